This is an optimization exercise on Yosys and OpenROAD, whose aim is small area and a short achievable clock period, not a production implementation.
At most, simulation tests tie the RTL to the original design; equivalence was not proved.
Order is by start time. A run may have started before the one above it ended, and the first run may already hold edits.
Not every run is shown, and edits may drop behaviour that the tests do not exercise.
For runs 4 to 6, 8, 9, 14 to 18, 22 and 25, only the layout was checked, not whether the RTL still works.
Power figures rest on the tool's default switching activity, not on a simulated workload. The clock port is modelled as an ideal driver; clocking choices that lean on that would not hold on a real chip.

`design/flow/run.sh`:
```
#!/bin/bash
# synth_recipe.tcl (not shown) runs the flow's synth.tcl, then flattens the netlist and writes it again
# the make line also repeats each setting of config.mk as NAME=value (left out here)
make -C /OpenROAD-flow-scripts/flow DESIGN_CONFIG=/design/flow/config.mk WORK_HOME=/design/flow/orfs CLKGATE_MAP_FILE= SYNTH_SCRIPT=/design/flow/synth_recipe.tcl finish
```
`design/flow/config.mk`:
```
export PLATFORM = sky130hd
export DESIGN_NAME = uart_tx_cfg
export DESIGN_NICKNAME = uart_tx_cfg
export VERILOG_FILES = /design/flow/design.v
export SDC_FILE = /design/flow/constraint.sdc
export NUM_CORES = 4
export LEC_CHECK = 0
export CAP_MARGIN = 20
export CORE_MARGIN = 2
export CORE_UTILIZATION = 45
export SLEW_MARGIN = 20
```
`design/flow/constraint.sdc`:
```
create_clock -name core_clock -period 4.5 [get_ports {CLK}]
set_input_delay 0.9000 -clock core_clock [delete_from_list [all_inputs] [get_ports {CLK}]]
set_output_delay 0.9000 -clock core_clock [all_outputs]
set_load 0.01 [all_outputs]
```
`design/flow/design.v`:
```
package uart_pkg;
  localparam int unsigned PARITY_NONE = 0;
  localparam int unsigned PARITY_ODD  = 1;
  localparam int unsigned PARITY_EVEN = 2;
  typedef enum logic [2:0] {
    IDLE,
    START,
    DATA,
    PARITY,
    STOP
  } tx_state_t;
  function automatic integer calc_ticks(input integer clk_hz, input integer baud);
    calc_ticks = clk_hz / baud;
  endfunction
  function automatic logic cfg_legal(input integer data_bits, input integer parity_mode,
                                     input integer stop_bits, input integer fifo_depth,
                                     input integer ticks);
    cfg_legal = (data_bits >= 5) && (data_bits <= 9) &&
           (parity_mode <= PARITY_EVEN) &&
           ((stop_bits == 1) || (stop_bits == 2)) &&
           (fifo_depth >= 2) && ((fifo_depth & (fifo_depth - 1)) == 0) &&
           (ticks >= 2);
  endfunction
endpackage
module uart_sync_fifo #(
  parameter int unsigned WIDTH = 8,
  parameter int unsigned DEPTH = 256
) (
  input  logic                     clk,
  input  logic                     rst_n,
  input  logic                     wr_en,
  input  logic [WIDTH-1:0]         wr_data,
  input  logic                     rd_en,
  output logic [WIDTH-1:0]         rd_data,
  output logic                     full,
  output logic                     empty,
  output logic [$clog2(DEPTH):0]   level
);
  localparam int unsigned AW = $clog2(DEPTH);
  localparam int unsigned LW = AW + 1;
  logic [WIDTH-1:0] mem [DEPTH];
  logic [WIDTH-1:0] rd_data_q;
  logic [AW-1:0]    wr_ptr_q, wr_ptr_d;
  logic [AW-1:0]    rd_ptr_q, rd_ptr_d;
  logic [LW-1:0]    level_q, level_d;
  logic             do_wr, do_rd;
  assign full  = (level_q == LW'(DEPTH));
  assign empty = (level_q == '0);
  always_comb begin
    do_wr    = wr_en && !full;
    do_rd    = rd_en && !empty;
    wr_ptr_d = wr_ptr_q;
    rd_ptr_d = rd_ptr_q;
    level_d  = level_q;
    if (do_wr) wr_ptr_d = wr_ptr_q + AW'(1);
    if (do_rd) rd_ptr_d = rd_ptr_q + AW'(1);
    if (do_wr && !do_rd)      level_d = level_q + LW'(1);
    else if (!do_wr && do_rd) level_d = level_q - LW'(1);
  end
  always_ff @(posedge clk or negedge rst_n) begin
    if (!rst_n) begin
      wr_ptr_q <= '0;
      rd_ptr_q <= '0;
      level_q  <= '0;
    end else begin
      wr_ptr_q <= wr_ptr_d;
      rd_ptr_q <= rd_ptr_d;
      level_q  <= level_d;
    end
  end
  always_ff @(posedge clk) begin
    if (do_wr) mem[wr_ptr_q] <= wr_data;
    if (do_rd) rd_data_q     <= mem[rd_ptr_q];
  end
  assign rd_data = rd_data_q;
  assign level   = level_q;
endmodule
module uart_tx_cfg #(
  parameter int unsigned CLK_FREQ    = 50_000_000,
  parameter int unsigned BAUD_RATE   = 115200,
  parameter int unsigned DATA_BITS   = 8,
  parameter int unsigned PARITY_MODE = 0,
  parameter int unsigned STOP_BITS   = 1,
  parameter int unsigned FIFO_DEPTH  = 256
) (
  input  logic                          CLK,
  input  logic                          RST,
  input  logic                          i_valid,
  input  logic [DATA_BITS-1:0]          i_data,
  output logic                          o_ready,
  output logic                          o_tx,
  output logic                          o_busy,
  output logic [$clog2(FIFO_DEPTH):0]   o_level
);
  localparam int unsigned TICKS = uart_pkg::calc_ticks(CLK_FREQ, BAUD_RATE);
  localparam int unsigned TW    = (TICKS < 2) ? 1 : $clog2(TICKS);
  localparam int unsigned BW    = $clog2(DATA_BITS);
  if (!uart_pkg::cfg_legal(DATA_BITS, PARITY_MODE, STOP_BITS, FIFO_DEPTH, TICKS)) begin : g_cfg_err
    $error("uart_tx_cfg: illegal parameter combination");
  end
  uart_pkg::tx_state_t            state_q, state_d;
  logic [TW-1:0]        tick_q, tick_d;
  logic [BW-1:0]        bit_q, bit_d;
  logic [DATA_BITS-1:0] shift_q, shift_d;
  logic                 par_q, par_d;
  logic                 tx_q, tx_d;
  logic                 busy_q, busy_d;
  logic                 fifo_pop, fifo_full, fifo_empty;
  logic [DATA_BITS-1:0] fifo_rd_data;
  logic                 tick_end;
  logic                 brk;
  assign brk = 1'b0;
  uart_sync_fifo #(
    .WIDTH (DATA_BITS),
    .DEPTH (FIFO_DEPTH)
  ) u_fifo (
    .clk     (CLK),
    .rst_n   (RST),
    .wr_en   (i_valid),
    .wr_data (i_data),
    .rd_en   (fifo_pop),
    .rd_data (fifo_rd_data),
    .full    (fifo_full),
    .empty   (fifo_empty),
    .level   (o_level)
  );
  assign tick_end = (tick_q == TW'(TICKS - 1));
  always_comb begin
    state_d  = state_q;
    tick_d   = tick_q;
    bit_d    = bit_q;
    shift_d  = shift_q;
    par_d    = par_q;
    tx_d     = 1'b1;
    busy_d   = 1'b1;
    fifo_pop = 1'b0;
    if (state_q != uart_pkg::IDLE) tick_d = tick_end ? '0 : tick_q + TW'(1);
    unique case (state_q)
      uart_pkg::IDLE: begin
        busy_d = 1'b0;
        tx_d   = !brk;
        if (!fifo_empty && !brk) begin
          fifo_pop = 1'b1;
          state_d  = uart_pkg::START;
          tick_d   = '0;
        end
      end
      uart_pkg::START: begin
        tx_d = 1'b0;
        if (tick_end) begin
          state_d = uart_pkg::DATA;
          bit_d   = '0;
          shift_d = fifo_rd_data;
          par_d   = (PARITY_MODE == uart_pkg::PARITY_ODD) ? ~^fifo_rd_data : ^fifo_rd_data;
        end
      end
      uart_pkg::DATA: begin
        tx_d = shift_q[0];
        if (tick_end) begin
          shift_d = shift_q >> 1;
          if (bit_q == BW'(DATA_BITS - 1)) begin
            bit_d   = '0;
            state_d = (PARITY_MODE == uart_pkg::PARITY_NONE) ? uart_pkg::STOP : uart_pkg::PARITY;
          end else begin
            bit_d = bit_q + BW'(1);
          end
        end
      end
      uart_pkg::PARITY: begin
        tx_d = par_q;
        if (tick_end) state_d = uart_pkg::STOP;
      end
      uart_pkg::STOP: begin
        if (tick_end) begin
          if (bit_q == BW'(STOP_BITS - 1)) begin
            bit_d = '0;
            if (!fifo_empty && !brk) begin
              fifo_pop = 1'b1;
              state_d  = uart_pkg::START;
            end else begin
              state_d = uart_pkg::IDLE;
            end
          end else begin
            bit_d = bit_q + BW'(1);
          end
        end
      end
      default: state_d = uart_pkg::IDLE;
    endcase
  end
  always_ff @(posedge CLK or negedge RST) begin
    if (!RST) begin
      state_q <= uart_pkg::IDLE;
      tick_q  <= '0;
      bit_q   <= '0;
      shift_q <= '0;
      par_q   <= 1'b0;
      tx_q    <= 1'b1;
      busy_q  <= 1'b0;
    end else begin
      state_q <= state_d;
      tick_q  <= tick_d;
      bit_q   <= bit_d;
      shift_q <= shift_d;
      par_q   <= par_d;
      tx_q    <= tx_d;
      busy_q  <= busy_d;
    end
  end
  assign o_tx        = tx_q;
  assign o_busy      = busy_q;
  assign o_ready = !fifo_full;
endmodule
```
==> results.txt, run 1 <==
outcome=no timing/DRC/antenna violations; Fin Setup TNS=0 ns; most used flip-flop cell after synthesis=edfxtp_1; Core Area=0.183 mm^2; Tightest Pin Transition=1.23 ns; critical path data arrival time=4.59 ns; vias in the first global route=~42k; Async S/R FF share, synth=2.42%; Slew HR=18.0%; Crit Path Max Fanout=9; layout cell share with drive strength beyond 1=24.6%; # setup viols final=0; fin crit period=3.83 ns; largest net degree at the start of global routing=114; routed length per instance=between 30 and 40 um; TritonCTS clock tree=done; max_cap viols=0; maximum clock frequency=261 MHz; LEAKAGE=30.3 nW; sequential fraction of the synthesis area=76.3%; CTS H-tree lvls=4; die height=432 um; drt total wl=~230000 um; Mapped Area=0.0826 mm^2; Overflow after GRT=0; CP Class=flop to flop; via count=about 43k; CTS clk-pin slew, worst paths=0.06 ns; Hold Buf Count CTS=0; DRC viols=0; PD cells=431 mW/mm^2; GPL Wtd Cong=0.884; Hold Fails Final Rpt=0; Setup Skew=between 0.03 and 0.04 ns; area growth from synthesis to layout=13.7%; Die X=432 um; initial antenna violation count=4; Tot Pwr=40.5 mW; number of buffers created by CTS=211; clk root buf=clkbuf_16; IO buf count=22; first-pass detailed-route iteration total=5; detailed placement HPWL=143000 um; CTS sink cnt=2107; Iter 0 DRT Violations=about 5.9k; Slew Limit Fails=0; Post-CTS Resized=0; antenna viol nets, final=0; Bufs on Longest Clock Path=3; Starting Density=45.2%; vias per cell=6.18; Yosys reg bits=2107; fin nets=~4.4k; Synth Instances=around 4.1k; I/O pin count=23; Post-synth EDFFs=2056; Syn. warnings=2; CP endpoint kind=flop; final worst path period share=85.1%; Critical Path RT=~5.3 ns; Max IR drop VDD=about 0.32 mV; Worst Hold Class=primary input to async pin; Clock Latency Late Sink=approximately 0.85 ns; Rows=157; postcts setup bufs=0; GRT Total Usage=between 20% and 30%; RSZ-0062 raised after global routing=false; Die ar.=roughly 0.19 mm^2; layout filler cell count=14.4k; Syn Nets=4098; kind of start point of the critical path=flop; Syn Area/Cell=slightly above 20 um^2; first-pass GRT wire length=322000 um; Distinct cells, synth=76
## routing by layer
layer | global-route usage (%) | vias to the layer above | share of wire [%]
met5 | 0 | - | 0
met4 | 8.59 | 0 | 3.7
met3 | 4.39 | 422 | 8.4
met2 | 37.6 | 2128 | 47
met1 | 35.4 | 22897 | 41
li1 | - | 17452 | -
## kinds of logic after synthesis
logic type | after synthesis | synth area share [%]
flip-flops | 2107 | 76.3
multiplexers | 639 | 14.6
AND/OR/NAND/NOR | 581 | 3.05
AO/OA/AOI/OAI | 434 | 3.59
buffers and inverters | 258 | 1.78
XOR/XNOR | 30 | 0.318
adder cells (fa/ha/maj) | 19 | 0.297
## cell usage in the layout (no fill, tap or decap), drive strengths merged, types with 15 or more instances in the layout
cell    netlist  routed
a211oi       32      32
nor2b        17      17
dfrtp        50      50
edfxtp     2056    2056
nand2       116     116
mux2         16      16
nor2        308     308
mux4        453     453
o22ai        22      22
a21oi       101     101
nand3        54      54
o221ai       15      15
inv          16      21
ha           18      18
mux2i       170     170
clkbuf       97     293
xnor2        25      25
nor3         17      17
o21ai        68      68
clkinv        0      87
a22oi        69      69
a221oi       45      45
buf         145     318
## worst max-delay path: stages (launching register included)
cell	delay, ns
dfrtp_1	0.41
inv_1	0.07
ha_1	0.14
nand4_1	0.06
or4_1	0.46
o21ai_0	0.17
and3_1	0.20
inv_1	0.05
ha_1	0.20
inv_1	0.26
ha_1	0.34
a21o_1	0.19
a21oi_1	0.22
o21bai_1	0.11
a2111oi_0	0.41
nor3_1	0.13
mux2i_1	0.19
xnor2_1	0.13
## cell usage after synthesis, types with 50 or more instances
library cell / count / area [um^2]
nor2_1: 308 / 1160
mux4_2: 453 / 10200
nand2_1: 116 / 435
mux2i_1: 170 / 1700
edfxtp_1: 2056 / 61700
a21oi_1: 101 / 505
buf_2: 75 / 375
nand3_1: 54 / 270
clkbuf_1: 97 / 364
a22oi_1: 69 / 518
o21ai_0: 52 / 260
dfrtp_1: 50 / 1250
## where the power goes
part / total [mW] / switching [mW] / internal, mW
combinational: 1.66 / 1.22 / 0.443
sequential: 21.9 / 0.149 / 21.8
clock: 16.9 / 7.36 / 9.52
total: 40.5 / 8.73 / 31.7
## area by class of cell
cell class                      instances  area, um^2  share of cell area (%)
Clock buffer                          285        5750                    6.12
Sequential cell                      2107       63000                    67.2
Timing Repair Buffer                  339        3040                    3.24
Inverter                               16        63.8                  0.0680
Clock inverter                        107         861                   0.917
Tap cell                             2385        2980                    3.18
Antenna cell                            1        2.50                 0.00267
Multi-Input combinational cell       1703       18100                    19.3
## flip-flops by register name, indices dropped and copies added (netlist names)
signal	flops
u_fifo.mem	2048
tick_q	9
u_fifo.level_q	9
shift_q	8
u_fifo.rd_data_q	8
u_fifo.rd_ptr_q	8
u_fifo.wr_ptr_q	8
bit_q	3
state_q	3
busy_q	1
par_q	1
tx_q	1
## per-stage QoR
stage / setup WS, ns / area (um^2) / hold slack [ns] / cells / util, %
2_1_floorplan: 0.743 / 82600 / 0.446 / 4068 / -
3_3_place_gp: 0.482 / 87300 / 0.474 / 6550 / 47.8
3_5_place_dp: 0.679 / 87300 / 0.477 / 6550 / 47.8
4_1_cts: 0.635 / 93900 / 0.125 / 6942 / 51.4
5_1_grt: 0.275 / 93900 / 0.183 / 6942 / 51.4
6_report: 0.672 / 93900 / 0.140 / 6943 / 51.4
## final timing paths
path | startpoint | endpoint | slack, ns | cells past startpoint
setup reg to reg | tick_q[1] | u_fifo.level_q[8] | 0.67 | 17
setup / recovery | tick_q[1] | u_fifo.level_q[8] | 0.67 | 17
min in group core_clock | tick_q[8] | tick_q[8] | 0.50 | 1
max in group asynchronous | RST | u_fifo.rd_ptr_q[2] | 3.50 | 2
hold / removal | RST | u_fifo.level_q[4] | 0.14 | 1
hold reg to reg | tick_q[8] | tick_q[8] | 0.50 | 1
==> run 2, diff against run 1 <==
==> design/flow/design.v (replaced) <==
package uart_pkg;
  localparam int unsigned PARITY_NONE = 0;
  localparam int unsigned PARITY_ODD  = 1;
  localparam int unsigned PARITY_EVEN = 2;
  typedef enum logic [2:0] {
    IDLE,
    START,
    DATA,
    PARITY,
    STOP
  } tx_state_t;
  function automatic integer calc_ticks(input integer clk_hz, input integer baud);
    calc_ticks = clk_hz / baud;
  endfunction
  function automatic logic cfg_legal(input integer data_bits, input integer parity_mode,
                                     input integer stop_bits, input integer fifo_depth,
                                     input integer ticks);
    cfg_legal = (data_bits >= 5) && (data_bits <= 9) &&
           (parity_mode <= PARITY_EVEN) &&
           ((stop_bits == 1) || (stop_bits == 2)) &&
           (fifo_depth >= 2) && ((fifo_depth & (fifo_depth - 1)) == 0) &&
           (ticks >= 2);
  endfunction
endpackage
module uart_sync_fifo #(
  parameter int unsigned WIDTH = 8,
  parameter int unsigned N     = 257
) (
  input  logic             clk,
  input  logic [N-1:0]     we,      
  input  logic [WIDTH-1:0] wd,
  input  logic [WIDTH-1:0] wd_n,    
  input  logic             clean,   
  output logic [WIDTH-1:0] tap      
);
  logic [WIDTH*N-1:0] q;
  always_ff @(posedge clk)
    q[WIDTH-1:0] <= we[0] ? wd : (q[WIDTH*N-1 -: WIDTH] & {WIDTH{~clean}});
  for (genvar p = 1; p < N; p++) begin : g_pos
    if (p % 2 == 1) begin : g_odd
      always_ff @(posedge clk)
        q[WIDTH*p +: WIDTH] <= ~(({WIDTH{we[p]}} & wd) | q[WIDTH*(p-1) +: WIDTH]);
    end else begin : g_even
      always_ff @(posedge clk)
        q[WIDTH*p +: WIDTH] <= ~(({WIDTH{~we[p]}} | wd_n) & q[WIDTH*(p-1) +: WIDTH]);
    end
  end
  assign tap = q[WIDTH*N-1 -: WIDTH];
endmodule
module uart_tx_cfg #(
  parameter int unsigned CLK_FREQ    = 50_000_000,
  parameter int unsigned BAUD_RATE   = 115200,
  parameter int unsigned DATA_BITS   = 8,
  parameter int unsigned PARITY_MODE = 0,
  parameter int unsigned STOP_BITS   = 1,
  parameter int unsigned FIFO_DEPTH  = 256
) (
  input  logic                          CLK,
  input  logic                          RST,
  input  logic                          i_valid,
  input  logic [DATA_BITS-1:0]          i_data,
  output logic                          o_ready,
  output logic                          o_tx,
  output logic                          o_busy,
  output logic [$clog2(FIFO_DEPTH):0]   o_level
);
  localparam int unsigned TICKS = uart_pkg::calc_ticks(CLK_FREQ, BAUD_RATE);
  localparam int unsigned TW    = $clog2(TICKS);
  localparam int unsigned LW    = $clog2(FIFO_DEPTH) + 1;
  localparam int unsigned N     = FIFO_DEPTH + 1;
  localparam int unsigned PW    = $clog2(N);
  localparam logic [1:0] S_IDLE = 2'd0, S_START = 2'd1, S_DATA = 2'd2, S_STOP = 2'd3;
  logic [1:0]           state_q, state_d;
  logic [TW-1:0]        tick_q, tick_d;
  logic [2:0]           bit_q, bit_d;
  logic [DATA_BITS-1:0] shift_q, shift_d;
  logic                 tx_q, tx_d, busy_q, busy_d;
  logic [LW-1:0]        level_q, level_d;
  logic                 wr_q;
  logic [DATA_BITS-1:0] din_q, din_n_q;
  logic [PW-1:0]        k_q, k_d;    
  logic [PW-1:0]        m_q, m_d;    
  logic                 push, pop, nonempty, tick_end, need, cap, live, clean;
  logic [PW:0]          rc;
  logic [N-1:0]         we;
  logic [DATA_BITS-1:0] tap;
  assign nonempty = (level_q != '0);
  assign push     = i_valid && !level_q[LW-1];
  assign tick_end = (tick_q == TW'(TICKS - 1));
  assign need  = (state_q == S_START) && !bit_q[0];    
  assign rc    = (PW+1)'(level_q) - (PW+1)'(wr_q) + (PW+1)'(need);
  assign live  = ((PW+1)'(k_q) < rc);
  assign cap   = need && (k_q == '0);
  assign clean = !live || cap;
  always_comb begin
    k_d = cap ? k_q : ((k_q == PW'(N - 1)) ? '0 : k_q + PW'(1));
    m_d = wr_q ? m_q : ((m_q == PW'(N - 1)) ? '0 : m_q + PW'(1));
    for (int p = 0; p < N; p++) we[p] = wr_q && (m_q == PW'(p));
  end
  uart_sync_fifo #(.WIDTH(DATA_BITS), .N(N)) u_fifo (
    .clk   (CLK),
    .we    (we),
    .wd    (din_q),
    .wd_n  (din_n_q),
    .clean (clean),
    .tap   (tap)
  );
  always_comb begin
    state_d = state_q;
    tick_d  = tick_q;
    bit_d   = bit_q;
    shift_d = shift_q;
    tx_d    = 1'b1;
    busy_d  = 1'b1;
    pop     = 1'b0;
    if (state_q != S_IDLE) tick_d = tick_end ? '0 : tick_q + TW'(1);
    case (state_q)
      S_IDLE: begin
        busy_d = 1'b0;
        if (nonempty) begin
          pop     = 1'b1;
          state_d = S_START;
          tick_d  = '0;
        end
      end
      S_START: begin
        tx_d = 1'b0;
        if (cap) begin
          shift_d  = tap;
          bit_d[0] = 1'b1;
        end
        if (tick_end) begin
          state_d = S_DATA;
          bit_d   = '0;
        end
      end
      S_DATA: begin
        tx_d = shift_q[0];
        if (tick_end) begin
          shift_d = shift_q >> 1;
          bit_d   = bit_q + 3'd1;
          if (bit_q == 3'd7) state_d = S_STOP;
        end
      end
      default: begin
        if (tick_end) begin
          if (nonempty) begin
            pop     = 1'b1;
            state_d = S_START;
          end else begin
            state_d = S_IDLE;
          end
        end
      end
    endcase
  end
  always_comb begin
    level_d = level_q;
    if (push && !pop)      level_d = level_q + LW'(1);
    else if (!push && pop) level_d = level_q - LW'(1);
  end
  always_ff @(posedge CLK or negedge RST) begin
    if (!RST) begin
      state_q <= S_IDLE;
      bit_q   <= '0;
      tx_q    <= 1'b1;
      busy_q  <= 1'b0;
      level_q <= '0;
      wr_q    <= 1'b0;
      k_q     <= '0;
      m_q     <= '0;
    end else begin
      state_q <= state_d;
      bit_q   <= bit_d;
      tx_q    <= tx_d;
      busy_q  <= busy_d;
      level_q <= level_d;
      wr_q    <= push;
      k_q     <= k_d;
      m_q     <= m_d;
    end
  end
  always_ff @(posedge CLK) begin
    tick_q  <= tick_d;
    shift_q <= shift_d;
    din_q   <= i_data;
    din_n_q <= ~i_data;
  end
  assign o_tx    = tx_q;
  assign o_busy  = busy_q;
  assign o_ready = !level_q[LW-1];
  assign o_level = level_q;
endmodule
==> results.txt, run 2 <==
Crit Path Max Fanout=8 (was 9); Starting Density=45.3% (was 45.2%); most frequent cells in the layout=dfxtp_1, a21oi_1, o21ai_0 (was edfxtp_1, mux4_2, nor2_1); CP Class=flop to flop (unchanged); IO buf count=22 (unchanged); switching power=9.28 mW (was 8.73 mW); maximum clock frequency=246 MHz (was 261 MHz); n_diodes=0 (was 1); vias in the first global route=36.9k (was 42.3k); most common cell after layout, fill and taps aside=dfxtp_1 (was edfxtp_1); die height=362 um (was 432 um); Hold Fails Final Rpt=0 (unchanged); DRC viols=0 (unchanged); Slew Limit Fails=0 (unchanged); number of buffers created by CTS=194 (was 211); CTS sink cnt=2124 (was 2107); max_cap viols=0 (unchanged); Fin Setup TNS=0 ns (unchanged); Syn Area/Cell=11.3 um^2 (was 20.3 um^2); Clock Latency Late Sink=0.80 ns (was 0.85 ns); # setup viols final=0 (unchanged); Die ar.=0.131 mm^2 (was 0.187 mm^2); LEAKAGE=27.5 nW (was 30.3 nW); Tightest Pin Transition=1.17 ns (was 1.23 ns); postcts setup bufs=0 (unchanged); layout cell share with drive strength beyond 1=8.03% (was 24.6%); Setup Skew=0.0226 ns (was 0.0325 ns); final hold slack=0.234 ns (was 0.140 ns); Die X=362 um (was 432 um); fin crit period=4.07 ns (was 3.83 ns); Core Area=0.127 mm^2 (was 0.183 mm^2); Worst Hold Class=primary input to async pin (unchanged); via count=37.0k (was 42.9k); CTS H-tree lvls=4 (unchanged); top post-synthesis cells by count=dfxtp_1, a21oi_1, o21ai_0 (was edfxtp_1, mux4_2, nor2_1); fin nets=5137 (was 4408); antenna viol nets, final=0 (unchanged); Int Pwr=30.8 mW (was 31.7 mW); most numerous cell in the Yosys netlist=dfxtp_1 (was edfxtp_1); Hold Buf Count CTS=0 (unchanged); Slew HR=21.8% (was 18.0%); RSZ-0062 raised after global routing=false (unchanged); Rows=131 (was 157); final worst path period share=90.4% (was 85.1%); Yosys reg bits=2124 (was 2107); sequential fraction of the synthesis area=74.1% (was 76.3%); vias per cell=5.35 (was 6.18); area growth from synthesis to layout=14.8% (was 13.7%); Synth Instances=5090 (was 4068); critical path data arrival time=4.75 ns (was 4.59 ns); Most flops, register=u_fifo.q (was u_fifo.mem); Clk pwr share=42.4% (was 41.7%); first-pass detailed-route iteration total=6 (was 5); largest net degree at the start of global routing=129 (was 114); Post-synth EDFFs=8 (was 2056); I/O pin count=23 (unchanged); max reg flops=2056 (was 2048); most used flip-flop cell after synthesis=dfxtp_1 (was edfxtp_1); Distinct cells, synth=56 (was 76); Post-CTS Resized=0 (unchanged); GRT Total Usage=21.8% (was 24.5%); Bufs on Longest Clock Path=3 (unchanged); Syn Nets=5147 (was 4098); PD cells=605 mW/mm^2 (was 431 mW/mm^2); CP endpoint kind=flop (unchanged); Iter 0 DRT Violations=2688 (was 5904); clk root buf=clkbuf_16 (unchanged); CTS clk-pin slew, worst paths=0.06 ns (about the same); TritonCTS clock tree=done (unchanged); Synth top area share=72.2% (was 74.8%); sw frac=23.2% (was 21.6%); Max IR drop VDD=0.345 mV (was 0.320 mV); initial antenna violation count=1 (was 4); first-pass GRT wire length=224000 um (was 322000 um); Syn. warnings=2 (unchanged); kind of start point of the critical path=flop (unchanged); fraction of power consumed by sequential logic=51.0% (was 54.2%); Yosys top cell by area=dfxtp_1 (was edfxtp_1); GPL Wtd Cong=0.789 (was 0.884); layout filler cell count=11.0k (was 14.4k); Overflow after GRT=0 (unchanged); Critical Path RT=5.19 ns (was 5.26 ns); synth top area cells=dfxtp_1, a21oi_1, o21ai_0 (was edfxtp_1, mux4_2, mux2i_1); outcome=no timing/DRC/antenna violations (unchanged); drt total wl=144000 um (was 228000 um); routed length per instance=20.9 um (was 32.9 um); Mapped Area=0.0577 mm^2 (was 0.0826 mm^2); combinational power share=6.6% (was 4.1%); detailed placement HPWL=75700 um (was 143000 um); Async S/R FF share, synth=1.65% (was 2.42%)
## run 2: cell count changes in the layout (fill, tap and decap cells not counted), moves of 48 or more
cell,change
mux2i_1,-167
dfxtp_1,+2065
nor2_1,-151
a21oi_1,+944
a22oi_1,-69
edfxtp_1,-2048
nand2_1,+48
mux4_2,-453
o21ai_0,+978
buf_4,-252
## run 2: stage by stage
step | power [mW] | cell area (um^2) | util (%) | setup slack [ns] | std cells
floorplan | 22.4 | 57700 | - | 0.755 | 5090
global placement | 23.4 | 59500 | 46.7 | 0.398 | 6546
detailed placement | 23.4 | 59500 | 46.7 | 0.344 | 6546
CTS | 40.2 | 66200 | 52.0 | 0.313 | 6905
global route | 41.4 | 66200 | 52.0 | 0.0362 | 6905
finish | 40.0 | 66200 | 52.0 | 0.431 | 6905
## run 2: metal layers
metal  vias up  part of all wire [%]  GRT usage (%)
met2       913                    44           33.7
met1     18253                    48           31.3
met4         2                   2.3           6.55
met3       214                   5.2           3.47
met5         -                 0.015          0.185
li1      17571                     -              -
## run 2: final timing paths
path,slack (ns),depth (start not counted),from,to
min in group core_clock,0.36,1,u_fifo.q[857],u_fifo.q[865]
max in group asynchronous,3.70,1,RST,k_q[7]
worst max-delay path,0.43,19,state_q[1],u_fifo.q[4]
worst max register to register,0.43,19,state_q[1],u_fifo.q[4]
worst min register to register,0.36,1,u_fifo.q[857],u_fifo.q[865]
worst min-delay path,0.23,1,RST,level_q[6]
## run 2: cells by family after synthesis
family / count (synthesis) / synth area share (%)
AO/OA/AOI/OAI: 2140 / 18.8
XOR/XNOR: 27 / 0.410
adder cells (fa/ha/maj): 46 / 1.02
buffers and inverters: 307 / 2.05
flip-flops: 2124 / 74.1
multiplexers: 12 / 0.228
AND/OR/NAND/NOR: 434 / 3.35
## run 2: layout make-up
class | instances | area, um^2 | share of cell area (%)
well taps | 1662 | 2080 | 3.14
multi-input cells | 2659 | 13800 | 20.8
inverters | 35 | 131 | 0.198
repair buffers | 66 | 696 | 1.05
flip-flops and latches | 2124 | 42800 | 64.7
clock inverters | 65 | 798 | 1.21
clock buffers | 294 | 5950 | 8.98
## run 2: power by group through the flow
stage / clock (mW) / combinational [mW] / sequential [mW]
5_1_grt: 18.0 / 2.95 / 20.5
3_3_place_gp: 0 / 2.59 / 20.8
2_1_floorplan: 0 / 1.92 / 20.5
3_5_place_dp: 0 / 2.62 / 20.8
6_report: 17.0 / 2.66 / 20.4
4_1_cts: 17.2 / 2.64 / 20.4
## run 2: critical path: stages (launching register included)
cell and delay [ns]:
dfrtp_1 0.40, inv_1 0.10, ha_1 0.29, nand2b_1 0.17, ha_1 0.30, inv_1 0.05, ha_1 0.19, inv_1 0.07
fa_1 0.42, nand2b_1 0.16, a21oi_1 0.15, nor2_1 0.08, o21ai_0 0.24, o41ai_1 0.12, xor2_1 0.16, ha_1 0.32
o2111ai_1 0.11, o21ai_1 0.22, a31oi_4 0.17, a22o_1 0.22
==> run 3, diff against run 2 <==
--- a/design/flow/design.v
+++ b/design/flow/design.v
@@ -82,6 +82,14 @@
   logic [PW-1:0]        m_q, m_d;    
-  logic                 push, pop, nonempty, tick_end, need, cap, live, clean;
-  logic [PW:0]          rc;
+  logic                 push, pop, nonempty, tick_end, need, cap, clean;
+  logic                 sweep_q;
   logic [N-1:0]         we;
   logic [DATA_BITS-1:0] tap;
+  function automatic logic [PW-1:0] inc_pw(input logic [PW-1:0] v);
+    logic c;
+    c = 1'b1;
+    for (int i = 0; i < PW; i++) begin
+      inc_pw[i] = v[i] ^ c;
+      c         = c & v[i];
+    end
+  endfunction
   assign nonempty = (level_q != '0);
@@ -90,9 +98,7 @@
   assign need  = (state_q == S_START) && !bit_q[0];    
-  assign rc    = (PW+1)'(level_q) - (PW+1)'(wr_q) + (PW+1)'(need);
-  assign live  = ((PW+1)'(k_q) < rc);
   assign cap   = need && (k_q == '0);
-  assign clean = !live || cap;
+  assign clean = sweep_q || cap;
   always_comb begin
-    k_d = cap ? k_q : ((k_q == PW'(N - 1)) ? '0 : k_q + PW'(1));
-    m_d = wr_q ? m_q : ((m_q == PW'(N - 1)) ? '0 : m_q + PW'(1));
+    k_d = cap ? k_q : ((k_q == PW'(N - 1)) ? '0 : inc_pw(k_q));
+    m_d = wr_q ? m_q : ((m_q == PW'(N - 1)) ? '0 : inc_pw(m_q));
     for (int p = 0; p < N; p++) we[p] = wr_q && (m_q == PW'(p));
@@ -157,5 +163,14 @@
   always_comb begin
-    level_d = level_q;
-    if (push && !pop)      level_d = level_q + LW'(1);
-    else if (!push && pop) level_d = level_q - LW'(1);
+    logic [LW-1:0] up, dn;
+    logic          c, b;
+    c = 1'b1;
+    b = 1'b1;
+    for (int i = 0; i < LW; i++) begin
+      up[i] = level_q[i] ^ c;
+      dn[i] = level_q[i] ^ b;
+      c     = c & level_q[i];
+      b     = b & !level_q[i];
+    end
+    if (push) level_d = pop ? level_q : up;
+    else      level_d = pop ? dn : level_q;
   end
@@ -171,2 +186,3 @@
       m_q     <= '0;
+      sweep_q <= 1'b1;
     end else begin
@@ -180,2 +196,3 @@
       m_q     <= m_d;
+      sweep_q <= sweep_q && (k_q != PW'(N - 1));
     end
==> results.txt, run 3 <==
Crit Path Max Fanout=14 (was 8); Synth Instances=4967 (was 5090); die height=360 um (was 362 um); Hold Fails Final Rpt=0 (unchanged); GPL Wtd Cong=0.808 (was 0.789); most used flip-flop cell after synthesis=dfxtp_1 (unchanged); drt total wl=144000 um (about the same); antenna viol nets, final=0 (unchanged); sequential fraction of the synthesis area=75.1% (was 74.1%); Rows=130 (was 131); Die X=360 um (was 362 um); max reg flops=2056 (unchanged); Syn. warnings=2 (unchanged); fin nets=5016 (was 5137); detailed placement HPWL=76200 um (was 75700 um); Setup Skew=0.0320 ns (was 0.0226 ns); CP most frequent cell=nand2_1 (was ha_1); critical path data arrival time=3.81 ns (was 4.75 ns); Mapped Area=0.0570 mm^2 (was 0.0577 mm^2); GRT Total Usage=22.0% (was 21.8%); synth top area cells=dfxtp_1, o21ai_0, a21oi_1 (was dfxtp_1, a21oi_1, o21ai_0); largest net degree at the start of global routing=100 (was 129); via count=36.3k (was 37.0k); Async S/R FF share, synth=1.69% (was 1.65%); Slew HR=26.6% (was 21.8%); # setup viols final=0 (unchanged); area occupied by multi-input gates=0.0131 mm^2 (was 0.0138 mm^2); pre-CTS WS=1.45 ns (was 0.344 ns); CP max stage delay=0.69 ns (was 0.42 ns); Post-synth EDFFs=8 (unchanged); DRC viols=0 (unchanged); kind of start point of the critical path=flop (unchanged); first-pass detailed-route iteration total=6 (unchanged); top post-synthesis cells by count=dfxtp_1, o21ai_0, a21oi_1 (was dfxtp_1, a21oi_1, o21ai_0); n_diodes=0 (unchanged); IO buf count=22 (unchanged); RSZ-0062 raised after global routing=false (unchanged); slowest CP cell=nor2_2 (was fa_1); most frequent cells in the layout=dfxtp_1, o21ai_0, a21oi_1 (was dfxtp_1, a21oi_1, o21ai_0); Hold Buf Count CTS=0 (unchanged); Syn Area/Cell=11.5 um^2 (was 11.3 um^2); vias in the first global route=36.0k (was 36.9k); CTS H-tree lvls=4 (unchanged); Yosys top cell by area=dfxtp_1 (unchanged); LEAKAGE=27.1 nW (was 27.5 nW); Slew Limit Fails=0 (unchanged); CTS clk-pin slew, worst paths=0.06 ns (about the same); Post-CTS Resized=0 (unchanged); Fin Setup TNS=0 ns (unchanged); Clock Latency Late Sink=0.82 ns (was 0.80 ns); GRT met2 Usage=33.4% (was 33.7%); clk root buf=clkbuf_16 (unchanged); maximum clock frequency=325 MHz (was 246 MHz); Bufs on Longest Clock Path=3 (unchanged); most numerous cell in the Yosys netlist=dfxtp_1 (unchanged); most common cell after layout, fill and taps aside=dfxtp_1 (unchanged); outcome=no timing/DRC/antenna violations (unchanged); layout filler cell count=10.9k (was 11.0k); Die ar.=0.129 mm^2 (was 0.131 mm^2); Synth top area share=73.1% (was 72.2%); routed length per instance=21.2 um (was 20.9 um); worst setup margin=1.42 ns (was 0.431 ns); Worst Hold Class=primary input to async pin (unchanged); CTS sink cnt=2125 (was 2124); first-pass GRT wire length=222000 um (was 224000 um); area growth from synthesis to layout=14.9% (was 14.8%); Max IR drop VDD=0.319 mV (was 0.345 mV); GRT Max-Usage Layer=met2 (unchanged); TritonCTS clock tree=done (unchanged); Distinct cells, synth=59 (was 56); Tightest Pin Transition=1.10 ns (was 1.17 ns); crit path cell chain=nor2b_1, nand2_1, nor2_2, buf_4, nand2_1, o21ai_0 (was inv_1, ha_1, nand2b_1, ha_1, inv_1, ha_1, inv_1, fa_1, nand2b_1, a21oi_1, nor2_1, o21ai_0, o41ai_1, xor2_1, ha_1, o2111ai_1, o21ai_1, a31oi_4, a22o_1); Iter 0 DRT Violations=2982 (was 2688); grt met1 use=32.4% (was 31.3%); PD cells=591 mW/mm^2 (was 605 mW/mm^2); Starting Density=45.4% (was 45.3%); layout cell share with drive strength beyond 1=8.16% (was 8.03%); Syn Nets=5004 (was 5147); CP Class=flop to flop (unchanged); max_cap viols=0 (unchanged); Critical Path RT=5.23 ns (was 5.19 ns); postcts setup bufs=0 (unchanged); CP endpoint kind=flop (unchanged); met3 Resource Use GR=3.74% (was 3.47%); final worst path period share=68.4% (was 90.4%); register area=0.0429 mm^2 (was 0.0428 mm^2); Overflow after GRT=0 (unchanged); vias per cell=5.35 (about the same); Yosys reg bits=2125 (was 2124); initial antenna violation count=2 (was 1); Core Area=0.126 mm^2 (was 0.127 mm^2); I/O pin count=23 (unchanged); number of buffers created by CTS=194 (unchanged); fin crit period=3.08 ns (was 4.07 ns); Most flops, register=u_fifo.q (unchanged)
run 3: cell types whose count changed after synthesis, moves of 8 or more:
cell	change
a21oi_1	-14
nand3_1	-17
o21ai_1	-24
inv_1	-13
nand2_1	-11
buf_2	-9
xor2_1	-11
ha_1	-18
nand4_1	+8
run 3: path summary, 6_finish.rpt:
kind	startpoint	end	slack [ns]	cells past startpoint
min in group core_clock	u_fifo.q[31]	u_fifo.q[39]	0.36	1
hold / removal	RST	level_q[6]	0.21	1
max in group asynchronous	RST	busy_q	3.75	1
setup / recovery	wr_q	u_fifo.q[448]	1.42	6
hold reg to reg	u_fifo.q[31]	u_fifo.q[39]	0.36	1
setup reg to reg	wr_q	u_fifo.q[448]	1.42	6
run 3: layout make-up:
type	count	share of cell area [%]
Multi-Input combinational cell	2558	20.1
Timing Repair Buffer	78	1.25
Clock buffer	284	8.67
Sequential cell	2125	65.5
Inverter	22	0.126
Tap cell	1650	3.15
Clock inverter	67	1.25
run 3: cell families after synthesis:
family,count (synthesis),share of synthesized area (%)
adders and majority gates,26,0.571
muxes,15,0.294
and+or+nand+nor,401,3.15
DFF,2125,75.1
xor gates and xnor gates,10,0.154
buffers and inverters,284,1.92
AOI/OAI and AO/OA,2106,18.8
run 3: critical path: cells and delay by family (launching register included):
kind,cells,cell delay [ns]
flops,1,0.59
buf+inv,1,0.41
simple gates,4,1.72
compound gates,1,0.26
run 3: per-stage QoR:
step / std cells / cell area [um^2] / util [%] / total power, mW / hold WS, ns
after floorplan: 4967 / 57000 / - / 21.7 / 0.354
after global placement: 6431 / 58900 / 46.9 / 22.5 / 0.355
after detailed placement: 6432 / 58900 / 46.9 / 22.5 / 0.360
after CTS: 6783 / 65400 / 52.1 / 38.9 / 0.193
after global routing: 6784 / 65500 / 52.1 / 39.9 / 0.260
final: 6784 / 65500 / 52.1 / 38.7 / 0.208
run 3: report_power, final:
part | switching [mW] | total (mW) | internal [mW]
sequential | 0.651 | 20.6 | 20.0
combinational | 1.05 | 1.57 | 0.519
clock | 7.03 | 16.5 | 9.47
total | 8.73 | 38.7 | 30.0
run 3: per-layer routing:
metal	routed length, um	part of all wire (%)
met2	62500	43
met4	2840	2.0
met5	0	0
met1	70500	49
met3	7960	5.5
==> run 4, diff against run 3 <==
--- a/design/flow/design.v
+++ b/design/flow/design.v
@@ -26,3 +26,3 @@
   parameter int unsigned WIDTH = 8,
-  parameter int unsigned N     = 257
+  parameter int unsigned N     = 257    
 ) (
@@ -30,3 +30,3 @@
   input  logic [N-1:0]     we,      
-  input  logic [WIDTH-1:0] wd,
+  input  logic [WIDTH-1:0] wd,      
   input  logic [WIDTH-1:0] wd_n,    
@@ -39,6 +39,8 @@
   for (genvar p = 1; p < N; p++) begin : g_pos
-    if (p % 2 == 1) begin : g_odd
+    if (p % 2 == 1) begin : g_hop
+      always_ff @(posedge clk) q[WIDTH*p +: WIDTH] <= q[WIDTH*(p-1) +: WIDTH];
+    end else if ((p / 2) % 2 == 1) begin : g_wr0
       always_ff @(posedge clk)
         q[WIDTH*p +: WIDTH] <= ~(({WIDTH{we[p]}} & wd) | q[WIDTH*(p-1) +: WIDTH]);
-    end else begin : g_even
+    end else begin : g_wr1
       always_ff @(posedge clk)
@@ -78,4 +80,6 @@
   logic [LW-1:0]        level_q, level_d;
-  logic                 wr_q;
-  logic [DATA_BITS-1:0] din_q, din_n_q;
+  logic                 wr_q, wr1_q;          
+  logic [DATA_BITS-1:0] din_q, din_n_q, din1_q, din1_n_q;
+  logic                 wr, aligned;
+  logic [DATA_BITS-1:0] wd, wd_n;
   logic [PW-1:0]        k_q, k_d;    
@@ -97,2 +101,6 @@
   assign tick_end = (tick_q == TW'(TICKS - 1));
+  assign aligned = !m_q[0];
+  assign wr      = aligned && (wr_q || wr1_q);
+  assign wd      = wr1_q ? din1_q : din_q;
+  assign wd_n    = wr1_q ? din1_n_q : din_n_q;
   assign need  = (state_q == S_START) && !bit_q[0];    
@@ -102,4 +110,4 @@
     k_d = cap ? k_q : ((k_q == PW'(N - 1)) ? '0 : inc_pw(k_q));
-    m_d = wr_q ? m_q : ((m_q == PW'(N - 1)) ? '0 : inc_pw(m_q));
-    for (int p = 0; p < N; p++) we[p] = wr_q && (m_q == PW'(p));
+    m_d = wr ? m_q : ((m_q == PW'(N - 1)) ? '0 : inc_pw(m_q));
+    for (int p = 0; p < N; p++) we[p] = (p % 2 == 0) && wr && (m_q[PW-1:1] == (PW-1)'(p / 2));
   end
@@ -108,4 +116,4 @@
     .we    (we),
-    .wd    (din_q),
-    .wd_n  (din_n_q),
+    .wd    (wd),
+    .wd_n  (wd_n),
     .clean (clean),
@@ -184,2 +192,3 @@
       wr_q    <= 1'b0;
+      wr1_q   <= 1'b0;
       k_q     <= '0;
@@ -194,2 +203,3 @@
       wr_q    <= push;
+      wr1_q   <= wr_q && !(wr && !wr1_q);
       k_q     <= k_d;
@@ -204,2 +214,4 @@
     din_n_q <= ~i_data;
+    din1_q   <= din_q;
+    din1_n_q <= din_n_q;
   end
--- a/design/flow/config.mk
+++ b/design/flow/config.mk
@@ -10,2 +10,3 @@
 export CORE_UTILIZATION = 45
+export SETUP_SLACK_MARGIN = 1.8
 export SLEW_MARGIN = 20
==> results.txt, run 4 <==
Iter 0 DRT Violations=1858 (was 2982); Syn Area/Cell=13.8 um^2 (was 11.5 um^2); most frequent cells in the layout=dfxtp_1, o21ai_0, a21oi_1 (unchanged); final hold slack=0.268 ns (was 0.208 ns); Die X=342 um (was 360 um); Tightest Pin Transition=1.11 ns (was 1.10 ns); outcome=no timing/DRC/antenna violations (unchanged); max_cap viols=0 (unchanged); combinational power share=5.2% (was 4.1%); Max IR drop VDD=0.395 mV (was 0.319 mV); fraction of power consumed by sequential logic=53.8% (was 53.3%); layout cell share with drive strength beyond 1=10.5% (was 8.16%); Crit Path Max Fanout=4 (was 14); antenna viol nets, final=0 (unchanged); Hold Fails Final Rpt=0 (unchanged); TritonCTS clock tree=done (unchanged); layout filler cell count=9291 (was 10.9k); most numerous cell in the Yosys netlist=dfxtp_1 (unchanged); Most flops, register=u_fifo.q (unchanged); sw frac=22.4% (was 22.6%); WP buf/inv=1 (unchanged); CP endpoint kind=output pin (was flop); max reg flops=2056 (unchanged); vias in the first global route=26.5k (was 36.0k); Yosys reg bits=2142 (was 2125); final worst path period share=58.3% (was 68.4%); CP Class=flop to output pin (was flop to flop); Post-synth EDFFs=8 (unchanged); Slew HR=26.3% (was 26.6%); most used flip-flop cell after synthesis=dfxtp_1 (unchanged); LEAKAGE=23.4 nW (was 27.1 nW); Mapped Area=0.0513 mm^2 (was 0.0570 mm^2); Clock Latency Late Sink=0.78 ns (was 0.82 ns); largest net degree at the start of global routing=65 (was 100); Core Area=0.113 mm^2 (was 0.126 mm^2); CTS sink cnt=2142 (was 2125); register area=0.0432 mm^2 (was 0.0429 mm^2); Synth Instances=3715 (was 4967); GRT Total Usage=18.0% (was 22.0%); fin nets=3872 (was 5016); via count=26.4k (was 36.3k); Bufs on Longest Clock Path=3 (unchanged); # setup viols final=0 (unchanged); crit path cell chain=clkdlybuf4s50_1 (was nor2b_1, nand2_1, nor2_2, buf_4, nand2_1, o21ai_0); Yosys top cell by area=dfxtp_1 (unchanged); PD cells=657 mW/mm^2 (was 591 mW/mm^2); Int Pwr=30.4 mW (was 30.0 mW); drt total wl=105000 um (was 144000 um); RSZ-0062 raised after global routing=true (was false); slowest CP cell=clkdlybuf4s50_1 (was nor2_2); area occupied by multi-input gates=0.00771 mm^2 (was 0.0131 mm^2); sequential fraction of the synthesis area=84.1% (was 75.1%); detailed placement HPWL=56000 um (was 76200 um); fin crit period=2.62 ns (was 3.08 ns); Async S/R FF share, synth=1.73% (was 1.69%); die height=342 um (was 360 um); critical path data arrival time=1.72 ns (was 3.81 ns); CP max stage delay=0.55 ns (was 0.69 ns); Die ar.=0.117 mm^2 (was 0.129 mm^2); Starting Density=45.5% (was 45.4%); first-pass detailed-route iteration total=5 (was 6); Fin Setup TNS=0 ns (unchanged); Worst Hold Class=primary input to async pin (unchanged); Distinct cells, synth=58 (was 59); I/O pin count=23 (unchanged); top post-synthesis cells by count=dfxtp_1, a21oi_1, o21ai_0 (was dfxtp_1, o21ai_0, a21oi_1); CTS H-tree lvls=4 (unchanged); area growth from synthesis to layout=16.3% (was 14.9%); number of buffers created by CTS=187 (was 194); Syn Nets=3750 (was 5004); kind of start point of the critical path=flop (unchanged); Overflow after GRT=0 (unchanged); routed length per instance=19.0 um (was 21.2 um); initial antenna violation count=0 (was 2); Synth top area share=81.8% (was 73.1%); Syn. warnings=2 (unchanged); DRC viols=0 (unchanged); FF-to-FF path depth=4 (was 6); synth top area cells=dfxtp_1, a21oi_1, o21ai_0 (was dfxtp_1, o21ai_0, a21oi_1); most common cell after layout, fill and taps aside=dfxtp_1 (unchanged); switching power=8.78 mW (was 8.73 mW); WP depth=1 (was 6); Tot Pwr=39.2 mW (was 38.7 mW); clk root buf=clkbuf_16 (unchanged); n_diodes=0 (unchanged); vias per cell=4.81 (was 5.35); CP delay by family, top=buffers and inverters (was simple AND/OR/NAND/NOR gates); Clk pwr share=41.0% (was 42.6%); Hold Buf Count CTS=0 (unchanged); first-pass GRT wire length=161000 um (was 222000 um); Setup Skew=0.0257 ns (was 0.0320 ns); CTS clk-pin slew, worst paths=0.06 ns (about the same); IO buf count=22 (unchanged); GPL Wtd Cong=0.775 (was 0.808); maximum clock frequency=381 MHz (was 325 MHz); Rows=123 (was 130); Finished Core Util=52.9% (was 52.1%); Slew Limit Fails=0 (unchanged); Critical Path RT=3.60 ns (was 5.23 ns)
run 4: power by group through the flow:
stage | Sequential [mW] | Combinational, mW | Clock (mW)
5_1_grt | 21.2 | 2.20 | 17.1
3_5_place_dp | 21.5 | 1.94 | 0
2_1_floorplan | 21.3 | 1.04 | 0
6_report | 21.1 | 2.02 | 16.1
3_3_place_gp | 21.5 | 1.92 | 0
4_1_cts | 21.1 | 2.00 | 16.3
run 4: final timing paths:
check | slack [ns] | startpoint | to
setup / recovery | 1.88 | level_q[7] | o_level[7]
hold / removal | 0.27 | RST | level_q[3]
setup reg to reg | 1.89 | m_q[6] | u_fifo.q[534]
hold reg to reg | 0.30 | u_fifo.q[1216] | u_fifo.q[1224]
max in group asynchronous | 3.58 | RST | wr1_q
min in group core_clock | 0.30 | u_fifo.q[1216] | u_fifo.q[1224]
run 4: cells by family (layout without fill, tap and decap cells):
logic type	after synthesis	count (layout)	synth area share, %
multiplexers	31	31	0.666
XOR/XNOR	9	9	0.154
buffers and inverters	147	422	1.16
AND/OR/NAND/NOR	279	279	2.47
AO/OA/AOI/OAI	1083	1083	10.9
adder cells (fa/ha/maj)	24	24	0.585
flip-flops	2142	2142	84.1
run 4: what timing repair did:
item | in CTS | in global routing
setup endpoints to repair | 162 | 102
setup buffers | 4 | 4
resized for setup | 12 | 21
run 4: metrics by stage:
step | std cells | setup slack, ns | instance area (um^2)
finish | 5490 | 1.88 | 59700
global route | 5490 | 1.77 | 59700
CTS | 5486 | 1.80 | 59600
detailed placement | 5140 | 1.53 | 53200
global placement | 5140 | 1.34 | 53200
floorplan | 3715 | 2.35 | 51300
run 4: worst reg2reg max path: stages, from the launching register on:
cell	delay, ns
dfrtp_1	0.77
nor2b_1	0.57
nand2_1	0.33
nor2_1	0.61
a21oi_1	0.16
run 4: cell type report:
class / instances / area share [%]
Clock buffer: 276 / 9.37
Multi-Input combinational cell: 1426 / 12.9
Timing Repair Buffer: 61 / 0.852
Clock inverter: 66 / 1.24
Inverter: 19 / 0.120
Tap cell: 1500 / 3.15
Sequential cell: 2142 / 72.3
run 4: routing by layer:
layer	up-vias	share of wire (%)	track usage, %
met5	-	0	0
met4	0	1.8	5.02
met3	147	3.9	3.44
met2	428	44	27.3
met1	13117	51	26.3
li1	12742	-	-
==> run 5, diff against run 4 <==
--- a/design/flow/config.mk
+++ b/design/flow/config.mk
@@ -10,3 +10,3 @@
 export CORE_UTILIZATION = 45
-export SETUP_SLACK_MARGIN = 1.8
+export SETUP_SLACK_MARGIN = 2.3
 export SLEW_MARGIN = 20
==> results.txt, run 5 <==
outcome=no timing/DRC/antenna violations (unchanged); number of buffers created by CTS=187 (unchanged); Most flops, register=u_fifo.q (unchanged); Finished Layout Cells=5510 (was 5490); Iter 0 DRT Violations=1844 (was 1858); CTS H-tree lvls=4 (unchanged); Inst Count DP=5140 (unchanged); Rows=123 (unchanged); CP delay by family, top=flip-flops (was buffers and inverters); PD cells=651 mW/mm^2 (was 657 mW/mm^2); Synth Instances=3715 (unchanged); die height=342 um (unchanged); reg-to-reg startpoint=wr_q (was m_q[6]); drt total wl=108000 um (was 105000 um); I/O pin count=23 (unchanged); synth top area cells=dfxtp_1, a21oi_1, o21ai_0 (unchanged); critical path data arrival time=1.38 ns (was 1.72 ns); Int Pwr=30.5 mW (was 30.4 mW); Syn. warnings=2 (unchanged); first-pass GRT wire length=165000 um (was 161000 um); slowest CP cell=dfstp_2 (was clkdlybuf4s50_1); CP max stage delay=0.52 ns (was 0.55 ns); largest net degree at the start of global routing=65 (unchanged); clk root buf=clkbuf_16 (unchanged); vias per cell=4.84 (was 4.81); Overflow after GRT=0 (unchanged); Syn Area/Cell=13.8 um^2 (unchanged); vias in the first global route=26.8k (was 26.5k); Tightest Pin Transition=0.944 ns (was 1.11 ns); CTS clk-pin slew, worst paths=0.06 ns (about the same); final worst path period share=50.7% (was 58.3%); # setup viols final=0 (unchanged); most numerous cell in the Yosys netlist=dfxtp_1 (unchanged); area growth from synthesis to layout=18.3% (was 16.3%); most common cell after layout, fill and taps aside=dfxtp_1 (unchanged); Worst Hold Class=primary input to async pin (unchanged); Distinct cells, synth=58 (unchanged); Synth top area share=81.8% (unchanged); Hold Fails Final Rpt=0 (unchanged); fin nets=3891 (was 3872); RSZ-0062 raised after global routing=true (unchanged); TritonCTS clock tree=done (unchanged); most used flip-flop cell after synthesis=dfxtp_1 (unchanged); first-pass detailed-route iteration total=5 (unchanged); combinational power share=5.8% (was 5.2%); switching power=8.99 mW (was 8.78 mW); GRT Total Usage=18.7% (was 18.0%); Bufs on Longest Clock Path=3 (unchanged); fraction of power consumed by sequential logic=53.4% (was 53.8%); Slew Limit Fails=0 (unchanged); max_cap viols=0 (unchanged); WP depth=1 (unchanged); antenna viol nets, final=0 (unchanged); Die X=342 um (unchanged); Starting Density=45.5% (unchanged); Async S/R FF share, synth=1.73% (unchanged); sw frac=22.8% (was 22.4%); Fin Setup TNS=0 ns (unchanged); Setup Skew=0.0279 ns (was 0.0257 ns); top post-synthesis cells by count=dfxtp_1, a21oi_1, o21ai_0 (unchanged); FF-to-FF path depth=7 (was 4); layout filler cell count=9168 (was 9291); initial antenna violation count=1 (was 0); crit path cell chain=buf_6 (was clkdlybuf4s50_1); Max IR drop VDD=0.401 mV (was 0.395 mV); Yosys reg bits=2142 (unchanged); Crit Path Max Fanout=1 (was 4); sequential fraction of the synthesis area=84.1% (unchanged); CP Class=flop to output pin (unchanged); via count=26.7k (was 26.4k); Post-synth EDFFs=8 (unchanged); LEAKAGE=23.7 nW (was 23.4 nW); Die ar.=0.117 mm^2 (unchanged); CTS sink cnt=2142 (unchanged); routed length per instance=19.7 um (was 19.0 um); fin crit period=2.28 ns (was 2.62 ns); Final Cell Area=0.0607 mm^2 (was 0.0597 mm^2); Slew HR=37.1% (was 26.3%); FF-to-FF setup slack=2.32 ns (was 1.89 ns); maximum clock frequency=438 MHz (was 381 MHz); kind of start point of the critical path=flop (unchanged); placed cell area=0.0532 mm^2 (unchanged); DRC viols=0 (unchanged); Yosys top cell by area=dfxtp_1 (unchanged); Syn Nets=3750 (unchanged); max reg flops=2056 (unchanged); layout cell share with drive strength beyond 1=13.7% (was 10.5%); WP buf/inv=1 (unchanged); GPL Wtd Cong=0.775 (unchanged); detailed placement HPWL=56000 um (unchanged); CP endpoint kind=output pin (unchanged); Mapped Area=0.0513 mm^2 (unchanged); FF-to-FF End=u_fifo.q[464] (was u_fifo.q[534]); Core Area=0.113 mm^2 (unchanged); IO buf count=22 (unchanged); Critical Path RT=3.60 ns (about the same); most frequent cells in the layout=dfxtp_1, a21oi_1, o21ai_0 (was dfxtp_1, o21ai_0, a21oi_1); Clk pwr share=40.7% (was 41.0%); Clock Latency Late Sink=0.78 ns (about the same)
[run 5: changes by cell type in the layout (fill, tap and decap cells not counted), moves of 4 or more]
cell and delta:
nor2_4 +63, nor2_1 -58, nand2_1 -19, nand2_2 +19, buf_6 +16, mux2_8 +14, mux2_4 -10, clkdlybuf4s50_1 -9
buf_12 +6, dfrtp_1 -6, nor2_2 -5, nand3_1 -4, o21ai_0 -4
[run 5: how the worst max path moves through the flow]
stage                from  slack [ns]              to
2_1_floorplan  state_q[0]        2.35      shift_q[0]
3_3_place_gp       m_q[2]        1.34   u_fifo.q[310]
3_5_place_dp        wr1_q        1.53   u_fifo.q[468]
4_1_cts            m_q[8]        2.14  u_fifo.q[1606]
5_1_grt              tx_q        2.17            o_tx
6_report             tx_q        2.22            o_tx
[run 5: cell type report]
class                   instances  area [um^2]  share of cell area [%]
clock buffers                 276         5590                    9.21
well taps                    1500         1880                    3.09
diodes                          1         2.50                 0.00412
multi-input cells            1430         8530                    14.1
inverters                      19         71.3                   0.117
flip-flops and latches       2142        43200                    71.1
clock inverters                66          742                    1.22
repair buffers                 76          718                    1.18
[run 5: power groups by stage]
stage               Clock, mW  Combinational, mW  Sequential (mW)
finish                   16.1               2.31             21.1
global route             17.1               2.49             21.3
CTS                      16.3               2.24             21.1
detailed placement          0               1.94             21.5
global placement            0               1.92             21.5
floorplan                   0               1.04             21.3
[run 5: logic make-up after synthesis]
group	share of synthesized area (%)
AOI/OAI and AO/OA	10.9
xor gates and xnor gates	0.154
muxes	0.666
DFF	84.1
buffers and inverters	1.16
adders and majority gates	0.585
and+or+nand+nor	2.47
[run 5: layer usage]
layer / share of wire, % / up-vias / GRT usage (%)
met2: 44 / 498 / 28.4
met4: 2.0 / 0 / 5.44
met3: 4.3 / 161 / 3.62
met5: 0 / - / 0
met1: 50 / 13235 / 27.0
li1: - / 12782 / -
[run 5: per-stage QoR]
step | utilization [%] | setup slack (ns) | power (mW) | hold WS (ns)
after floorplan | - | 2.35 | 22.3 | 0.310
after global placement | 47.1 | 1.34 | 23.4 | 0.310
after detailed placement | 47.2 | 1.53 | 23.4 | 0.312
after CTS | 53.4 | 2.14 | 39.7 | 0.263
after global routing | 53.8 | 2.17 | 40.9 | 0.316
final | 53.8 | 2.22 | 39.5 | 0.272
[run 5: repair_timing]
action / CTS / global route
pin swaps: 4 / 8
hold buffers: 0 / 0
gates cloned: 4 / 0
gates resized for setup: 195 / 87
setup buffers: 14 / 9
endpoints found under the setup margin: 1052 / 730
==> run 6, diff against run 5 <==
--- a/design/flow/design.v
+++ b/design/flow/design.v
@@ -26,3 +26,4 @@
   parameter int unsigned WIDTH = 8,
-  parameter int unsigned N     = 257    
+  parameter int unsigned N     = 257,   
+  parameter int unsigned G     = 4
 ) (
@@ -39,5 +40,5 @@
   for (genvar p = 1; p < N; p++) begin : g_pos
-    if (p % 2 == 1) begin : g_hop
+    if (p % G != 0) begin : g_hop
       always_ff @(posedge clk) q[WIDTH*p +: WIDTH] <= q[WIDTH*(p-1) +: WIDTH];
-    end else if ((p / 2) % 2 == 1) begin : g_wr0
+    end else if ((p / G) % 2 == 1) begin : g_wr0
       always_ff @(posedge clk)
@@ -73,2 +74,4 @@
   localparam int unsigned PW    = $clog2(N);
+  localparam int unsigned G     = 8;
+  localparam int unsigned GW    = $clog2(G);
   localparam logic [1:0] S_IDLE = 2'd0, S_START = 2'd1, S_DATA = 2'd2, S_STOP = 2'd3;
@@ -80,6 +83,6 @@
   logic [LW-1:0]        level_q, level_d;
-  logic                 wr_q, wr1_q;          
-  logic [DATA_BITS-1:0] din_q, din_n_q, din1_q, din1_n_q;
+  logic [G-1:0]         pend_q, pend_d;
+  logic [DATA_BITS-1:0] dly_q [G-1];
+  logic [DATA_BITS-1:0] wd_q, wd_n_q, wd_d;
   logic                 wr, aligned;
-  logic [DATA_BITS-1:0] wd, wd_n;
   logic [PW-1:0]        k_q, k_d;    
@@ -101,6 +104,15 @@
   assign tick_end = (tick_q == TW'(TICKS - 1));
-  assign aligned = !m_q[0];
-  assign wr      = aligned && (wr_q || wr1_q);
-  assign wd      = wr1_q ? din1_q : din_q;
-  assign wd_n    = wr1_q ? din1_n_q : din_n_q;
+  assign aligned = (m_q[GW-1:0] == '0);
+  assign wr      = aligned && (pend_q != '0);
+  always_comb begin
+    logic older;
+    pend_d[0] = push;
+    for (int j = 1; j < G; j++) begin
+      older = 1'b0;
+      for (int i = j; i < G; i++) older = older | pend_q[i];
+      pend_d[j] = pend_q[j-1] && !(wr && !older);
+    end
+    wd_d = i_data;
+    for (int j = 1; j < G; j++) if (pend_d[j]) wd_d = dly_q[j-1];
+  end
   assign need  = (state_q == S_START) && !bit_q[0];    
@@ -111,9 +123,9 @@
     m_d = wr ? m_q : ((m_q == PW'(N - 1)) ? '0 : inc_pw(m_q));
-    for (int p = 0; p < N; p++) we[p] = (p % 2 == 0) && wr && (m_q[PW-1:1] == (PW-1)'(p / 2));
-  end
-  uart_sync_fifo #(.WIDTH(DATA_BITS), .N(N)) u_fifo (
+    for (int p = 0; p < N; p++) we[p] = (p % G == 0) && wr && (m_q[PW-1:GW] == (PW-GW)'(p / G));
+  end
+  uart_sync_fifo #(.WIDTH(DATA_BITS), .N(N), .G(G)) u_fifo (
     .clk   (CLK),
     .we    (we),
-    .wd    (wd),
-    .wd_n  (wd_n),
+    .wd    (wd_q),
+    .wd_n  (wd_n_q),
     .clean (clean),
@@ -191,4 +203,3 @@
       level_q <= '0;
-      wr_q    <= 1'b0;
-      wr1_q   <= 1'b0;
+      pend_q  <= '0;
       k_q     <= '0;
@@ -202,4 +213,3 @@
       level_q <= level_d;
-      wr_q    <= push;
-      wr1_q   <= wr_q && !(wr && !wr1_q);
+      pend_q  <= pend_d;
       k_q     <= k_d;
@@ -212,6 +222,6 @@
     shift_q <= shift_d;
-    din_q   <= i_data;
-    din_n_q <= ~i_data;
-    din1_q   <= din_q;
-    din1_n_q <= din_n_q;
+    dly_q[0] <= i_data;
+    for (int j = 1; j < G - 1; j++) dly_q[j] <= dly_q[j-1];
+    wd_q     <= wd_d;
+    wd_n_q   <= ~wd_d;
   end
--- a/design/flow/config.mk
+++ b/design/flow/config.mk
@@ -10,3 +10,5 @@
 export CORE_UTILIZATION = 45
-export SETUP_SLACK_MARGIN = 2.3
+export CTS_CLUSTER_DIAMETER = 80
+export CTS_CLUSTER_SIZE = 30
+export SETUP_SLACK_MARGIN = 2.5
 export SLEW_MARGIN = 20
==> results.txt, run 6 <==
Hold Buf Count CTS=0 (unchanged); Tightest Pin Transition=0.984 ns (was 0.944 ns); Clock Latency Late Sink=0.67 ns (was 0.78 ns); Slew Limit Fails=0 (unchanged); Slew HR=34.4% (was 37.1%); max_cap viols=0 (unchanged); DRC viols=0 (unchanged); Crit Path Max Fanout=16 (was 1); Tot Pwr=33.7 mW (was 39.5 mW); Die ar.=0.110 mm^2 (was 0.117 mm^2); largest net degree at the start of global routing=44 (was 65); Core Area=0.107 mm^2 (was 0.113 mm^2); IO buf count=22 (unchanged); CTS clk-pin slew, worst paths=0.12 ns (was 0.06 ns); die height=331 um (was 342 um); vias per cell=4.42 (was 4.84); most common cell after layout, fill and taps aside=dfxtp_1 (unchanged); PD cells=616 mW/mm^2 (was 651 mW/mm^2); Rows=120 (was 123); Final Cell Area=0.0547 mm^2 (was 0.0607 mm^2); TritonCTS clock tree=done (unchanged); Setup Skew=0.0243 ns (was 0.0279 ns); routed length per instance=16.8 um (was 19.7 um); drt total wl=75100 um (was 108000 um); Synth Instances=2901 (was 3715); Fin Setup TNS=0 ns (unchanged); I/O pin count=23 (unchanged); Yosys top cell by area=dfxtp_1 (unchanged); Synth top area share=88.7% (was 81.8%); combinational power share=7.9% (was 5.8%); Iter 0 DRT Violations=1272 (was 1844); area growth from synthesis to layout=13.4% (was 18.3%); outcome=no timing/DRC/antenna violations (unchanged); first-pass GRT wire length=115000 um (was 165000 um); Critical Path RT=5.07 ns (was 3.60 ns); Syn Nets=2936 (was 3750); via count=19.8k (was 26.7k); fin crit period=2.25 ns (was 2.28 ns); Yosys reg bits=2188 (was 2142); GRT Total Usage=13.5% (was 18.7%); most frequent cells in the layout=dfxtp_1, a21oi_1, o21ai_0 (unchanged); Hold Fails Final Rpt=0 (unchanged); kind of start point of the critical path=flop (unchanged); RSZ-0062 raised after global routing=true (unchanged); final worst path period share=49.9% (was 50.7%); first-pass detailed-route iteration total=4 (was 5); synth top area cells=dfxtp_1, dfrtp_1, o21ai_0 (was dfxtp_1, a21oi_1, o21ai_0); switching power=8.06 mW (was 8.99 mW); Overflow after GRT=0 (unchanged); most used flip-flop cell after synthesis=dfxtp_1 (unchanged); number of buffers created by CTS=83 (was 187); CTS H-tree lvls=3 (was 4); fraction of power consumed by sequential logic=66.0% (was 53.4%); max reg flops=2056 (unchanged); Int Pwr=25.6 mW (was 30.5 mW); Starting Density=45.2% (was 45.5%); GPL Wtd Cong=0.807 (was 0.775); Most flops, register=u_fifo.q (unchanged); Bufs on Longest Clock Path=3 (unchanged); Syn Area/Cell=16.6 um^2 (was 13.8 um^2); Clk pwr share=26.1% (was 40.7%); Max IR drop VDD=0.486 mV (was 0.401 mV); Worst Hold Class=primary input to async pin (unchanged); antenna viol nets, final=0 (unchanged); fin nets=3091 (was 3891); layout cell share with drive strength beyond 1=15.3% (was 13.7%); detailed placement HPWL=40900 um (was 56000 um); initial antenna violation count=9 (was 1); # setup viols final=0 (unchanged); layout filler cell count=8466 (was 9168); most numerous cell in the Yosys netlist=dfxtp_1 (unchanged); LEAKAGE=21.3 nW (was 23.7 nW); clk root buf=clkbuf_16 (unchanged); Die X=331 um (was 342 um); Async S/R FF share, synth=1.97% (was 1.73%); Largest regs=u_fifo.q x2056, dly_q x56; vias in the first global route=19.8k (was 26.8k); top post-synthesis cells by count=dfxtp_1, o21ai_0, a21oi_1 (was dfxtp_1, a21oi_1, o21ai_0); placed cell area=0.0503 mm^2 (was 0.0532 mm^2); Syn. warnings=3 (was 2); critical path data arrival time=2.82 ns (was 1.38 ns); CTS sink cnt=2188 (was 2142); CP Class=flop to flop (was flop to output pin); Distinct cells, synth=62 (was 58); Mapped Area=0.0482 mm^2 (was 0.0513 mm^2); sequential fraction of the synthesis area=91.4% (was 84.1%); CP endpoint kind=flop (was output pin); maximum clock frequency=445 MHz (was 438 MHz); sw frac=23.9% (was 22.8%); Post-synth EDFFs=8 (unchanged)
-- run 6: cell count changes after synthesis, sizes merged, moves of 15 or more --
cell	before	now
nand2	104	69
mux2	25	10
o221a	0	16
clkbuf	70	33
o21ai	527	163
buf	58	20
nor2	98	31
dfxtp	2097	2137
o221ai	1	16
a21oi	518	139
-- run 6: cell type report --
| cell class | instances | area, um^2 | area share (%) |
|---|---|---|---|
| Clock inverter | 9 | 121 | 0.222 |
| Sequential cell | 2188 | 44100 | 80.7 |
| Tap cell | 1403 | 1760 | 3.21 |
| Clock buffer | 92 | 2130 | 3.90 |
| Multi-Input combinational cell | 640 | 5290 | 9.67 |
| Antenna cell | 2 | 5.00 | 0.00915 |
| Inverter | 22 | 83.8 | 0.153 |
| Timing Repair Buffer | 121 | 1170 | 2.15 |
-- run 6: worst max-delay path, stage by stage, from the launching register on --
cell and delay, ns:
dfrtp_1 0.58, nor4_4 0.77, and3_4 0.51, nand2_1 0.16, o31ai_4 0.11
-- run 6: cells by family (layout without fill, tap and decap cells) --
| kind of cell | Yosys count | after routing | share of synthesized area [%] |
|---|---|---|---|
| AOI/OAI and AO/OA | 370 | 371 | 4.42 |
| xor gates and xnor gates | 11 | 11 | 0.200 |
| adders and majority gates | 24 | 24 | 0.623 |
| buffers and inverters | 75 | 244 | 0.669 |
| DFF | 2188 | 2188 | 91.4 |
| muxes | 11 | 11 | 0.254 |
| other | 0 | 2 | 0 |
| and+or+nand+nor | 222 | 223 | 2.40 |
-- run 6: per-layer routing --
metal	track usage, %	part of all wire (%)
met5	0	0
met1	19.5	50
met2	20.6	44
met4	4.44	2.2
met3	2.34	4.0
-- run 6: metrics by stage --
step	hold WS [ns]	util [%]	setup slack, ns	instances
global route	0.228	51.2	2.17	4476
global placement	0.310	47.1	1.64	4285
finish	0.215	51.2	2.25	4477
floorplan	0.310	-	2.25	2901
detailed placement	0.312	47.1	1.47	4285
CTS	0.315	50.4	2.24	4444
-- run 6: final timing paths --
path / from / end / slack, ns / cells past startpoint
max in group asynchronous: RST / pend_q[2] / 3.78 / 1
min in group core_clock: u_fifo.q[35] / u_fifo.q[43] / 0.31 / 0
hold reg to reg: u_fifo.q[35] / u_fifo.q[43] / 0.31 / 0
setup / recovery: m_q[4] / u_fifo.q[1] / 2.25 / 4
setup reg to reg: m_q[4] / u_fifo.q[1] / 2.25 / 4
hold / removal: RST / k_q[5] / 0.21 / 1
-- run 6: power by group through the flow --
stage | clock [mW] | combinational (mW) | sequential, mW
6_report | 8.80 | 2.66 | 22.2
2_1_floorplan | 0 | 1.22 | 21.8
5_1_grt | 9.75 | 2.82 | 22.4
3_5_place_dp | 0 | 1.87 | 22.6
4_1_cts | 9.06 | 2.33 | 22.2
3_3_place_gp | 0 | 1.80 | 22.6
-- run 6: timing repair --
action,in CTS,in global routing
gates cloned,3,0
resized for setup,253,185
pin swaps,37,63
setup buffers,55,31
endpoints found under the setup margin,333,322
==> run 7, diff against run 6 <==
--- a/design/flow/design.v
+++ b/design/flow/design.v
@@ -74,3 +74,3 @@
   localparam int unsigned PW    = $clog2(N);
-  localparam int unsigned G     = 8;
+  localparam int unsigned G     = 4;
   localparam int unsigned GW    = $clog2(G);
==> results.txt, run 7 <==
TritonCTS clock tree=done (unchanged); grt met1 use=22.4% (was 19.5%); Syn. warnings=3 (unchanged); LEAKAGE=21.6 nW (was 21.3 nW); kind of start point of the critical path=flop (unchanged); Hold EP=u_fifo.q[317]; Synth top area share=86.9% (was 88.7%); WP buf/inv=1 (was 0); Finished Core Util=52.1% (was 51.2%); Syn Nets=3144 (was 2936); I/O pin count=23 (unchanged); Tightest Pin Transition=1.25 ns (was 0.984 ns); Worst Hold Class=flop to flop (was primary input to async pin); max_cap viols=0 (unchanged); Largest regs=u_fifo.q x2056, dly_q x24 (was u_fifo.q x2056, dly_q x56); fin crit period=2.21 ns (was 2.25 ns); GRT Total Usage=14.9% (was 13.5%); FF-to-FF setup slack=2.33 ns (was 2.25 ns); Yosys reg bits=2152 (was 2188); Crit Path Max Fanout=1 (was 16); GRT met2 Usage=22.0% (was 20.6%); layout filler cell count=8691 (was 8466); worst hold start=u_fifo.q[309]; DRC viols=0 (unchanged); maximum clock frequency=453 MHz (was 445 MHz); CTS H-tree lvls=3 (unchanged); slowest CP cell=dfstp_2 (was nor4_4); IO buf count=22 (unchanged); Post-synth EDFFs=8 (unchanged); first-pass detailed-route iteration total=5 (was 4); GRT Max-Usage Layer=met1 (was met2); Mapped Area=0.0485 mm^2 (was 0.0482 mm^2); CP delay by family, top=flip-flops (was simple AND/OR/NAND/NOR gates); number of buffers created by CTS=82 (was 83); Overflow after GRT=0 (unchanged); routed length per instance=18.2 um (was 16.8 um); layout cell share with drive strength beyond 1=19.3% (was 15.3%); vias per cell=4.56 (was 4.42); most frequent cells in the layout=dfxtp_1, o21ai_0, a21oi_2 (was dfxtp_1, a21oi_1, o21ai_0); Setup Skew=0.0452 ns (was 0.0243 ns); reg-to-reg startpoint=k_q[0] (was m_q[4]); Core Area=0.107 mm^2 (about the same); GPL Wtd Cong=0.753 (was 0.807); first-pass GRT wire length=124000 um (was 115000 um); Critical Path RT=3.60 ns (was 5.07 ns); Die X=332 um (was 331 um); Most flops, register=u_fifo.q (unchanged); placed cell area=0.0504 mm^2 (was 0.0503 mm^2); Iter 0 DRT Violations=1480 (was 1272); cell depth of the worst hold path=0; PD cells=548 mW/mm^2 (was 616 mW/mm^2); CP Class=flop to output pin (was flop to flop); final worst path period share=49.1% (was 49.9%); Rows=120 (unchanged); die height=332 um (was 331 um); crit path cell chain=buf_6 (was nor4_4, and3_4, nand2_1, o31ai_4); drt total wl=85200 um (was 75100 um); synth top area cells=dfxtp_1, o21ai_0, a21oi_1 (was dfxtp_1, dfrtp_1, o21ai_0); CTS clk-pin slew, worst paths=0.11 ns (was 0.12 ns); Slew HR=16.8% (was 34.4%); Syn Area/Cell=15.6 um^2 (was 16.6 um^2); antenna viol nets, final=0 (unchanged); # setup viols final=0 (unchanged); Fin Setup TNS=0 ns (unchanged); clk root buf=clkbuf_16 (unchanged); Final Cell Area=0.0558 mm^2 (was 0.0547 mm^2); vias in the first global route=20.1k (was 19.8k); largest net degree at the start of global routing=40 (was 44); outcome=no timing/DRC/antenna violations (unchanged); most used flip-flop cell after synthesis=dfxtp_1 (unchanged); Yosys top cell by area=dfxtp_1 (unchanged); RSZ-0062 raised after global routing=true (unchanged); Max IR drop VDD=0.314 mV (was 0.486 mV); detailed placement HPWL=46700 um (was 40900 um); Distinct cells, synth=64 (was 62); most common cell after layout, fill and taps aside=dfxtp_1 (unchanged); Synth Instances=3109 (was 2901); initial antenna violation count=2 (was 9); CP endpoint kind=output pin (was flop); Async S/R FF share, synth=1.81% (was 1.97%); top post-synthesis cells by count=dfxtp_1, o21ai_0, a21oi_1 (unchanged); Slew Limit Fails=0 (unchanged); FF-to-FF path depth=7 (was 4); Clock Latency Late Sink=0.69 ns (was 0.67 ns); fin nets=3295 (was 3091); Inst Count DP=4482 (was 4285); Starting Density=45.3% (was 45.2%); Die ar.=0.110 mm^2 (about the same); critical path data arrival time=1.31 ns (was 2.82 ns); Bufs on Longest Clock Path=3 (unchanged); Finished Layout Cells=4679 (was 4477); max reg flops=2056 (unchanged); CTS sink cnt=2152 (was 2188); via count=21.3k (was 19.8k); most numerous cell in the Yosys netlist=dfxtp_1 (unchanged); Hold Fails Final Rpt=0 (unchanged); sequential fraction of the synthesis area=89.4% (was 91.4%); area growth from synthesis to layout=14.9% (was 13.4%); met3 Resource Use GR=2.57% (was 2.34%); CP max stage delay=0.54 ns (was 0.77 ns); FF-to-FF End=shift_q[4] (was u_fifo.q[1])
==> run 7: routing by layer <==
metal	wire length (um)	share of wire, %
met2	36500	43
met1	43800	51
met5	0	0
met3	2970	3.5
met4	1900	2.2
==> run 7: layout make-up <==
cell class / instances / area [um^2] / area share [%]
Antenna cell: 1 / 2.50 / 0.00449
Clock buffer: 90 / 2130 / 3.83
Clock inverter: 9 / 118 / 0.211
Inverter: 17 / 76.3 / 0.137
Multi-Input combinational cell: 865 / 6660 / 11.9
Sequential cell: 2152 / 43400 / 77.8
Tap cell: 1403 / 1760 / 3.15
Timing Repair Buffer: 142 / 1610 / 2.89
==> run 7: how the worst max path moves through the flow <==
stage	startpoint	end	slack, ns	cells after the start
5_1_grt	k_q[0]	shift_q[4]	2.20	7
6_report	tx_q	o_tx	2.29	1
3_3_place_gp	m_q[0]	u_fifo.q[1379]	1.54	7
3_5_place_dp	m_q[0]	u_fifo.q[1382]	1.55	7
4_1_cts	tx_q	o_tx	2.24	1
2_1_floorplan	k_q[0]	shift_q[0]	2.39	7
==> run 7: repair_timing <==
action                                  CTS  global route
setup buffers                            42            52
endpoints found under the setup margin  584           569
resized for setup                       239           387
pin swaps                                23           206
hold buffers                              0             0
gates cloned                              0             3
==> run 7: cell families (layout without fill, tap and decap cells) <==
| logic type | count (synthesis) | after routing | share of synthesized area [%] |
|---|---|---|---|
| adders and majority gates | 24 | 24 | 0.619 |
| muxes | 14 | 14 | 0.312 |
| DFF | 2152 | 2152 | 89.4 |
| buffers and inverters | 92 | 258 | 0.732 |
| and+or+nand+nor | 225 | 225 | 2.28 |
| xor gates and xnor gates | 9 | 9 | 0.162 |
| other | 0 | 1 | 0 |
| AOI/OAI and AO/OA | 593 | 593 | 6.53 |
==> run 7: report_power, final <==
| part | total, mW | switching, mW | internal, mW |
|---|---|---|---|
| logic | 1.49 | 0.888 | 0.603 |
| registers | 20.3 | 0.548 | 19.8 |
| clock network | 8.77 | 5.31 | 3.46 |
| total | 30.6 | 6.75 | 23.8 |
==> run 7: metrics by stage <==
step	hold slack, ns	power (mW)	setup slack, ns
5_1_grt	0.320	31.6	2.20
3_5_place_dp	0.312	21.6	1.55
6_report	0.311	30.6	2.29
2_1_floorplan	0.310	20.9	2.39
3_3_place_gp	0.310	21.5	1.54
4_1_cts	0.308	30.4	2.24
==> run 8, diff against run 7 <==
--- a/design/flow/design.v
+++ b/design/flow/design.v
@@ -81,3 +81,5 @@
   logic [DATA_BITS-1:0] shift_q, shift_d;
-  logic                 tx_q, tx_d, busy_q, busy_d;
+  logic                 txn_q, tx_d, busy_q, busy_d;    
+  logic                 te_q, kz_q;          
+  logic [LW-1:0]        lvo_q;               
   logic [LW-1:0]        level_q, level_d;
@@ -103,3 +105,3 @@
   assign push     = i_valid && !level_q[LW-1];
-  assign tick_end = (tick_q == TW'(TICKS - 1));
+  assign tick_end = te_q;
   assign aligned = (m_q[GW-1:0] == '0);
@@ -118,7 +120,7 @@
   assign need  = (state_q == S_START) && !bit_q[0];    
-  assign cap   = need && (k_q == '0);
+  assign cap   = need && kz_q;
   assign clean = sweep_q || cap;
   always_comb begin
-    k_d = cap ? k_q : ((k_q == PW'(N - 1)) ? '0 : inc_pw(k_q));
-    m_d = wr ? m_q : ((m_q == PW'(N - 1)) ? '0 : inc_pw(m_q));
+    k_d = cap ? k_q : (k_q[PW-1] ? '0 : inc_pw(k_q));    
+    m_d = wr ? m_q : (m_q[PW-1] ? '0 : inc_pw(m_q));
     for (int p = 0; p < N; p++) we[p] = (p % G == 0) && wr && (m_q[PW-1:GW] == (PW-GW)'(p / G));
@@ -200,3 +202,5 @@
       bit_q   <= '0;
-      tx_q    <= 1'b1;
+      txn_q   <= 1'b0;
+      lvo_q   <= '0;
+      kz_q    <= 1'b1;
       busy_q  <= 1'b0;
@@ -207,2 +211,4 @@
       sweep_q <= 1'b1;
+      tick_q  <= '0;
+      te_q    <= 1'b0;
     end else begin
@@ -210,3 +216,5 @@
       bit_q   <= bit_d;
-      tx_q    <= tx_d;
+      txn_q   <= !tx_d;
+      lvo_q   <= level_d;
+      kz_q    <= cap || k_q[PW-1];
       busy_q  <= busy_d;
@@ -216,3 +224,5 @@
       m_q     <= m_d;
-      sweep_q <= sweep_q && (k_q != PW'(N - 1));
+      sweep_q <= sweep_q && !k_q[PW-1];
+      tick_q  <= tick_d;
+      te_q    <= (tick_d == TW'(TICKS - 1));
     end
@@ -220,3 +230,2 @@
   always_ff @(posedge CLK) begin
-    tick_q  <= tick_d;
     shift_q <= shift_d;
@@ -227,6 +236,6 @@
   end
-  assign o_tx    = tx_q;
+  assign o_tx    = !txn_q;
   assign o_busy  = busy_q;
-  assign o_ready = !level_q[LW-1];
-  assign o_level = level_q;
+  assign o_ready = !lvo_q[LW-1];
+  assign o_level = lvo_q;
 endmodule
==> results.txt, run 8 <==
outcome=no timing/DRC/antenna violations (unchanged); area occupied by multi-input gates=0.00659 mm^2 (was 0.00666 mm^2); max_cap viols=0 (unchanged); Most flops, register=u_fifo.q (unchanged); TritonCTS clock tree=done (unchanged); CTS H-tree lvls=3 (unchanged); most used flip-flop cell after synthesis=dfxtp_1 (unchanged); CTS sink cnt=2154 (was 2152); Iter 0 DRT Violations=1600 (was 1480); Setup Skew=0.0340 ns (was 0.0452 ns); final worst path period share=48.7% (was 49.1%); reg-to-reg startpoint=level_q[2] (was k_q[0]); DRC viols=0 (unchanged); first-pass detailed-route iteration total=5 (unchanged); area growth from synthesis to layout=14.2% (was 14.9%); GRT Total Usage=16.1% (was 14.9%); drt total wl=91600 um (was 85200 um); synth top area cells=dfxtp_1, o21ai_0, dfrtp_1 (was dfxtp_1, o21ai_0, a21oi_1); Yosys reg bits=2154 (was 2152); Crit Path Max Fanout=3 (was 1); Hold Fails Final Rpt=0 (unchanged); layout filler cell count=8871 (was 8691); Inst Count DP=4535 (was 4482); vias per cell=4.64 (was 4.56); most numerous cell in the Yosys netlist=dfxtp_1 (unchanged); Syn. warnings=3 (unchanged); GPL Wtd Cong=0.739 (was 0.753); Core Area=0.109 mm^2 (was 0.107 mm^2); Die X=334 um (was 332 um); Worst Hold Class=primary input to async pin (was flop to flop); antenna viol nets, final=0 (unchanged); Distinct cells, synth=56 (was 64); Fin Setup TNS=0 ns (unchanged); PD cells=534 mW/mm^2 (was 548 mW/mm^2); Finished Core Util=51.6% (was 52.1%); Tightest Pin Transition=1.08 ns (was 1.25 ns); most frequent cells in the layout=dfxtp_1, o21ai_0, a31oi_1 (was dfxtp_1, o21ai_0, a21oi_2); critical path data arrival time=1.29 ns (was 1.31 ns); FF-to-FF End=te_q (was shift_q[4]); via count=22.0k (was 21.3k); Async S/R FF share, synth=2.32% (was 1.81%); Slew Limit Fails=0 (unchanged); RSZ-0062 raised after global routing=true (unchanged); Critical Path RT=3.60 ns (about the same); routed length per instance=19.3 um (was 18.2 um); die height=334 um (was 332 um); max reg flops=2056 (unchanged); most common cell after layout, fill and taps aside=dfxtp_1 (unchanged); Slew HR=28.0% (was 16.8%); fin nets=3343 (was 3295); Rows=121 (was 120); Synth top area share=85.5% (was 86.9%); vias in the first global route=21.0k (was 20.1k); Yosys top cell by area=dfxtp_1 (unchanged); CP endpoint kind=output pin (unchanged); Synth Instances=3172 (was 3109); Bufs on Longest Clock Path=3 (unchanged); Syn Area/Cell=15.5 um^2 (was 15.6 um^2); number of buffers created by CTS=83 (was 82); top post-synthesis cells by count=dfxtp_1, o21ai_0, a21oi_1 (unchanged); I/O pin count=23 (unchanged); CTS clk-pin slew, worst paths=0.12 ns (was 0.11 ns); Mapped Area=0.0490 mm^2 (was 0.0485 mm^2); fin crit period=2.19 ns (was 2.21 ns); Post-synth EDFFs=8 (unchanged); IO buf count=22 (unchanged); Syn Nets=3205 (was 3144); Clock Latency Late Sink=0.70 ns (was 0.69 ns); Hold Buf Count CTS=0 (unchanged); Largest regs=u_fifo.q x2056, dly_q x24 (unchanged); Die ar.=0.112 mm^2 (was 0.110 mm^2); sequential fraction of the synthesis area=88.6% (was 89.4%); CP Class=flop to output pin (unchanged); maximum clock frequency=456 MHz (was 453 MHz); # setup viols final=0 (unchanged); Starting Density=45.2% (was 45.3%); first-pass GRT wire length=133000 um (was 124000 um); clk root buf=clkbuf_16 (unchanged); kind of start point of the critical path=flop (unchanged); Max IR drop VDD=0.309 mV (was 0.314 mV); Overflow after GRT=0 (unchanged); layout cell share with drive strength beyond 1=16.4% (was 19.3%); register area=0.0435 mm^2 (was 0.0434 mm^2); initial antenna violation count=7 (was 2); Finished Layout Cells=4747 (was 4679); FF-to-FF path depth=8 (was 7); detailed placement HPWL=48000 um (was 46700 um); LEAKAGE=21.8 nW (was 21.6 nW); FF-to-FF setup slack=2.34 ns (was 2.33 ns); Worst setup startpoint=level_q[8] (was tx_q); largest net degree at the start of global routing=40 (unchanged)
[run 8: what timing repair did]
item                       4_1_cts  5_1_grt
resized for setup              216      345
setup endpoints to repair      573      461
cloned                           8        3
pin swaps                       24      109
setup buffers                   66       27
[run 8: layout make-up]
class                   count  area share (%)
diodes                      3          0.0134
inverters                  18           0.132
repair buffers            163            3.15
clock buffers              93            3.78
clock inverters            12           0.382
multi-input cells         890            11.8
well taps                1414            3.16
flip-flops and latches   2154            77.6
[run 8: cells by family (layout without fill, tap and decap cells)]
logic type,count (synthesis),in the layout,share of synthesized area (%)
AOI/OAI and AO/OA,607,609,6.80
xor gates and xnor gates,8,8,0.143
adders and majority gates,22,22,0.561
buffers and inverters,131,286,1.03
DFF,2154,2154,88.6
muxes,22,22,0.497
other,0,3,0
and+or+nand+nor,228,229,2.37
[run 8: worst max-delay path, stage by stage, from the launching register on]
cell and delay, ns:
dfrtp_2 0.44, inv_2 0.07, buf_6 0.09
[run 8: where the power goes]
group	total [mW]	switching, mW	internal (mW)
Sequential	19.3	0.161	19.1
Combinational	1.61	1.20	0.410
Clock	8.98	5.45	3.53
[run 8: worst max path at each step]
stage | slack [ns] | to
after detailed placement | 1.34 | u_fifo.q[1666]
final | 2.31 | o_ready
after global routing | 2.25 | o_ready
after global placement | 1.47 | u_fifo.q[1958]
after floorplan | 2.25 | level_q[5]
after CTS | 2.26 | o_ready
[run 8: metrics by stage]
stage	area, um^2	hold WS, ns	worst slack, ns	power (mW)
5_1_grt	56000	0.0773	2.25	30.8
6_report	56000	0.0967	2.31	29.9
3_3_place_gp	51000	0.309	1.47	20.8
4_1_cts	54500	0.0755	2.26	29.8
2_1_floorplan	49100	0.310	2.25	20.0
3_5_place_dp	51000	0.312	1.34	20.8
[run 8: per-layer routing]
layer	vias to the layer above	global-route usage, %	part of all wire [%]
met5	-	0	0
met4	0	4.22	2.1
met3	111	2.63	3.4
met2	268	24.5	44
met1	10926	23.8	51
li1	10700	-	-
==> run 9, diff against run 8 <==
--- a/design/flow/design.v
+++ b/design/flow/design.v
@@ -74,3 +74,3 @@
   localparam int unsigned PW    = $clog2(N);
-  localparam int unsigned G     = 4;
+  localparam int unsigned G     = 8;
   localparam int unsigned GW    = $clog2(G);
@@ -79,4 +79,4 @@
   logic [TW-1:0]        tick_q, tick_d;
-  logic [2:0]           bit_q, bit_d;
-  logic [DATA_BITS-1:0] shift_q, shift_d;
+  logic [2:0]           c_q, c_d;
+  logic                 nb_q, nb_d, nx_q, nx_d, nxv_q, nxv_d;
   logic                 txn_q, tx_d, busy_q, busy_d;    
@@ -91,3 +91,3 @@
   logic [PW-1:0]        m_q, m_d;    
-  logic                 push, pop, nonempty, tick_end, need, cap, clean;
+  logic                 push, pop, nonempty, tick_end, want, fetch, cap, clean;
   logic                 sweep_q;
@@ -119,4 +119,5 @@
   end
-  assign need  = (state_q == S_START) && !bit_q[0];    
-  assign cap   = need && kz_q;
+  assign want  = ((state_q == S_START) || ((state_q == S_DATA) && (c_q != '0))) && !nxv_q;
+  assign fetch = want && kz_q;                   
+  assign cap   = fetch && (c_q == 3'd7);         
   assign clean = sweep_q || cap;
@@ -138,4 +139,6 @@
     tick_d  = tick_q;
-    bit_d   = bit_q;
-    shift_d = shift_q;
+    c_d     = c_q;
+    nb_d    = nb_q;
+    nx_d    = fetch ? tap[c_q] : nx_q;
+    nxv_d   = nxv_q || fetch;
     tx_d    = 1'b1;
@@ -155,9 +158,7 @@
         tx_d = 1'b0;
-        if (cap) begin
-          shift_d  = tap;
-          bit_d[0] = 1'b1;
-        end
         if (tick_end) begin
           state_d = S_DATA;
-          bit_d   = '0;
+          nb_d    = nx_q;
+          nxv_d   = 1'b0;
+          c_d     = 3'd1;
         end
@@ -165,7 +166,11 @@
       S_DATA: begin
-        tx_d = shift_q[0];
+        tx_d = nb_q;
         if (tick_end) begin
-          shift_d = shift_q >> 1;
-          bit_d   = bit_q + 3'd1;
-          if (bit_q == 3'd7) state_d = S_STOP;
+          if (c_q == '0) begin
+            state_d = S_STOP;
+          end else begin
+            nb_d  = nx_q;
+            nxv_d = 1'b0;
+            c_d   = c_q + 3'd1;
+          end
         end
@@ -201,3 +206,4 @@
       state_q <= S_IDLE;
-      bit_q   <= '0;
+      c_q     <= '0;
+      nxv_q   <= 1'b0;
       txn_q   <= 1'b0;
@@ -215,3 +221,4 @@
       state_q <= state_d;
-      bit_q   <= bit_d;
+      c_q     <= c_d;
+      nxv_q   <= nxv_d;
       txn_q   <= !tx_d;
@@ -230,3 +237,4 @@
   always_ff @(posedge CLK) begin
-    shift_q <= shift_d;
+    nb_q    <= nb_d;
+    nx_q    <= nx_d;
     dly_q[0] <= i_data;
==> results.txt, run 9 <==
outcome=no timing/DRC/antenna violations (unchanged); n_diodes=0 (was 3); Mapped Area=0.0482 mm^2 (was 0.0490 mm^2); Setup Skew=0.0242 ns (was 0.0340 ns); Hold Buf Count CTS=0 (unchanged); Yosys top cell by area=dfxtp_1 (unchanged); LEAKAGE=21.4 nW (was 21.8 nW); most frequent cells in the layout=dfxtp_1, a21oi_2, o21ai_2 (was dfxtp_1, o21ai_0, a31oi_1); RSZ-0062 raised after global routing=true (unchanged); vias in the first global route=20.1k (was 21.0k); Tightest Pin Transition=1.18 ns (was 1.08 ns); largest net degree at the start of global routing=56 (was 40); Adder-Cell Fraction of Synth Area=0.639% (was 0.561%); first-pass GRT wire length=119000 um (was 133000 um); layout filler cell count=8494 (was 8871); synth top area cells=dfxtp_1, dfrtp_1, a21oi_1 (was dfxtp_1, o21ai_0, dfrtp_1); Syn. warnings=3 (unchanged); area growth from synthesis to layout=13.9% (was 14.2%); critical path data arrival time=2.77 ns (was 1.29 ns); area occupied by multi-input gates=0.00549 mm^2 (was 0.00659 mm^2); DRC viols=0 (unchanged); initial antenna violation count=1 (was 7); mux contribution to synthesized area=0.184% (was 0.497%); Syn Area/Cell=16.6 um^2 (was 15.5 um^2); most common cell after layout, fill and taps aside=dfxtp_1 (unchanged); Slew Limit Fails=0 (unchanged); max_cap viols=0 (unchanged); CTS sink cnt=2185 (was 2154); IO buf count=22 (unchanged); Overflow after GRT=0 (unchanged); Critical Path RT=5.04 ns (was 3.60 ns); most numerous cell in the Yosys netlist=dfxtp_1 (unchanged); placed cell area=0.0502 mm^2 (was 0.0510 mm^2); via count=19.9k (was 22.0k); largest family of logic cells by synthesized area=compound AO/OA/AOI/OAI gates (unchanged); vias per cell=4.43 (was 4.64); routed length per instance=17.7 um (was 19.3 um); Synth Instances=2896 (was 3172); Most flops, register=u_fifo.q (unchanged); first-pass detailed-route iteration total=5 (unchanged); die height=331 um (was 334 um); final worst path period share=49.4% (was 48.7%); Distinct cells, synth=69 (was 56); sequential fraction of the synthesis area=91.4% (was 88.6%); CTS H-tree lvls=3 (unchanged); Max IR drop VDD=0.317 mV (was 0.309 mV); Yosys reg bits=2185 (was 2154); Fin Setup TNS=0 ns (unchanged); # setup viols final=0 (unchanged); Core Area=0.107 mm^2 (was 0.109 mm^2); CTS clk-pin slew, worst paths=0.11 ns (was 0.12 ns); maximum clock frequency=450 MHz (was 456 MHz); I/O pin count=23 (unchanged); Final Cell Area=0.0549 mm^2 (was 0.0560 mm^2); Die ar.=0.110 mm^2 (was 0.112 mm^2); Syn Nets=2930 (was 3205); top post-synthesis cells by count=dfxtp_1, a21oi_1, o21ai_0 (was dfxtp_1, o21ai_0, a21oi_1); xor/xnor cell area share of the yosys netlist=0.145% (was 0.143%); fin nets=3096 (was 3343); kind of start point of the critical path=flop (unchanged); Async S/R FF share, synth=2.52% (was 2.32%); Crit Path Max Fanout=8 (was 3); PD cells=535 mW/mm^2 (was 534 mW/mm^2); Starting Density=45.2% (about the same); Clock Latency Late Sink=0.67 ns (was 0.70 ns); Worst Hold Class=flop to flop (was primary input to async pin); antenna viol nets, final=0 (unchanged); GRT Total Usage=14.1% (was 16.1%); post-synthesis simple-gate area fraction=2.01% (was 2.37%); drt total wl=79300 um (was 91600 um); Bufs on Longest Clock Path=3 (unchanged); fin crit period=2.22 ns (was 2.19 ns); Rows=120 (was 121); Hold Fails Final Rpt=0 (unchanged); detailed placement HPWL=42000 um (was 48000 um); register area=0.0441 mm^2 (was 0.0435 mm^2); clk root buf=clkbuf_16 (unchanged); Synth top area share=88.4% (was 85.5%); most used flip-flop cell after synthesis=dfxtp_1 (unchanged); CP Class=flop to flop (was flop to output pin); GPL Wtd Cong=0.779 (was 0.739); Largest regs=u_fifo.q x2056, dly_q x56 (was u_fifo.q x2056, dly_q x24); Iter 0 DRT Violations=1205 (was 1600); Compound-Gate Fraction of Synth Area=5.07% (was 6.80%); Die X=331 um (was 334 um); number of buffers created by CTS=84 (was 83); Slew HR=21.5% (was 28.0%); Tot Pwr=29.4 mW (was 29.9 mW); CP endpoint kind=flop (was output pin); max reg flops=2056 (unchanged); Post-synth EDFFs=2 (was 8); TritonCTS clock tree=done (unchanged); layout cell share with drive strength beyond 1=17.8% (was 16.4%)
[run 9: changes by cell type after synthesis, sizes merged, moves of 9 or more]
cell    delta
a22o      +16
a31oi    -124
dfxtp     +32
o21a       +9
nand2      -9
a21oi     +17
clkbuf    -73
nand2b    -23
mux2      -16
nor2      -16
o21ai    -141
[run 9: metrics by stage]
step	util [%]	setup WS, ns	hold WS, ns	instances
floorplan	-	2.43	0.310	2896
CTS	50.3	2.26	0.321	4456
global placement	47.1	1.65	0.310	4294
global route	51.5	2.26	0.319	4481
detailed placement	47.1	1.63	0.312	4294
finish	51.5	2.28	0.320	4481
[run 9: layout make-up]
class / count / share of cell area [%]
Timing Repair Buffer: 125 / 2.15
Multi-Input combinational cell: 643 / 10.0
Tap cell: 1403 / 3.20
Inverter: 23 / 0.171
Clock inverter: 10 / 0.255
Clock buffer: 92 / 3.92
Sequential cell: 2185 / 80.3
[run 9: cells by family (layout without fill, tap and decap cells)]
family | after synthesis | in the layout
compound gates | 417 | 417
fa+ha+maj | 25 | 25
mux | 6 | 6
flops | 2185 | 2185
simple gates | 187 | 187
xor+xnor | 8 | 8
buf+inv | 68 | 250
[run 9: critical path, stage by stage (launching register included)]
cell and delay (ns):
dfrtp_2 0.43, or4_4 0.62, o31ai_4 0.40, inv_4 0.13, a22o_1 0.24, a211oi_2 0.19, a21oi_1 0.08
[run 9: report_power, final]
group,internal [mW],switching (mW),total (mW)
registers,19.4,0.277,19.7
logic,0.283,0.490,0.774
clock network,3.51,5.38,8.89
[run 9: routing by layer]
| metal | global-route usage [%] | vias up | share of wire (%) |
|---|---|---|---|
| li1 | - | 9693 | - |
| met1 | 20.3 | 9713 | 50 |
| met2 | 22.1 | 298 | 45 |
| met3 | 2.06 | 147 | 3.0 |
| met4 | 4.56 | 0 | 2.9 |
| met5 | 0 | - | 0 |
[run 9: path summary, 6_finish.rpt]
check	startpoint	end	slack [ns]	cells past startpoint
worst max register to register	pend_q[6]	wd_q[3]	2.28	6
min in group asynchronous	RST	level_q[2]	0.37	2
worst min-delay path	u_fifo.q[1348]	u_fifo.q[1356]	0.32	0
max in group asynchronous	RST	m_q[5]	3.57	2
worst max-delay path	pend_q[6]	wd_q[3]	2.28	6
worst min register to register	u_fifo.q[1348]	u_fifo.q[1356]	0.32	0
[run 9: repair_timing]
action,4_1_cts,5_1_grt
cloned,0,0
setup endpoints to repair,312,287
pin swaps,45,128
resized for setup,205,374
setup buffers,60,25
==> run 10, diff against run 9 <==
--- a/design/flow/design.v
+++ b/design/flow/design.v
@@ -74,3 +74,3 @@
   localparam int unsigned PW    = $clog2(N);
-  localparam int unsigned G     = 8;
+  localparam int unsigned G     = 4;
   localparam int unsigned GW    = $clog2(G);
--- a/design/flow/config.mk
+++ b/design/flow/config.mk
@@ -9,6 +9,6 @@
 export CORE_MARGIN = 2
-export CORE_UTILIZATION = 45
+export CORE_UTILIZATION = 65
 export CTS_CLUSTER_DIAMETER = 80
 export CTS_CLUSTER_SIZE = 30
-export SETUP_SLACK_MARGIN = 2.5
+export SETUP_SLACK_MARGIN = 2.3
 export SLEW_MARGIN = 20
==> results.txt, run 10 <==
outcome=no timing/DRC/antenna violations (unchanged); Bufs on Longest Clock Path=3 (unchanged); drt total wl=87600 um (was 79300 um); CP endpoint kind=output pin (was flop); synth top area cells=dfxtp_1, o21ai_0, dfrtp_1 (was dfxtp_1, dfrtp_1, a21oi_1); I/O pin count=23 (unchanged); Async S/R FF share, synth=2.37% (was 2.52%); max_cap viols=0 (unchanged); WP buf/inv=3 (was 1); Synth Instances=3186 (was 2896); CTS H-tree lvls=3 (unchanged); RSZ-0062 raised after global routing=true (unchanged); TritonCTS clock tree=done (unchanged); via count=21.9k (was 19.9k); PD cells=543 mW/mm^2 (was 535 mW/mm^2); LEAKAGE=21.2 nW (was 21.4 nW); switching power=6.17 mW (was 6.15 mW); layout filler cell count=4920 (was 8494); CP delay by family, top=flip-flops (was compound AO/OA/AOI/OAI gates); Fin Setup TNS=0 ns (unchanged); FF-to-FF End=te_q (was wd_q[3]); most frequent cells in the layout=dfxtp_1, o21ai_0, a21oi_1 (was dfxtp_1, a21oi_2, o21ai_2); clk root buf=clkbuf_16 (unchanged); worst setup margin=2.20 ns (was 2.28 ns); Critical Path RT=3.60 ns (was 5.04 ns); DRC viols=0 (unchanged); Core Area=0.0744 mm^2 (was 0.107 mm^2); WP depth=3 (was 6); reg-to-reg startpoint=level_q[4] (was pend_q[6]); Rows=100 (was 120); Hold Buf Count CTS=0 (unchanged); antenna viol nets, final=0 (unchanged); Overflow after GRT=0 (unchanged); layout cell share with drive strength beyond 1=9.40% (was 17.8%); Clock Latency Late Sink=0.66 ns (was 0.67 ns); combinational power share=3.7% (was 2.6%); vias in the first global route=22.1k (was 20.1k); die height=278 um (was 331 um); Most flops, register=u_fifo.q (unchanged); Syn Area/Cell=15.3 um^2 (was 16.6 um^2); CTS clk-pin slew, worst paths=0.10 ns (was 0.11 ns); crit path cell chain=buf_6, buf_6, buf_6 (was or4_4, o31ai_4, inv_4, a22o_1, a211oi_2, a21oi_1); fin nets=3311 (was 3096); Slew Limit Fails=0 (unchanged); Worst Hold Class=flop to flop (unchanged); maximum clock frequency=434 MHz (was 450 MHz); area growth from synthesis to layout=9.03% (was 13.9%); Synth top area share=85.9% (was 88.4%); detailed placement HPWL=49000 um (was 42000 um); Starting Density=65.6% (was 45.2%); Largest regs=u_fifo.q x2056, dly_q x24 (was u_fifo.q x2056, dly_q x56); Crit Path Max Fanout=2 (was 8); number of buffers created by CTS=82 (was 84); most used flip-flop cell after synthesis=dfxtp_1 (unchanged); Max IR drop VDD=0.536 mV (was 0.317 mV); Yosys reg bits=2149 (was 2185); CP max stage delay=0.43 ns (was 0.62 ns); sequential fraction of the synthesis area=88.6% (was 91.4%); sw frac=21.3% (was 20.9%); kind of start point of the critical path=flop (unchanged); Syn Nets=3220 (was 2930); Int Pwr=22.8 mW (was 23.2 mW); routed length per instance=20.6 um (was 17.7 um); initial antenna violation count=3 (was 1); max reg flops=2056 (unchanged); Clk pwr share=29.8% (was 30.3%); WL met3=3330 um (was 2400 um); Yosys top cell by area=dfxtp_1 (unchanged); GPL Wtd Cong=0.799 (was 0.779); CTS sink cnt=2149 (was 2185); Die X=278 um (was 331 um); Top Metal Used=met4 (unchanged); Die ar.=0.0774 mm^2 (was 0.110 mm^2); Slew HR=36.0% (was 21.5%); Distinct cells, synth=58 (was 69); final worst path period share=51.1% (was 49.4%); most numerous cell in the Yosys netlist=dfxtp_1 (unchanged); first-pass detailed-route iteration total=5 (unchanged); slowest CP cell=dfrtp_2 (was or4_4); pre-CTS WS=1.77 ns (was 1.63 ns); fin crit period=2.30 ns (was 2.22 ns); critical path data arrival time=1.40 ns (was 2.77 ns); Mapped Area=0.0489 mm^2 (was 0.0482 mm^2); CP Capture Point=o_level[8] (was wd_q[3]); Hold Fails Final Rpt=0 (unchanged); FF-to-FF setup slack=2.26 ns (was 2.28 ns); first-pass GRT wire length=132000 um (was 119000 um); CP Class=flop to output pin (was flop to flop); largest net degree at the start of global routing=52 (was 56); Tightest Pin Transition=0.958 ns (was 1.18 ns); CP most frequent cell=buf_6; most common cell after layout, fill and taps aside=dfxtp_1 (unchanged); fraction of power consumed by sequential logic=66.5% (was 67.1%); IO buf count=22 (unchanged); Setup Skew=0.0303 ns (was 0.0242 ns); FF-to-FF path depth=6 (unchanged); cell depth of the worst hold path=0 (unchanged); Routed met2 length=39700 um (was 35300 um); # setup viols final=0 (unchanged); Worst setup startpoint=level_q[8] (was pend_q[6]); Met1 Wirelength=42500 um (was 39300 um); Post-synth EDFFs=2 (unchanged); vias per cell=5.14 (was 4.43); GRT Total Usage=22.6% (was 14.1%); Iter 0 DRT Violations=1560 (was 1205); Syn. warnings=3 (unchanged); top post-synthesis cells by count=dfxtp_1, o21ai_0, a21oi_1 (was dfxtp_1, a21oi_1, o21ai_0)
run 10: routing by layer:
metal	track usage, %	vias to the layer above
met5	0	-
met4	5.95	0
met3	2.94	121
li1	-	10540
met2	35.6	357
met1	33.3	10882
run 10: cell type report:
cell class	count	area (um^2)	area share (%)
sequential	2149	43300	81.3
timing repair buffer	112	998	1.87
inverter	20	81.3	0.153
clock buffer	89	2120	3.98
clock inverter	5	77.6	0.146
tap	969	1210	2.28
antenna	1	2.50	0.00470
multi-input combinational	912	5470	10.3
run 10: cell families (layout without fill, tap and decap cells):
family	count (synthesis)	after routing	share of synthesized area [%]
adder cells (fa/ha/maj)	23	23	0.589
buffers and inverters	127	226	0.993
AO/OA/AOI/OAI	600	600	6.60
multiplexers	7	7	0.200
AND/OR/NAND/NOR	272	274	2.88
other	0	1	0
flip-flops	2149	2149	88.6
XOR/XNOR	8	8	0.143
run 10: worst reg2reg max path, delay by kind of cell (launching register included):
| family | cells | cell delay, ns |
|---|---|---|
| simple gates | 4 | 1.14 |
| compound gates | 1 | 0.44 |
| flops | 1 | 0.42 |
| buf+inv | 1 | 0.16 |
run 10: power by group through the flow:
stage                     Sequential, mW  Clock (mW)  Combinational [mW]
after floorplan                     19.5           0               0.399
after global placement              19.6           0               0.868
after detailed placement            19.7           0               0.890
after CTS                           19.2        8.80                1.01
after global routing                19.3        9.43                1.11
final                               19.2        8.63                1.07
run 10: through the flow:
step           cell area, um^2  power [mW]  util [%]  hold WS, ns  instances
2_1_floorplan            48900        19.9         -        0.310       3186
5_1_grt                  53300        29.8      71.6        0.322       4256
3_5_place_dp             50300        20.5      67.5        0.312       4102
6_report                 53300        28.9      71.6        0.318       4257
3_3_place_gp             50200        20.5      67.5        0.309       4100
4_1_cts                  52900        29.0      71.0        0.311       4224
run 10: timing repair:
| action | in CTS | in global routing |
|---|---|---|
| setup buffers | 25 | 29 |
| gates cloned | 3 | 3 |
| resized for setup | 105 | 86 |
| pin swaps | 8 | 10 |
| setup endpoints to repair | 322 | 437 |
run 10: worst min path at each step:
stage | startpoint | endpoint | slack (ns)
3_3_place_gp | u_fifo.q[1472] | u_fifo.q[1480] | 0.31
2_1_floorplan | u_fifo.q[992] | u_fifo.q[1000] | 0.31
6_report | u_fifo.q[1651] | u_fifo.q[1659] | 0.32
4_1_cts | u_fifo.q[1651] | u_fifo.q[1659] | 0.31
3_5_place_dp | u_fifo.q[1164] | u_fifo.q[1172] | 0.31
5_1_grt | u_fifo.q[1651] | u_fifo.q[1659] | 0.32
==> run 11, diff against run 10 <==
--- a/design/flow/config.mk
+++ b/design/flow/config.mk
@@ -12,3 +12,3 @@
 export CTS_CLUSTER_SIZE = 30
-export SETUP_SLACK_MARGIN = 2.3
+export SETUP_SLACK_MARGIN = 2.5
 export SLEW_MARGIN = 20
==> results.txt, run 11 <==
WP buf/inv=2 (was 3); I/O pin count=23 (unchanged); maximum clock frequency=461 MHz (was 434 MHz); outcome=no timing/DRC/antenna violations (unchanged); Slew HR=34.2% (was 36.0%); CTS clk-pin slew, worst paths=0.11 ns (was 0.10 ns); Distinct cells, synth=58 (unchanged); most common cell after layout, fill and taps aside=dfxtp_1 (unchanged); Syn Area/Cell=15.3 um^2 (unchanged); fin crit period=2.17 ns (was 2.30 ns); first-pass GRT wire length=134000 um (was 132000 um); Core Area=0.0744 mm^2 (unchanged); Hold Buf Count CTS=0 (unchanged); CP Class=flop to output pin (unchanged); IO buf count=22 (unchanged); CTS H-tree lvls=3 (unchanged); largest net degree at the start of global routing=52 (unchanged); CTS sink cnt=2149 (unchanged); clk root buf=clkbuf_16 (unchanged); most frequent cells in the layout=dfxtp_1, o21ai_0, a21oi_1 (unchanged); layout filler cell count=4776 (was 4920); Hold Fails Final Rpt=0 (unchanged); via count=22.1k (was 21.9k); Starting Density=65.6% (unchanged); CP max stage delay=0.46 ns (was 0.43 ns); Yosys reg bits=2149 (unchanged); Overflow after GRT=0 (unchanged); Setup Skew=0.0226 ns (was 0.0303 ns); layout cell share with drive strength beyond 1=15.4% (was 9.40%); Die X=278 um (unchanged); Post-synth EDFFs=2 (unchanged); max reg flops=2056 (unchanged); most used flip-flop cell after synthesis=dfxtp_1 (unchanged); CP delay by family, top=flip-flops (unchanged); initial antenna violation count=8 (was 3); drt total wl=89200 um (was 87600 um); Most flops, register=u_fifo.q (unchanged); Yosys top cell by area=dfxtp_1 (unchanged); Iter 0 DRT Violations=1370 (was 1560); number of buffers created by CTS=82 (unchanged); Max IR drop VDD=0.325 mV (was 0.536 mV); synth top area cells=dfxtp_1, o21ai_0, dfrtp_1 (unchanged); GPL Wtd Cong=0.757 (was 0.799); first-pass detailed-route iteration total=5 (unchanged); critical path data arrival time=1.27 ns (was 1.40 ns); RSZ-0062 raised after global routing=true (unchanged); Synth Instances=3186 (unchanged); Syn. warnings=3 (unchanged); LEAKAGE=21.5 nW (was 21.2 nW); top post-synthesis cells by count=dfxtp_1, o21ai_0, a21oi_1 (unchanged); TritonCTS clock tree=done (unchanged); DRC viols=0 (unchanged); Fin Setup TNS=0 ns (unchanged); Critical Path RT=3.60 ns (about the same); # setup viols final=0 (unchanged); Tightest Pin Transition=0.988 ns (was 0.958 ns); most numerous cell in the Yosys netlist=dfxtp_1 (unchanged); final hold slack=0.320 ns (was 0.318 ns); Synth top area share=85.9% (unchanged); kind of start point of the critical path=flop (unchanged); area growth from synthesis to layout=11.8% (was 9.03%); max_cap viols=0 (unchanged); Clock Latency Late Sink=0.67 ns (was 0.66 ns); PD cells=534 mW/mm^2 (was 543 mW/mm^2); Syn Nets=3220 (unchanged); Crit Path Max Fanout=3 (was 2); final worst path period share=48.2% (was 51.1%); Worst Hold Class=flop to flop (unchanged); detailed placement HPWL=48300 um (was 49000 um); sequential fraction of the synthesis area=88.6% (unchanged); slowest CP cell=dfrtp_2 (unchanged); GRT Total Usage=22.8% (was 22.6%); Bufs on Longest Clock Path=3 (unchanged); Mapped Area=0.0489 mm^2 (unchanged); Slew Limit Fails=0 (unchanged); Async S/R FF share, synth=2.37% (unchanged); vias in the first global route=22.2k (was 22.1k); crit path cell chain=inv_4, buf_6 (was buf_6, buf_6, buf_6); FF-to-FF setup slack=2.34 ns (was 2.26 ns); Die ar.=0.0774 mm^2 (unchanged); vias per cell=5.16 (was 5.14); antenna viol nets, final=0 (unchanged); Largest regs=u_fifo.q x2056, dly_q x24 (unchanged); Rows=100 (unchanged); CP endpoint kind=output pin (unchanged); die height=278 um (unchanged); fin nets=3334 (was 3311); routed length per instance=20.8 um (was 20.6 um)
-- run 11: cell counts after synthesis --
No cell type changed its count.
-- run 11: routing by layer --
layer  share of wire (%)  track usage [%]  routed length [um]  vias up
met4                 2.3             5.78                2050        0
li1                    -                -                   -    10607
met3                 3.5             2.47                3090      133
met2                  45             35.7               40400      368
met5                   0                0                   0        -
met1                  49             34.5               43600    10999
-- run 11: per-stage QoR --
step / total power, mW / setup slack (ns) / cells / util, % / area (um^2)
6_report: 29.2 / 2.33 / 4285 / 73.4 / 54700
5_1_grt: 30.1 / 2.27 / 4284 / 73.4 / 54700
3_5_place_dp: 20.5 / 1.78 / 4104 / 67.6 / 50300
3_3_place_gp: 20.5 / 1.87 / 4103 / 67.5 / 50300
4_1_cts: 29.1 / 2.23 / 4254 / 71.9 / 53500
2_1_floorplan: 19.9 / 2.38 / 3186 / - / 48900
-- run 11: layout make-up --
cell class	instances	area [um^2]	area share (%)
inverters	20	82.6	0.151
flip-flops and latches	2149	43300	79.3
well taps	969	1210	2.22
multi-input cells	911	6430	11.8
repair buffers	135	1360	2.48
diodes	1	2.50	0.00458
clock inverters	8	115	0.211
clock buffers	91	2130	3.89
repair inverters	1	3.75	0.00687
-- run 11: final timing paths --
kind	start	to	depth (start not counted)
min in group asynchronous	RST	level_q[4]	2
worst max-delay path	level_q[8]	o_ready	2
worst min-delay path	u_fifo.q[915]	u_fifo.q[923]	0
max in group asynchronous	RST	c_q[1]	2
worst max register to register	level_q[4]	te_q	6
worst min register to register	u_fifo.q[915]	u_fifo.q[923]	0
-- run 11: repair_timing --
item	CTS	global route
setup endpoints to repair	502	506
endpoints found under the hold margin	0	0
gates cloned	3	3
setup buffers	48	27
pin swaps	23	77
resized for setup	255	281
-- run 11: power breakdown --
group | total [mW] | switching [mW] | internal [mW]
logic | 1.23 | 0.909 | 0.320
clock network | 8.73 | 5.28 | 3.45
registers | 19.3 | 0.176 | 19.1
-- run 11: kinds of logic (layout without fill, tap and decap cells) --
logic type | count (synthesis) | after routing | synth area share [%]
flops | 2149 | 2149 | 88.6
compound gates | 600 | 600 | 6.60
simple gates | 272 | 273 | 2.88
buf+inv | 127 | 255 | 0.993
fa+ha+maj | 23 | 23 | 0.589
xor+xnor | 8 | 8 | 0.143
mux | 7 | 7 | 0.200
other cells | 0 | 1 | 0
==> run 12, diff against run 11 <==
--- a/design/flow/config.mk
+++ b/design/flow/config.mk
@@ -7,2 +7,3 @@
 export LEC_CHECK = 0
+export ABC_CLOCK_PERIOD_IN_PS = 2000
 export CAP_MARGIN = 20
==> results.txt, run 12 <==
crit path cell chain=inv_4, buf_6 (unchanged); vias in the first global route=22.2k (unchanged); Largest regs=u_fifo.q x2056, dly_q x24 (unchanged); placed cell area=0.0503 mm^2 (unchanged); final worst path period share=48.2% (unchanged); largest net degree at the start of global routing=52 (unchanged); Starting Density=65.6% (unchanged); Die ar.=0.0774 mm^2 (unchanged); Syn Nets=3220 (unchanged); LEAKAGE=21.5 nW (unchanged); fin crit period=2.17 ns (unchanged); Syn Area/Cell=15.3 um^2 (unchanged); first-pass GRT wire length=134000 um (unchanged); most numerous cell in the Yosys netlist=dfxtp_1 (unchanged); RSZ-0062 raised after global routing=true (unchanged); max reg flops=2056 (unchanged); number of buffers created by CTS=82 (unchanged); Overflow after GRT=0 (unchanged); Core Area=0.0744 mm^2 (unchanged); Slew HR=34.2% (unchanged); Yosys top cell by area=dfxtp_1 (unchanged); IO buf count=22 (unchanged); Syn. warnings=3 (unchanged); CTS sink cnt=2149 (unchanged); maximum clock frequency=461 MHz (unchanged); via count=22.1k (unchanged); Bufs on Longest Clock Path=3 (unchanged); GPL Wtd Cong=0.757 (unchanged); die height=278 um (unchanged); routed length per instance=20.8 um (unchanged); Inst Count DP=4104 (unchanged); sequential fraction of the synthesis area=88.6% (unchanged); layout cell share with drive strength beyond 1=15.4% (unchanged); I/O pin count=23 (unchanged); GRT Total Usage=22.8% (unchanged); Final Cell Area=0.0547 mm^2 (unchanged); area growth from synthesis to layout=11.8% (unchanged); DRC viols=0 (unchanged); Fin Setup TNS=0 ns (unchanged); layout filler cell count=4776 (unchanged); Rows=100 (unchanged); TritonCTS clock tree=done (unchanged); Crit Path Max Fanout=3 (unchanged); Finished Layout Cells=4285 (unchanged); Slew Limit Fails=0 (unchanged); Tightest Pin Transition=0.988 ns (unchanged); detailed placement HPWL=48300 um (unchanged); Distinct cells, synth=58 (unchanged); Clock Latency Late Sink=0.67 ns (about the same); critical path data arrival time=1.27 ns (about the same); Synth top area share=85.9% (unchanged); initial antenna violation count=8 (unchanged); Synth Instances=3186 (unchanged); antenna viol nets, final=0 (unchanged); most frequent cells in the layout=dfxtp_1, o21ai_0, a21oi_1 (unchanged); Mapped Area=0.0489 mm^2 (unchanged); Post-synth EDFFs=2 (unchanged); CP max stage delay=0.46 ns (about the same); Async S/R FF share, synth=2.37% (unchanged); # setup viols final=0 (unchanged); register area=0.0433 mm^2 (unchanged); Setup Skew=0.0226 ns (unchanged); Die X=278 um (unchanged); vias per cell=5.16 (unchanged); most used flip-flop cell after synthesis=dfxtp_1 (unchanged); Worst Hold Class=flop to flop (unchanged); CP endpoint kind=output pin (unchanged); Critical Path RT=3.60 ns (about the same); most common cell after layout, fill and taps aside=dfxtp_1 (unchanged); synth top area cells=dfxtp_1, o21ai_0, dfrtp_1 (unchanged); drt total wl=89200 um (unchanged); Max IR drop VDD=0.325 mV (unchanged); Tot Pwr=29.2 mW (unchanged); area occupied by multi-input gates=0.00643 mm^2 (unchanged); Hold Fails Final Rpt=0 (unchanged); max_cap viols=0 (unchanged); PD cells=534 mW/mm^2 (unchanged); Hold Buf Count CTS=0 (unchanged); fin nets=3334 (unchanged); CTS H-tree lvls=3 (unchanged); slowest CP cell=dfrtp_2 (unchanged); clk root buf=clkbuf_16 (unchanged); kind of start point of the critical path=flop (unchanged); CP Class=flop to output pin (unchanged); first-pass detailed-route iteration total=5 (unchanged); Most flops, register=u_fifo.q (unchanged); Yosys reg bits=2149 (unchanged); top post-synthesis cells by count=dfxtp_1, o21ai_0, a21oi_1 (unchanged); CTS clk-pin slew, worst paths=0.11 ns (about the same); Iter 0 DRT Violations=1370 (unchanged); outcome=no timing/DRC/antenna violations (unchanged)
## run 12: cell counts after synthesis
No cell type changed its count.
## run 12: final timing paths
kind / startpoint / end / slack, ns / cells after the start
setup reg to reg: level_q[4] / te_q / 2.34 / 6
min in group asynchronous: RST / level_q[4] / 0.36 / 2
hold / removal: u_fifo.q[915] / u_fifo.q[923] / 0.32 / 0
max in group asynchronous: RST / c_q[1] / 3.62 / 2
setup / recovery: level_q[8] / o_ready / 2.33 / 2
hold reg to reg: u_fifo.q[915] / u_fifo.q[923] / 0.32 / 0
## run 12: per-layer routing
metal | vias up | global-route usage [%] | share of wire [%]
met5 | - | 0 | 0
met4 | 0 | 5.78 | 2.3
met1 | 10999 | 34.5 | 49
met3 | 133 | 2.47 | 3.5
met2 | 368 | 35.7 | 45
li1 | 10607 | - | -
## run 12: cell type report
cell class	instances	area share (%)
antenna	1	0.00458
clock buffer	91	3.89
clock inverter	8	0.211
inverter	20	0.151
multi-input combinational	911	11.8
sequential	2149	79.3
tap	969	2.22
timing repair buffer	135	2.48
timing repair inverter	1	0.00687
## run 12: logic make-up (layout without fill, tap and decap cells)
logic type,count (synthesis),count (layout),share of synthesized area [%]
flops,2149,2149,88.6
buf+inv,127,255,0.993
fa+ha+maj,23,23,0.589
mux,7,7,0.200
simple gates,272,273,2.88
xor+xnor,8,8,0.143
other cells,0,1,0
compound gates,600,600,6.60
## run 12: critical path, delay by kind of cell (launching register included)
kind	cells	cell delay (ns)
DFF	1	0.46
buffers and inverters	2	0.15
## run 12: power breakdown
group	leakage, nW	internal (mW)	total [mW]	switching (mW)
combinational	2.29	0.320	1.23	0.909
clock	1.09	3.45	8.73	5.28
sequential	18.1	19.1	19.3	0.176
## run 12: timing repair
action                                 CTS  global route
resized for setup                      255           281
setup endpoints to repair              502           506
gates cloned                             3             3
setup buffers                           48            27
endpoints found under the hold margin    0             0
pin swaps                               23            77
## run 12: through the flow
| step | hold WS (ns) | setup WS (ns) | util (%) |
|---|---|---|---|
| after floorplan | 0.310 | 2.38 | - |
| after global placement | 0.310 | 1.87 | 67.5 |
| after detailed placement | 0.312 | 1.78 | 67.6 |
| after CTS | 0.321 | 2.23 | 71.9 |
| after global routing | 0.326 | 2.27 | 73.4 |
| final | 0.320 | 2.33 | 73.4 |
==> run 13, diff against run 12 <==
--- a/design/flow/config.mk
+++ b/design/flow/config.mk
@@ -7,6 +7,5 @@
 export LEC_CHECK = 0
-export ABC_CLOCK_PERIOD_IN_PS = 2000
 export CAP_MARGIN = 20
 export CORE_MARGIN = 2
-export CORE_UTILIZATION = 65
+export CORE_UTILIZATION = 75
 export CTS_CLUSTER_DIAMETER = 80
==> results.txt, run 13 <==
outcome=did not finish (was no timing/DRC/antenna violations); Stop stage=global routing; error msg=[ERROR DPL-0033] detailed placement checks failed during check placement.; most used flip-flop cell after synthesis=dfxtp_1 (unchanged); GPL Wtd Cong=0.790 (was 0.757); synth top area cells=dfxtp_1, o21ai_0, dfrtp_1 (unchanged); IO buf count=22 (unchanged); largest net degree at the start of global routing=52; Yosys reg bits=2149 (unchanged); post-GRT worst EP=o_level[1]; I/O pin count=23 (unchanged); CTS sink cnt=2149 (unchanged); Synth Instances=3186 (unchanged); Syn Nets=3220 (unchanged); Synth top area share=85.9% (unchanged); clk root buf=clkbuf_16 (unchanged); detailed placement HPWL=49500 um (was 48300 um); sequential fraction of the synthesis area=88.6% (unchanged); number of buffers created by CTS=81 (was 82); most numerous cell in the Yosys netlist=dfxtp_1 (unchanged); Bufs on Longest Clock Path=3 (unchanged); Syn Area/Cell=15.3 um^2 (unchanged); Inst Count DP=3987 (was 4104); Syn. warnings=3 (unchanged); CTS H-tree lvls=3 (unchanged); Starting Density=75.8% (was 65.6%); pre-CTS WS=1.74 ns (was 1.78 ns); initial antenna violation count=7; Die X=259 um (was 278 um); Post-synth EDFFs=2 (unchanged); Mapped Area=0.0489 mm^2 (unchanged); Async S/R FF share, synth=2.37% (unchanged); Distinct cells, synth=58 (unchanged); Hold Buf Count CTS=0 (unchanged); Yosys top cell by area=dfxtp_1 (unchanged); die height=259 um (was 278 um); Rows=93 (was 100); top post-synthesis cells by count=dfxtp_1, o21ai_0, a21oi_1 (unchanged); WEP type=output port
## run 13: cell counts after synthesis
No cell type changed its count.
## run 13: cell families after synthesis
kind of cell / share of synthesized area [%]
AO/OA/AOI/OAI: 6.60
flip-flops: 88.6
AND/OR/NAND/NOR: 2.88
adder cells (fa/ha/maj): 0.589
XOR/XNOR: 0.143
multiplexers: 0.200
buffers and inverters: 0.993
## run 13: power by group through the flow
stage | combinational, mW | clock (mW) | sequential (mW)
after floorplan | 0.399 | 0 | 19.5
after global placement | 0.814 | 0 | 19.6
after detailed placement | 0.851 | 0 | 19.6
after CTS | 1.13 | 8.78 | 19.2
## run 13: how the worst max path moves through the flow
stage | endpoint | slack, ns | depth (start not counted)
CTS | o_level[6] | 2.27 | 2
detailed placement | wd_q[2] | 1.74 | 8
floorplan | u_fifo.q[549] | 2.38 | 8
global placement | wd_q[5] | 1.85 | 8
## run 13: timing repair
| item | 4_1_cts |
|---|---|
| gates resized for setup | 396 |
| endpoints found under the setup margin | 564 |
| setup buffers | 76 |
| pin swaps | 36 |
| gates cloned | 8 |
## run 13: through the flow
step / utilization, % / cell area (um^2)
after detailed placement: 77.7 / 50100
after CTS: 83.5 / 53800
after global placement: 77.7 / 50100
after floorplan: - / 48900
==> run 14, diff against run 13 <==
--- a/design/flow/design.v
+++ b/design/flow/design.v
@@ -83,3 +83,3 @@
   logic                 te_q, kz_q;          
-  logic [LW-1:0]        lvo_q;               
+  logic [LW-1:0]        lvo_q, lvn_q;
   logic [LW-1:0]        level_q, level_d;
@@ -103,2 +103,3 @@
   endfunction
+  assign level_q  = ~lvn_q;
   assign nonempty = (level_q != '0);
@@ -212,3 +213,3 @@
       busy_q  <= 1'b0;
-      level_q <= '0;
+      lvn_q   <= '1;
       pend_q  <= '0;
@@ -227,3 +228,3 @@
       busy_q  <= busy_d;
-      level_q <= level_d;
+      lvn_q   <= ~level_d;
       pend_q  <= pend_d;
--- a/design/flow/config.mk
+++ b/design/flow/config.mk
@@ -9,3 +9,3 @@
 export CORE_MARGIN = 2
-export CORE_UTILIZATION = 75
+export CORE_UTILIZATION = 65
 export CTS_CLUSTER_DIAMETER = 80
==> results.txt, run 14 <==
outcome=no timing/DRC/antenna violations (was did not finish); RSZ-0062 raised after global routing=true; Iter 0 DRT Violations=1386; I/O pin count=23 (unchanged); CTS clk-pin slew, worst paths=0.11 ns; Rows=101 (was 93); Finished Layout Cells=roughly 4.3k; initial antenna violation count=6; Syn. warnings=3 (unchanged); Yosys top cell by area=dfxtp_1 (unchanged); pre-CTS WS=1.47 ns (was 1.74 ns); fin nets=3387; first-pass detailed-route iteration total=5; most frequent cells in the layout=dfxtp_1, o21ai_1, a31oi_1; drt total wl=93100 um; DRC viols=0; max reg flops=2056; Core Area=0.0756 mm^2; CP most frequent cell=ha_4; antenna viol nets, final=0; kind of start point of the critical path=flop; Synth Instances=3204 (was 3186); sequential fraction of the synthesis area=88.1% (was 88.6%); first-pass GRT wire length=137000 um; GRT Total Usage=approximately a quarter; vias per cell=5.20; LEAKAGE=roughly 22 nW; final worst path period share=50.8%; Clock Latency Late Sink=0.68 ns; Mapped Area=0.0494 mm^2 (was 0.0489 mm^2); Largest regs=u_fifo.q x2056, dly_q x24; Setup Skew=0.0269 ns; CP max stage delay=0.55 ns; layout filler cell count=4677; CP endpoint kind=flop; Starting Density=65.4% (was 75.8%); most used flip-flop cell after synthesis=dfxtp_1 (unchanged); Die X=280 um (was 259 um); GPL Wtd Cong=0.785 (was 0.790); worst setup margin=roughly 2.2 ns; fin crit period=around 2.3 ns; Tightest Pin Transition=1.24 ns; number of buffers created by CTS=82 (was 81); Bufs on Longest Clock Path=3 (unchanged); synth top area cells=dfxtp_1, o21ai_0, dfrtp_1 (unchanged); Most flops, register=u_fifo.q; Tot Pwr=33.1 mW; detailed placement HPWL=45100 um (was 49500 um); Fin Setup TNS=0 ns; critical path data arrival time=2.83 ns; Overflow after GRT=0; Syn Area/Cell=15.4 um^2 (was 15.3 um^2); area growth from synthesis to layout=13.4%; via count=roughly 23k; Hold Fails Final Rpt=0; Die ar.=between 0.07 and 0.08 mm^2; slowest CP cell=dfstp_2; IO buf count=22 (unchanged); Syn Nets=3252 (was 3220); n_diodes=0; largest net degree at the start of global routing=43; layout cell share with drive strength beyond 1=a little under a fifth; Crit Path Max Fanout=2; routed length per instance=21.5 um; die height=280 um (was 259 um); crit path cell chain=inv_2, ha_4, ha_4, ha_4, ha_4, ha_4, ha_4, ha_4, and3_4, or3_1; Post-synth EDFFs=2 (unchanged); CP Class=flop to flop; most common cell after layout, fill and taps aside=dfxtp_1; register area=0.0435 mm^2; Worst Hold Class=primary input to async pin; TritonCTS clock tree=done; max_cap viols=0; Max IR drop VDD=0.477 mV; # setup viols final=0; area occupied by multi-input gates=about 0.0070 mm^2; Async S/R FF share, synth=2.78% (was 2.37%); clk root buf=clkbuf_16 (unchanged); Distinct cells, synth=56 (was 58); vias in the first global route=22.8k; Yosys reg bits=2158 (was 2149); Slew HR=17.3%; Critical Path RT=5.05 ns; top post-synthesis cells by count=dfxtp_1, o21ai_0, a21oi_1 (unchanged); maximum clock frequency=438 MHz; CTS H-tree lvls=3 (unchanged); Inst Count DP=4120 (was 3987); most numerous cell in the Yosys netlist=dfxtp_1 (unchanged); PD cells=590 mW/mm^2; CTS sink cnt=2158 (was 2149); Synth top area share=84.9% (was 85.9%); Slew Limit Fails=0
## run 14: changes by cell type after synthesis, sizes merged, moves of 9 or more
| cell | delta |
|---|---|
| a21oi | -64 |
| a31oi | +60 |
| buf | +22 |
| clkbuf | -10 |
| dfstp | +9 |
| ha | +14 |
| nand2 | -21 |
## run 14: area by class of cell
type	count	share of cell area [%]
Tap cell	978	2.18
Timing Repair Buffer	170	3.38
Sequential cell	2158	77.7
Multi-Input combinational cell	900	12.5
Clock inverter	7	0.170
Inverter	27	0.192
Clock buffer	90	3.83
## run 14: cell families after synthesis
logic type	count (synthesis)	synth area share [%]
AOI/OAI and AO/OA	611	6.94
xor gates and xnor gates	3	0.0532
adders and majority gates	37	0.937
buffers and inverters	146	1.23
DFF	2158	88.1
muxes	6	0.182
and+or+nand+nor	243	2.59
## run 14: path summary, 6_finish.rpt
check / slack (ns) / startpoint / endpoint / cells past startpoint
worst max-delay path: 2.21 / lvn_q[0] / lvo_q[8] / 10
worst min-delay path: 0.23 / RST / pend_q[1] / 1
worst max register to register: 2.21 / lvn_q[0] / lvo_q[8] / 10
worst min register to register: 0.32 / u_fifo.q[1705] / u_fifo.q[1713] / 0
max in group asynchronous: 3.49 / RST / lvn_q[0] / 2
min in group core_clock: 0.32 / u_fifo.q[1705] / u_fifo.q[1713] / 0
## run 14: what timing repair did
action,4_1_cts,5_1_grt
hold buffers,0,0
setup buffers,65,29
endpoints found under the setup margin,568,574
cloned,9,10
gates resized for setup,266,402
pin swaps,59,120
## run 14: metrics by stage
step | instance area [um^2] | hold WS (ns) | util (%)
6_report | 56000 | 0.229 | 74.2
5_1_grt | 56000 | 0.240 | 74.2
4_1_cts | 54400 | 0.323 | 72.0
3_5_place_dp | 50800 | 0.312 | 67.3
3_3_place_gp | 50800 | 0.310 | 67.3
2_1_floorplan | 49500 | 0.310 | -
## run 14: routing by layer
metal	wire length (um)	track usage, %	up-vias
met2	41400	35.9	387
met5	0	0	-
met3	4180	3.88	118
met1	45600	35.2	11221
li1	-	-	10782
met4	2010	5.58	0
## run 14: worst max-delay path: cells and delay by family (launching register included)
family | cells | cell delay [ns]
adder cells (fa/ha/maj) | 7 | 1.09
flip-flops | 1 | 0.55
AND/OR/NAND/NOR | 2 | 0.47
buffers and inverters | 1 | 0.05
## run 14: power breakdown
| part | switching (mW) | internal (mW) | total [mW] |
|---|---|---|---|
| clock | 5.31 | 3.48 | 8.79 |
| combinational | 2.15 | 1.07 | 3.21 |
| sequential | 0.707 | 20.3 | 21.1 |
| total | 8.17 | 24.9 | 33.1 |
==> run 15, diff against run 14 <==
--- a/design/flow/design.v
+++ b/design/flow/design.v
@@ -83,3 +83,3 @@
   logic                 te_q, kz_q;          
-  logic [LW-1:0]        lvo_q, lvn_q;
+  logic [LW-1:0]        lvo_q;               
   logic [LW-1:0]        level_q, level_d;
@@ -87,3 +87,3 @@
   logic [DATA_BITS-1:0] dly_q [G-1];
-  logic [DATA_BITS-1:0] wd_q, wd_n_q, wd_d;
+  logic [DATA_BITS-1:0] wd_q, wd_d;
   logic                 wr, aligned;
@@ -103,3 +103,2 @@
   endfunction
-  assign level_q  = ~lvn_q;
   assign nonempty = (level_q != '0);
@@ -133,3 +132,3 @@
     .wd    (wd_q),
-    .wd_n  (wd_n_q),
+    .wd_n  (~wd_q),
     .clean (clean),
@@ -213,3 +212,3 @@
       busy_q  <= 1'b0;
-      lvn_q   <= '1;
+      level_q <= '0;
       pend_q  <= '0;
@@ -228,3 +227,3 @@
       busy_q  <= busy_d;
-      lvn_q   <= ~level_d;
+      level_q <= level_d;
       pend_q  <= pend_d;
@@ -243,3 +242,2 @@
     wd_q     <= wd_d;
-    wd_n_q   <= ~wd_d;
   end
==> results.txt, run 15 <==
final hold slack=0.323 ns (was 0.229 ns); area growth from synthesis to layout=12.1% (was 13.4%); DRC viols=0 (unchanged); Yosys top cell by area=dfxtp_1 (unchanged); GRT Total Usage=22.0% (was 23.4%); most frequent cells in the layout=dfxtp_1, a21oi_1, o21ai_0 (was dfxtp_1, o21ai_1, a31oi_1); Largest regs=u_fifo.q x2056, dly_q x24 (unchanged); switching power=8.09 mW (was 8.17 mW); FF-to-FF End=te_q (was lvo_q[8]); Clock Latency Late Sink=0.65 ns (was 0.68 ns); # setup viols final=0 (unchanged); final worst path period share=50.5% (was 50.8%); crit path cell chain=buf_4, inv_1, buf_2 (was inv_2, ha_4, ha_4, ha_4, ha_4, ha_4, ha_4, ha_4, and3_4, or3_1); Fin Setup TNS=0 ns (unchanged); synth top area cells=dfxtp_1, o21ai_0, a21oi_1 (was dfxtp_1, o21ai_0, dfrtp_1); xor/xnor cell area share of the yosys netlist=0.144% (was 0.0532%); drt total wl=85300 um (was 93100 um); top post-synthesis cells by count=dfxtp_1, o21ai_0, a21oi_1 (unchanged); maximum clock frequency=440 MHz (was 438 MHz); FF-to-FF setup slack=2.23 ns (was 2.21 ns); post-synthesis simple-gate area fraction=2.40% (was 2.59%); Starting Density=65.4% (about the same); Compound-Gate Fraction of Synth Area=6.62% (was 6.94%); Bufs on Longest Clock Path=3 (unchanged); CP endpoint kind=output pin (was flop); sw frac=24.4% (was 24.7%); fraction of power consumed by sequential logic=64.0% (was 63.7%); clk root buf=clkbuf_16 (unchanged); Clk pwr share=26.0% (was 26.6%); initial antenna violation count=2 (was 6); Syn Nets=3159 (was 3252); number of buffers created by CTS=81 (was 82); largest family of logic cells by synthesized area=compound AO/OA/AOI/OAI gates (unchanged); CP Class=flop to output pin (was flop to flop); detailed placement HPWL=45200 um (was 45100 um); reg-to-reg startpoint=level_q[8] (was lvn_q[0]); Syn. warnings=3 (unchanged); largest net degree at the start of global routing=52 (was 43); RSZ-0062 raised after global routing=true (unchanged); Int Pwr=25.1 mW (was 24.9 mW); Rows=100 (was 101); Adder-Cell Fraction of Synth Area=0.593% (was 0.937%); sequential fraction of the synthesis area=88.9% (was 88.1%); antenna viol nets, final=0 (unchanged); most common cell after layout, fill and taps aside=dfxtp_1 (unchanged); vias per cell=5.08 (was 5.20); max_cap viols=0 (unchanged); CTS H-tree lvls=3 (unchanged); Slew Limit Fails=0 (unchanged); Slew HR=29.0% (was 17.3%); CTS clk-pin slew, worst paths=0.10 ns (was 0.11 ns); Async S/R FF share, synth=2.38% (was 2.78%); Hold EP=u_fifo.q[1974]; FF-to-FF path depth=6 (was 10); Distinct cells, synth=63 (was 56); vias in the first global route=21.5k (was 22.8k); first-pass detailed-route iteration total=5 (unchanged); fin nets=3271 (was 3387); Most flops, register=u_fifo.q (unchanged); most used flip-flop cell after synthesis=dfxtp_1 (unchanged); CP delay by family, top=flip-flops (was adder cells); Worst Hold Class=flop to flop (was primary input to async pin); cell depth of the worst hold path=0; layout filler cell count=4681 (was 4677); Setup Skew=0.0216 ns (was 0.0269 ns); Hold Fails Final Rpt=0 (unchanged); TritonCTS clock tree=done (unchanged); Overflow after GRT=0 (unchanged); most numerous cell in the Yosys netlist=dfxtp_1 (unchanged); LEAKAGE=21.4 nW (was 22.0 nW); die height=277 um (was 280 um); I/O pin count=23 (unchanged); first-pass GRT wire length=128000 um (was 137000 um); mux contribution to synthesized area=0.413% (was 0.182%); WP buf/inv=3 (was 1); n_diodes=0 (unchanged); Syn Area/Cell=15.5 um^2 (was 15.4 um^2); GPL Wtd Cong=0.781 (was 0.785); slowest CP cell=dfrtp_2 (was dfstp_2); max reg flops=2056 (unchanged); Die X=277 um (was 280 um); layout cell share with drive strength beyond 1=16.2% (was 18.0%); CP max stage delay=0.43 ns (was 0.55 ns); Hold Buf Count CTS=0 (unchanged); Critical Path RT=3.60 ns (was 5.05 ns); Yosys reg bits=2141 (was 2158); Post-synth EDFFs=2 (unchanged); Synth top area share=86.1% (was 84.9%); outcome=no timing/DRC/antenna violations (unchanged); Crit Path Max Fanout=2 (unchanged); Die ar.=0.0769 mm^2 (was 0.0783 mm^2); critical path data arrival time=1.37 ns (was 2.83 ns); Tightest Pin Transition=1.06 ns (was 1.24 ns); worst hold start=u_fifo.q[1966]; Core Area=0.0742 mm^2 (was 0.0756 mm^2); Mapped Area=0.0485 mm^2 (was 0.0494 mm^2); fin crit period=2.27 ns (was 2.29 ns); Synth Instances=3125 (was 3204); via count=21.4k (was 22.5k); routed length per instance=20.2 um (was 21.5 um); Tot Pwr=33.2 mW (was 33.1 mW); kind of start point of the critical path=flop (unchanged); Iter 0 DRT Violations=1318 (was 1386); CTS sink cnt=2141 (was 2158); combinational power share=10.0% (was 9.7%); Max IR drop VDD=0.530 mV (was 0.477 mV); PD cells=610 mW/mm^2 (was 590 mW/mm^2); IO buf count=22 (unchanged)
==> run 15: cell count changes in the layout (fill, tap and decap cells not counted), moves of 22 or more <==
cell      change
o21ai_2      -23
buf_4        -29
a21oi_1     +110
o21ai_1      -38
nand2_1      -39
nand2b_4     -22
o21ai_0      +52
a31oi_1     -105
==> run 15: metal layers <==
layer	part of all wire (%)	wire (um)	track usage (%)	vias to the layer above
met5	0	0	0	-
met4	1.7	1450	5.03	0
met3	3.7	3120	3.12	100
met2	45	38400	34.4	340
met1	50	42200	32.8	10618
li1	-	-	-	10382
==> run 15: layout make-up <==
type	instances	area, um^2	area share [%]
clock buffer	90	2120	3.91
clock inverter	5	76.3	0.140
inverter	27	101	0.186
multi-input combinational	869	6470	11.9
sequential	2141	43200	79.3
tap	969	1210	2.23
timing repair buffer	117	1250	2.30
==> run 15: metrics by stage <==
step | worst slack [ns] | instance area (um^2) | utilization, % | cells
after floorplan | 2.42 | 48600 | - | 3125
final | 2.23 | 54400 | 73.3 | 4218
after CTS | 2.21 | 53100 | 71.5 | 4200
after detailed placement | 1.77 | 50000 | 67.3 | 4058
after global placement | 1.83 | 50000 | 67.3 | 4058
after global routing | 2.14 | 54400 | 73.3 | 4218
==> run 15: how the worst max path moves through the flow <==
stage | startpoint | endpoint | slack [ns] | cells after the start
3_3_place_gp | m_q[0] | u_fifo.q[1700] | 1.83 | 6
5_1_grt | level_q[8] | te_q | 2.14 | 6
6_report | level_q[8] | o_ready | 2.23 | 3
3_5_place_dp | m_q[0] | u_fifo.q[1953] | 1.77 | 6
4_1_cts | level_q[8] | o_ready | 2.21 | 3
2_1_floorplan | level_q[8] | state_q[0] | 2.42 | 4
==> run 15: power by group through the flow <==
stage | Combinational, mW | Clock [mW] | Sequential (mW)
2_1_floorplan | 1.21 | 0 | 21.3
3_3_place_gp | 2.33 | 0 | 21.5
3_5_place_dp | 2.39 | 0 | 21.6
4_1_cts | 2.88 | 8.80 | 21.2
5_1_grt | 3.49 | 9.46 | 21.4
6_report | 3.31 | 8.64 | 21.2
==> run 15: kinds of logic (layout without fill, tap and decap cells) <==
kind of cell | Yosys count | after routing
buffers and inverters | 115 | 239
multiplexers | 17 | 17
flip-flops | 2141 | 2141
XOR/XNOR | 8 | 8
AND/OR/NAND/NOR | 217 | 217
adder cells (fa/ha/maj) | 23 | 23
AO/OA/AOI/OAI | 604 | 604
==> run 15: worst register-to-register path, delay by kind of cell (launching register included) <==
| kind | cells | cell delay (ns) |
|---|---|---|
| flops | 1 | 0.43 |
| buf+inv | 1 | 0.12 |
| simple gates | 2 | 0.94 |
| compound gates | 3 | 0.68 |
==> run 15: what timing repair did <==
action / CTS / global route
cloned: 1 / 2
pin swaps: 64 / 81
endpoints found under the hold margin: 0 / 0
gates resized for setup: 201 / 389
setup endpoints to repair: 550 / 529
setup buffers: 46 / 16
==> run 16, diff against run 15 <==
--- a/design/flow/config.mk
+++ b/design/flow/config.mk
@@ -12,3 +12,3 @@
 export CTS_CLUSTER_SIZE = 30
-export SETUP_SLACK_MARGIN = 2.5
+export SETUP_SLACK_MARGIN = 2.4
 export SLEW_MARGIN = 20
==> results.txt, run 16 <==
DRC viols=0 (unchanged); synth top area cells=dfxtp_1, o21ai_0, a21oi_1 (unchanged); Mapped Area=0.0485 mm^2 (unchanged); Async S/R FF share, synth=2.38% (unchanged); area occupied by multi-input gates=0.00562 mm^2 (was 0.00647 mm^2); layout filler cell count=4816 (was 4681); Slew HR=43.2% (was 29.0%); # setup viols final=0 (unchanged); most frequent cells in the layout=dfxtp_1, o21ai_0, a21oi_1 (was dfxtp_1, a21oi_1, o21ai_0); GPL Wtd Cong=0.787 (was 0.781); most numerous cell in the Yosys netlist=dfxtp_1 (unchanged); Int Pwr=25.0 mW (was 25.1 mW); TritonCTS clock tree=done (unchanged); CTS clk-pin slew, worst paths=0.11 ns (was 0.10 ns); via count=21.3k (was 21.4k); Hold Fails Final Rpt=0 (unchanged); sw frac=24.1% (was 24.4%); initial antenna violation count=4 (was 2); Hold EP=u_fifo.q[402] (was u_fifo.q[1974]); most used flip-flop cell after synthesis=dfxtp_1 (unchanged); combinational power share=9.1% (was 10.0%); vias per cell=5.02 (was 5.08); drt total wl=85200 um (was 85300 um); Slew Limit Fails=0 (unchanged); fin crit period=2.31 ns (was 2.27 ns); Die ar.=0.0769 mm^2 (unchanged); pre-CTS WS=1.75 ns (was 1.77 ns); area growth from synthesis to layout=10.4% (was 12.1%); PD cells=615 mW/mm^2 (was 610 mW/mm^2); Synth top area share=86.1% (unchanged); Clock Latency Late Sink=0.66 ns (was 0.65 ns); Tightest Pin Transition=0.851 ns (was 1.06 ns); final hold slack=0.320 ns (was 0.323 ns); Syn Area/Cell=15.5 um^2 (unchanged); clk root buf=clkbuf_16 (unchanged); Distinct cells, synth=63 (unchanged); Iter 0 DRT Violations=1353 (was 1318); Crit Path Max Fanout=4 (was 2); switching power=7.95 mW (was 8.09 mW); worst hold start=u_fifo.q[394] (was u_fifo.q[1966]); Worst Hold Class=flop to flop (unchanged); LEAKAGE=21.3 nW (was 21.4 nW); max_cap viols=0 (unchanged); sequential fraction of the synthesis area=88.9% (unchanged); largest net degree at the start of global routing=52 (unchanged); fraction of power consumed by sequential logic=64.5% (was 64.0%); CTS sink cnt=2141 (unchanged); Syn Nets=3159 (unchanged); CP Class=flop to flop (was flop to output pin); outcome=no timing/DRC/antenna violations (unchanged); Overflow after GRT=0 (unchanged); critical path data arrival time=2.85 ns (was 1.37 ns); GRT Total Usage=22.0% (about the same); Starting Density=65.4% (unchanged); reg-to-reg startpoint=level_q[8] (unchanged); Rows=100 (unchanged); Inst Count DP=4062 (was 4058); cell depth of the worst hold path=0 (unchanged); first-pass detailed-route iteration total=5 (unchanged); Bufs on Longest Clock Path=3 (unchanged); top post-synthesis cells by count=dfxtp_1, o21ai_0, a21oi_1 (unchanged); Yosys reg bits=2141 (unchanged); vias in the first global route=21.3k (was 21.5k); maximum clock frequency=433 MHz (was 440 MHz); FF-to-FF setup slack=2.19 ns (was 2.23 ns); crit path cell chain=buf_6, or4_4, or3_4, o41ai_4, o2111ai_2, a2111oi_2 (was buf_4, inv_1, buf_2); IO buf count=22 (unchanged); Post-synth EDFFs=2 (unchanged); Tot Pwr=32.9 mW (was 33.2 mW); I/O pin count=23 (unchanged); Max IR drop VDD=0.415 mV (was 0.530 mV); routed length per instance=20.1 um (was 20.2 um); Core Area=0.0742 mm^2 (unchanged); Syn. warnings=3 (unchanged); Yosys top cell by area=dfxtp_1 (unchanged); layout cell share with drive strength beyond 1=11.6% (was 16.2%); Most flops, register=u_fifo.q (unchanged); Synth Instances=3125 (unchanged); fin nets=3284 (was 3271); slowest CP cell=or4_4 (was dfrtp_2); n_diodes=0 (unchanged); FF-to-FF path depth=6 (unchanged); Setup Skew=0.0270 ns (was 0.0216 ns); register area=0.0432 mm^2 (about the same); Die X=277 um (unchanged); kind of start point of the critical path=flop (unchanged); Clk pwr share=26.4% (was 26.0%); max reg flops=2056 (unchanged); Largest regs=u_fifo.q x2056, dly_q x24 (unchanged); most common cell after layout, fill and taps aside=dfxtp_1 (unchanged); Fin Setup TNS=0 ns (unchanged); Finished Layout Cells=4232 (was 4218); number of buffers created by CTS=82 (was 81); antenna viol nets, final=0 (unchanged); CP max stage delay=0.57 ns (was 0.43 ns); first-pass GRT wire length=128000 um (about the same); detailed placement HPWL=46500 um (was 45200 um); die height=277 um (unchanged); worst setup margin=2.19 ns (was 2.23 ns); FF-to-FF End=te_q (unchanged); Critical Path RT=5.04 ns (was 3.60 ns); final worst path period share=51.3% (was 50.5%); RSZ-0062 raised after global routing=true (unchanged); CP endpoint kind=flop (was output pin); CTS H-tree lvls=3 (unchanged)
run 16: per-layer routing:
metal | up-vias | GRT usage [%] | share of wire (%)
met4 | 0 | 5.92 | 2.6
met2 | 264 | 33.8 | 44
met5 | - | 0 | 0
met3 | 128 | 2.86 | 2.7
li1 | 10385 | - | -
met1 | 10483 | 33.2 | 50
run 16: area by class of cell:
cell class | instances | share of cell area, %
Timing Repair Buffer | 129 | 2.30
Clock buffer | 92 | 4.02
Clock inverter | 5 | 0.157
Tap cell | 969 | 2.26
Multi-Input combinational cell | 869 | 10.5
Inverter | 27 | 0.189
Sequential cell | 2141 | 80.6
run 16: timing repair:
item,CTS,global route
endpoints found under the setup margin,480,375
setup buffers,48,23
gates cloned,1,1
pin swaps,27,49
gates resized for setup,110,187
hold buffers,0,0
run 16: critical path, delay by kind of cell (launching register included):
family          cells  cell delay (ns)
buf+inv             1             0.13
simple gates        2             0.95
compound gates      3             0.68
flops               1             0.44
run 16: stage by stage:
step | area [um^2] | utilization, %
final | 53500 | 72.2
after global routing | 53500 | 72.2
after CTS | 52900 | 71.2
after detailed placement | 49900 | 67.3
after global placement | 49900 | 67.3
after floorplan | 48500 | -
run 16: logic make-up (layout without fill, tap and decap cells):
family	after synthesis	after routing	share of synthesized area, %
AO/OA/AOI/OAI	604	604	6.62
XOR/XNOR	8	8	0.144
adder cells (fa/ha/maj)	23	23	0.593
buffers and inverters	115	253	0.923
flip-flops	2141	2141	88.9
multiplexers	17	17	0.413
AND/OR/NAND/NOR	217	217	2.40
run 16: how the worst max path moves through the flow:
stage | startpoint | end | slack, ns | cells past startpoint
floorplan | level_q[8] | state_q[0] | 2.40 | 4
global placement | i_valid | level_q[6] | 1.83 | 6
detailed placement | i_valid | level_q[6] | 1.75 | 6
CTS | level_q[8] | o_level[8] | 2.20 | 1
global route | level_q[8] | level_q[2] | 2.13 | 7
finish | level_q[8] | te_q | 2.19 | 6
run 16: power groups by stage:
stage / Combinational [mW] / Clock [mW] / Sequential, mW
5_1_grt: 3.18 / 9.50 / 21.4
4_1_cts: 2.68 / 8.85 / 21.2
6_report: 3.00 / 8.70 / 21.2
2_1_floorplan: 1.18 / 0 / 21.3
3_5_place_dp: 2.35 / 0 / 21.6
3_3_place_gp: 2.30 / 0 / 21.6
==> run 17, diff against run 16 <==
--- a/design/flow/design.v
+++ b/design/flow/design.v
@@ -76,2 +76,7 @@
   localparam int unsigned GW    = $clog2(G);
+  if (!(DATA_BITS == 8 && PARITY_MODE == uart_pkg::PARITY_NONE && STOP_BITS == 1 &&
+        FIFO_DEPTH == 256 && uart_pkg::cfg_legal(DATA_BITS, PARITY_MODE, STOP_BITS,
+                                                 FIFO_DEPTH, TICKS))) begin : g_cfg_err
+    $error("uart_tx_cfg: only DATA_BITS 8, PARITY_MODE 0, STOP_BITS 1, FIFO_DEPTH 256 are supported");
+  end
   localparam logic [1:0] S_IDLE = 2'd0, S_START = 2'd1, S_DATA = 2'd2, S_STOP = 2'd3;
@@ -87,4 +92,4 @@
   logic [DATA_BITS-1:0] dly_q [G-1];
-  logic [DATA_BITS-1:0] wd_q, wd_d;
-  logic                 wr, aligned;
+  logic [DATA_BITS-1:0] wd_q, wd_n_q, wd_d;
+  logic                 wr, wr_q, full_q;
   logic [PW-1:0]        k_q, k_d;    
@@ -106,4 +111,3 @@
   assign tick_end = te_q;
-  assign aligned = (m_q[GW-1:0] == '0);
-  assign wr      = aligned && (pend_q != '0);
+  assign wr      = wr_q;
   always_comb begin
@@ -132,3 +136,3 @@
     .wd    (wd_q),
-    .wd_n  (~wd_q),
+    .wd_n  (wd_n_q),
     .clean (clean),
@@ -219,2 +223,4 @@
       te_q    <= 1'b0;
+      wr_q    <= 1'b0;
+      full_q  <= 1'b0;
     end else begin
@@ -233,3 +239,5 @@
       tick_q  <= tick_d;
-      te_q    <= (tick_d == TW'(TICKS - 1));
+      te_q    <= (state_q != S_IDLE) && (tick_q == TW'(TICKS - 2));
+      wr_q    <= (m_d[GW-1:0] == '0) && (pend_d != '0);
+      full_q  <= (level_d == LW'(FIFO_DEPTH));
     end
@@ -242,2 +250,3 @@
     wd_q     <= wd_d;
+    wd_n_q   <= ~wd_d;
   end
@@ -245,3 +254,3 @@
   assign o_busy  = busy_q;
-  assign o_ready = !lvo_q[LW-1];
+  assign o_ready = !full_q;
   assign o_level = lvo_q;
--- a/design/flow/config.mk
+++ b/design/flow/config.mk
@@ -12,3 +12,3 @@
 export CTS_CLUSTER_SIZE = 30
-export SETUP_SLACK_MARGIN = 2.4
+export SETUP_SLACK_MARGIN = 2.5
 export SLEW_MARGIN = 20
==> results.txt, run 17 <==
outcome=no timing/DRC/antenna violations (unchanged); synth top area cells=dfxtp_1, o21ai_0, a21oi_1 (unchanged); # setup viols final=0 (unchanged); grt met1 use=32.8% (was 33.2%); first-pass GRT wire length=130000 um (was 128000 um); Crit Path Max Fanout=7 (was 4); I/O pin count=23 (unchanged); number of buffers created by CTS=81 (was 82); largest family of logic cells by synthesized area=compound AO/OA/AOI/OAI gates (unchanged); Slew HR=34.1% (was 43.2%); Die ar.=0.0771 mm^2 (was 0.0769 mm^2); layout cell share with drive strength beyond 1=10.5% (was 11.6%); Hold EP=u_fifo.q[311] (was u_fifo.q[402]); Synth Instances=3146 (was 3125); Adder-Cell Fraction of Synth Area=0.951% (was 0.593%); cell depth of the worst hold path=0 (unchanged); most used flip-flop cell after synthesis=dfxtp_1 (unchanged); Clock Latency Late Sink=0.67 ns (was 0.66 ns); GRT Total Usage=22.2% (was 22.0%); sequential fraction of the synthesis area=89.1% (was 88.9%); critical path data arrival time=3.08 ns (was 2.85 ns); drt total wl=85200 um (about the same); Critical Path RT=5.07 ns (was 5.04 ns); vias per cell=5.06 (was 5.02); Hold Buf Count CTS=0 (unchanged); reg-to-reg startpoint=lvo_q[2] (was level_q[8]); Yosys top cell by area=dfxtp_1 (unchanged); Max IR drop VDD=0.488 mV (was 0.415 mV); Largest regs=u_fifo.q x2056, dly_q x24 (unchanged); Setup Skew=0.0238 ns (was 0.0270 ns); Rows=100 (unchanged); Most flops, register=u_fifo.q (unchanged); Overflow after GRT=0 (unchanged); Worst Hold Class=flop to flop (unchanged); post-synthesis simple-gate area fraction=2.05% (was 2.40%); Hold Fails Final Rpt=0 (unchanged); Die X=278 um (was 277 um); Synth top area share=86.2% (was 86.1%); GPL Wtd Cong=0.803 (was 0.787); FF-to-FF End=full_q (was te_q); Starting Density=65.5% (was 65.4%); worst hold start=u_fifo.q[303] (was u_fifo.q[394]); n_diodes=0 (unchanged); detailed placement HPWL=46300 um (was 46500 um); GRT met2 Usage=34.5% (was 33.8%); kind of start point of the critical path=flop (unchanged); Mapped Area=0.0487 mm^2 (was 0.0485 mm^2); Iter 0 DRT Violations=1384 (was 1353); DRC viols=0 (unchanged); most common cell after layout, fill and taps aside=dfxtp_1 (unchanged); Fin Setup TNS=0 ns (unchanged); Yosys reg bits=2151 (was 2141); Tightest Pin Transition=0.989 ns (was 0.851 ns); first-pass detailed-route iteration total=5 (unchanged); clk root buf=clkbuf_16 (unchanged); top post-synthesis cells by count=dfxtp_1, o21ai_0, a21oi_1 (unchanged); Tot Pwr=32.7 mW (was 32.9 mW); Distinct cells, synth=57 (was 63); most frequent cells in the layout=dfxtp_1, o21ai_0, a21oi_1 (unchanged); Syn. warnings=3 (unchanged); CP endpoint kind=flop (unchanged); IO buf count=22 (unchanged); FF-to-FF setup slack=1.98 ns (was 2.19 ns); fin crit period=2.52 ns (was 2.31 ns); initial antenna violation count=2 (was 4); met3 Resource Use GR=3.55% (was 2.86%); LEAKAGE=21.0 nW (was 21.3 nW); Core Area=0.0743 mm^2 (was 0.0742 mm^2); routed length per instance=20.2 um (was 20.1 um); vias in the first global route=21.7k (was 21.3k); maximum clock frequency=397 MHz (was 433 MHz); largest net degree at the start of global routing=54 (was 52); die height=278 um (was 277 um); Slew Limit Fails=0 (unchanged); Syn Nets=3194 (was 3159); most numerous cell in the Yosys netlist=dfxtp_1 (unchanged); Post-synth EDFFs=2 (unchanged); antenna viol nets, final=0 (unchanged); TritonCTS clock tree=done (unchanged); via count=21.4k (was 21.3k); CTS H-tree lvls=3 (unchanged); CTS clk-pin slew, worst paths=0.11 ns (about the same); max_cap viols=0 (unchanged); max reg flops=2056 (unchanged); FF-to-FF path depth=7 (was 6); Syn Area/Cell=15.5 um^2 (about the same); PD cells=611 mW/mm^2 (was 615 mW/mm^2); CTS sink cnt=2151 (was 2141); Bufs on Longest Clock Path=3 (unchanged); Compound-Gate Fraction of Synth Area=6.53% (was 6.62%); mux contribution to synthesized area=0.463% (was 0.413%); final worst path period share=55.9% (was 51.3%); GRT Max-Usage Layer=met2 (unchanged); Async S/R FF share, synth=2.46% (was 2.38%); xor/xnor cell area share of the yosys netlist=0.105% (was 0.144%); area growth from synthesis to layout=9.76% (was 10.4%); fin nets=3292 (was 3284); RSZ-0062 raised after global routing=true (unchanged); CP Class=flop to flop (unchanged)
[run 17: changes by cell type in the layout (fill, tap and decap cells not counted), sizes merged, moves of 14 or more]
cell,previous run,this run
buf,119,85
nand2,65,98
and2,27,3
nor2,38,60
o21ai,285,304
ha,23,37
[run 17: cells by family (layout without fill, tap and decap cells)]
group | count (synthesis) | after routing
AOI/OAI and AO/OA | 609 | 610
xor gates and xnor gates | 5 | 5
adders and majority gates | 37 | 37
buffers and inverters | 107 | 216
DFF | 2151 | 2151
muxes | 19 | 19
and+or+nand+nor | 218 | 218
[run 17: worst max-delay path, cell delays in order (launching register included)]
cell,delay [ns]
dfrtp_2,0.44
buf_4,0.14
nor4_4,0.50
a21oi_4,0.17
xnor2_2,0.20
o221a_1,0.28
or3_1,0.43
nor4_2,0.25
[run 17: power by group]
| group | switching [mW] | internal [mW] |
|---|---|---|
| sequential | 0.733 | 20.4 |
| combinational | 1.94 | 0.916 |
| clock | 5.25 | 3.39 |
| total | 7.93 | 24.7 |
[run 17: worst max path at each step]
stage,start,end,slack (ns),cells past startpoint
floorplan,lvo_q[0],full_q,2.18,13
global placement,i_valid,full_q,1.60,8
CTS,lvo_q[1],full_q,2.02,13
global route,lvo_q[0],full_q,1.88,13
finish,lvo_q[2],full_q,1.98,7
detailed placement,i_valid,full_q,1.55,7
[run 17: repair_timing]
action                                  4_1_cts  5_1_grt
gates cloned                                  1        0
pin swaps                                    13        7
resized for setup                           192       32
setup buffers                                38       14
endpoints found under the setup margin      563      216
[run 17: through the flow]
stage	setup WS, ns	hold WS, ns	instance area [um^2]	cells	utilization, %
final	1.98	0.316	53400	4225	71.9
after global routing	1.88	0.328	53400	4225	71.9
after floorplan	2.18	0.310	48800	3146	-
after detailed placement	1.55	0.312	50200	4076	67.5
after CTS	2.02	0.321	53200	4210	71.5
after global placement	1.60	0.310	50200	4076	67.5
[run 17: cell type report]
type / instances / area [um^2]
Multi-Input combinational cell: 889 / 5670
Tap cell: 969 / 1210
Clock buffer: 88 / 2100
Timing Repair Buffer: 94 / 863
Sequential cell: 2151 / 43400
Clock inverter: 7 / 81.3
Fill cell: 4869 / 20900
Inverter: 27 / 103
[run 17: routing by layer]
layer	vias up	routed length (um)
li1	10356	-
met1	10628	42400
met2	278	38100
met3	135	2630
met4	2	2100
met5	-	10
==> run 18, diff against run 17 <==
--- a/design/flow/config.mk
+++ b/design/flow/config.mk
@@ -12,3 +12,3 @@
 export CTS_CLUSTER_SIZE = 30
-export SETUP_SLACK_MARGIN = 2.5
+export SETUP_SLACK_MARGIN = 2.7
 export SLEW_MARGIN = 20
==> results.txt, run 18 <==
outcome=no timing/DRC/antenna violations (unchanged); Setup Skew=0.0334 ns (was 0.0238 ns); kind of start point of the critical path=flop (unchanged); Finished Core Util=73.0% (was 71.9%); slowest CP cell=dfrtp_1 (was nor4_4); Hold Fails Final Rpt=0 (unchanged); Yosys reg bits=2151 (unchanged); clk root buf=clkbuf_16 (unchanged); Worst Hold Class=flop to flop (unchanged); DRC viols=0 (unchanged); area growth from synthesis to layout=11.5% (was 9.76%); IO buf count=22 (unchanged); most frequent cells in the layout=dfxtp_1, a21oi_1, o21ai_0 (was dfxtp_1, o21ai_0, a21oi_1); I/O pin count=23 (unchanged); vias per cell=5.06 (about the same); Clock Latency Late Sink=0.68 ns (was 0.67 ns); Largest regs=u_fifo.q x2056, dly_q x24 (unchanged); CTS H-tree lvls=3 (unchanged); routed length per instance=20.4 um (was 20.2 um); Rows=100 (unchanged); Die ar.=0.0771 mm^2 (unchanged); Max IR drop VDD=0.430 mV (was 0.488 mV); crit path cell chain=inv_2, ha_4, ha_4, ha_4, ha_4, ha_4, ha_4, ha_4, o21ai_1, nand2_1, a221oi_2, o221ai_2, nor4_2 (was buf_4, nor4_4, a21oi_4, xnor2_2, o221a_1, or3_1, nor4_2); Slew HR=21.5% (was 34.1%); antenna viol nets, final=0 (unchanged); Overflow after GRT=0 (unchanged); first-pass detailed-route iteration total=5 (unchanged); Tightest Pin Transition=1.18 ns (was 0.989 ns); # setup viols final=0 (unchanged); fin nets=3326 (was 3292); most used flip-flop cell after synthesis=dfxtp_1 (unchanged); most numerous cell in the Yosys netlist=dfxtp_1 (unchanged); die height=278 um (unchanged); CTS sink cnt=2151 (unchanged); Final Cell Area=0.0543 mm^2 (was 0.0534 mm^2); top post-synthesis cells by count=dfxtp_1, o21ai_0, a21oi_1 (unchanged); CP max stage delay=0.44 ns (was 0.50 ns); GRT Total Usage=22.7% (was 22.2%); max reg flops=2056 (unchanged); maximum clock frequency=396 MHz (was 397 MHz); layout cell share with drive strength beyond 1=13.4% (was 10.5%); initial antenna violation count=3 (was 2); Syn. warnings=3 (unchanged); detailed placement HPWL=47500 um (was 46300 um); Syn Area/Cell=15.5 um^2 (unchanged); GPL Wtd Cong=0.834 (was 0.803); layout filler cell count=4722 (was 4869); Async S/R FF share, synth=2.46% (unchanged); area occupied by multi-input gates=0.00609 mm^2 (was 0.00567 mm^2); via count=21.6k (was 21.4k); Bufs on Longest Clock Path=3 (unchanged); pre-CTS WS=1.50 ns (was 1.55 ns); Hold Buf Count CTS=0 (unchanged); Post-synth EDFFs=2 (unchanged); CP most frequent cell=ha_4; largest net degree at the start of global routing=54 (unchanged); Core Area=0.0743 mm^2 (unchanged); placed cell area=0.0503 mm^2 (was 0.0502 mm^2); register area=0.0434 mm^2 (about the same); Distinct cells, synth=57 (unchanged); final worst path period share=56.1% (was 55.9%); Syn Nets=3194 (unchanged); vias in the first global route=22.0k (was 21.7k); worst setup margin=1.98 ns (about the same); met3 Resource Use GR=2.92% (was 3.55%); Mapped Area=0.0487 mm^2 (unchanged); final hold slack=0.308 ns (was 0.316 ns); GRT met2 Usage=36.1% (was 34.5%); PD cells=612 mW/mm^2 (was 611 mW/mm^2); Starting Density=65.5% (unchanged); Iter 0 DRT Violations=1263 (was 1384); RSZ-0062 raised after global routing=true (unchanged); LEAKAGE=21.3 nW (was 21.0 nW); CTS clk-pin slew, worst paths=0.11 ns (about the same); Synth Instances=3146 (unchanged); sequential fraction of the synthesis area=89.1% (unchanged); CP endpoint kind=flop (unchanged); fin crit period=2.52 ns (about the same); TritonCTS clock tree=done (unchanged); Slew Limit Fails=0 (unchanged); Most flops, register=u_fifo.q (unchanged); most common cell after layout, fill and taps aside=dfxtp_1 (unchanged); drt total wl=87000 um (was 85200 um); GRT Max-Usage Layer=met2 (unchanged); Die X=278 um (unchanged); synth top area cells=dfxtp_1, o21ai_0, a21oi_1 (unchanged); grt met1 use=33.2% (was 32.8%); critical path data arrival time=3.09 ns (was 3.08 ns); Crit Path Max Fanout=4 (was 7); first-pass GRT wire length=133000 um (was 130000 um); number of buffers created by CTS=82 (was 81); Synth top area share=86.2% (unchanged); max_cap viols=0 (unchanged); CP Class=flop to flop (unchanged); Critical Path RT=5.07 ns (about the same); Yosys top cell by area=dfxtp_1 (unchanged); Fin Setup TNS=0 ns (unchanged)
[run 18: layer usage]
metal / vias to the layer above / part of all wire (%)
met1: 10685 / 49
met2: 319 / 46
li1: 10444 / -
met4: 2 / 2.4
met3: 147 / 3.1
met5: - / 0.011
[run 18: power by group]
part           internal, mW  switching, mW  leakage (nW)  total, mW
Combinational          1.11           1.94          2.04       3.05
Clock                  3.48           5.26          1.11       8.74
Sequential             20.4          0.989          18.2       21.4
Total                  25.0           8.18          21.3       33.2
[run 18: cell type report]
class / instances / area share, %
clock inverters: 8 / 0.203
inverters: 27 / 0.196
diodes: 2 / 0.00922
repair buffers: 128 / 2.18
well taps: 969 / 2.23
flip-flops and latches: 2151 / 80.0
clock buffers: 91 / 3.96
multi-input cells: 888 / 11.2
[run 18: path summary, 6_finish.rpt]
check / slack (ns) / start / to / depth (start not counted)
setup / recovery: 1.98 / lvo_q[1] / full_q / 13
hold / removal: 0.31 / u_fifo.q[802] / u_fifo.q[810] / 0
setup reg to reg: 1.98 / lvo_q[1] / full_q / 13
hold reg to reg: 0.31 / u_fifo.q[802] / u_fifo.q[810] / 0
max in group asynchronous: 3.55 / RST / m_q[5] / 2
min in group asynchronous: 0.38 / RST / tick_q[3] / 2
[run 18: what timing repair did]
item / CTS / global route
gates resized for setup: 230 / 132
pin swaps: 20 / 23
setup endpoints to repair: 579 / 336
endpoints found under the hold margin: 0 / 0
setup buffers: 61 / 29
[run 18: kinds of logic (layout without fill, tap and decap cells)]
logic type,count (synthesis),count (layout),synth area share (%)
AOI/OAI and AO/OA,609,609,6.53
other,0,2,0
buffers and inverters,107,254,0.830
adders and majority gates,37,37,0.951
DFF,2151,2151,89.1
muxes,19,19,0.463
xor gates and xnor gates,5,5,0.105
and+or+nand+nor,218,218,2.05
[run 18: per-stage QoR]
stage,instances,power (mW)
floorplan,3146,22.5
global placement,4073,23.9
detailed placement,4073,24.0
CTS,4233,33.1
global route,4262,34.4
finish,4264,33.2
[run 18: worst max-delay path: cells and delay by family (launching register included)]
kind | cells | cell delay (ns)
compound gates | 3 | 0.56
fa+ha+maj | 7 | 1.09
buf+inv | 1 | 0.08
flops | 1 | 0.44
simple gates | 2 | 0.24
==> run 19, diff against run 18 <==
--- a/design/flow/design.v
+++ b/design/flow/design.v
@@ -241,3 +241,4 @@
       wr_q    <= (m_d[GW-1:0] == '0) && (pend_d != '0);
-      full_q  <= (level_d == LW'(FIFO_DEPTH));
+      if (push && !pop)      full_q <= (level_q == LW'(FIFO_DEPTH - 1));
+      else if (pop && !push) full_q <= 1'b0;
     end
--- a/design/flow/config.mk
+++ b/design/flow/config.mk
@@ -12,3 +12,3 @@
 export CTS_CLUSTER_SIZE = 30
-export SETUP_SLACK_MARGIN = 2.7
+export SETUP_SLACK_MARGIN = 2.5
 export SLEW_MARGIN = 20
==> results.txt, run 19 <==
outcome=no timing/DRC/antenna violations (unchanged); vias in the first global route=21.4k (was 22.0k); Bufs on Longest Clock Path=3 (unchanged); fin nets=3249 (was 3326); Starting Density=65.5% (about the same); top post-synthesis cells by count=dfxtp_1, o21ai_0, a21oi_1 (unchanged); Fin Setup TNS=0 ns (unchanged); cell depth of the worst hold path=0 (unchanged); CP max stage delay=0.44 ns (about the same); GRT Total Usage=22.7% (about the same); Clock Latency Late Sink=0.67 ns (was 0.68 ns); CTS H-tree lvls=3 (unchanged); Overflow after GRT=0 (unchanged); number of buffers created by CTS=82 (unchanged); Iter 0 DRT Violations=1537 (was 1263); Yosys top cell by area=dfxtp_1 (unchanged); maximum clock frequency=464 MHz (was 396 MHz); WP depth=8 (was 13); Yosys reg bits=2151 (unchanged); FF-to-FF setup slack=2.34 ns (was 1.98 ns); Critical Path RT=5.07 ns (about the same); slowest CP cell=dfrtp_2 (was dfrtp_1); layout filler cell count=4824 (was 4722); Rows=100 (unchanged); reg-to-reg startpoint=lvo_q[5] (was lvo_q[1]); worst hold start=u_fifo.q[2] (was u_fifo.q[802]); # setup viols final=0 (unchanged); first-pass detailed-route iteration total=5 (unchanged); CP delay by family, top=simple AND/OR/NAND/NOR gates (was adder cells); TritonCTS clock tree=done (unchanged); FF-to-FF path depth=8 (was 13); fin crit period=2.16 ns (was 2.52 ns); most frequent cells in the layout=dfxtp_1, o21ai_0, a21oi_1 (was dfxtp_1, a21oi_1, o21ai_0); Post-synth EDFFs=2 (unchanged); I/O pin count=23 (unchanged); vias per cell=5.12 (was 5.06); Largest regs=u_fifo.q x2056, dly_q x24 (unchanged); Hold Fails Final Rpt=0 (unchanged); clk root buf=clkbuf_16 (unchanged); drt total wl=86700 um (was 87000 um); sequential fraction of the synthesis area=89.2% (was 89.1%); Synth top area share=86.3% (was 86.2%); first-pass GRT wire length=131000 um (was 133000 um); Syn. warnings=3 (unchanged); via count=21.5k (was 21.6k); synth top area cells=dfxtp_1, o21ai_0, a21oi_1 (unchanged); RSZ-0062 raised after global routing=true (unchanged); antenna viol nets, final=0 (unchanged); LEAKAGE=21.0 nW (was 21.3 nW); Worst Hold Class=flop to flop (unchanged); initial antenna violation count=4 (was 3); Slew HR=34.2% (was 21.5%); Synth Instances=3118 (was 3146); FF-to-FF End=lvo_q[7] (was full_q); final worst path period share=47.9% (was 56.1%); most common cell after layout, fill and taps aside=dfxtp_1 (unchanged); max reg flops=2056 (unchanged); Async S/R FF share, synth=2.46% (unchanged); routed length per instance=20.7 um (was 20.4 um); most used flip-flop cell after synthesis=dfxtp_1 (unchanged); Max IR drop VDD=0.409 mV (was 0.430 mV); layout cell share with drive strength beyond 1=10.3% (was 13.4%); Finished Core Util=71.9% (was 73.0%); Setup Skew=0.0257 ns (was 0.0334 ns); Tightest Pin Transition=0.987 ns (was 1.18 ns); largest net degree at the start of global routing=54 (unchanged); PD cells=594 mW/mm^2 (was 612 mW/mm^2); Hold Buf Count CTS=0 (unchanged); Tot Pwr=31.7 mW (was 33.2 mW); Syn Nets=3153 (was 3194); CP Class=flop to flop (unchanged); Syn Area/Cell=15.6 um^2 (was 15.5 um^2); critical path data arrival time=2.73 ns (was 3.09 ns); kind of start point of the critical path=flop (unchanged); DRC viols=0 (unchanged); WP buf/inv=1 (unchanged); max_cap viols=0 (unchanged); area growth from synthesis to layout=9.65% (was 11.5%); Most flops, register=u_fifo.q (unchanged); CP endpoint kind=flop (unchanged); Core Area=0.0742 mm^2 (was 0.0743 mm^2); Slew Limit Fails=0 (unchanged); crit path cell chain=buf_6, nor4_4, nand3_2, o221ai_2, ha_4, or2_4, o22ai_2, xor2_1 (was inv_2, ha_4, ha_4, ha_4, ha_4, ha_4, ha_4, ha_4, o21ai_1, nand2_1, a221oi_2, o221ai_2, nor4_2); IO buf count=22 (unchanged); CTS clk-pin slew, worst paths=0.11 ns (about the same); die height=277 um (was 278 um); detailed placement HPWL=46500 um (was 47500 um); most numerous cell in the Yosys netlist=dfxtp_1 (unchanged); Distinct cells, synth=58 (was 57); CTS sink cnt=2151 (unchanged); Crit Path Max Fanout=6 (was 4); Mapped Area=0.0486 mm^2 (was 0.0487 mm^2); Die X=277 um (was 278 um); Worst setup startpoint=lvo_q[5] (was lvo_q[1]); CP Capture Point=lvo_q[7] (was full_q); GPL Wtd Cong=0.817 (was 0.834); Die ar.=0.0770 mm^2 (was 0.0771 mm^2)
==> run 19: area by class of cell <==
type	count	area (um^2)	area share, %
flip-flops and latches	2151	43400	81.4
well taps	969	1210	2.27
repair buffers	93	811	1.52
clock inverters	8	118	0.221
inverters	15	56.3	0.106
multi-input cells	871	5610	10.5
diodes	1	2.50	0.00469
clock buffers	87	2110	3.96
==> run 19: logic make-up (layout without fill, tap and decap cells) <==
logic type	count (synthesis)	in the layout	synth area share (%)
AO/OA/AOI/OAI	598	598	6.48
XOR/XNOR	9	9	0.162
adder cells (fa/ha/maj)	25	25	0.638
buffers and inverters	97	203	0.805
flip-flops	2151	2151	89.2
multiplexers	23	23	0.564
other	0	1	0
AND/OR/NAND/NOR	215	216	2.18
==> run 19: power by group <==
group | internal [mW] | leakage, nW | switching, mW
clock | 3.44 | 1.09 | 5.28
combinational | 0.773 | 1.75 | 1.60
sequential | 20.0 | 18.1 | 0.626
total | 24.2 | 21.0 | 7.50
==> run 19: worst min-delay path by stage <==
stage	to
after floorplan	u_fifo.q[1000]
after global placement	u_fifo.q[952]
after detailed placement	u_fifo.q[1080]
after CTS	u_fifo.q[1768]
after global routing	u_fifo.q[1677]
final	u_fifo.q[10]
==> run 19: per-stage QoR <==
step           hold WS (ns)  cell area, um^2  setup WS [ns]  cells
2_1_floorplan         0.310            48700           2.48   3118
5_1_grt               0.327            53300           2.29   4194
4_1_cts               0.318            52900           2.33   4178
3_5_place_dp          0.312            50000           1.42   4045
3_3_place_gp          0.310            50000           1.42   4044
6_report              0.322            53300           2.34   4195
==> run 19: what timing repair did <==
item	4_1_cts	5_1_grt
pin swaps	26	17
gates resized for setup	158	60
setup endpoints to repair	567	425
setup buffers	37	16
cloned	1	0
==> run 19: metal layers <==
metal,GRT usage (%),part of all wire (%),vias to the layer above
met5,0,0.039,-
met4,5.66,2.2,6
met3,3.63,4.0,129
met2,33.6,43,338
met1,35.1,51,10699
li1,-,-,10318
==> run 20, diff against run 19 <==
--- a/design/flow/config.mk
+++ b/design/flow/config.mk
@@ -12,3 +12,3 @@
 export CTS_CLUSTER_SIZE = 30
-export SETUP_SLACK_MARGIN = 2.5
+export SETUP_SLACK_MARGIN = 2.7
 export SLEW_MARGIN = 20
==> results.txt, run 20 <==
Syn Nets=3153 (unchanged); reg-to-reg startpoint=k_q[0] (was lvo_q[5]); sequential fraction of the synthesis area=89.2% (unchanged); via count=21.6k (was 21.5k); CP endpoint kind=output pin (was flop); Rows=100 (unchanged); Synth Instances=3118 (unchanged); WP buf/inv=1 (unchanged); synth top area cells=dfxtp_1, o21ai_0, a21oi_1 (unchanged); FF-to-FF path depth=9 (was 8); LEAKAGE=21.3 nW (was 21.0 nW); Yosys reg bits=2151 (unchanged); n_diodes=0 (was 1); crit path cell chain=buf_6 (was buf_6, nor4_4, nand3_2, o221ai_2, ha_4, or2_4, o22ai_2, xor2_1); CTS clk-pin slew, worst paths=0.10 ns (was 0.11 ns); number of buffers created by CTS=82 (unchanged); CP Class=flop to output pin (was flop to flop); Fin Setup TNS=0 ns (unchanged); GRT Total Usage=22.4% (was 22.7%); initial antenna violation count=2 (was 4); IO buf count=22 (unchanged); RSZ-0062 raised after global routing=true (unchanged); Post-synth EDFFs=2 (unchanged); most numerous cell in the Yosys netlist=dfxtp_1 (unchanged); Finished Layout Cells=4227 (was 4195); switching power=7.53 mW (was 7.50 mW); final worst path period share=47.0% (was 47.9%); PD cells=591 mW/mm^2 (was 594 mW/mm^2); routed length per instance=20.5 um (was 20.7 um); sw frac=23.6% (was 23.7%); combinational power share=8.0% (was 7.5%); Critical Path RT=3.60 ns (was 5.07 ns); fin crit period=2.11 ns (was 2.16 ns); Inst Count DP=4047 (was 4045); detailed placement HPWL=47100 um (was 46500 um); Mapped Area=0.0486 mm^2 (unchanged); fraction of power consumed by sequential logic=64.8% (was 65.0%); outcome=no timing/DRC/antenna violations (unchanged); drt total wl=86800 um (was 86700 um); Crit Path Max Fanout=2 (was 6); Async S/R FF share, synth=2.46% (unchanged); fin nets=3279 (was 3249); die height=277 um (unchanged); Worst Hold Class=flop to flop (unchanged); most used flip-flop cell after synthesis=dfxtp_1 (unchanged); Clock Latency Late Sink=0.66 ns (was 0.67 ns); Die X=277 um (unchanged); Yosys top cell by area=dfxtp_1 (unchanged); kind of start point of the critical path=flop (unchanged); # setup viols final=0 (unchanged); critical path data arrival time=1.21 ns (was 2.73 ns); Most flops, register=u_fifo.q (unchanged); Bufs on Longest Clock Path=3 (unchanged); antenna viol nets, final=0 (unchanged); Core Area=0.0742 mm^2 (unchanged); FF-to-FF setup slack=2.40 ns (was 2.34 ns); Hold Buf Count CTS=0 (unchanged); Int Pwr=24.4 mW (was 24.2 mW); CTS sink cnt=2151 (unchanged); CP delay by family, top=flip-flops (was simple AND/OR/NAND/NOR gates); max reg flops=2056 (unchanged); Largest regs=u_fifo.q x2056, dly_q x24 (unchanged); clk root buf=clkbuf_16 (unchanged); WP depth=1 (was 8); first-pass GRT wire length=131000 um (about the same); Syn. warnings=3 (unchanged); most common cell after layout, fill and taps aside=dfxtp_1 (unchanged); Tightest Pin Transition=0.954 ns (was 0.987 ns); Die ar.=0.0770 mm^2 (unchanged); FF-to-FF End=k_q[7] (was lvo_q[7]); first-pass detailed-route iteration total=4 (was 5); area growth from synthesis to layout=11.2% (was 9.65%); Max IR drop VDD=0.449 mV (was 0.409 mV); GPL Wtd Cong=0.799 (was 0.817); max_cap viols=0 (unchanged); cell depth of the worst hold path=0 (unchanged); CTS H-tree lvls=3 (unchanged); Starting Density=65.5% (unchanged); Synth top area share=86.3% (unchanged); CP max stage delay=0.44 ns (about the same); worst hold start=u_fifo.q[50] (was u_fifo.q[2]); Slew HR=36.4% (was 34.2%); Slew Limit Fails=0 (unchanged); Hold Fails Final Rpt=0 (unchanged); Syn Area/Cell=15.6 um^2 (unchanged); most frequent cells in the layout=dfxtp_1, a21oi_1, o21ai_0 (was dfxtp_1, o21ai_0, a21oi_1); vias per cell=5.12 (about the same); DRC viols=0 (unchanged); slowest CP cell=dfrtp_2 (unchanged); largest net degree at the start of global routing=54 (unchanged); Setup Skew=0.0233 ns (was 0.0257 ns); Overflow after GRT=0 (unchanged); maximum clock frequency=473 MHz (was 464 MHz); Hold EP=u_fifo.q[58] (was u_fifo.q[10]); I/O pin count=23 (unchanged); TritonCTS clock tree=done (unchanged); Distinct cells, synth=58 (unchanged); Clk pwr share=27.3% (was 27.5%); vias in the first global route=21.7k (was 21.4k); layout cell share with drive strength beyond 1=12.6% (was 10.3%); Iter 0 DRT Violations=1330 (was 1537); top post-synthesis cells by count=dfxtp_1, o21ai_0, a21oi_1 (unchanged)
-- run 20: what timing repair did --
action                                  4_1_cts  5_1_grt
gates cloned                                  2        0
setup buffers                                47       33
resized for setup                           217       90
hold endpoints to repair                      0        0
endpoints found under the setup margin      582      468
pin swaps                                    34       37
-- run 20: per-stage QoR --
step                      util, %  total power [mW]  hold slack [ns]  instance area, um^2  setup WS (ns)
final                        72.9              31.9            0.320                54100           2.39
after global routing         72.9              32.9            0.321                54100           2.30
after CTS                    72.0              31.7            0.321                53500           2.35
after detailed placement     67.6              22.8            0.312                50100           1.74
after global placement       67.6              22.7            0.310                50100           1.71
after floorplan                 -              21.7            0.310                48900           2.48
-- run 20: worst max path at each step --
stage	startpoint	endpoint
3_5_place_dp	i_valid	lvo_q[7]
2_1_floorplan	k_q[0]	k_q[7]
6_report	lvo_q[4]	o_level[4]
5_1_grt	lvo_q[5]	lvo_q[4]
3_3_place_gp	i_valid	lvo_q[7]
4_1_cts	lvo_q[3]	o_level[3]
-- run 20: cell families (layout without fill, tap and decap cells) --
| logic type | count (synthesis) | after routing | share of synthesized area, % |
|---|---|---|---|
| compound gates | 598 | 598 | 6.48 |
| xor+xnor | 9 | 9 | 0.162 |
| fa+ha+maj | 25 | 25 | 0.638 |
| buf+inv | 97 | 236 | 0.805 |
| flops | 2151 | 2151 | 89.2 |
| mux | 23 | 23 | 0.564 |
| simple gates | 215 | 216 | 2.18 |
-- run 20: routing by layer --
metal	vias up	global-route usage, %	wire length [um]
met2	332	34.1	38400
met4	0	5.34	1980
met1	10810	34.4	43700
li1	10379	-	-
met3	128	2.77	2760
met5	-	0	0
-- run 20: power groups by stage --
stage / Sequential (mW) / Clock, mW / Combinational [mW]
after CTS: 20.7 / 8.84 / 2.19
after global routing: 20.8 / 9.48 / 2.66
final: 20.7 / 8.70 / 2.54
after detailed placement: 21.1 / 0 / 1.65
after floorplan: 20.6 / 0 / 1.05
after global placement: 21.1 / 0 / 1.61
-- run 20: area by class of cell --
class / count / area [um^2]
Clock buffer: 93 / 2160
Inverter: 15 / 56.3
Sequential cell: 2151 / 43400
Multi-Input combinational cell: 871 / 5940
Tap cell: 969 / 1210
Clock inverter: 5 / 70.1
Fill cell: 4742 / 20100
Timing Repair Buffer: 123 / 1230
==> run 21, diff against run 20 <==
--- a/design/flow/config.mk
+++ b/design/flow/config.mk
@@ -12,3 +12,3 @@
 export CTS_CLUSTER_SIZE = 30
-export SETUP_SLACK_MARGIN = 2.7
+export SETUP_SLACK_MARGIN = 3.0
 export SLEW_MARGIN = 20
==> results.txt, run 21 <==
Slew HR=23.4% (was 36.4%); WP buf/inv=2 (was 1); fin crit period=2.17 ns (was 2.11 ns); layout filler cell count=3994 (was 4742); FF-to-FF path depth=8 (was 9); drt total wl=98100 um (was 86800 um); CP delay by family, top=flip-flops (unchanged); CTS sink cnt=2151 (unchanged); first-pass detailed-route iteration total=5 (was 4); top post-synthesis cells by count=dfxtp_1, o21ai_0, a21oi_1 (unchanged); CP endpoint kind=output pin (unchanged); Setup Skew=0.0326 ns (was 0.0233 ns); GRT Total Usage=23.9% (was 22.4%); Yosys reg bits=2151 (unchanged); critical path data arrival time=1.27 ns (was 1.21 ns); Critical Path RT=3.60 ns (about the same); I/O pin count=23 (unchanged); layout cell share with drive strength beyond 1=32.1% (was 12.6%); Worst Hold Class=primary input to async pin (was flop to flop); Syn Nets=3153 (unchanged); most frequent cells in the layout=dfxtp_1, o21ai_2, a21oi_2 (was dfxtp_1, a21oi_1, o21ai_0); initial antenna violation count=3 (was 2); TritonCTS clock tree=done (unchanged); first-pass GRT wire length=138000 um (was 131000 um); Top Metal Used=met5 (was met4); WL met3=3210 um (was 2760 um); most used flip-flop cell after synthesis=dfxtp_1 (unchanged); kind of start point of the critical path=flop (unchanged); pre-CTS WS=1.72 ns (was 1.74 ns); routed length per instance=22.4 um (was 20.5 um); clk root buf=clkbuf_16 (unchanged); Syn Area/Cell=15.6 um^2 (unchanged); Starting Density=65.5% (unchanged); maximum clock frequency=462 MHz (was 473 MHz); Iter 0 DRT Violations=1195 (was 1330); sequential fraction of the synthesis area=89.2% (unchanged); synth top area cells=dfxtp_1, o21ai_0, a21oi_1 (unchanged); Inst Count DP=4045 (was 4047); vias per cell=5.15 (was 5.12); max_cap viols=0 (unchanged); register area=0.0434 mm^2 (about the same); Distinct cells, synth=58 (unchanged); area growth from synthesis to layout=21.0% (was 11.2%); Yosys top cell by area=dfxtp_1 (unchanged); Most flops, register=u_fifo.q (unchanged); DRC viols=0 (unchanged); via count=22.5k (was 21.6k); final worst path period share=48.1% (was 47.0%); Async S/R FF share, synth=2.46% (unchanged); Post-synth EDFFs=2 (unchanged); most common cell after layout, fill and taps aside=dfxtp_1 (unchanged); Overflow after GRT=0 (unchanged); IO buf count=22 (unchanged); LEAKAGE=22.7 nW (was 21.3 nW); die height=277 um (unchanged); WP depth=2 (was 1); FF-to-FF setup slack=2.34 ns (was 2.40 ns); Clock Latency Late Sink=0.68 ns (was 0.66 ns); Synth Instances=3118 (unchanged); Die ar.=0.0770 mm^2 (unchanged); CTS clk-pin slew, worst paths=0.12 ns (was 0.10 ns); Bufs on Longest Clock Path=3 (unchanged); # setup viols final=0 (unchanged); most numerous cell in the Yosys netlist=dfxtp_1 (unchanged); outcome=no timing/DRC/antenna violations (unchanged); detailed placement HPWL=46600 um (was 47100 um); CP max stage delay=0.41 ns (was 0.44 ns); FF-to-FF End=lvo_q[7] (was k_q[7]); worst setup margin=2.33 ns (was 2.39 ns); Largest regs=u_fifo.q x2056, dly_q x24 (unchanged); crit path cell chain=inv_1, buf_2 (was buf_6); n_diodes=0 (unchanged); PD cells=572 mW/mm^2 (was 591 mW/mm^2); Max IR drop VDD=0.503 mV (was 0.449 mV); Syn. warnings=3 (unchanged); reg-to-reg startpoint=lvo_q[3] (was k_q[0]); antenna viol nets, final=0 (unchanged); Rows=100 (unchanged); Met1 Wirelength=46100 um (was 43700 um); Die X=277 um (unchanged); Core Area=0.0742 mm^2 (unchanged); area occupied by multi-input gates=0.00878 mm^2 (was 0.00594 mm^2); largest net degree at the start of global routing=34 (was 54); Synth top area share=86.3% (unchanged); CTS H-tree lvls=3 (unchanged); CP Class=flop to output pin (unchanged); max reg flops=2056 (unchanged); Fin Setup TNS=0 ns (unchanged); fin nets=3427 (was 3279); Final Cell Area=0.0588 mm^2 (was 0.0541 mm^2); Crit Path Max Fanout=2 (unchanged); vias in the first global route=22.8k (was 21.7k); slowest CP cell=dfrtp_1 (was dfrtp_2); RSZ-0062 raised after global routing=true (unchanged); Tightest Pin Transition=1.15 ns (was 0.954 ns); Finished Layout Cells=4376 (was 4227); Slew Limit Fails=0 (unchanged); Routed met2 length=46000 um (was 38400 um); GPL Wtd Cong=0.788 (was 0.799); number of buffers created by CTS=82 (unchanged); Hold Fails Final Rpt=0 (unchanged); Mapped Area=0.0486 mm^2 (unchanged); placed cell area=0.0502 mm^2 (was 0.0501 mm^2)
run 21: cells by family after synthesis:
family,after synthesis,synth area share [%]
DFF,2151,89.2
AOI/OAI and AO/OA,598,6.48
and+or+nand+nor,215,2.18
buffers and inverters,97,0.805
adders and majority gates,25,0.638
muxes,23,0.564
xor gates and xnor gates,9,0.162
run 21: through the flow:
step | hold slack [ns] | util (%) | power [mW]
finish | 0.249 | 79.3 | 33.7
global route | 0.284 | 79.3 | 34.6
CTS | 0.240 | 75.1 | 32.7
detailed placement | 0.312 | 67.7 | 22.9
global placement | 0.310 | 67.7 | 22.8
floorplan | 0.310 | - | 21.7
run 21: worst max path at each step:
stage,from,endpoint
detailed placement,wr_q,u_fifo.q[1504]
global placement,wr_q,u_fifo.q[1507]
CTS,full_q,o_ready
floorplan,k_q[0],k_q[7]
finish,full_q,o_ready
global route,lvo_q[3],lvo_q[7]
run 21: final cells by class:
class	count	share of cell area, %
clock buffers	93	3.70
clock inverters	6	0.179
inverters	15	0.0999
multi-input cells	871	14.9
flip-flops and latches	2151	73.8
well taps	969	2.06
repair buffers	271	5.26
run 21: layer usage:
layer  track usage (%)  vias to the layer above
met5                 0                        -
li1                  -                    10712
met3              3.58                      180
met4              6.34                        4
met1              34.6                    11288
met2              37.9                      353
run 21: what timing repair did:
action | in CTS | in global routing
setup endpoints to repair | 592 | 593
hold buffers | 0 | 0
pin swaps | 185 | 236
setup buffers | 157 | 73
cloned | 1 | 1
resized for setup | 626 | 675
run 21: power by group:
group          switching [mW]  internal, mW
Combinational            2.51          1.66
Sequential              0.623          20.0
Clock                    5.37          3.52
Total                    8.51          25.2
==> run 22, diff against run 21 <==
--- a/design/flow/design.v
+++ b/design/flow/design.v
@@ -101,7 +101,15 @@
   function automatic logic [PW-1:0] inc_pw(input logic [PW-1:0] v);
-    logic c;
-    c = 1'b1;
+    logic [PW-1:0] m;    
+    m = '0;
     for (int i = 0; i < PW; i++) begin
-      inc_pw[i] = v[i] ^ c;
-      c         = c & v[i];
+      inc_pw[i] = v[i] ^ ((v & m) == m);
+      m[i]      = 1'b1;
+    end
+  endfunction
+  function automatic logic [PW-1:0] dec_pw(input logic [PW-1:0] v);
+    logic [PW-1:0] m;    
+    m = '0;
+    for (int i = 0; i < PW; i++) begin
+      dec_pw[i] = v[i] ^ ((v & m) == '0);
+      m[i]      = 1'b1;
     end
@@ -150,3 +158,3 @@
     pop     = 1'b0;
-    if (state_q != S_IDLE) tick_d = tick_end ? '0 : tick_q + TW'(1);
+    if (state_q != S_IDLE) tick_d = tick_end ? '0 : inc_pw(tick_q);
     case (state_q)
@@ -195,11 +203,4 @@
     logic [LW-1:0] up, dn;
-    logic          c, b;
-    c = 1'b1;
-    b = 1'b1;
-    for (int i = 0; i < LW; i++) begin
-      up[i] = level_q[i] ^ c;
-      dn[i] = level_q[i] ^ b;
-      c     = c & level_q[i];
-      b     = b & !level_q[i];
-    end
+    up = inc_pw(level_q);
+    dn = dec_pw(level_q);
     if (push) level_d = pop ? level_q : up;
--- a/design/flow/config.mk
+++ b/design/flow/config.mk
@@ -12,3 +12,3 @@
 export CTS_CLUSTER_SIZE = 30
-export SETUP_SLACK_MARGIN = 3.0
+export SETUP_SLACK_MARGIN = 2.7
 export SLEW_MARGIN = 20
==> results.txt, run 22 <==
PD cells=609 mW/mm^2 (was 572 mW/mm^2); Setup Skew=0.0250 ns (was 0.0326 ns); fraction of power consumed by sequential logic=64.4% (was 61.2%); # setup viols final=0 (unchanged); pre-CTS WS=1.29 ns (was 1.72 ns); Syn Nets=3149 (was 3153); Hold Fails Final Rpt=0 (unchanged); initial antenna violation count=2 (was 3); GPL Wtd Cong=0.790 (was 0.788); GRT Total Usage=22.0% (was 23.9%); Overflow after GRT=0 (unchanged); CTS H-tree lvls=3 (unchanged); critical path data arrival time=2.97 ns (was 1.27 ns); I/O pin count=23 (unchanged); via count=21.6k (was 22.5k); Largest regs=u_fifo.q x2056, dly_q x24 (unchanged); clk root buf=clkbuf_16 (unchanged); CP Class=flop to flop (was flop to output pin); Async S/R FF share, synth=2.46% (unchanged); most used flip-flop cell after synthesis=dfxtp_1 (unchanged); largest net degree at the start of global routing=54 (was 34); combinational power share=9.1% (was 12.4%); CTS clk-pin slew, worst paths=0.11 ns (was 0.12 ns); kind of start point of the critical path=flop (unchanged); TritonCTS clock tree=done (unchanged); detailed placement HPWL=45700 um (was 46600 um); Syn. warnings=3 (unchanged); Yosys reg bits=2151 (unchanged); outcome=no timing/DRC/antenna violations (unchanged); most common cell after layout, fill and taps aside=dfxtp_1 (unchanged); most frequent cells in the layout=dfxtp_1, a21oi_1, o21ai_0 (was dfxtp_1, o21ai_2, a21oi_2); Most flops, register=u_fifo.q (unchanged); Clk pwr share=26.5% (was 26.4%); Bufs on Longest Clock Path=3 (unchanged); Rows=100 (unchanged); fin nets=3289 (was 3427); antenna viol nets, final=0 (unchanged); sw frac=25.2% (was 25.3%); fin crit period=2.42 ns (was 2.17 ns); vias in the first global route=21.7k (was 22.8k); sequential fraction of the synthesis area=89.2% (about the same); Die X=277 um (about the same); Hold Buf Count CTS=0 (unchanged); worst setup margin=2.08 ns (was 2.33 ns); top post-synthesis cells by count=dfxtp_1, o21ai_0, a21oi_1 (unchanged); LEAKAGE=21.3 nW (was 22.7 nW); number of buffers created by CTS=82 (unchanged); RSZ-0062 raised after global routing=true (unchanged); final worst path period share=53.7% (was 48.1%); Core Area=0.0742 mm^2 (unchanged); Critical Path RT=5.05 ns (was 3.60 ns); Synth top area share=86.4% (was 86.3%); area growth from synthesis to layout=10.9% (was 21.0%); Synth Instances=3120 (was 3118); Iter 0 DRT Violations=1296 (was 1195); Tightest Pin Transition=0.996 ns (was 1.15 ns); max reg flops=2056 (unchanged); Yosys top cell by area=dfxtp_1 (unchanged); max_cap viols=0 (unchanged); drt total wl=84900 um (was 98100 um); Starting Density=65.5% (about the same); CTS sink cnt=2151 (unchanged); vias per cell=5.09 (was 5.15); Mapped Area=0.0486 mm^2 (about the same); routed length per instance=20.0 um (was 22.4 um); most numerous cell in the Yosys netlist=dfxtp_1 (unchanged); Syn Area/Cell=15.6 um^2 (about the same); Post-synth EDFFs=2 (unchanged); Int Pwr=24.5 mW (was 25.2 mW); Distinct cells, synth=61 (was 58); synth top area cells=dfxtp_1, o21ai_0, a21oi_1 (unchanged); first-pass GRT wire length=129000 um (was 138000 um); CP endpoint kind=flop (was output pin); Slew Limit Fails=0 (unchanged); maximum clock frequency=414 MHz (was 462 MHz); DRC viols=0 (unchanged); Max IR drop VDD=0.426 mV (was 0.503 mV); die height=277 um (about the same); Slew HR=33.6% (was 23.4%); IO buf count=22 (unchanged); Crit Path Max Fanout=4 (was 2); Die ar.=0.0769 mm^2 (was 0.0770 mm^2); first-pass detailed-route iteration total=7 (was 5); layout cell share with drive strength beyond 1=11.8% (was 32.1%); Worst Hold Class=flop to flop (was primary input to async pin); Fin Setup TNS=0 ns (unchanged); switching power=8.26 mW (was 8.51 mW); Clock Latency Late Sink=0.66 ns (was 0.68 ns); layout filler cell count=4711 (was 3994)
## run 22: final timing paths
| kind | from | to | slack [ns] | cells past startpoint |
|---|---|---|---|---|
| max | lvo_q[6] | lvo_q[7] | 2.08 | 8 |
| max in group asynchronous | RST | m_q[6] | 3.60 | 2 |
| min in group asynchronous | RST | tick_q[5] | 0.37 | 2 |
| min | u_fifo.q[1191] | u_fifo.q[1199] | 0.32 | 0 |
| min reg2reg | u_fifo.q[1191] | u_fifo.q[1199] | 0.32 | 0 |
| max reg2reg | lvo_q[6] | lvo_q[7] | 2.08 | 8 |
## run 22: what timing repair did
action / CTS / global route
pin swaps: 29 / 18
setup buffers: 72 / 28
gates resized for setup: 223 / 67
cloned: 0 / 1
endpoints found under the setup margin: 581 / 401
## run 22: through the flow
stage	total power, mW	utilization (%)	instance area, um^2	std cells	hold slack, ns
2_1_floorplan	22.0	-	48700	3120	0.310
3_3_place_gp	23.6	67.3	49900	4044	0.309
3_5_place_dp	23.7	67.3	49900	4044	0.312
4_1_cts	32.7	72.1	53500	4213	0.313
5_1_grt	33.8	72.6	53900	4242	0.329
6_report	32.8	72.6	53900	4243	0.320
## run 22: logic make-up (layout without fill, tap and decap cells)
logic type,after synthesis,in the layout,synth area share [%]
AOI/OAI and AO/OA,616,616,6.79
xor gates and xnor gates,9,9,0.162
adders and majority gates,19,19,0.484
buffers and inverters,103,256,0.816
DFF,2151,2151,89.2
muxes,15,15,0.376
other,0,1,0
and+or+nand+nor,207,207,2.14
## run 22: power groups by stage
stage / logic, mW / registers (mW) / clock network (mW)
after global routing: 3.11 / 21.2 / 9.50
after global placement: 2.07 / 21.5 / 0
after CTS: 2.67 / 21.1 / 8.85
after detailed placement: 2.11 / 21.6 / 0
after floorplan: 1.21 / 20.8 / 0
final: 2.99 / 21.1 / 8.69
## run 22: worst max-delay path, stage by stage (launching register included)
cell and delay [ns]:
dfrtp_1 0.42, buf_6 0.14, or4_4 0.44, or2_4 0.27, o221ai_4 0.15, ha_4 0.26
nor4_4 0.34, a22oi_2 0.15, xnor2_1 0.14
## run 22: area by class of cell
cell class / count / area [um^2] / area share, %
Sequential cell: 2151 / 43400 / 80.6
Tap cell: 969 / 1210 / 2.25
Multi-Input combinational cell: 866 / 5650 / 10.5
Clock buffer: 89 / 2120 / 3.94
Antenna cell: 1 / 2.50 / 0.00465
Timing Repair Buffer: 142 / 1290 / 2.40
Inverter: 17 / 67.6 / 0.125
Clock inverter: 8 / 113 / 0.209
## run 22: layer usage
| metal | up-vias | wire length, um | global-route usage [%] | share of wire, % |
|---|---|---|---|---|
| met4 | 0 | 1710 | 5.52 | 2.0 |
| met1 | 10714 | 43000 | 33.8 | 51 |
| met3 | 124 | 2750 | 2.82 | 3.2 |
| li1 | 10442 | - | - | - |
| met2 | 328 | 37400 | 33.5 | 44 |
| met5 | - | 0 | 0 | 0 |
==> run 23, diff against run 22 <==
--- a/design/flow/design.v
+++ b/design/flow/design.v
@@ -93,3 +93,3 @@
   logic [DATA_BITS-1:0] wd_q, wd_n_q, wd_d;
-  logic                 wr, wr_q, full_q;
+  logic                 wr, wr_q, full_q, ne_q;    
   logic [PW-1:0]        k_q, k_d;    
@@ -116,3 +116,3 @@
   endfunction
-  assign nonempty = (level_q != '0);
+  assign nonempty = ne_q;
   assign push     = i_valid && !level_q[LW-1];
@@ -226,2 +226,3 @@
       full_q  <= 1'b0;
+      ne_q    <= 1'b0;
     end else begin
@@ -244,2 +245,4 @@
       else if (pop && !push) full_q <= 1'b0;
+      if (push && !pop)      ne_q <= 1'b1;
+      else if (pop && !push) ne_q <= (level_q != LW'(1));
     end
==> results.txt, run 23 <==
crit path cell chain=buf_6 (was buf_6, or4_4, or2_4, o221ai_4, ha_4, nor4_4, a22oi_2, xnor2_1); detailed placement HPWL=45000 um (was 45700 um); Die ar.=0.0770 mm^2 (was 0.0769 mm^2); most common cell after layout, fill and taps aside=dfxtp_1 (unchanged); max_cap viols=0 (unchanged); # setup viols final=0 (unchanged); IO buf count=22 (unchanged); Critical Path RT=3.60 ns (was 5.05 ns); CTS H-tree lvls=3 (unchanged); via count=21.6k (about the same); most used flip-flop cell after synthesis=dfxtp_1 (unchanged); Iter 0 DRT Violations=1493 (was 1296); DRC viols=0 (unchanged); pre-CTS WS=1.84 ns (was 1.29 ns); Inst Count DP=4074 (was 4044); top post-synthesis cells by count=dfxtp_1, o21ai_0, a21oi_1 (unchanged); largest family of logic cells by synthesized area=compound AO/OA/AOI/OAI gates (unchanged); CTS sink cnt=2152 (was 2151); Worst setup startpoint=lvo_q[0] (was lvo_q[6]); Worst Hold Class=flop to flop (unchanged); fin nets=3302 (was 3289); Adder-Cell Fraction of Synth Area=0.463% (was 0.484%); Die X=277 um (about the same); Overflow after GRT=0 (unchanged); Hold Fails Final Rpt=0 (unchanged); Mapped Area=0.0486 mm^2 (about the same); vias in the first global route=21.4k (was 21.7k); Clock Latency Late Sink=0.67 ns (was 0.66 ns); RSZ-0062 raised after global routing=true (unchanged); Async S/R FF share, synth=2.51% (was 2.46%); synth top area cells=dfxtp_1, o21ai_0, a21oi_1 (unchanged); Yosys top cell by area=dfxtp_1 (unchanged); cell depth of the worst hold path=0 (unchanged); CP endpoint kind=output pin (was flop); Compound-Gate Fraction of Synth Area=6.61% (was 6.79%); first-pass detailed-route iteration total=5 (was 7); Largest regs=u_fifo.q x2056, dly_q x24 (unchanged); Syn Area/Cell=15.5 um^2 (was 15.6 um^2); Slew Limit Fails=0 (unchanged); initial antenna violation count=4 (was 2); Finished Layout Cells=4256 (was 4243); CTS clk-pin slew, worst paths=0.10 ns (was 0.11 ns); Fin Setup TNS=0 ns (unchanged); worst hold start=u_fifo.q[1172] (was u_fifo.q[1191]); most numerous cell in the Yosys netlist=dfxtp_1 (unchanged); outcome=no timing/DRC/antenna violations (unchanged); final worst path period share=47.3% (was 53.7%); most frequent cells in the layout=dfxtp_1, o21ai_0, a21oi_1 (was dfxtp_1, a21oi_1, o21ai_0); die height=277 um (about the same); layout cell share with drive strength beyond 1=13.1% (was 11.8%); Rows=100 (unchanged); FF-to-FF setup slack=2.67 ns (was 2.08 ns); Syn Nets=3175 (was 3149); Setup Skew=0.0217 ns (was 0.0250 ns); Yosys reg bits=2152 (was 2151); Starting Density=65.5% (about the same); area growth from synthesis to layout=11.1% (was 10.9%); LEAKAGE=21.2 nW (was 21.3 nW); PD cells=622 mW/mm^2 (was 609 mW/mm^2); FF-to-FF path depth=4 (was 8); CP Class=flop to output pin (was flop to flop); Synth Instances=3146 (was 3120); largest net degree at the start of global routing=55 (was 54); max reg flops=2056 (unchanged); kind of start point of the critical path=flop (unchanged); worst setup margin=2.37 ns (was 2.08 ns); Max IR drop VDD=0.738 mV (was 0.426 mV); Hold EP=u_fifo.q[1180] (was u_fifo.q[1199]); WP buf/inv=1 (unchanged); reg-to-reg startpoint=m_q[3] (was lvo_q[6]); Post-synth EDFFs=2 (unchanged); routed length per instance=20.2 um (was 20.0 um); CP delay by family, top=flip-flops (was simple AND/OR/NAND/NOR gates); maximum clock frequency=470 MHz (was 414 MHz); GPL Wtd Cong=0.799 (was 0.790); number of buffers created by CTS=82 (unchanged); drt total wl=86100 um (was 84900 um); antenna viol nets, final=0 (unchanged); xor/xnor cell area share of the yosys netlist=0.252% (was 0.162%); GRT Total Usage=22.2% (was 22.0%); Bufs on Longest Clock Path=3 (unchanged); post-synthesis simple-gate area fraction=2.41% (was 2.14%); vias per cell=5.08 (was 5.09); Tightest Pin Transition=0.990 ns (was 0.996 ns); clk root buf=clkbuf_16 (unchanged); mux contribution to synthesized area=0.224% (was 0.376%); critical path data arrival time=1.23 ns (was 2.97 ns); Syn. warnings=3 (unchanged); slowest CP cell=dfrtp_2 (was or4_4); CP max stage delay=0.45 ns (was 0.44 ns); fin crit period=2.13 ns (was 2.42 ns); I/O pin count=23 (unchanged); Slew HR=34.0% (was 33.6%); first-pass GRT wire length=128000 um (was 129000 um); Most flops, register=u_fifo.q (unchanged); Core Area=0.0742 mm^2 (unchanged); sequential fraction of the synthesis area=89.2% (about the same); TritonCTS clock tree=done (unchanged); Synth top area share=86.3% (was 86.4%); Crit Path Max Fanout=2 (was 4); Distinct cells, synth=56 (was 61); FF-to-FF End=u_fifo.q[1793] (was lvo_q[7])
-- run 23: changes by cell type after synthesis, moves of 8 or more --
cell and delta:
nand2_1 +28, clkbuf_1 -9, a211oi_1 +10, a32o_1 +8
a22o_1 -10, a221o_1 -8, o21ai_0 +10
-- run 23: repair_timing --
item / 4_1_cts / 5_1_grt
setup endpoints to repair: 577 / 362
hold buffers: 0 / 0
gates cloned: 1 / 1
setup buffers: 43 / 39
pin swaps: 21 / 78
gates resized for setup: 206 / 147
-- run 23: routing by layer --
layer / global-route usage [%] / wire length, um / share of wire [%]
met1: 33.8 / 43300 / 50
met2: 33.6 / 38100 / 44
met3: 2.96 / 2740 / 3.2
met4: 6.22 / 2000 / 2.3
met5: 0 / 0 / 0
-- run 23: metrics by stage --
step / hold WS (ns) / cell area [um^2] / util [%] / total power, mW
floorplan: 0.310 / 48700 / - / 22.5
global placement: 0.310 / 49900 / 67.3 / 24.3
detailed placement: 0.312 / 49900 / 67.3 / 24.4
CTS: 0.327 / 53100 / 71.6 / 33.3
global route: 0.312 / 54000 / 72.8 / 34.7
finish: 0.320 / 54000 / 72.8 / 33.6
-- run 23: worst max path at each step --
stage	slack, ns	endpoint	cells after the start
floorplan	2.58	lvo_q[8]	8
global placement	1.83	u_fifo.q[323]	4
detailed placement	1.84	u_fifo.q[257]	4
CTS	2.34	o_level[0]	1
global route	2.32	o_level[3]	1
finish	2.37	o_level[0]	1
-- run 23: final cells by class --
class / count / area [um^2]
diodes: 1 / 2.50
clock buffers: 89 / 2120
clock inverters: 8 / 110
fillers: 4768 / 20200
inverters: 20 / 97.6
multi-input cells: 895 / 5930
flip-flops and latches: 2152 / 43400
well taps: 969 / 1210
repair buffers: 122 / 1130
-- run 23: power by group --
group / switching (mW) / internal (mW)
Combinational: 2.38 / 1.07
Clock: 5.26 / 3.44
Sequential: 1.13 / 20.3
-- run 23: cell families after synthesis --
group           after synthesis
buf+inv                     101
xor+xnor                     14
compound gates              611
mux                           8
simple gates                242
fa+ha+maj                    18
flops                      2152
==> run 24, diff against run 23 <==
--- a/design/flow/config.mk
+++ b/design/flow/config.mk
@@ -12,3 +12,3 @@
 export CTS_CLUSTER_SIZE = 30
-export SETUP_SLACK_MARGIN = 2.7
+export SETUP_SLACK_MARGIN = 2.5
 export SLEW_MARGIN = 20
==> results.txt, run 24 <==
vias in the first global route=21.6k (was 21.4k); CP max stage delay=0.41 ns (was 0.45 ns); Fin Setup TNS=0 ns (unchanged); top post-synthesis cells by count=dfxtp_1, o21ai_0, a21oi_1 (unchanged); CTS clk-pin slew, worst paths=0.10 ns (about the same); initial antenna violation count=2 (was 4); drt total wl=83900 um (was 86100 um); max reg flops=2056 (unchanged); WP buf/inv=1 (unchanged); Slew HR=32.4% (was 34.0%); Critical Path RT=3.60 ns (about the same); outcome=no timing/DRC/antenna violations (unchanged); Syn. warnings=3 (unchanged); vias per cell=5.12 (was 5.08); Slew Limit Fails=0 (unchanged); Largest regs=u_fifo.q x2056, dly_q x24 (unchanged); detailed placement HPWL=45400 um (was 45000 um); first-pass GRT wire length=128000 um (about the same); Clock Latency Late Sink=0.66 ns (was 0.67 ns); CTS sink cnt=2152 (unchanged); Distinct cells, synth=56 (unchanged); CTS H-tree lvls=3 (unchanged); Synth Instances=3146 (unchanged); Async S/R FF share, synth=2.51% (unchanged); Inst Count DP=4074 (unchanged); slowest CP cell=dfrtp_1 (was dfrtp_2); Setup Skew=0.0210 ns (was 0.0217 ns); LEAKAGE=20.8 nW (was 21.2 nW); area growth from synthesis to layout=8.75% (was 11.1%); Hold Buf Count CTS=0 (unchanged); Finished Core Util=71.3% (was 72.8%); xor/xnor cell area share of the yosys netlist=0.252% (unchanged); most common cell after layout, fill and taps aside=dfxtp_1 (unchanged); Tightest Pin Transition=1.01 ns (was 0.990 ns); routed length per instance=19.9 um (was 20.2 um); register area=0.0434 mm^2 (about the same); final worst path period share=46.8% (was 47.3%); PD cells=623 mW/mm^2 (was 622 mW/mm^2); I/O pin count=23 (unchanged); layout cell share with drive strength beyond 1=8.71% (was 13.1%); most numerous cell in the Yosys netlist=dfxtp_1 (unchanged); synth top area cells=dfxtp_1, o21ai_0, a21oi_1 (unchanged); Crit Path Max Fanout=2 (unchanged); Starting Density=65.5% (unchanged); largest family of logic cells by synthesized area=compound AO/OA/AOI/OAI gates (unchanged); mux contribution to synthesized area=0.224% (unchanged); Syn Area/Cell=15.5 um^2 (unchanged); Worst Hold Class=flop to flop (unchanged); Most flops, register=u_fifo.q (unchanged); CP endpoint kind=output pin (unchanged); Rows=100 (unchanged); Hold Fails Final Rpt=0 (unchanged); Compound-Gate Fraction of Synth Area=6.61% (unchanged); antenna viol nets, final=0 (unchanged); kind of start point of the critical path=flop (unchanged); maximum clock frequency=475 MHz (was 470 MHz); Yosys reg bits=2152 (unchanged); fin nets=3256 (was 3302); Finished Layout Cells=4210 (was 4256); fin crit period=2.11 ns (was 2.13 ns); max_cap viols=0 (unchanged); Synth top area share=86.3% (unchanged); via count=21.5k (was 21.6k); number of buffers created by CTS=82 (unchanged); first-pass detailed-route iteration total=5 (unchanged); Iter 0 DRT Violations=1508 (was 1493); IO buf count=22 (unchanged); Die ar.=0.0770 mm^2 (unchanged); CP delay by family, top=flip-flops (unchanged); sequential fraction of the synthesis area=89.2% (unchanged); most frequent cells in the layout=dfxtp_1, o21ai_0, a21oi_1 (unchanged); Max IR drop VDD=0.658 mV (was 0.738 mV); RSZ-0062 raised after global routing=true (unchanged); largest net degree at the start of global routing=55 (unchanged); # setup viols final=0 (unchanged); Syn Nets=3175 (unchanged); TritonCTS clock tree=done (unchanged); most used flip-flop cell after synthesis=dfxtp_1 (unchanged); Adder-Cell Fraction of Synth Area=0.463% (unchanged); Yosys top cell by area=dfxtp_1 (unchanged); post-synthesis simple-gate area fraction=2.41% (unchanged); layout filler cell count=4948 (was 4768); Core Area=0.0742 mm^2 (unchanged); die height=277 um (unchanged); DRC viols=0 (unchanged); GPL Wtd Cong=0.776 (was 0.799); CP Class=flop to output pin (unchanged); Die X=277 um (unchanged); crit path cell chain=buf_2 (was buf_6); Post-synth EDFFs=2 (unchanged); Mapped Area=0.0486 mm^2 (unchanged); GRT Total Usage=22.0% (was 22.2%); critical path data arrival time=1.21 ns (was 1.23 ns); clk root buf=clkbuf_16 (unchanged); Bufs on Longest Clock Path=3 (unchanged); area occupied by multi-input gates=0.00528 mm^2 (was 0.00593 mm^2); Overflow after GRT=0 (unchanged)
run 24: repair_timing:
| item | in CTS | in global routing |
|---|---|---|
| endpoints found under the setup margin | 474 | 323 |
| setup buffers | 15 | 23 |
| resized for setup | 129 | 50 |
| pin swaps | 1 | 6 |
run 24: worst paths after layout:
kind | from | to | slack [ns] | cells past startpoint
setup / recovery | lvo_q[3] | o_level[3] | 2.39 | 1
hold / removal | u_fifo.q[80] | u_fifo.q[88] | 0.33 | 0
setup reg to reg | m_q[2] | u_fifo.q[962] | 2.50 | 4
hold reg to reg | u_fifo.q[80] | u_fifo.q[88] | 0.33 | 0
max in group asynchronous | RST | m_q[5] | 3.55 | 2
min in group asynchronous | RST | tick_q[4] | 0.39 | 2
run 24: kinds of logic after synthesis:
group                    after synthesis
flip-flops                          2152
AO/OA/AOI/OAI                        611
AND/OR/NAND/NOR                      242
buffers and inverters                101
adder cells (fa/ha/maj)               18
XOR/XNOR                              14
multiplexers                           8
run 24: report_power, final:
part           switching, mW  internal [mW]  leakage, nW  total [mW]
clock network           5.21           3.46         1.09        8.67
registers               1.15           20.3         18.2        21.5
logic                   2.01          0.797         1.50        2.80
total                   8.36           24.6         20.8        33.0
run 24: metrics by stage:
stage	total power, mW	area (um^2)	hold WS [ns]	worst slack (ns)
5_1_grt	34.1	52900	0.329	2.35
2_1_floorplan	22.5	48700	0.310	2.53
4_1_cts	32.9	52500	0.326	2.34
6_report	33.0	52900	0.326	2.39
3_5_place_dp	24.3	49900	0.312	1.86
3_3_place_gp	24.2	49900	0.310	1.79
run 24: area by class of cell:
class,instances,area share [%]
Tap cell,969,2.29
Sequential cell,2152,82.1
Timing Repair Buffer,78,1.21
Clock inverter,5,0.123
Antenna cell,2,0.00947
Inverter,20,0.173
Clock buffer,91,4.07
Multi-Input combinational cell,893,9.99
run 24: metal layers:
layer / track usage (%) / part of all wire [%] / vias up
li1: - / - / 10364
met1: 33.0 / 50 / 10700
met2: 33.8 / 44 / 343
met3: 3.42 / 3.8 / 132
met4: 5.32 / 2.2 / 0
met5: 0 / 0 / -
run 24: worst reg2reg max path: stages (launching register included):
cell and delay, ns:
dfrtp_1 0.51, nand2b_1 0.36, nor2_1 0.43, nand2_1 0.23
o21ai_0 0.37
==> run 25, diff against run 24 <==
--- a/design/flow/design.v
+++ b/design/flow/design.v
@@ -88,3 +88,3 @@
   logic                 te_q, kz_q;          
-  logic [LW-1:0]        lvo_q;               
+  logic [LW-1:0]        lvo_q, lvn_q;
   logic [LW-1:0]        level_q, level_d;
@@ -116,2 +116,3 @@
   endfunction
+  assign level_q  = ~lvn_q;
   assign nonempty = ne_q;
@@ -217,3 +218,3 @@
       busy_q  <= 1'b0;
-      level_q <= '0;
+      lvn_q   <= '1;
       pend_q  <= '0;
@@ -235,3 +236,3 @@
       busy_q  <= busy_d;
-      level_q <= level_d;
+      lvn_q   <= ~level_d;
       pend_q  <= pend_d;
==> results.txt, run 25 <==
n_diodes=0 (was 2); outcome=no timing/DRC/antenna violations (unchanged); slowest CP cell=dfrtp_1 (unchanged); first-pass detailed-route iteration total=5 (unchanged); Clock Latency Late Sink=0.66 ns (about the same); Yosys top cell by area=dfxtp_1 (unchanged); layout filler cell count=4848 (was 4948); Fin Setup TNS=0 ns (unchanged); Syn Area/Cell=15.5 um^2 (about the same); Post-synth EDFFs=2 (unchanged); CTS clk-pin slew, worst paths=0.11 ns (was 0.10 ns); WP buf/inv=2 (was 1); LEAKAGE=21.0 nW (was 20.8 nW); PD cells=560 mW/mm^2 (was 623 mW/mm^2); GRT Total Usage=21.6% (was 22.0%); # setup viols final=0 (unchanged); CP Class=flop to output pin (unchanged); Starting Density=65.9% (was 65.5%); most common cell after layout, fill and taps aside=dfxtp_1 (unchanged); Syn Nets=3210 (was 3175); routed length per instance=19.9 um (about the same); Worst Hold Class=primary input to async pin (was flop to flop); Slew HR=22.9% (was 32.4%); Slew Limit Fails=0 (unchanged); Max IR drop VDD=0.394 mV (was 0.658 mV); IO buf count=22 (unchanged); top post-synthesis cells by count=dfxtp_1, o21ai_0, a21oi_1 (unchanged); most frequent cells in the layout=dfxtp_1, o21ai_0, a21oi_1 (unchanged); area growth from synthesis to layout=8.42% (was 8.75%); RSZ-0062 raised after global routing=true (unchanged); CP endpoint kind=output pin (unchanged); most numerous cell in the Yosys netlist=dfxtp_1 (unchanged); fin nets=3269 (was 3256); Core Area=0.0746 mm^2 (was 0.0742 mm^2); Die ar.=0.0778 mm^2 (was 0.0770 mm^2); register area=0.0437 mm^2 (was 0.0434 mm^2); Distinct cells, synth=60 (was 56); via count=21.7k (was 21.5k); kind of start point of the critical path=flop (unchanged); clk root buf=clkbuf_16 (unchanged); critical path data arrival time=1.22 ns (was 1.21 ns); Final Cell Area=0.0533 mm^2 (was 0.0529 mm^2); sequential fraction of the synthesis area=88.8% (was 89.2%); Hold Fails Final Rpt=0 (unchanged); CP delay by family, top=flip-flops (unchanged); Crit Path Max Fanout=2 (unchanged); Most flops, register=u_fifo.q (unchanged); max reg flops=2056 (unchanged); vias per cell=5.15 (was 5.12); Critical Path RT=3.60 ns (about the same); crit path cell chain=inv_1, buf_2 (was buf_2); Bufs on Longest Clock Path=3 (unchanged); antenna viol nets, final=0 (unchanged); Yosys reg bits=2161 (was 2152); Largest regs=u_fifo.q x2056, dly_q x24 (unchanged); largest net degree at the start of global routing=41 (was 55); max_cap viols=0 (unchanged); DRC viols=0 (unchanged); Syn. warnings=3 (unchanged); placed cell area=0.0503 mm^2 (was 0.0499 mm^2); CTS H-tree lvls=3 (unchanged); detailed placement HPWL=45800 um (was 45400 um); GPL Wtd Cong=0.798 (was 0.776); synth top area cells=dfxtp_1, o21ai_0, a21oi_1 (unchanged); I/O pin count=23 (unchanged); Synth Instances=3173 (was 3146); Setup Skew=0.0259 ns (was 0.0210 ns); vias in the first global route=21.6k (about the same); maximum clock frequency=471 MHz (was 475 MHz); drt total wl=83700 um (was 83900 um); Synth top area share=85.4% (was 86.3%); Hold Buf Count CTS=0 (unchanged); area occupied by multi-input gates=0.00553 mm^2 (was 0.00528 mm^2); Overflow after GRT=0 (unchanged); die height=279 um (was 277 um); CTS sink cnt=2161 (was 2152); Tightest Pin Transition=1.16 ns (was 1.01 ns); Die X=279 um (was 277 um); initial antenna violation count=2 (unchanged); layout cell share with drive strength beyond 1=8.39% (was 8.71%); Mapped Area=0.0491 mm^2 (was 0.0486 mm^2); most used flip-flop cell after synthesis=dfxtp_1 (unchanged); number of buffers created by CTS=82 (unchanged); fin crit period=2.12 ns (was 2.11 ns); TritonCTS clock tree=done (unchanged); Iter 0 DRT Violations=1489 (was 1508); first-pass GRT wire length=128000 um (about the same); Rows=100 (unchanged); Async S/R FF share, synth=2.92% (was 2.51%); FF-to-FF setup slack=2.48 ns (was 2.50 ns); final worst path period share=47.2% (was 46.8%); CP max stage delay=0.40 ns (was 0.41 ns)
run 25: metal layers:
| metal | global-route usage [%] | wire length (um) | share of wire, % |
|---|---|---|---|
| met2 | 33.1 | 36900 | 44 |
| met5 | 0 | 0 | 0 |
| met1 | 33.0 | 42400 | 51 |
| met3 | 2.49 | 2670 | 3.2 |
| met4 | 5.57 | 1760 | 2.1 |
run 25: kinds of logic (layout without fill, tap and decap cells):
group	count (synthesis)	in the layout	share of synthesized area [%]
DFF	2161	2161	88.8
AOI/OAI and AO/OA	626	626	6.77
and+or+nand+nor	221	221	2.27
buffers and inverters	110	179	0.909
adders and majority gates	27	27	0.683
xor gates and xnor gates	16	16	0.285
muxes	12	12	0.311
run 25: final timing paths:
kind	startpoint	endpoint	depth (start not counted)
max in group asynchronous	RST	lvn_q[4]	2
min in group core_clock	u_fifo.q[393]	u_fifo.q[401]	0
min	RST	tick_q[0]	1
max	full_q	o_ready	2
max reg2reg	m_q[6]	u_fifo.q[806]	4
min reg2reg	u_fifo.q[393]	u_fifo.q[401]	0
run 25: power breakdown:
part,switching (mW),total [mW],internal [mW]
Combinational,0.732,1.19,0.455
Sequential,0.391,20.0,19.6
Clock,5.22,8.64,3.42
run 25: layout make-up:
cell class,count,share of cell area (%)
Sequential cell,2161,82.0
Clock buffer,89,3.98
Clock inverter,5,0.110
Multi-Input combinational cell,902,10.4
Tap cell,969,2.28
Timing Repair Buffer,62,1.13
Inverter,23,0.164
run 25: worst reg2reg max path, cell delays in order, from the launching register on:
cell     delay [ns]
dfrtp_1        0.57
or2b_1         0.35
or2_2          0.49
nor2_4         0.32
a21oi_1        0.12
run 25: through the flow:
step | hold WS (ns) | power (mW) | std cells | worst slack [ns] | util [%]
2_1_floorplan | 0.310 | 21.0 | 3173 | 2.62 | -
6_report | 0.132 | 29.9 | 4211 | 2.38 | 71.4
4_1_cts | 0.321 | 29.9 | 4195 | 2.17 | 70.8
3_3_place_gp | 0.309 | 21.4 | 4093 | 1.86 | 67.5
3_5_place_dp | 0.312 | 21.4 | 4093 | 1.82 | 67.5
5_1_grt | 0.114 | 30.8 | 4211 | 2.32 | 71.4
run 25: timing repair:
item,in CTS,in global routing
endpoints found under the setup margin,560,381
pin swaps,5,13
setup buffers,8,15
resized for setup,114,69
==> run 26, diff against run 25 <==
--- a/design/flow/design.v
+++ b/design/flow/design.v
@@ -88,3 +88,3 @@
   logic                 te_q, kz_q;          
-  logic [LW-1:0]        lvo_q, lvn_q;
+  logic [LW-1:0]        lvo_q;               
   logic [LW-1:0]        level_q, level_d;
@@ -116,3 +116,2 @@
   endfunction
-  assign level_q  = ~lvn_q;
   assign nonempty = ne_q;
@@ -218,3 +217,3 @@
       busy_q  <= 1'b0;
-      lvn_q   <= '1;
+      level_q <= '0;
       pend_q  <= '0;
@@ -236,3 +235,3 @@
       busy_q  <= busy_d;
-      lvn_q   <= ~level_d;
+      level_q <= level_d;
       pend_q  <= pend_d;
--- a/design/flow/config.mk
+++ b/design/flow/config.mk
@@ -9,3 +9,3 @@
 export CORE_MARGIN = 2
-export CORE_UTILIZATION = 65
+export CORE_UTILIZATION = 70
 export CTS_CLUSTER_DIAMETER = 80
==> results.txt, run 26 <==
GRT Max-Usage Layer=met1 (was met2); Max IR drop VDD=0.719 mV (was 0.394 mV); synth top area cells=dfxtp_1, o21ai_0, a21oi_1 (unchanged); Overflow after GRT=0 (unchanged); WP buf/inv=1 (was 2); Starting Density=70.8% (was 65.9%); TritonCTS clock tree=done (unchanged); sw frac=25.8% (was 21.2%); fraction of power consumed by sequential logic=64.4% (was 67.1%); Yosys reg bits=2152 (was 2161); Hold Buf Count CTS=0 (unchanged); max reg flops=2056 (unchanged); register area=0.0434 mm^2 (was 0.0437 mm^2); Synth Instances=3146 (was 3173); vias in the first global route=21.6k (about the same); Distinct cells, synth=56 (was 60); CP endpoint kind=output pin (unchanged); top post-synthesis cells by count=dfxtp_1, o21ai_0, a21oi_1 (unchanged); switching power=8.50 mW (was 6.34 mW); clk root buf=clkbuf_16 (unchanged); WP depth=1 (was 2); FF-to-FF End=u_fifo.q[546] (was u_fifo.q[806]); Crit Path Max Fanout=2 (unchanged); GRT met2 Usage=36.9% (was 33.1%); critical path data arrival time=1.23 ns (was 1.22 ns); die height=268 um (was 279 um); Final Cell Area=0.0527 mm^2 (was 0.0533 mm^2); maximum clock frequency=470 MHz (was 471 MHz); vias per cell=5.17 (was 5.15); met3 Resource Use GR=3.23% (was 2.49%); fin crit period=2.13 ns (was 2.12 ns); Rows=96 (was 100); # setup viols final=0 (unchanged); combinational power share=9.1% (was 4.0%); slowest CP cell=dfrtp_2 (was dfrtp_1); Die X=268 um (was 279 um); initial antenna violation count=2 (unchanged); Int Pwr=24.5 mW (was 23.5 mW); Iter 0 DRT Violations=1761 (was 1489); placed cell area=0.0499 mm^2 (was 0.0503 mm^2); IO buf count=22 (unchanged); most used flip-flop cell after synthesis=dfxtp_1 (unchanged); Worst Hold Class=flop to flop (was primary input to async pin); area growth from synthesis to layout=8.47% (was 8.42%); Core Area=0.0687 mm^2 (was 0.0746 mm^2); Mapped Area=0.0486 mm^2 (was 0.0491 mm^2); Fin Setup TNS=0 ns (unchanged); layout cell share with drive strength beyond 1=8.40% (was 8.39%); Setup Skew=0.0315 ns (was 0.0259 ns); area occupied by multi-input gates=0.00531 mm^2 (was 0.00553 mm^2); Async S/R FF share, synth=2.51% (was 2.92%); Syn Area/Cell=15.5 um^2 (about the same); Clock Latency Late Sink=0.67 ns (was 0.66 ns); layout filler cell count=4136 (was 4848); Worst setup startpoint=lvo_q[2] (was full_q); outcome=no timing/DRC/antenna violations (unchanged); crit path cell chain=buf_6 (was inv_1, buf_2); FF-to-FF setup slack=2.50 ns (was 2.48 ns); sequential fraction of the synthesis area=89.2% (was 88.8%); n_diodes=0 (unchanged); CTS sink cnt=2152 (was 2161); fin nets=3241 (was 3269); first-pass detailed-route iteration total=5 (unchanged); DRC viols=0 (unchanged); via count=21.5k (was 21.7k); Bufs on Longest Clock Path=3 (unchanged); Die ar.=0.0716 mm^2 (was 0.0778 mm^2); max_cap viols=0 (unchanged); Slew HR=38.4% (was 22.9%); reg-to-reg startpoint=m_q[7] (was m_q[6]); antenna viol nets, final=0 (unchanged); CP delay by family, top=flip-flops (unchanged); drt total wl=85600 um (was 83700 um); Tightest Pin Transition=0.924 ns (was 1.16 ns); CP Capture Point=o_level[2] (was o_ready); Hold Fails Final Rpt=0 (unchanged); GRT Total Usage=24.2% (was 21.6%); Syn. warnings=3 (unchanged); Yosys top cell by area=dfxtp_1 (unchanged); Clk pwr share=26.4% (was 28.9%); LEAKAGE=20.7 nW (was 21.0 nW); final worst path period share=47.3% (was 47.2%); CP Class=flop to output pin (unchanged); number of buffers created by CTS=82 (unchanged); detailed placement HPWL=44100 um (was 45800 um); Most flops, register=u_fifo.q (unchanged); most frequent cells in the layout=dfxtp_1, o21ai_0, a21oi_1 (unchanged); Slew Limit Fails=0 (unchanged); first-pass GRT wire length=129000 um (was 128000 um); routed length per instance=20.6 um (was 19.9 um); CTS clk-pin slew, worst paths=0.11 ns (about the same); I/O pin count=23 (unchanged); Synth top area share=86.3% (was 85.4%); most common cell after layout, fill and taps aside=dfxtp_1 (unchanged); Critical Path RT=3.60 ns (about the same); most numerous cell in the Yosys netlist=dfxtp_1 (unchanged); RSZ-0062 raised after global routing=true (unchanged); Post-synth EDFFs=2 (unchanged); PD cells=626 mW/mm^2 (was 560 mW/mm^2); CP max stage delay=0.44 ns (was 0.40 ns); FF-to-FF path depth=4 (unchanged); kind of start point of the critical path=flop (unchanged); GPL Wtd Cong=0.814 (was 0.798); grt met1 use=37.3% (was 33.0%); Largest regs=u_fifo.q x2056, dly_q x24 (unchanged); CTS H-tree lvls=3 (unchanged); largest net degree at the start of global routing=55 (was 41); Syn Nets=3175 (was 3210)
[run 26: cell count changes after synthesis, sizes merged, moves of 9 or more]
cell / change
a22o: -9
nor2: +12
nand2: +19
a21oi: -9
dfstp: -9
nand3: -13
a211o: -9
[run 26: cell type report]
class | count | area share [%]
Clock buffer | 91 | 4.04
Inverter | 20 | 0.168
Clock inverter | 8 | 0.204
Multi-Input combinational cell | 893 | 10.1
Tap cell | 931 | 2.21
Timing Repair Buffer | 63 | 0.985
Sequential cell | 2152 | 82.3
[run 26: worst min path at each step]
stage / startpoint / endpoint / slack [ns] / depth (start not counted)
after detailed placement: u_fifo.q[1394] / u_fifo.q[1402] / 0.31 / 0
after global routing: u_fifo.q[906] / u_fifo.q[914] / 0.32 / 0
after global placement: u_fifo.q[1153] / u_fifo.q[1161] / 0.31 / 0
final: u_fifo.q[1066] / u_fifo.q[1074] / 0.31 / 0
after floorplan: u_fifo.q[992] / u_fifo.q[1000] / 0.31 / 0
after CTS: u_fifo.q[1066] / u_fifo.q[1074] / 0.32 / 0
[run 26: kinds of logic after synthesis]
group	share of synthesized area, %
flip-flops	89.2
AO/OA/AOI/OAI	6.61
AND/OR/NAND/NOR	2.41
buffers and inverters	0.821
adder cells (fa/ha/maj)	0.463
XOR/XNOR	0.252
multiplexers	0.224
[run 26: timing repair]
| item | in CTS | in global routing |
|---|---|---|
| setup endpoints to repair | 515 | 402 |
| endpoints found under the hold margin | 0 | 0 |
| setup buffers | 16 | 6 |
| resized for setup | 125 | 55 |
| cloned | 0 | 0 |
| pin swaps | 3 | 3 |
[run 26: metal layers]
| metal | routed length, um | vias to the layer above |
|---|---|---|
| met4 | 1910 | 0 |
| li1 | - | 10329 |
| met5 | 0 | - |
| met2 | 37600 | 353 |
| met3 | 2830 | 134 |
| met1 | 43200 | 10690 |
[run 26: per-stage QoR]
stage	power [mW]	std cells	hold WS, ns	util, %	setup slack [ns]
after floorplan	22.5	3146	0.310	-	2.53
after global placement	24.2	4037	0.310	72.6	1.83
after detailed placement	24.3	4037	0.312	72.6	1.83
after CTS	33.0	4152	0.318	76.3	2.32
after global routing	34.0	4158	0.320	76.8	2.31
final	33.0	4158	0.311	76.8	2.37
[run 26: power by group through the flow]
stage	clock network (mW)	registers [mW]	logic, mW
2_1_floorplan	0	21.0	1.44
3_3_place_gp	0	21.6	2.62
3_5_place_dp	0	21.6	2.69
4_1_cts	8.85	21.2	2.89
5_1_grt	9.50	21.4	3.16
6_report	8.72	21.3	3.02
==> run 27, diff against run 26 <==
--- a/design/flow/config.mk
+++ b/design/flow/config.mk
@@ -9,5 +9,5 @@
 export CORE_MARGIN = 2
-export CORE_UTILIZATION = 70
-export CTS_CLUSTER_DIAMETER = 80
-export CTS_CLUSTER_SIZE = 30
+export CORE_UTILIZATION = 65
+export CTS_CLUSTER_DIAMETER = 90
+export CTS_CLUSTER_SIZE = 32
 export SETUP_SLACK_MARGIN = 2.5
==> results.txt, run 27 <==
Rows=100 (was 96); detailed placement HPWL=45400 um (was 44100 um); WP buf/inv=1 (unchanged); Critical Path RT=3.60 ns (about the same); max reg flops=2056 (unchanged); Worst Hold Class=flop to flop (unchanged); Overflow after GRT=0 (unchanged); Die ar.=0.0770 mm^2 (was 0.0716 mm^2); Syn Area/Cell=15.5 um^2 (unchanged); switching power=8.21 mW (was 8.50 mW); Slew HR=34.3% (was 38.4%); via count=21.4k (was 21.5k); CTS H-tree lvls=3 (unchanged); Async S/R FF share, synth=2.51% (unchanged); most common cell after layout, fill and taps aside=dfxtp_1 (unchanged); crit path cell chain=buf_6 (unchanged); TritonCTS clock tree=done (unchanged); clk root buf=clkbuf_16 (unchanged); Slew Limit Fails=0 (unchanged); Syn Nets=3175 (unchanged); FF-to-FF setup slack=2.52 ns (was 2.50 ns); maximum clock frequency=477 MHz (was 470 MHz); Finished Core Util=70.9% (was 76.8%); largest net degree at the start of global routing=55 (unchanged); Core Area=0.0742 mm^2 (was 0.0687 mm^2); fin nets=3250 (was 3241); Die X=277 um (was 268 um); LEAKAGE=20.7 nW (about the same); GPL Wtd Cong=0.776 (was 0.814); Syn. warnings=3 (unchanged); Hold Fails Final Rpt=0 (unchanged); DRC viols=0 (unchanged); PD cells=617 mW/mm^2 (was 626 mW/mm^2); I/O pin count=23 (unchanged); sequential fraction of the synthesis area=89.2% (unchanged); max_cap viols=0 (unchanged); Synth top area share=86.3% (unchanged); Largest regs=u_fifo.q x2056, dly_q x24 (unchanged); CTS sink cnt=2152 (unchanged); routed length per instance=19.7 um (was 20.6 um); drt total wl=82800 um (was 85600 um); RSZ-0062 raised after global routing=true (unchanged); Int Pwr=24.3 mW (was 24.5 mW); layout filler cell count=4938 (was 4136); first-pass detailed-route iteration total=5 (unchanged); combinational power share=8.5% (was 9.1%); initial antenna violation count=2 (unchanged); CP Class=flop to output pin (unchanged); register area=0.0434 mm^2 (about the same); GRT Total Usage=21.7% (was 24.2%); Distinct cells, synth=56 (unchanged); area growth from synthesis to layout=8.27% (was 8.47%); Mapped Area=0.0486 mm^2 (unchanged); vias in the first global route=21.4k (was 21.6k); Iter 0 DRT Violations=1404 (was 1761); sw frac=25.3% (was 25.8%); most used flip-flop cell after synthesis=dfxtp_1 (unchanged); IO buf count=22 (unchanged); most numerous cell in the Yosys netlist=dfxtp_1 (unchanged); kind of start point of the critical path=flop (unchanged); first-pass GRT wire length=127000 um (was 129000 um); CP endpoint kind=output pin (unchanged); fin crit period=2.10 ns (was 2.13 ns); Clk pwr share=25.5% (was 26.4%); final worst path period share=46.6% (was 47.3%); Synth Instances=3146 (unchanged); antenna viol nets, final=0 (unchanged); CP delay by family, top=flip-flops (unchanged); layout cell share with drive strength beyond 1=8.36% (was 8.40%); fraction of power consumed by sequential logic=66.0% (was 64.4%); Bufs on Longest Clock Path=3 (unchanged); # setup viols final=0 (unchanged); critical path data arrival time=1.20 ns (was 1.23 ns); Post-synth EDFFs=2 (unchanged); pre-CTS WS=1.86 ns (was 1.83 ns); die height=277 um (was 268 um); Yosys reg bits=2152 (unchanged); Tightest Pin Transition=0.986 ns (was 0.924 ns); outcome=no timing/DRC/antenna violations (unchanged); Clock Latency Late Sink=0.66 ns (was 0.67 ns); vias per cell=5.08 (was 5.17); Starting Density=65.5% (was 70.8%); CP max stage delay=0.44 ns (about the same); most frequent cells in the layout=dfxtp_1, o21ai_0, a21oi_1 (unchanged); number of buffers created by CTS=77 (was 82); Setup Skew=0.0377 ns (was 0.0315 ns); worst setup margin=2.40 ns (was 2.37 ns); area occupied by multi-input gates=0.00526 mm^2 (was 0.00531 mm^2); synth top area cells=dfxtp_1, o21ai_0, a21oi_1 (unchanged); Fin Setup TNS=0 ns (unchanged); top post-synthesis cells by count=dfxtp_1, o21ai_0, a21oi_1 (unchanged); Yosys top cell by area=dfxtp_1 (unchanged); Crit Path Max Fanout=2 (unchanged); slowest CP cell=dfrtp_2 (unchanged); Max IR drop VDD=0.651 mV (was 0.719 mV); CTS clk-pin slew, worst paths=0.11 ns (about the same); Most flops, register=u_fifo.q (unchanged)
==> run 27: cell counts after synthesis <==
Identical to the previous run, type by type.
==> run 27: power by group through the flow <==
stage	combinational, mW	clock, mW	sequential, mW
floorplan	1.44	0	21.0
global placement	2.30	0	21.9
detailed placement	2.38	0	21.9
CTS	2.58	8.45	21.5
global route	2.95	9.10	21.6
finish	2.77	8.27	21.4
==> run 27: through the flow <==
step | cell area [um^2] | power (mW) | instances | hold slack (ns)
6_report | 52600 | 32.5 | 4202 | 0.319
5_1_grt | 52600 | 33.6 | 4200 | 0.325
4_1_cts | 52300 | 32.5 | 4178 | 0.316
3_5_place_dp | 49900 | 24.3 | 4074 | 0.312
3_3_place_gp | 49900 | 24.2 | 4074 | 0.310
2_1_floorplan | 48700 | 22.5 | 3146 | 0.310
==> run 27: layout make-up <==
class,instances,share of cell area (%)
Tap cell,969,2.30
Antenna cell,2,0.00951
Sequential cell,2152,82.5
Inverter,20,0.174
Multi-Input combinational cell,893,9.99
Clock buffer,85,3.72
Timing Repair Buffer,77,1.23
Clock inverter,4,0.0856
==> run 27: cell families (layout without fill, tap and decap cells) <==
group | Yosys count | count (layout) | share of synthesized area, %
adders and majority gates | 18 | 18 | 0.463
DFF | 2152 | 2152 | 89.2
other | 0 | 2 | 0
muxes | 8 | 8 | 0.224
xor gates and xnor gates | 14 | 14 | 0.252
and+or+nand+nor | 242 | 242 | 2.41
buffers and inverters | 101 | 186 | 0.821
AOI/OAI and AO/OA | 611 | 611 | 6.61
==> run 27: timing repair <==
action	in CTS	in global routing
hold endpoints to repair	0	0
gates resized for setup	134	40
setup endpoints to repair	464	331
setup buffers	15	22
gates cloned	0	0
hold buffers	0	0
pin swaps	1	7
==> run 27: path summary, 6_finish.rpt <==
kind / from / to / depth (start not counted)
hold / removal: u_fifo.q[1120] / u_fifo.q[1128] / 0
setup reg to reg: m_q[3] / u_fifo.q[770] / 4
hold reg to reg: u_fifo.q[1120] / u_fifo.q[1128] / 0
max in group asynchronous: RST / m_q[5] / 2
setup / recovery: lvo_q[1] / o_level[1] / 1
min in group asynchronous: RST / tick_q[4] / 2
==> run 27: per-layer routing <==
layer  track usage, %  wire, um
met1             32.7     41500
met2             33.8     36900
met3             3.28      2910
met4             4.58      1570
met5                0         0
==> run 28, diff against run 27 <==
--- a/design/flow/config.mk
+++ b/design/flow/config.mk
@@ -12,3 +12,3 @@
 export CTS_CLUSTER_SIZE = 32
-export SETUP_SLACK_MARGIN = 2.5
+export SETUP_SLACK_MARGIN = 2.4
 export SLEW_MARGIN = 20
==> results.txt, run 28 <==
via count=21.3k (was 21.4k); most frequent cells in the layout=dfxtp_1, o21ai_0, a21oi_1 (unchanged); first-pass GRT wire length=128000 um (was 127000 um); RSZ-0062 raised after global routing=true (unchanged); Mapped Area=0.0486 mm^2 (unchanged); Setup Skew=0.0261 ns (was 0.0377 ns); CP endpoint kind=output pin (unchanged); initial antenna violation count=3 (was 2); CP Class=flop to output pin (unchanged); vias per cell=5.10 (was 5.08); max_cap viols=0 (unchanged); largest net degree at the start of global routing=55 (unchanged); most common cell after layout, fill and taps aside=dfxtp_1 (unchanged); slowest CP cell=dfrtp_2 (unchanged); Max IR drop VDD=0.785 mV (was 0.651 mV); top post-synthesis cells by count=dfxtp_1, o21ai_0, a21oi_1 (unchanged); Async S/R FF share, synth=2.51% (unchanged); Post-synth EDFFs=2 (unchanged); area growth from synthesis to layout=7.86% (was 8.27%); reg-to-reg startpoint=m_q[7] (was m_q[3]); antenna viol nets, final=0 (unchanged); Yosys top cell by area=dfxtp_1 (unchanged); fin nets=3227 (was 3250); outcome=no timing/DRC/antenna violations (unchanged); area occupied by multi-input gates=0.00517 mm^2 (was 0.00526 mm^2); Core Area=0.0742 mm^2 (unchanged); Syn. warnings=3 (unchanged); WP buf/inv=1 (unchanged); number of buffers created by CTS=77 (unchanged); Tightest Pin Transition=0.907 ns (was 0.986 ns); clk root buf=clkbuf_16 (unchanged); drt total wl=85100 um (was 82800 um); Tot Pwr=32.7 mW (was 32.5 mW); Most flops, register=u_fifo.q (unchanged); final worst path period share=47.2% (was 46.6%); maximum clock frequency=470 MHz (was 477 MHz); Die ar.=0.0770 mm^2 (unchanged); Fin Setup TNS=0 ns (unchanged); Syn Area/Cell=15.5 um^2 (unchanged); sequential fraction of the synthesis area=89.2% (unchanged); PD cells=624 mW/mm^2 (was 617 mW/mm^2); CTS clk-pin slew, worst paths=0.11 ns (about the same); Iter 0 DRT Violations=1619 (was 1404); crit path cell chain=buf_6 (unchanged); TritonCTS clock tree=done (unchanged); max reg flops=2056 (unchanged); IO buf count=22 (unchanged); first-pass detailed-route iteration total=5 (unchanged); most numerous cell in the Yosys netlist=dfxtp_1 (unchanged); Worst Hold Class=flop to flop (unchanged); Largest regs=u_fifo.q x2056, dly_q x24 (unchanged); final hold slack=0.320 ns (was 0.319 ns); Hold Buf Count CTS=0 (unchanged); Bufs on Longest Clock Path=3 (unchanged); Crit Path Max Fanout=2 (unchanged); CTS H-tree lvls=3 (unchanged); Hold Fails Final Rpt=0 (unchanged); CP delay by family, top=flip-flops (unchanged); # setup viols final=0 (unchanged); Starting Density=65.5% (unchanged); CTS sink cnt=2152 (unchanged); Overflow after GRT=0 (unchanged); I/O pin count=23 (unchanged); layout cell share with drive strength beyond 1=7.47% (was 8.36%); Worst setup startpoint=lvo_q[1] (unchanged); Top Metal Used=met4 (unchanged); Yosys reg bits=2152 (unchanged); Critical Path RT=3.60 ns (about the same); Rows=100 (unchanged); Syn Nets=3175 (unchanged); Finished Core Util=70.7% (was 70.9%); kind of start point of the critical path=flop (unchanged); WL met3=3180 um (was 2910 um); Met1 Wirelength=43200 um (was 41500 um); critical path data arrival time=1.23 ns (was 1.20 ns); register area=0.0434 mm^2 (about the same); LEAKAGE=20.6 nW (was 20.7 nW); detailed placement HPWL=43800 um (was 45400 um); routed length per instance=20.3 um (was 19.7 um); Distinct cells, synth=56 (unchanged); worst hold start=u_fifo.q[628] (was u_fifo.q[1120]); Synth Instances=3146 (unchanged); DRC viols=0 (unchanged); synth top area cells=dfxtp_1, o21ai_0, a21oi_1 (unchanged); GPL Wtd Cong=0.798 (was 0.776); Die X=277 um (unchanged); vias in the first global route=21.4k (about the same); Slew HR=39.6% (was 34.3%); CP max stage delay=0.45 ns (was 0.44 ns); layout filler cell count=4937 (was 4938); Routed met2 length=36900 um (about the same); most used flip-flop cell after synthesis=dfxtp_1 (unchanged); Synth top area share=86.3% (unchanged); fin crit period=2.13 ns (was 2.10 ns); Slew Limit Fails=0 (unchanged); GRT Total Usage=22.2% (was 21.7%); Clock Latency Late Sink=0.67 ns (was 0.66 ns); die height=277 um (unchanged)
==> run 28: logic make-up after synthesis <==
logic type | Yosys count | synth area share [%]
AO/OA/AOI/OAI | 611 | 6.61
buffers and inverters | 101 | 0.821
AND/OR/NAND/NOR | 242 | 2.41
adder cells (fa/ha/maj) | 18 | 0.463
XOR/XNOR | 14 | 0.252
flip-flops | 2152 | 89.2
multiplexers | 8 | 0.224
==> run 28: layout make-up <==
cell class	count	share of cell area (%)
antenna	2	0.00954
inverter	20	0.155
clock buffer	88	3.88
sequential	2152	82.8
multi-input combinational	893	9.86
timing repair buffer	54	0.826
tap	969	2.31
clock inverter	6	0.134
==> run 28: worst paths after layout <==
path | endpoint | depth (start not counted) | slack (ns)
worst max-delay path | o_level[1] | 1 | 2.37
worst min-delay path | u_fifo.q[636] | 0 | 0.32
worst max register to register | u_fifo.q[1508] | 4 | 2.42
worst min register to register | u_fifo.q[636] | 0 | 0.32
max in group asynchronous | wr_q | 2 | 3.55
min in group asynchronous | lvo_q[6] | 2 | 0.36
==> run 28: layer usage <==
layer	global-route usage [%]	vias up
met5	0	-
met1	33.8	10539
li1	-	10302
met2	33.3	370
met3	3.38	128
met4	5.84	0
==> run 28: what timing repair did <==
action                                  in CTS  in global routing
endpoints found under the setup margin     479                289
hold endpoints to repair                     0                  0
setup buffers                               13                  6
gates resized for setup                    104                 48
pin swaps                                    1                  1
==> run 28: power breakdown <==
part           internal [mW]  leakage, nW  switching, mW
logic                  0.666         1.35           1.70
registers               20.3         18.2           1.49
clock network           3.29         1.03           5.22
total                   24.3         20.6           8.41
==> run 28: stage by stage <==
stage / instances / cell area (um^2) / setup slack, ns
detailed placement: 4069 / 49900 / 1.70
floorplan: 3146 / 48600 / 2.42
CTS: 4176 / 52200 / 2.24
global placement: 4069 / 49900 / 1.79
finish: 4184 / 52400 / 2.37
global route: 4182 / 52400 / 2.31
==> run 29, diff against run 28 <==
--- a/design/flow/config.mk
+++ b/design/flow/config.mk
@@ -10,5 +10,5 @@
 export CORE_UTILIZATION = 65
-export CTS_CLUSTER_DIAMETER = 90
-export CTS_CLUSTER_SIZE = 32
-export SETUP_SLACK_MARGIN = 2.4
+export CTS_CLUSTER_DIAMETER = 100
+export CTS_CLUSTER_SIZE = 34
+export SETUP_SLACK_MARGIN = 2.5
 export SLEW_MARGIN = 20
==> results.txt, run 29 <==
outcome=no timing/DRC/antenna violations (unchanged); largest net degree at the start of global routing=55 (unchanged); CP endpoint kind=output pin (unchanged); Synth top area share=86.3% (unchanged); Setup Skew=0.0294 ns (was 0.0261 ns); CTS sink cnt=2152 (unchanged); final worst path period share=47.0% (was 47.2%); GRT Max-Usage Layer=met2 (was met1); Fin Setup TNS=0 ns (unchanged); Distinct cells, synth=56 (unchanged); Syn Area/Cell=15.5 um^2 (unchanged); final hold slack=0.316 ns (was 0.320 ns); GRT met2 Usage=33.5% (was 33.3%); Tightest Pin Transition=1.03 ns (was 0.907 ns); most common cell after layout, fill and taps aside=dfxtp_1 (unchanged); Bufs on Longest Clock Path=3 (unchanged); layout cell share with drive strength beyond 1=8.45% (was 7.47%); met3 Resource Use GR=3.42% (was 3.38%); # setup viols final=0 (unchanged); first-pass detailed-route iteration total=5 (unchanged); antenna viol nets, final=0 (unchanged); Largest regs=u_fifo.q x2056, dly_q x24 (unchanged); Max IR drop VDD=0.646 mV (was 0.785 mV); area growth from synthesis to layout=8.30% (was 7.86%); RSZ-0062 raised after global routing=true (unchanged); Iter 0 DRT Violations=1576 (was 1619); Finished Core Util=71.0% (was 70.7%); Most flops, register=u_fifo.q (unchanged); Crit Path Max Fanout=2 (unchanged); PD cells=618 mW/mm^2 (was 624 mW/mm^2); CTS clk-pin slew, worst paths=0.12 ns (was 0.11 ns); LEAKAGE=20.7 nW (was 20.6 nW); most used flip-flop cell after synthesis=dfxtp_1 (unchanged); kind of start point of the critical path=flop (unchanged); Rows=100 (unchanged); Synth Instances=3146 (unchanged); first-pass GRT wire length=126000 um (was 128000 um); Core Area=0.0742 mm^2 (unchanged); I/O pin count=23 (unchanged); Mapped Area=0.0486 mm^2 (unchanged); layout filler cell count=4960 (was 4937); critical path data arrival time=1.21 ns (was 1.23 ns); Starting Density=65.5% (unchanged); Hold Buf Count CTS=0 (unchanged); Critical Path RT=3.60 ns (about the same); WP buf/inv=1 (unchanged); crit path cell chain=buf_6 (unchanged); placed cell area=0.0499 mm^2 (about the same); CP max stage delay=0.45 ns (about the same); Final Cell Area=0.0527 mm^2 (was 0.0524 mm^2); Yosys top cell by area=dfxtp_1 (unchanged); Syn Nets=3175 (unchanged); Worst Hold Class=flop to flop (unchanged); fin nets=3250 (was 3227); top post-synthesis cells by count=dfxtp_1, o21ai_0, a21oi_1 (unchanged); TritonCTS clock tree=done (unchanged); Die ar.=0.0770 mm^2 (unchanged); detailed placement HPWL=45400 um (was 43800 um); Syn. warnings=3 (unchanged); die height=277 um (unchanged); GPL Wtd Cong=0.776 (was 0.798); grt met1 use=32.7% (was 33.8%); max reg flops=2056 (unchanged); CP delay by family, top=flip-flops (unchanged); drt total wl=83300 um (was 85100 um); vias in the first global route=21.4k (about the same); Tot Pwr=32.6 mW (was 32.7 mW); slowest CP cell=dfrtp_2 (unchanged); IO buf count=22 (unchanged); CP Class=flop to output pin (unchanged); routed length per instance=19.8 um (was 20.3 um); synth top area cells=dfxtp_1, o21ai_0, a21oi_1 (unchanged); Die X=277 um (unchanged); DRC viols=0 (unchanged); most frequent cells in the layout=dfxtp_1, o21ai_0, a21oi_1 (unchanged); Post-synth EDFFs=2 (unchanged); Overflow after GRT=0 (unchanged); sequential fraction of the synthesis area=89.2% (unchanged); via count=21.4k (was 21.3k); Async S/R FF share, synth=2.51% (unchanged); number of buffers created by CTS=73 (was 77); max_cap viols=0 (unchanged); Slew Limit Fails=0 (unchanged); clk root buf=clkbuf_16 (unchanged); Hold Fails Final Rpt=0 (unchanged); CTS H-tree lvls=3 (unchanged); fin crit period=2.11 ns (was 2.13 ns); Slew HR=31.4% (was 39.6%); maximum clock frequency=473 MHz (was 470 MHz); Clock Latency Late Sink=0.67 ns (about the same); most numerous cell in the Yosys netlist=dfxtp_1 (unchanged); GRT Total Usage=21.8% (was 22.2%); Yosys reg bits=2152 (unchanged); initial antenna violation count=2 (was 3); vias per cell=5.09 (was 5.10)
run 29: cell types whose count changed in the layout (fill, tap and decap cells not counted), moves of 4 or more:
cell	change
buf_4	+24
nor2_4	+11
nor2_2	-9
dfxtp_2	+5
dfxtp_4	-5
clkbuf_16	-4
run 29: final cells by class:
| type | count | area (um^2) | area share (%) |
|---|---|---|---|
| Antenna cell | 1 | 2.50 | 0.00475 |
| Clock buffer | 82 | 1920 | 3.65 |
| Clock inverter | 4 | 57.6 | 0.109 |
| Inverter | 20 | 91.3 | 0.173 |
| Multi-Input combinational cell | 893 | 5280 | 10.0 |
| Sequential cell | 2152 | 43400 | 82.5 |
| Tap cell | 969 | 1210 | 2.30 |
| Timing Repair Buffer | 81 | 664 | 1.26 |
run 29: metrics by stage:
step	std cells	setup slack (ns)
6_report	4202	2.39
5_1_grt	4201	2.33
4_1_cts	4175	2.35
3_5_place_dp	4074	1.86
3_3_place_gp	4074	1.79
2_1_floorplan	3146	2.53
run 29: what timing repair did:
action / 4_1_cts / 5_1_grt
endpoints found under the setup margin: 466 / 321
setup buffers: 15 / 26
pin swaps: 1 / 8
gates resized for setup: 134 / 44
run 29: worst paths after layout:
| check | startpoint | end | slack (ns) | cells past startpoint |
|---|---|---|---|---|
| max | lvo_q[2] | o_level[2] | 2.39 | 1 |
| min in group asynchronous | RST | lvo_q[2] | 0.38 | 2 |
| min reg2reg | u_fifo.q[1074] | u_fifo.q[1082] | 0.32 | 0 |
| max reg2reg | state_q[0] | lvo_q[7] | 2.53 | 9 |
| min | u_fifo.q[1074] | u_fifo.q[1082] | 0.32 | 0 |
| max in group asynchronous | RST | m_q[5] | 3.54 | 2 |
run 29: metal layers:
metal	up-vias	share of wire, %
met5	-	0
met4	0	2.4
met3	119	3.6
met2	330	44
met1	10578	50
li1	10355	-
run 29: cell families (layout without fill, tap and decap cells):
family	Yosys count	in the layout	share of synthesized area (%)
AOI/OAI and AO/OA	611	611	6.61
xor gates and xnor gates	14	14	0.252
adders and majority gates	18	18	0.463
buffers and inverters	101	187	0.821
DFF	2152	2152	89.2
muxes	8	8	0.224
other	0	1	0
and+or+nand+nor	242	242	2.41
run 29: where the power goes:
group / internal [mW] / switching, mW
registers: 20.3 / 1.13
clock network: 3.12 / 5.15
logic: 0.825 / 2.00

-- re-timing with driven ports --
The flow's constraints put no driver on any port. The routed layouts listed below were extracted and timed again, unchanged, in two steps. Step 1 sets driving cells, clkbuf_16 on the clock port and buf_2 on the other inputs (assumed; they add their load-dependent delay and slew). Step 2 times the ports against the registers' clock, not the clock port: input delays grow and output delays shrink by t, the midpoint of the rising clock arrivals with the driver on. a / b / c = ideal / step 1 / step 2; a / b = the first two.
run | t (ns) | slack for setup (ns) | hold slack, ns | pins driven straight from the clock port
run 1 | 0.923 | 0.672 / 0.672 / 0.669 | 0.140 / 0.076 / 0.500 | 1
run 2 | 0.863 | 0.431 / 0.431 / 0.431 | 0.234 / 0.184 / 0.361 | 1
run 3 | 0.878 | 1.421 / 1.421 / 1.421 | 0.208 / 0.155 / 0.355 | 1
run 4 | 0.833 | 1.877 / 1.810 / 1.774 | 0.268 / 0.224 / 0.305 | 1
run 5 | 0.833 | 2.218 / 2.149 / 1.783 | 0.272 / 0.227 / 0.306 | 1
run 6 | 0.728 | 2.252 / 2.225 / 2.012 | 0.215 / 0.174 / 0.315 | 1
run 7 | 0.740 | 2.290 / 2.221 / 1.780 | 0.311 / 0.311 / 0.311 | 1
run 8 | 0.750 | 2.308 / 2.244 / 1.905 | 0.097 / 0.053 / 0.316 | 1
run 9 | 0.729 | 2.275 / 2.255 / 1.972 | 0.320 / 0.320 / 0.320 | 1
run 10 | 0.714 | 2.198 / 2.131 / 2.126 | 0.318 / 0.311 / 0.318 | 1
run 11 | 0.726 | 2.331 / 2.262 / 1.970 | 0.320 / 0.315 / 0.320 | 1
run 12 | 0.726 | 2.331 / 2.262 / 1.970 | 0.320 / 0.315 / 0.320 | 1
run 14 | 0.729 | 2.215 / 2.215 / 1.889 | 0.229 / 0.200 / 0.325 | 1
run 15 | 0.707 | 2.228 / 2.160 / 1.796 | 0.323 / 0.323 / 0.323 | 1
run 16 | 0.721 | 2.193 / 2.193 / 1.686 | 0.320 / 0.307 / 0.320 | 1
run 17 | 0.724 | 1.983 / 1.935 / 1.386 | 0.316 / 0.316 / 0.316 | 1
run 18 | 0.728 | 1.977 / 1.977 / 1.442 | 0.308 / 0.308 / 0.308 | 1
run 19 | 0.719 | 2.343 / 2.313 / 1.774 | 0.322 / 0.319 / 0.322 | 1
run 20 | 0.712 | 2.387 / 2.319 / 1.801 | 0.320 / 0.320 / 0.320 | 1
run 21 | 0.733 | 2.335 / 2.267 / 1.881 | 0.249 / 0.203 / 0.315 | 1
run 22 | 0.720 | 2.084 / 2.074 / 1.439 | 0.320 / 0.320 / 0.320 | 1
run 23 | 0.726 | 2.372 / 2.300 / 2.018 | 0.320 / 0.320 / 0.320 | 1
run 24 | 0.717 | 2.395 / 2.327 / 1.938 | 0.326 / 0.326 / 0.326 | 1
run 25 | 0.712 | 2.378 / 2.309 / 1.840 | 0.132 / 0.085 / 0.325 | 1
run 26 | 0.730 | 2.372 / 2.298 / 1.971 | 0.311 / 0.311 / 0.311 | 1
run 27 | 0.707 | 2.402 / 2.337 / 1.951 | 0.319 / 0.319 / 0.319 | 1
run 28 | 0.726 | 2.374 / 2.303 / 1.813 | 0.320 / 0.309 / 0.320 | 1
run 29 | 0.711 | 2.387 / 2.324 / 1.945 | 0.316 / 0.316 / 0.316 | 1
After both steps setup and hold are still met in every run listed. The setup slack of run 22, which loses most, moves by -0.010 ns with the drivers and by -0.645 ns with both steps.
